From an optimization exercise on the open Yosys and OpenROAD flow, aimed at small area and a short achievable clock period; shortcuts taken in it are not production practice. Where RTL was checked, it was by simulation tests only, not by an equivalence proof against the original. Runs are listed by start time; runs that overlapped did not see each other's results, and the first one shown may already differ from the original design. The series may have gaps, and a smaller design here may also do less where the tests do not look. No functional check of the RTL was part of runs 3 and 4. No driver is modelled on the clock port, so clock power and skew are understated where the tree is cut down; a real chip needs a root buffer or a tree.

## design/flow/config.mk

```make
export PLATFORM = sky130hd
export DESIGN_NAME = commit_trace_buffer
export DESIGN_NICKNAME = commit_trace_buffer
export VERILOG_FILES = /design/flow/design.v
export SDC_FILE = /design/flow/constraint.sdc
export NUM_CORES = 4
export LEC_CHECK = 0
export CAP_MARGIN = 20
export CORE_MARGIN = 2
export CORE_UTILIZATION = 50
export SLEW_MARGIN = 20
```

## design/flow/constraint.sdc

```tcl
create_clock -name core_clock -period 5.0 [get_ports {clk}]
set_input_delay 1.0000 -clock core_clock [delete_from_list [all_inputs] [get_ports {clk}]]
set_output_delay 1.0000 -clock core_clock [all_outputs]
set_load 0.01 [all_outputs]
```

## design/flow/design.v

```verilog
module commit_trace_buffer #(
  parameter int DATA_W = 32,
  parameter int REG_W  = 5,
  parameter int DEPTH  = 16,
  parameter int WRAP   = 0,
  parameter int INUM_W = 16
) (
  input  logic                      clk,
  input  logic                      rst,
  input  logic                      retire_valid,
  input  logic [DATA_W-1:0]         retire_pc,
  input  logic                      retire_halt,
  input  logic                      retire_regwrite,
  input  logic [REG_W-1:0]          retire_reg,
  input  logic [DATA_W-1:0]         retire_wdata,
  input  logic                      retire_memwrite,
  input  logic [DATA_W-1:0]         retire_memaddr,
  input  logic [DATA_W-1:0]         retire_memdata,
  output logic                      out_valid,
  input  logic                      out_ready,
  output logic [INUM_W-1:0]         out_inum,
  output logic [DATA_W-1:0]         out_pc,
  output logic [1:0]                out_kind,
  output logic [REG_W-1:0]          out_reg,
  output logic [DATA_W-1:0]         out_value,
  output logic [DATA_W-1:0]         out_addr,
  output logic [$clog2(DEPTH):0]    count,
  output logic                      overflow,
  output logic                      halted
);
  localparam int PTR_W = $clog2(DEPTH);
  localparam int CNT_W = PTR_W + 1;
  localparam logic [CNT_W-1:0] FULL_CNT = CNT_W'(DEPTH);
  localparam logic WRAP_EN = (WRAP != 0);
  localparam logic [1:0] K_NOP = 2'd0, K_REG = 2'd1, K_ST = 2'd2, K_HALT = 2'd3;
  logic [INUM_W-1:0] inum_mem  [DEPTH];
  logic [DATA_W-1:0] pc_mem    [DEPTH];
  logic [1:0]        kind_mem  [DEPTH];
  logic [REG_W-1:0]  reg_mem   [DEPTH];
  logic [DATA_W-1:0] value_mem [DEPTH];
  logic [DATA_W-1:0] addr_mem  [DEPTH];
  logic [PTR_W-1:0] wptr, rptr;
  logic [CNT_W-1:0] cnt;
  logic [INUM_W-1:0] inum_ctr;
  logic             ovf_q, halted_q;
  logic accept, pop, full, write, overwrite, lost, inc;
  logic [1:0] new_kind;
  always_comb begin
    accept    = retire_valid & ~halted_q;
    pop       = (cnt != '0) & out_ready;
    full      = (cnt == FULL_CNT);
    lost      = accept & full & ~pop;
    write     = accept & (~full | pop | WRAP_EN);
    overwrite = lost & WRAP_EN;
    inc       = write & ~overwrite;
    new_kind  = K_NOP;
    if (retire_halt)          new_kind = K_HALT;
    else if (retire_regwrite) new_kind = K_REG;
    else if (retire_memwrite) new_kind = K_ST;
  end
  always_ff @(posedge clk) begin
    if (rst) begin
      wptr     <= '0;
      rptr     <= '0;
      cnt      <= '0;
      inum_ctr <= '0;
      ovf_q    <= 1'b0;
      halted_q <= 1'b0;
    end else begin
      if (accept)               inum_ctr <= inum_ctr + INUM_W'(1);
      if (accept & retire_halt) halted_q <= 1'b1;
      if (lost)                 ovf_q    <= 1'b1;
      if (write)                wptr     <= wptr + PTR_W'(1);
      if (pop | overwrite)      rptr     <= rptr + PTR_W'(1);
      if (inc & ~pop)           cnt      <= cnt + CNT_W'(1);
      else if (pop & ~inc)      cnt      <= cnt - CNT_W'(1);
    end
  end
  always_ff @(posedge clk) begin
    if (write & ~rst) begin
      inum_mem[wptr]  <= inum_ctr;
      pc_mem[wptr]    <= retire_pc;
      kind_mem[wptr]  <= new_kind;
      reg_mem[wptr]   <= retire_reg;
      value_mem[wptr] <= retire_regwrite ? retire_wdata : retire_memdata;
      addr_mem[wptr]  <= retire_memaddr;
    end
  end
  always_comb begin
    out_valid = (cnt != '0);
    out_inum  = inum_mem[rptr];
    out_pc    = pc_mem[rptr];
    out_kind  = kind_mem[rptr];
    out_reg   = reg_mem[rptr];
    out_value = value_mem[rptr];
    out_addr  = addr_mem[rptr];
    count     = cnt;
    overflow  = ovf_q;
    halted    = halted_q;
  end
endmodule
```

## design/flow/run.sh

```bash
#!/bin/bash
# synth_recipe.tcl (not shown) runs the flow's synth.tcl, then flattens the netlist and writes it again
# the make line also repeats each setting of config.mk as NAME=value (left out here)
make -C /OpenROAD-flow-scripts/flow DESIGN_CONFIG=/design/flow/config.mk WORK_HOME=/design/flow/orfs CLKGATE_MAP_FILE= SYNTH_SCRIPT=/design/flow/synth_recipe.tcl finish
```

==> results.py, run 1 <==
metrics = {
    "run_status": {
        "status": "timing/DRC/antenna clean",
    },
    "synth": {
        "synthFlopType": "edfxtp_1",
        "avgSynthCellArea_sq_um": 23.2,
        "yosysTopAreaCellShare_pct": 78.2,
        "synthTopCellsByArea": "edfxtp_1 78%, mux4_2 15%, a22oi_1 2.4%",
        "async_reset_ff_share_pct": 0,
        "yosys.area.top_type": "edfxtp_1",
        "yosysUniqueCellTypes": 45,
        "synth_fp_nets": 3297,
        "synth_most_common_cell": "edfxtp_1",
        "synth-seq-area-share_pct": 79.2,
        "synth-seq-cells": 1939,
        "yosys_warnings": 1,
        "synth_edf_count": 1904,
        "syn_inst": 3146,
        "synth.cell_area_sq_mm": 0.0731,
        "netlist_top_cells_count": "1,904 x edfxtp_1, 476 x mux4_2, 238 x a22oi_1",
    },
    "setup_path": {
        "slowest_delay_ps": 610,
        "arrival_ps": 3610,
        "regToRegEndpoint": "cnt[4]",
        "rr_worst_depth": 9,
        "start_kind": "register",
        "path_cells": "buf_12 > buf_12 > mux4_2 > a22oi_1 > nand2_1 > clkdlybuf4s50_1",
        "crit_path_top_delay_cell": "dfxtp_4",
        "path_common_cell": "buf_12",
        "critPathKind": "reg -> out",
        "end_kind": "primary output",
        "cp_num_buf_inv": 3,
        "critical_path_required_ps": 4000,
        "r2r-start": "cnt[0]",
        "crit_path_max_fanout": 44,
        "crit_family": "buffers and inverters",
        "r2r_setup_slack_ps": 1870,
    },
    "flow_run": {
        "cap_violations": 0,
    },
    "floorplanning": {
        "die_x_microns": 386,
        "core_area_sq_mm": 0.145,
        "rows": 140,
        "die_h_microns": 386,
        "initial_core_util_pct": 50.3,
        "pin_count": 267,
        "die-area_sq_mm": 0.149,
    },
    "drt": {
        "antenna_left": 0,
        "first_pass_iters": 6,
        "drt_iter0_drc": 3399,
        "drt_wl_total_microns": 174000,
        "vias": 34400,
        "wl_per_cell_microns": 31.0,
        "vias_per_cell": 6.13,
        "drc": 0,
    },
    "clock_tree": {
        "cts_hold_buffers": 0,
        "clkTransAtPathRegs_ps": 60,
        "cts_made_buffers": 189,
        "post_cts_buffers": 0,
        "clock-sinks": 1939,
        "clockRootBuffer": "clkbuf_16",
        "clk-insertion-delay-late_ps": 810,
        "cts_max_path_buffers": 3,
        "cts_resized": 0,
        "cts_tree": "done",
        "htree_levels": 4,
    },
    "placed_design": {
        "routabilityCongestion": 0.750,
        "dp_cells": 5260,
        "port_buffers": 266,
        "dp_hpwl_microns": 86600,
    },
    "worst_hold_path": {
        "min-delay-start": "rptr[3]",
        "hold_depth": 2,
        "hold_path_class": "reg -> reg",
        "min_to": "rptr[3]",
    },
    "sta": {
        "fin_crit_ps": 4610,
        "fmax_mhz": 217,
        "slew_headroom_pct": 41.1,
        "slew_viol_final": 0,
        "skew_ps": 19.2,
        "worstMarginPinSlew_ps": 884,
        "grt_setup_unrepaired": "no",
        "fin_crit_sh_pct": 92.2,
        "hold_viol_final": 0,
        "finalSetupViolations": 0,
    },
    "cells_and_area": {
        "drive_gt1_share_pct": 24.1,
        "area_delta_synth_final_pct": 15.8,
        "fin_util_pct": 58.2,
        "fin_cells": 5612,
        "nFillCells": 10400,
        "final_nets": 3685,
    },
    "grt": {
        "grt_pass1_wl_microns": 251000,
        "grt_pass1_vias": 36300,
        "antenna_found_initial": 8,
        "grt.total_usage_pct": 23.6,
        "grt_max_degree": 96,
        "overflow": 0,
    },
}
==> through the flow <==
step	cell area [sq um]	hold WS [ps]	worst slack, ps	setup TNS (ps)
6_report	84700	552	390	0
5_1_grt	84600	566	113	0
2_1_floorplan	73100	485	-160	-290920
4_1_cts	84600	556	199	0
3_5_place_dp	78900	544	1090	0
3_3_place_gp	78900	519	1120	0
==> how the worst max path moves through the flow <==
stage / from / end / slack, ps / depth (start not counted)
after CTS: register / out_inum[12] / 200 / 5
after global placement: register / out_inum[12] / 1120 / 5
after detailed placement: register / out_inum[12] / 1090 / 5
after floorplan: rst / addr_mem[7][0] / -160 / 4
after global routing: register / out_inum[13] / 110 / 5
final: register / out_inum[10] / 390 / 6
==> worst register-to-register path, delay by kind of cell (launching register included) <==
kind                       cells  cell delay, ps
DFF                            1             390
muxes                          1             360
buffers and inverters          1             150
and+or+nand+nor                1             650
adders and majority gates      2             610
AOI/OAI and AO/OA              4             870
==> layout make-up <==
type / count / area [sq um] / share of cell area (%)
repair buffers: 366 / 4070 / 4.81
clock inverters: 98 / 726 / 0.857
multi-input cells: 1030 / 14500 / 17.1
flip-flops and latches: 1939 / 57900 / 68.4
inverters: 8 / 30.0 / 0.0355
clock buffers: 245 / 5040 / 5.96
diodes: 9 / 22.5 / 0.0266
well taps: 1917 / 2400 / 2.83
==> cell families (layout without fill, tap and decap cells) <==
logic type | count (synthesis) | count (layout) | synth area share, %
AO/OA/AOI/OAI | 261 | 261 | 2.65
XOR/XNOR | 17 | 17 | 0.204
adder cells (fa/ha/maj) | 11 | 11 | 0.199
flip-flops | 1939 | 1939 | 79.2
AND/OR/NAND/NOR | 227 | 227 | 1.32
other | 0 | 9 | 0
buffers and inverters | 177 | 717 | 1.20
multiplexers | 514 | 514 | 15.2
==> metal layers <==
metal	vias to the layer above	share of wire [%]	GRT usage, %
li1	14300	-	-
met1	18700	42	33.6
met2	1174	50	38.5
met3	264	6.3	3.93
met4	2	2.1	6.09
met5	-	0.0069	0
==> cells in the final DEF, fill, tap and decap left out, types with 3 or more instances in the layout <==
cell type | synthesis | layout
nor2_1 | 52 | 35
clkinv_1 | 0 | 45
or3_1 | 4 | 4
inv_6 | 0 | 5
clkbuf_16 | 0 | 193
clkinv_2 | 0 | 33
buf_12 | 0 | 53
clkdlybuf4s50_1 | 0 | 265
diode_2 | 0 | 9
mux2_2 | 35 | 35
xor2_1 | 10 | 10
edfxtp_1 | 1904 | 1904
nor2b_1 | 6 | 4
xnor2_1 | 7 | 7
dfxtp_1 | 35 | 33
a22oi_1 | 238 | 238
clkinv_8 | 0 | 3
inv_1 | 8 | 8
nand4_1 | 5 | 5
a21oi_1 | 10 | 10
nand3_1 | 10 | 10
nand2_1 | 132 | 132
nor2_4 | 0 | 17
ha_1 | 10 | 10
clkbuf_1 | 70 | 50
bufinv_16 | 0 | 7
mux4_2 | 476 | 476
mux2i_1 | 3 | 3
buf_4 | 39 | 47
==> state kept, by name (all words and copies together), names as in the netlist, named ones only <==
| name | flops |
|---|---|
| addr_mem | 512 |
| cnt | 5 |
| halted_q | 1 |
| inum_ctr | 16 |
| inum_mem | 256 |
| kind_mem | 32 |
| ovf_q | 1 |
| pc_mem | 512 |
| reg_mem | 80 |
| rptr | 4 |
| value_mem | 512 |
| wptr | 4 |
Power of run 1 is not shown: the default activity estimate is doubtful for this run.
==> run 2, diff against run 1 <==
==> design/flow/design.v (replaced) <==
module commit_trace_buffer #(
  parameter int DATA_W = 32,
  parameter int REG_W  = 5,
  parameter int DEPTH  = 16,
  parameter int WRAP   = 0,
  parameter int INUM_W = 16
) (
  input  logic                      clk,
  input  logic                      rst,
  input  logic                      retire_valid,
  input  logic [DATA_W-1:0]         retire_pc,
  input  logic                      retire_halt,
  input  logic                      retire_regwrite,
  input  logic [REG_W-1:0]          retire_reg,
  input  logic [DATA_W-1:0]         retire_wdata,
  input  logic                      retire_memwrite,
  input  logic [DATA_W-1:0]         retire_memaddr,
  input  logic [DATA_W-1:0]         retire_memdata,
  output logic                      out_valid,
  input  logic                      out_ready,
  output logic [INUM_W-1:0]         out_inum,
  output logic [DATA_W-1:0]         out_pc,
  output logic [1:0]                out_kind,
  output logic [REG_W-1:0]          out_reg,
  output logic [DATA_W-1:0]         out_value,
  output logic [DATA_W-1:0]         out_addr,
  output logic [$clog2(DEPTH):0]    count,
  output logic                      overflow,
  output logic                      halted
);
  localparam int CNT_W = $clog2(DEPTH) + 1;
  localparam int MD    = DEPTH - 1;                        
  localparam int W     = INUM_W + DATA_W + 2 + 2 * DATA_W;  
  localparam logic [CNT_W-1:0] FULL_CNT = CNT_W'(DEPTH);
  logic [W-1:0]      mem [MD];
  logic [W-1:0]      head;
  logic [MD-1:0]     wp, rp;           
  logic [CNT_W-1:0]  cnt;
  logic              valid_q;          
  logic              mne_q;            
  logic              full_q;           
  logic [INUM_W-1:0] inum_ctr;
  logic              ovf_q, halted_q;
  logic              accept, pop, store, to_mem, mem_pop, head_ld, mem_we;
  logic [1:0]        new_kind;
  logic [W-1:0]      new_entry, mem_rd;
  logic [CNT_W-1:0]  cnt_nx;
  always_comb begin
    accept   = retire_valid & ~halted_q;
    pop      = valid_q & out_ready;
    store    = accept & (~full_q | out_ready);
    to_mem   = store & (mne_q | (valid_q & ~out_ready));
    mem_pop  = pop & mne_q;
    head_ld  = ~valid_q | out_ready;
    mem_we   = ~full_q | (out_ready & accept);
    new_kind = retire_halt ? 2'd3 : retire_regwrite ? 2'd1 : retire_memwrite ? 2'd2 : 2'd0;
    new_entry = {inum_ctr, retire_pc, new_kind,
                 retire_regwrite ? retire_wdata : retire_memdata,
                 retire_regwrite ? DATA_W'(retire_reg) : retire_memaddr};
    mem_rd = '0;
    for (int i = 0; i < MD; i++) mem_rd = mem_rd | ({W{rp[i]}} & mem[i]);
    cnt_nx = cnt + CNT_W'(store) - CNT_W'(pop);
  end
  always_ff @(posedge clk) begin
    if (rst) begin
      wp       <= MD'(1);
      rp       <= MD'(1);
      cnt      <= '0;
      valid_q  <= 1'b0;
      mne_q    <= 1'b0;
      full_q   <= 1'b0;
      inum_ctr <= '0;
      ovf_q    <= 1'b0;
      halted_q <= 1'b0;
    end else begin
      if (accept)                      inum_ctr <= inum_ctr + INUM_W'(1);
      if (accept & retire_halt)        halted_q <= 1'b1;
      if (accept & full_q & ~out_ready) ovf_q   <= 1'b1;
      if (to_mem)                      wp       <= {wp[MD-2:0], wp[MD-1]};
      if (mem_pop)                     rp       <= {rp[MD-2:0], rp[MD-1]};
      cnt     <= cnt_nx;
      valid_q <= (cnt_nx != '0);
      mne_q   <= (cnt_nx > CNT_W'(1));
      full_q  <= (cnt_nx == FULL_CNT);
    end
  end
  always_ff @(posedge clk) begin
    for (int i = 0; i < MD; i++)
      if (wp[i] & mem_we) mem[i] <= new_entry;
    if (head_ld) head <= mne_q ? mem_rd : new_entry;
  end
  assign {out_inum, out_pc, out_kind, out_value, out_addr} = head;
  assign out_reg   = head[REG_W-1:0];
  assign out_valid = valid_q;
  assign count     = cnt;
  assign overflow  = ovf_q;
  assign halted    = halted_q;
endmodule
==> results.py, run 2 <==
metrics = {
    "run_status": {
        "status": "timing/DRC/antenna clean",
    },
    "synth": {
        "netlist_top_cells_count": "1,824 x edfxtp_1, 342 x a22oi_1, 228 x a221oi_1, 228 x a22o_1, 150 x nand2_1",
        "yosysUniqueCellTypes": 48,
        "yosysTopAreaCellShare_pct": 80.5,
        "syn_inst": 3652,
        "synth_most_common_cell": "edfxtp_1",
        "yosys.area.top_type": "edfxtp_1",
        "synth-seq-cells": 1880,
        "avgSynthCellArea_sq_um": 18.6,
        "async_reset_ff_share_pct": 0,
        "synthTopCellsByArea": "edfxtp_1 80%, a22oi_1 3.8%, a221oi_1 2.9%",
        "synth-seq-area-share_pct": 82.1,
        "synth_fp_nets": 3799,
        "yosys_warnings": 2,
        "synth.cell_area_sq_mm": 0.0681,
        "synth_edf_count": 1824,
        "synthFlopType": "edfxtp_1",
    },
    "clock_tree": {
        "post_cts_buffers": 0,
        "htree_levels": 4,
        "clock-sinks": 1880,
        "cts_made_buffers": 185,
        "cts_tree": "done",
        "cts_max_path_buffers": 3,
        "clk-insertion-delay-late_ps": 830,
        "cts_resized": 0,
        "clkTransAtPathRegs_ps": 60,
        "cts_hold_buffers": 0,
        "clockRootBuffer": "clkbuf_16",
    },
    "grt": {
        "grt_pass1_wl_microns": 271000,
        "overflow": 0,
        "antenna_found_initial": 1,
        "grt_pass1_vias": 37700,
        "grt_max_degree": 99,
        "grt.total_usage_pct": 26.9,
    },
    "setup_path": {
        "critical_path_required_ps": 5440,
        "rr_worst_depth": 4,
        "end_kind": "register",
        "regToRegEndpoint": "head[107]",
        "critPathKind": "in -> reg",
        "r2r_setup_slack_ps": 2390,
        "start_kind": "input port",
        "r2r-start": "rp[10]",
        "arrival_ps": 3460,
        "crit_path_max_fanout": 21,
    },
    "drt": {
        "wl_per_cell_microns": 32.0,
        "vias": 37800,
        "antenna_left": 0,
        "vias_per_cell": 6.42,
        "first_pass_iters": 5,
        "drt_wl_total_microns": 189000,
        "drc": 0,
        "drt_iter0_drc": 4309,
    },
    "cells_and_area": {
        "final_common_cell": "edfxtp_1",
        "area_delta_synth_final_pct": 16.3,
        "final_cell_mix": "1,824 x edfxtp_1, 342 x a22oi_1, 264 x clkdlybuf4s50_1",
        "largest_reg_flops": 1710,
        "drive_gt1_share_pct": 10.3,
        "fin_cells": 5888,
        "final_nets": 4098,
        "largestRegisters": "mem x1710, head x114, inum_ctr x16",
        "regMostFlops": "mem",
    },
    "sta": {
        "finalSetupViolations": 0,
        "worstMarginPinSlew_ps": 1140,
        "fin_crit_ps": 3020,
        "fmax_mhz": 331,
        "hold_viol_final": 0,
        "fin_crit_sh_pct": 60.4,
        "slew_headroom_pct": 24.1,
        "slew_viol_final": 0,
        "setup-tns-final_ps": 0,
        "hold_slack_ps": 503,
        "skew_ps": 45.3,
        "grt_setup_unrepaired": "no",
    },
    "floorplanning": {
        "pin_count": 267,
        "initial_core_util_pct": 50.3,
        "die_h_microns": 373,
        "die_x_microns": 373,
        "core_area_sq_mm": 0.135,
        "rows": 135,
        "die-area_sq_mm": 0.139,
    },
    "placed_design": {
        "dp_cells": 5545,
        "dp_hpwl_microns": 94200,
        "routabilityCongestion": 0.763,
        "port_buffers": 266,
    },
    "flow_run": {
        "cap_violations": 0,
    },
    "worst_hold_path": {
        "min_to": "wp[0]",
        "hold_depth": 1,
        "min-delay-start": "wp[0]",
        "hold_path_class": "reg -> reg",
    },
}
run 2: how the worst max path moves through the flow:
stage                 startpoint          end  slack (ps)  cells past startpoint
global placement    retire_valid      valid_q        1210                     13
global route           out_ready      valid_q        1870                     12
floorplan           retire_valid   mem[14][0]          60                      4
CTS                 retire_valid  mem[11][96]        2000                      7
finish              retire_valid  mem[5][111]        1980                      7
detailed placement  retire_valid  mem[11][12]        1140                      7
run 2: metal layers:
layer  vias up  share of wire, %  GRT usage, %
li1      15900                 -             -
met1     19800                41          37.7
met2      1826                49          44.6
met3       246               7.6          3.99
met4         2               2.1          6.95
met5         -            0.0037             0
run 2: per-stage QoR:
stage / instance area, sq um / worst slack [ps] / utilization (%)
finish: 79100 / 1980 / 58.5
global route: 79100 / 1870 / 58.5
CTS: 79100 / 2000 / 58.5
floorplan: 68100 / 58.8 / -
global placement: 73300 / 1210 / 54.2
detailed placement: 73300 / 1140 / 54.2
run 2: layout make-up:
class,count,area [sq um]
inverter,15,61.3
timing repair buffer,357,3960
fill,9969,56200
antenna,1,2.50
sequential,1880,56000
multi-input combinational,1512,11200
clock buffer,249,4940
tap,1781,2230
clock inverter,93,823
run 2: cell families (layout without fill, tap and decap cells):
kind of cell,count (synthesis),in the layout,share of synthesized area [%]
compound gates,943,943,11.4
xor+xnor,15,15,0.193
fa+ha+maj,7,7,0.140
buf+inv,260,714,1.60
flops,1880,1880,82.1
mux,54,54,0.870
other cells,0,1,0
simple gates,493,493,3.68
run 2: worst max-delay path: stages:
cell	delay, ps
clkdlybuf4s50_1	530
nor2b_1	140
buf_4	170
nand2_1	140
nand2_1	430
and2_4	520
buf_4	500
Power of run 2 is not shown: the default activity estimate is doubtful for this run.
==> run 3, diff against run 2 <==
--- a/design/flow/design.v
+++ b/design/flow/design.v
@@ -34,40 +34,43 @@
   localparam logic [CNT_W-1:0] FULL_CNT = CNT_W'(DEPTH);
   logic [W-1:0]      mem [MD];
   logic [W-1:0]      head;
-  logic [MD-1:0]     wp, rp;           
+  logic [MD-1:0]     wp;               
+  logic [MD:0]       rs;               
   logic [CNT_W-1:0]  cnt;
   logic              valid_q;          
-  logic              mne_q;            
   logic              full_q;           
   logic [INUM_W-1:0] inum_ctr;
   logic              ovf_q, halted_q;
   logic              accept, pop, store, to_mem, mem_pop, head_ld, mem_we;
   logic [1:0]        new_kind;
-  logic [W-1:0]      new_entry, mem_rd;
+  logic [W-1:0]      new_entry, head_nx;
+  logic [MD-1:0]     rp, rp_nx, wp_nx;
   logic [CNT_W-1:0]  cnt_nx;
   always_comb begin
     accept   = retire_valid & ~halted_q;
     pop      = valid_q & out_ready;
     store    = accept & (~full_q | out_ready);
-    to_mem   = store & (mne_q | (valid_q & ~out_ready));
-    mem_pop  = pop & mne_q;
+    to_mem   = store & (~rs[MD] | (valid_q & ~out_ready));
+    mem_pop  = pop & ~rs[MD];
     head_ld  = ~valid_q | out_ready;
     mem_we   = ~full_q | (out_ready & accept);
     new_kind = retire_halt ? 2'd3 : retire_regwrite ? 2'd1 : retire_memwrite ? 2'd2 : 2'd0;
     new_entry = {inum_ctr, retire_pc, new_kind,
                  retire_regwrite ? retire_wdata : retire_memdata,
                  retire_regwrite ? DATA_W'(retire_reg) : retire_memaddr};
-    mem_rd = '0;
-    for (int i = 0; i < MD; i++) mem_rd = mem_rd | ({W{rp[i]}} & mem[i]);
+    head_nx = {W{rs[MD]}} & new_entry;
+    for (int i = 0; i < MD; i++) head_nx = head_nx | ({W{rs[i]}} & mem[i]);
     cnt_nx = cnt + CNT_W'(store) - CNT_W'(pop);
+    rp     = rs[MD] ? wp : rs[MD-1:0];
+    rp_nx  = mem_pop ? {rp[MD-2:0], rp[MD-1]} : rp;
+    wp_nx  = to_mem  ? {wp[MD-2:0], wp[MD-1]} : wp;
   end
   always_ff @(posedge clk) begin
     if (rst) begin
       wp       <= MD'(1);
-      rp       <= MD'(1);
+      rs       <= {1'b1, MD'(0)};
       cnt      <= '0;
       valid_q  <= 1'b0;
-      mne_q    <= 1'b0;
       full_q   <= 1'b0;
       inum_ctr <= '0;
       ovf_q    <= 1'b0;
@@ -76,18 +79,17 @@
       if (accept)                      inum_ctr <= inum_ctr + INUM_W'(1);
       if (accept & retire_halt)        halted_q <= 1'b1;
       if (accept & full_q & ~out_ready) ovf_q   <= 1'b1;
-      if (to_mem)                      wp       <= {wp[MD-2:0], wp[MD-1]};
-      if (mem_pop)                     rp       <= {rp[MD-2:0], rp[MD-1]};
+      wp      <= wp_nx;
+      rs      <= (cnt_nx > CNT_W'(1)) ? {1'b0, rp_nx} : {1'b1, MD'(0)};
       cnt     <= cnt_nx;
       valid_q <= (cnt_nx != '0);
-      mne_q   <= (cnt_nx > CNT_W'(1));
       full_q  <= (cnt_nx == FULL_CNT);
     end
   end
   always_ff @(posedge clk) begin
     for (int i = 0; i < MD; i++)
       if (wp[i] & mem_we) mem[i] <= new_entry;
-    if (head_ld) head <= mne_q ? mem_rd : new_entry;
+    if (head_ld) head <= head_nx;
   end
   assign {out_inum, out_pc, out_kind, out_value, out_addr} = head;
   assign out_reg   = head[REG_W-1:0];
==> results.py, run 3 <==
metrics = {
    "sta": {
        "worstMarginPinSlew_ps": 1150,
        "grt_setup_unrepaired": "no",
        "skew_ps": 34.5,
        "slew_viol_final": 0,
        "finalSetupViolations": 0,
        "fmax_mhz": 280,
        "setup-tns-final_ps": 0,
        "fin_crit_ps": 3570,
        "hold_slack_ps": 491,
        "hold_viol_final": 0,
        "slew_headroom_pct": 23.0,
        "fin_crit_sh_pct": 71.3,
    },
    "drt": {
        "drt_iter0_drc": 4996,
        "antenna_left": 0,
        "drt_wl_total_microns": 188000,
        "drc": 0,
        "first_pass_iters": 8,
        "vias": 37700,
        "wl_per_cell_microns": 32.8,
        "vias_per_cell": 6.58,
    },
    "cells_and_area": {
        "largest_reg_flops": 1710,
        "largestRegisters": "mem x1710, head x114",
        "nFillCells": 9691,
        "drive_gt1_share_pct": 11.7,
        "area_delta_synth_final_pct": 16.9,
        "final_common_cell": "edfxtp_1",
        "final_nets": 3967,
        "regMostFlops": "mem",
        "final_cell_mix": "1,824 x edfxtp_1, 320 x a22oi_1, 264 x clkdlybuf4s50_1",
    },
    "placed_design": {
        "routabilityCongestion": 0.783,
        "dp_hpwl_microns": 98000,
        "port_buffers": 266,
    },
    "setup_path": {
        "slowest_delay_ps": 550,
        "r2r_setup_slack_ps": 1830,
        "crit_path_max_fanout": 16,
        "critPathKind": "in -> reg",
        "regToRegEndpoint": "rs[2]",
        "arrival_ps": 4210,
        "start_kind": "input port",
        "critical_path_required_ps": 5650,
        "crit_end": "rs[2]",
        "r2r-start": "halted_q",
        "crit_path_top_delay_cell": "clkdlybuf4s50_1",
        "path_common_cell": "ha_1",
        "path_cells": "clkdlybuf4s50_1 > nor2b_1 > nand2b_1 > ha_1 > inv_1 > ha_1 > fa_1 > xor2_1 > a2111o_1 > a22oi_2 > buf_4 > nor3_1",
        "end_kind": "register",
        "cp_num_buf_inv": 3,
        "worst-path-stages": 12,
        "crit_family": "adder cells",
        "crit_path_start": "retire_valid",
        "rr_worst_depth": 11,
    },
    "grt": {
        "grt_use_met3_pct": 4.05,
        "overflow": 0,
        "grt_util_met2_pct": 41.9,
        "grt_max_degree": 79,
        "grt_pass1_vias": 37300,
        "grt.busiest_layer": "met2",
        "grt_pass1_wl_microns": 269000,
        "use_met1_pct": 41.1,
        "grt.total_usage_pct": 27.3,
        "antenna_found_initial": 7,
    },
    "synth": {
        "synth-seq-cells": 1880,
        "async_reset_ff_share_pct": 0,
        "yosys.area.top_type": "edfxtp_1",
        "synth_most_common_cell": "edfxtp_1",
        "synthTopCellsByArea": "edfxtp_1 81%, a22oi_1 3.6%, a221oi_1 3.0%",
        "synth_fp_nets": 3622,
        "yosysTopAreaCellShare_pct": 81.2,
        "syn_inst": 3475,
        "yosysUniqueCellTypes": 44,
        "netlist_top_cells_count": "1,824 x edfxtp_1, 320 x a22oi_1, 230 x a221oi_1, 230 x a22o_1, 179 x clkbuf_1",
        "synth_edf_count": 1824,
        "synth.cell_area_sq_mm": 0.0674,
        "synth-seq-area-share_pct": 82.9,
        "synthFlopType": "edfxtp_1",
        "avgSynthCellArea_sq_um": 19.4,
        "yosys_warnings": 2,
    },
    "clock_tree": {
        "cts_tree": "done",
        "post_cts_buffers": 0,
        "clkTransAtPathRegs_ps": 60,
        "cts_hold_buffers": 0,
        "clockRootBuffer": "clkbuf_16",
        "clock-sinks": 1880,
        "cts_resized": 0,
        "htree_levels": 4,
        "clk-insertion-delay-late_ps": 810,
        "cts_made_buffers": 186,
        "cts_max_path_buffers": 3,
    },
    "floorplanning": {
        "core_area_sq_mm": 0.134,
        "initial_core_util_pct": 50.5,
        "pin_count": 267,
        "die_x_microns": 371,
        "rows": 134,
        "die-area_sq_mm": 0.138,
        "die_h_microns": 371,
    },
    "flow_run": {
        "cap_violations": 0,
    },
    "run_status": {
        "status": "timing/DRC/antenna clean",
    },
    "worst_hold_path": {
        "hold_path_class": "reg -> reg",
        "hold_depth": 2,
    },
}
run 3: area by class of cell:
| type | count | area (sq um) | area share, % |
|---|---|---|---|
| Sequential cell | 1880 | 56000 | 71.0 |
| Multi-Input combinational cell | 1352 | 10700 | 13.5 |
| Clock buffer | 246 | 4940 | 6.27 |
| Timing Repair Buffer | 390 | 4270 | 5.42 |
| Tap cell | 1768 | 2210 | 2.81 |
| Clock inverter | 89 | 753 | 0.955 |
| Inverter | 10 | 37.5 | 0.0476 |
| Antenna cell | 3 | 7.51 | 0.00952 |
run 3: cells by family after synthesis:
group                      Yosys count  synth area share, %
and+or+nand+nor                    319                 2.68
AOI/OAI and AO/OA                  927                 11.3
buffers and inverters              243                 1.42
adders and majority gates            7                0.141
xor gates and xnor gates            14                0.182
muxes                               85                 1.36
DFF                               1880                 82.9
run 3: routing by layer:
metal	vias to the layer above	share of wire, %
li1	15600	-
met1	19800	42
met2	2097	47
met3	258	9.1
met4	4	2.1
met5	-	0.0096
run 3: per-stage QoR:
step	worst slack, ps	cell area [sq um]	instances	util (%)
detailed placement	609	73100	5400	54.7
floorplan	118	67400	3475	-
global route	1220	78800	5737	59.0
global placement	660	73100	5400	54.7
finish	1430	78800	5738	59.0
CTS	1460	78800	5735	59.0
run 3: how the worst min path moves through the flow:
stage | startpoint | to
global route | ovf_q | ovf_q
CTS | ovf_q | ovf_q
detailed placement | ovf_q | ovf_q
global placement | ovf_q | ovf_q
floorplan | wp[14] | wp[0]
finish | ovf_q | ovf_q
run 3: worst min-delay path, stage by stage (launching register included):
cell     delay, ps
dfxtp_1        340
a21oi_1         50
nor2_1          70
Power of run 3 is not shown: the default activity estimate is doubtful for this run.
==> run 4, diff against run 3 <==
--- a/design/flow/config.mk
+++ b/design/flow/config.mk
@@ -8,4 +8,5 @@
 export CAP_MARGIN = 20
 export CORE_MARGIN = 2
 export CORE_UTILIZATION = 50
+export SETUP_SLACK_MARGIN = 2.8
 export SLEW_MARGIN = 20
==> results.py, run 4 <==
metrics = {
    "run_status": {
        "status": "timing/DRC/antenna clean",
    },
    "synth": {
        "synthSimpleGateAreaFrac_pct": 2.68,
        "synth-seq-cells": 1880,
        "netlist_top_cells_count": "1,824 x edfxtp_1, 320 x a22oi_1, 230 x a221oi_1, 230 x a22o_1, 179 x clkbuf_1",
        "synthMuxAreaShare_pct": 1.36,
        "syn_inst": 3475,
        "async_reset_ff_share_pct": 0,
        "synth_comb_area_leader": "compound AO/OA/AOI/OAI gates",
        "avgSynthCellArea_sq_um": 19.4,
        "synth.cell_area_sq_mm": 0.0674,
        "synth_most_common_cell": "edfxtp_1",
        "synthFlopType": "edfxtp_1",
        "yosys.area.top_type": "edfxtp_1",
        "synth_fa_ha_area_share_pct": 0.141,
        "yosysUniqueCellTypes": 44,
        "yosysTopAreaCellShare_pct": 81.2,
        "synthTopCellsByArea": "edfxtp_1 81%, a22oi_1 3.6%, a221oi_1 3.0%",
        "synth_edf_count": 1824,
        "synth_compound_area_share_pct": 11.3,
        "synth-seq-area-share_pct": 82.9,
        "synth_xor_area_share_pct": 0.182,
        "synth_fp_nets": 3622,
        "yosys_warnings": 2,
    },
    "placed_design": {
        "dp_hpwl_microns": 94900,
        "routabilityCongestion": 0.772,
        "port_buffers": 266,
        "dpl_cell_area_sq_mm": 0.0729,
    },
    "floorplanning": {
        "die-area_sq_mm": 0.138,
        "die_h_microns": 371,
        "rows": 134,
        "initial_core_util_pct": 50.5,
        "die_x_microns": 371,
        "pin_count": 267,
        "core_area_sq_mm": 0.134,
    },
    "cells_and_area": {
        "final_cell_mix": "1,824 x edfxtp_1, 320 x a22oi_1, 230 x a22o_1",
        "finalInstanceArea_sq_mm": 0.0797,
        "drive_gt1_share_pct": 17.9,
        "largestRegisters": "mem x1710, head x114",
        "final_nets": 4050,
        "fin_util_pct": 59.6,
        "nFillCells": 9706,
        "final_common_cell": "edfxtp_1",
        "largest_reg_flops": 1710,
        "regMostFlops": "mem",
        "area_delta_synth_final_pct": 18.1,
    },
    "sta": {
        "fmax_mhz": 385,
        "finalSetupViolations": 0,
        "hold_viol_final": 0,
        "grt_setup_unrepaired": "yes",
        "fin_crit_ps": 2600,
        "fin_crit_sh_pct": 52.0,
        "slew_viol_final": 0,
        "worstMarginPinSlew_ps": 1160,
        "setup-tns-final_ps": 0,
        "slew_headroom_pct": 22.2,
        "hold_slack_ps": 502,
        "skew_ps": 28.8,
    },
    "setup_path": {
        "cp_num_buf_inv": 3,
        "arrival_ps": 3250,
        "crit_path_top_delay_cell": "fa_2",
        "r2r-start": "full_q",
        "end_kind": "register",
        "path_cells": "buf_2 > nor2b_4 > nand2b_4 > ha_4 > inv_2 > ha_4 > fa_2 > xor2_2 > a2111o_1 > a22oi_2 > buf_6 > nor3_1",
        "slowest_delay_ps": 410,
        "critical_path_required_ps": 5650,
        "start_kind": "input port",
        "critPathKind": "in -> reg",
        "regToRegEndpoint": "rs[1]",
        "rr_worst_depth": 11,
        "crit_path_max_fanout": 8,
        "path_common_cell": "ha_4",
        "r2r_setup_slack_ps": 2420,
        "crit_family": "adder cells",
    },
    "clock_tree": {
        "htree_levels": 4,
        "cts_made_buffers": 183,
        "cts_max_path_buffers": 3,
        "clock-sinks": 1880,
        "clkTransAtPathRegs_ps": 60,
        "clk-insertion-delay-late_ps": 820,
        "clockRootBuffer": "clkbuf_16",
        "cts_tree": "done",
    },
    "grt": {
        "grt_pass1_vias": 37500,
        "grt.total_usage_pct": 28.8,
        "grt_pass1_wl_microns": 280000,
        "antenna_found_initial": 8,
        "grt_max_degree": 61,
        "overflow": 0,
    },
    "flow_run": {
        "cap_violations": 0,
    },
    "drt": {
        "wl_met2_microns": 96100,
        "highest_layer": "met5",
        "wl_per_cell_microns": 34.4,
        "vias_per_cell": 6.62,
        "antenna_left": 0,
        "first_pass_iters": 8,
        "met1Wirelength_microns": 80400,
        "drt_iter0_drc": 5392,
        "route.met3.wl_microns": 18300,
        "drt_wl_total_microns": 200000,
        "drc": 0,
        "vias": 38600,
    },
    "worst_hold_path": {
        "min_to": "ovf_q",
        "min-delay-start": "ovf_q",
        "hold_path_class": "reg -> reg",
        "hold_depth": 2,
    },
}
-- run 4: cell counts after synthesis --
Identical to the previous run, type by type.
-- run 4: cell families after synthesis --
kind of cell | after synthesis
XOR/XNOR | 14
buffers and inverters | 243
AND/OR/NAND/NOR | 319
flip-flops | 1880
AO/OA/AOI/OAI | 927
multiplexers | 85
adder cells (fa/ha/maj) | 7
-- run 4: area by class of cell --
| cell class | instances | area [sq um] | area share (%) |
|---|---|---|---|
| clock buffers | 237 | 4840 | 6.08 |
| clock inverters | 100 | 821 | 1.03 |
| multi-input cells | 1367 | 11000 | 13.8 |
| flip-flops and latches | 1880 | 56000 | 70.3 |
| diodes | 6 | 15.0 | 0.0188 |
| repair buffers | 461 | 4710 | 5.92 |
| inverters | 10 | 37.5 | 0.0471 |
| well taps | 1768 | 2210 | 2.78 |
-- run 4: timing repair --
| item | 4_1_cts | 5_1_grt |
|---|---|---|
| hold buffers | 0 | 0 |
| setup endpoints to repair | 2049 | 482 |
| setup buffers | 52 | 22 |
| gates resized for setup | 603 | 34 |
| gates cloned | 18 | 5 |
| pin swaps | 30 | 10 |
-- run 4: per-layer routing --
| layer | track usage [%] | vias up |
|---|---|---|
| met4 | 8.32 | 12 |
| met1 | 40.6 | 20300 |
| li1 | - | 15800 |
| met3 | 4.94 | 304 |
| met5 | 0 | - |
| met2 | 46.4 | 2164 |
-- run 4: worst reg2reg max path, cell delays in order, from the launching register on --
cell and delay (ps):
dfxtp_2 320, nor2b_4 120, nand2b_4 140, ha_4 260, inv_2 40, ha_4 150
fa_2 410, xor2_2 180, a2111o_1 310, a22oi_2 250, buf_6 210, nor3_1 60
-- run 4: through the flow --
stage               std cells  setup WS [ps]
finish                   5829           2400
global route             5823           2320
CTS                      5796           2440
detailed placement       5389            887
global placement         5389            928
floorplan                3475           1760
-- run 4: worst max path at each step --
stage	startpoint	endpoint	slack (ps)	cells past startpoint
finish	retire_valid	rs[1]	2400	12
global route	full_q	rs[1]	2320	11
CTS	head[65]	out_kind[1]	2440	1
detailed placement	retire_valid	rs[8]	890	11
global placement	retire_valid	rs[4]	930	11
floorplan	retire_valid	rs[10]	1760	11
Power of run 4 is not shown: the default activity estimate is doubtful for this run.
==> run 5, diff against run 4 <==
--- a/design/flow/design.v
+++ b/design/flow/design.v
@@ -45,7 +45,9 @@
   logic [1:0]        new_kind;
   logic [W-1:0]      new_entry, head_nx;
   logic [MD-1:0]     rp, rp_nx, wp_nx;
+  logic [MD:0]       hsel;
   logic [CNT_W-1:0]  cnt_nx;
+  logic              inc, dec, valid_nx, mne_nx, full_nx;
   always_comb begin
     accept   = retire_valid & ~halted_q;
     pop      = valid_q & out_ready;
@@ -58,9 +60,15 @@
     new_entry = {inum_ctr, retire_pc, new_kind,
                  retire_regwrite ? retire_wdata : retire_memdata,
                  retire_regwrite ? DATA_W'(retire_reg) : retire_memaddr};
-    head_nx = {W{rs[MD]}} & new_entry;
-    for (int i = 0; i < MD; i++) head_nx = head_nx | ({W{rs[i]}} & mem[i]);
-    cnt_nx = cnt + CNT_W'(store) - CNT_W'(pop);
+    hsel    = {rs[MD:0] & {(MD+1){head_ld}}};
+    head_nx = ({W{~head_ld}} & head) | ({W{hsel[MD]}} & new_entry);
+    for (int i = 0; i < MD; i++) head_nx = head_nx | ({W{hsel[i]}} & mem[i]);
+    inc      = store & ~pop;
+    dec      = pop & ~store;
+    cnt_nx   = inc ? cnt + CNT_W'(1) : dec ? cnt - CNT_W'(1) : cnt;
+    valid_nx = inc | (dec ? (cnt != CNT_W'(1)) : valid_q);
+    mne_nx   = inc ? valid_q : dec ? (cnt > CNT_W'(2)) : ~rs[MD];
+    full_nx  = inc ? (cnt == FULL_CNT - CNT_W'(1)) : (full_q & ~dec);
     rp     = rs[MD] ? wp : rs[MD-1:0];
     rp_nx  = mem_pop ? {rp[MD-2:0], rp[MD-1]} : rp;
     wp_nx  = to_mem  ? {wp[MD-2:0], wp[MD-1]} : wp;
@@ -80,16 +88,16 @@
       if (accept & retire_halt)        halted_q <= 1'b1;
       if (accept & full_q & ~out_ready) ovf_q   <= 1'b1;
       wp      <= wp_nx;
-      rs      <= (cnt_nx > CNT_W'(1)) ? {1'b0, rp_nx} : {1'b1, MD'(0)};
+      rs      <= mne_nx ? {1'b0, rp_nx} : {1'b1, MD'(0)};
       cnt     <= cnt_nx;
-      valid_q <= (cnt_nx != '0);
-      full_q  <= (cnt_nx == FULL_CNT);
+      valid_q <= valid_nx;
+      full_q  <= full_nx;
     end
   end
   always_ff @(posedge clk) begin
     for (int i = 0; i < MD; i++)
       if (wp[i] & mem_we) mem[i] <= new_entry;
-    if (head_ld) head <= head_nx;
+    head <= head_nx;
   end
   assign {out_inum, out_pc, out_kind, out_value, out_addr} = head;
   assign out_reg   = head[REG_W-1:0];
==> results.py, run 5 <==
metrics = {
    "setup_path": {
        "crit_path_start": "head[63]",
        "critPathKind": "reg -> out",
        "cp_num_buf_inv": 1,
        "critical_path_required_ps": 4000,
        "crit_path_max_fanout": 2,
        "start_kind": "register",
        "r2r-start": "rs[14]",
        "crit_path_top_delay_cell": "dfxtp_4",
        "arrival_ps": 1350,
        "end_kind": "primary output",
        "crit_family": "flip-flops",
        "path_cells": "buf_6",
        "slowest_delay_ps": 410,
    },
    "clock_tree": {
        "htree_levels": 4,
        "cts_tree": "done",
        "cts_max_path_buffers": 3,
        "cts_hold_buffers": 0,
        "clkTransAtPathRegs_ps": 60,
        "clock-sinks": 1880,
        "clockRootBuffer": "clkbuf_16",
        "clk-insertion-delay-late_ps": 820,
        "cts_made_buffers": 185,
    },
    "run_status": {
        "status": "timing/DRC/antenna clean",
    },
    "placed_design": {
        "dpl_cell_area_sq_mm": 0.0729,
        "routabilityCongestion": 0.786,
        "port_buffers": 266,
        "dp_hpwl_microns": 101000,
    },
    "synth": {
        "synthFlopType": "edfxtp_1",
        "synth.cell_area_sq_mm": 0.0677,
        "synth-seq-area-share_pct": 80.9,
        "synth_fp_nets": 3887,
        "synth_edf_count": 1710,
        "avgSynthCellArea_sq_um": 18.1,
        "yosysUniqueCellTypes": 49,
        "synthTopCellsByArea": "edfxtp_1 76%, dfxtp_1 5.0%, a22oi_1 3.9%",
        "async_reset_ff_share_pct": 0,
        "syn_inst": 3739,
        "yosysTopAreaCellShare_pct": 75.9,
        "synth-seq-cells": 1880,
        "synth_most_common_cell": "edfxtp_1",
        "yosys.area.top_type": "edfxtp_1",
        "yosys_warnings": 2,
        "netlist_top_cells_count": "1,710 x edfxtp_1, 354 x a22oi_1, 232 x a221oi_1, 232 x a22o_1, 170 x dfxtp_1",
    },
    "sta": {
        "hold_viol_final": 0,
        "fin_crit_sh_pct": 47.0,
        "grt_setup_unrepaired": "yes",
        "skew_ps": 27.8,
        "worstMarginPinSlew_ps": 1170,
        "slew_headroom_pct": 21.7,
        "finalSetupViolations": 0,
        "slew_viol_final": 0,
        "fin_crit_ps": 2350,
        "hold_slack_ps": 491,
        "fmax_mhz": 426,
        "setup-tns-final_ps": 0,
    },
    "cells_and_area": {
        "largest_reg_flops": 1710,
        "largestRegisters": "mem x1710, head x114",
        "regMostFlops": "mem",
        "final_common_cell": "edfxtp_1",
        "final_cell_mix": "1,710 x edfxtp_1, 354 x a22oi_1, 232 x a22o_1, 232 x a221oi_1, 194 x clkbuf_16",
        "multi_input_area_sq_mm": 0.0121,
        "area_delta_synth_final_pct": 19.3,
        "final_nets": 4287,
        "drive_gt1_share_pct": 20.0,
        "finalInstanceArea_sq_mm": 0.0807,
        "nFillCells": 9709,
        "regArea_sq_mm": 0.0551,
    },
    "flow_run": {
        "cap_violations": 0,
    },
    "worst_hold_path": {
        "hold_path_class": "reg -> reg",
        "min-delay-start": "head[20]",
    },
    "floorplanning": {
        "die-area_sq_mm": 0.138,
        "rows": 134,
        "die_h_microns": 372,
        "core_area_sq_mm": 0.134,
        "die_x_microns": 372,
        "initial_core_util_pct": 50.5,
        "pin_count": 267,
    },
    "drt": {
        "antenna_left": 0,
        "vias_per_cell": 6.58,
        "first_pass_iters": 5,
        "drt_iter0_drc": 5353,
        "vias": 39900,
        "drc": 0,
        "drt_wl_total_microns": 206000,
        "wl_per_cell_microns": 33.9,
    },
    "grt": {
        "grt_pass1_wl_microns": 289000,
        "grt_max_degree": 94,
        "overflow": 0,
        "antenna_found_initial": 3,
        "grt.total_usage_pct": 29.5,
        "grt_pass1_vias": 38500,
    },
}
-- run 5: timing repair --
item / 4_1_cts / 5_1_grt
gates cloned: 10 / 4
resized for setup: 865 / 21
setup buffers: 63 / 21
endpoints found under the setup margin: 1961 / 316
pin swaps: 13 / 2
-- run 5: logic make-up (layout without fill, tap and decap cells) --
logic type	Yosys count	in the layout	synth area share [%]
xor+xnor	15	15	0.194
simple gates	438	447	3.24
mux	83	83	1.33
other cells	0	3	0
fa+ha+maj	8	8	0.148
buf+inv	268	817	1.67
flops	1880	1880	80.9
compound gates	1047	1047	12.5
-- run 5: per-layer routing --
metal / vias to the layer above / share of wire, % / track usage (%)
met5: - / 0.0034 / 0
met3: 276 / 8.9 / 4.75
met4: 2 / 2.3 / 7.76
li1: 16500 / - / -
met1: 21000 / 41 / 42.5
met2: 2161 / 48 / 47.1
-- run 5: layout make-up --
type	instances	area share, %
inverter	9	0.0419
antenna	3	0.00930
timing repair buffer	463	6.53
clock inverter	105	1.14
clock buffer	240	6.31
tap	1768	2.74
multi-input combinational	1600	15.0
sequential	1880	68.3
-- run 5: through the flow --
stage	utilization [%]	instances	setup slack [ps]
final	60.2	6068	2650
after global routing	60.2	6066	2620
after CTS	60.0	6040	2550
after detailed placement	54.4	5622	1220
after global placement	54.4	5622	1240
after floorplan	-	3739	2240
-- run 5: final timing paths --
path / cells past startpoint / slack, ps / end
worst max-delay path: 1 / 2650 / out_value[31]
worst min-delay path: 2 / 490 / head[20]
worst max register to register: 3 / 2690 / head[16]
worst min register to register: 2 / 490 / head[20]
Power of run 5 is not shown: the default activity estimate is doubtful for this run.
==> run 6, diff against run 5 <==
==> design/flow/flow/run.sh (new file) <==
#!/bin/bash
# The standard layout, with smaller port buffers and a shallower clock tree.
set -euo pipefail
bash standard.sh \
  "BUFFER_PORTS_ARGS=-buffer_cell sky130_fd_sc_hd__buf_2" \
  "CTS_ARGS=-sink_clustering_enable -repair_clock_nets -dont_use_dummy_load -buf_list sky130_fd_sc_hd__clkbuf_8 -sink_clustering_size 20 -sink_clustering_max_diameter 60" \
  finish > standard.log 2>&1
==> design/flow/standard.sh (new file) <==
#!/bin/bash
# synth_recipe.tcl (not shown) runs the flow's synth.tcl, then flattens the netlist and writes it again
# the make line also repeats each setting of config.mk as NAME=value (left out here)
make -C /OpenROAD-flow-scripts/flow DESIGN_CONFIG=/design/flow/config.mk WORK_HOME=/design/flow/orfs CLKGATE_MAP_FILE= SYNTH_SCRIPT=/design/flow/synth_recipe.tcl "${@:-finish}"
removed: design/flow/run.sh
==> results.py, run 6 <==
metrics = {
    "sta": {
        "hold_viol_final": 0,
        "worstMarginPinSlew_ps": 1060,
        "skew_ps": 91.4,
        "fin_crit_ps": 2460,
        "finalSetupViolations": 0,
        "grt_setup_unrepaired": "yes",
        "fin_crit_sh_pct": 49.2,
        "slew_headroom_pct": 29.0,
        "slew_viol_final": 0,
        "fmax_mhz": 406,
        "setup-tns-final_ps": 0,
    },
    "floorplanning": {
        "die_x_microns": 372,
        "pin_count": 267,
        "core_area_sq_mm": 0.134,
        "die_h_microns": 372,
        "initial_core_util_pct": 50.5,
        "die-area_sq_mm": 0.138,
        "rows": 134,
    },
    "cells_and_area": {
        "area_delta_synth_final_pct": 11.5,
        "largestRegisters": "mem x1710, head x114",
        "largest_reg_flops": 1710,
        "regArea_sq_mm": 0.0551,
        "nFillCells": 10300,
        "drive_gt1_share_pct": 20.1,
        "final_nets": 4196,
        "final_common_cell": "edfxtp_1",
        "final_cell_mix": "1,710 x edfxtp_1, 354 x a22oi_1, 232 x a22o_1, 232 x a221oi_1, 139 x buf_2",
        "regMostFlops": "mem",
        "multi_input_area_sq_mm": 0.0121,
    },
    "synth": {
        "synth.cell_area_sq_mm": 0.0677,
        "synth_fp_nets": 3887,
        "synth-seq-cells": 1880,
        "netlist_top_cells_count": "1,710 x edfxtp_1, 354 x a22oi_1, 232 x a221oi_1, 232 x a22o_1, 170 x dfxtp_1",
        "synthFlopType": "edfxtp_1",
        "synth-seq-area-share_pct": 80.9,
        "synth_most_common_cell": "edfxtp_1",
        "async_reset_ff_share_pct": 0,
        "avgSynthCellArea_sq_um": 18.1,
        "yosys.area.top_type": "edfxtp_1",
        "synth_edf_count": 1710,
        "syn_inst": 3739,
        "yosysUniqueCellTypes": 49,
        "yosys_warnings": 2,
        "synthTopCellsByArea": "edfxtp_1 76%, dfxtp_1 5.0%, a22oi_1 3.9%",
        "yosysTopAreaCellShare_pct": 75.9,
    },
    "setup_path": {
        "crit_path_top_delay_cell": "dfxtp_4",
        "critPathKind": "reg -> out",
        "path_cells": "buf_2",
        "critical_path_required_ps": 4000,
        "end_kind": "primary output",
        "arrival_ps": 1460,
        "cp_num_buf_inv": 1,
        "crit_path_max_fanout": 2,
        "crit_family": "flip-flops",
        "slowest_delay_ps": 400,
        "start_kind": "register",
    },
    "grt": {
        "antenna_found_initial": 9,
        "grt_pass1_wl_microns": 282000,
        "grt.total_usage_pct": 29.0,
        "overflow": 0,
        "grt_pass1_vias": 37300,
        "grt_max_degree": 111,
    },
    "drt": {
        "first_pass_iters": 7,
        "drc": 0,
        "drt_wl_total_microns": 203000,
        "antenna_left": 0,
        "drt_iter0_drc": 5238,
        "vias_per_cell": 6.70,
        "vias": 39000,
        "wl_per_cell_microns": 34.9,
    },
    "placed_design": {
        "routabilityCongestion": 0.770,
        "port_buffers": 266,
        "dp_hpwl_microns": 93400,
    },
    "flow_run": {
        "cap_violations": 0,
    },
    "clock_tree": {
        "htree_levels": 4,
        "clk-insertion-delay-late_ps": 920,
        "cts_made_buffers": 134,
        "cts_max_path_buffers": 3,
        "clockRootBuffer": "clkbuf_8",
        "clkTransAtPathRegs_ps": 110,
        "cts_tree": "done",
        "clock-sinks": 1880,
        "cts_hold_buffers": 0,
    },
    "run_status": {
        "status": "timing/DRC/antenna clean",
    },
    "worst_hold_path": {
        "hold_path_class": "in -> reg",
    },
}
[run 6: layout make-up]
| type | instances | area share (%) |
|---|---|---|
| Timing Repair Buffer | 416 | 5.48 |
| Clock buffer | 134 | 2.44 |
| Tap cell | 1768 | 2.93 |
| Sequential cell | 1880 | 73.1 |
| Antenna cell | 5 | 0.0166 |
| Multi-Input combinational cell | 1607 | 16.0 |
| Inverter | 9 | 0.0448 |
[run 6: per-stage QoR]
step | hold slack, ps | util, % | setup slack [ps] | area [sq um] | instances
2_1_floorplan | 481 | - | 2240 | 67800 | 3739
3_3_place_gp | 466 | 53.2 | 1670 | 71300 | 5589
3_5_place_dp | 462 | 53.2 | 1650 | 71300 | 5589
4_1_cts | 315 | 56.2 | 2430 | 75300 | 5803
5_1_grt | 394 | 56.3 | 2490 | 75400 | 5817
6_report | 407 | 56.3 | 2540 | 75400 | 5819
[run 6: per-layer routing]
| layer | global-route usage (%) | part of all wire, % | wire length (microns) |
|---|---|---|---|
| met1 | 41.5 | 41 | 82600 |
| met4 | 8.03 | 2.5 | 5070 |
| met3 | 5.31 | 9.4 | 19100 |
| met2 | 45.9 | 47 | 96100 |
| met5 | 0 | 0 | 0 |
[run 6: repair_timing]
item / 4_1_cts / 5_1_grt
setup endpoints to repair: 1468 / 178
cloned: 16 / 2
setup buffers: 64 / 9
pin swaps: 15 / 1
gates resized for setup: 334 / 16
[run 6: worst paths after layout]
check               start      endpoint  slack [ps]  depth (start not counted)
max             head[110]  out_inum[12]        2540                          1
max reg2reg      halted_q   mem[2][106]        2770                          5
min          retire_valid      halted_q         410                          3
min reg2reg         ovf_q         ovf_q         490                          2
[run 6: cells by family (layout without fill, tap and decap cells)]
family | count (synthesis) | after routing | synth area share (%)
other cells | 0 | 5 | 0
buf+inv | 268 | 559 | 1.67
xor+xnor | 15 | 15 | 0.194
fa+ha+maj | 8 | 8 | 0.148
compound gates | 1047 | 1047 | 12.5
flops | 1880 | 1880 | 80.9
mux | 83 | 83 | 1.33
simple gates | 438 | 454 | 3.24
Power of run 6 is not shown: the default activity estimate is doubtful for this run.
==> run 7, diff against run 6 <==
==> design/flow/flow/run.sh (replaced) <==
#!/bin/bash
# The standard layout (standard.sh), with buf_2 port buffers and a clock tree of
# larger sink clusters without dummy loads. All tool output goes to standard.log
# here and to ORFS's per-step logs under orfs/logs/.
set -euo pipefail
bash standard.sh \
  "BUFFER_PORTS_ARGS=-buffer_cell sky130_fd_sc_hd__buf_2" \
  "CTS_ARGS=-sink_clustering_enable -repair_clock_nets -dont_use_dummy_load -buf_list sky130_fd_sc_hd__clkbuf_16 -sink_clustering_size 20 -sink_clustering_max_diameter 60" \
  finish > standard.log 2>&1
--- a/design/flow/config.mk
+++ b/design/flow/config.mk
@@ -8,5 +8,5 @@
 export CAP_MARGIN = 20
 export CORE_MARGIN = 2
 export CORE_UTILIZATION = 50
-export SETUP_SLACK_MARGIN = 2.8
+export SETUP_SLACK_MARGIN = 2.7
 export SLEW_MARGIN = 20
==> results.py, run 7 <==
metrics = {
    "cells_and_area": {
        "fin_cells": 5789,
        "area_delta_synth_final_pct": 12.4,
        "final_common_cell": "edfxtp_1",
        "regMostFlops": "mem",
        "drive_gt1_share_pct": 18.4,
        "largest_reg_flops": 1710,
        "final_cell_mix": "1,710 x edfxtp_1, 354 x a22oi_1, 232 x a22o_1, 232 x a221oi_1, 203 x buf_2",
        "nFillCells": 10100,
        "diodes": 0,
        "largestRegisters": "mem x1710, head x114",
        "final_nets": 4171,
    },
    "sta": {
        "slew_viol_final": 0,
        "hold_viol_final": 0,
        "fmax_mhz": 432,
        "finalSetupViolations": 0,
        "final.setup.worst_slack_ps": 2680,
        "setup-tns-final_ps": 0,
        "skew_ps": 57.1,
        "worstMarginPinSlew_ps": 1170,
        "fin_crit_sh_pct": 46.3,
        "grt_setup_unrepaired": "yes",
        "fin_crit_ps": 2320,
        "slew_headroom_pct": 21.7,
    },
    "clock_tree": {
        "cts_hold_buffers": 0,
        "clockRootBuffer": "clkbuf_16",
        "clock-sinks": 1880,
        "clkTransAtPathRegs_ps": 80,
        "cts_tree": "done",
        "cts_made_buffers": 130,
        "htree_levels": 4,
        "clk-insertion-delay-late_ps": 770,
        "cts_max_path_buffers": 3,
    },
    "floorplanning": {
        "die_x_microns": 372,
        "die_h_microns": 372,
        "pin_count": 267,
        "rows": 134,
        "die-area_sq_mm": 0.138,
        "core_area_sq_mm": 0.134,
        "initial_core_util_pct": 50.5,
    },
    "setup_path": {
        "crit_path_start": "head[65]",
        "r2r-start": "halted_q",
        "crit_end": "out_kind[1]",
        "path_cells": "buf_6",
        "arrival_ps": 1320,
        "critical_path_required_ps": 4000,
        "crit_family": "flip-flops",
        "rr_worst_depth": 4,
        "critPathKind": "reg -> out",
        "slowest_delay_ps": 420,
        "crit_path_max_fanout": 2,
        "start_kind": "register",
        "worst-path-stages": 1,
        "regToRegEndpoint": "mem[14][108]",
        "end_kind": "primary output",
        "cp_num_buf_inv": 1,
        "crit_path_top_delay_cell": "dfxtp_4",
        "r2r_setup_slack_ps": 2750,
    },
    "synth": {
        "synth_comb_area_leader": "compound AO/OA/AOI/OAI gates",
        "netlist_top_cells_count": "1,710 x edfxtp_1, 354 x a22oi_1, 232 x a221oi_1, 232 x a22o_1, 170 x dfxtp_1",
        "yosys_warnings": 2,
        "yosys.area.top_type": "edfxtp_1",
        "yosysTopAreaCellShare_pct": 75.9,
        "synth_edf_count": 1710,
        "syn_inst": 3739,
        "synthTopCellsByArea": "edfxtp_1 76%, dfxtp_1 5.0%, a22oi_1 3.9%",
        "synth_fa_ha_area_share_pct": 0.148,
        "avgSynthCellArea_sq_um": 18.1,
        "synth-seq-cells": 1880,
        "yosysUniqueCellTypes": 49,
        "synth.cell_area_sq_mm": 0.0677,
        "synth_fp_nets": 3887,
        "synth_most_common_cell": "edfxtp_1",
        "synth_compound_area_share_pct": 12.5,
        "synthMuxAreaShare_pct": 1.33,
        "synthFlopType": "edfxtp_1",
        "synthSimpleGateAreaFrac_pct": 3.24,
        "async_reset_ff_share_pct": 0,
        "synth-seq-area-share_pct": 80.9,
        "synth_xor_area_share_pct": 0.194,
    },
    "placed_design": {
        "port_buffers": 266,
        "dp_hpwl_microns": 91400,
        "pre_cts_ws_ps": 1690,
        "dp_cells": 5588,
        "routabilityCongestion": 0.755,
    },
    "drt": {
        "antenna_left": 0,
        "drt_iter0_drc": 5310,
        "vias": 39200,
        "wl_per_cell_microns": 34.7,
        "first_pass_iters": 6,
        "drt_wl_total_microns": 201000,
        "vias_per_cell": 6.77,
        "drc": 0,
    },
    "worst_hold_path": {
        "hold_path_class": "reg -> reg",
        "hold_depth": 2,
    },
    "grt": {
        "use_met1_pct": 41.5,
        "grt_max_degree": 156,
        "grt.busiest_layer": "met2",
        "grt_pass1_vias": 37700,
        "grt.total_usage_pct": 28.5,
        "grt_util_met2_pct": 45.3,
        "overflow": 0,
        "antenna_found_initial": 9,
        "grt_use_met3_pct": 4.48,
        "grt_pass1_wl_microns": 280000,
    },
    "run_status": {
        "status": "timing/DRC/antenna clean",
    },
    "flow_run": {
        "cap_violations": 0,
    },
}
run 7: cells by family after synthesis:
logic type,Yosys count
muxes,83
buffers and inverters,268
xor gates and xnor gates,15
adders and majority gates,8
DFF,1880
and+or+nand+nor,438
AOI/OAI and AO/OA,1047
run 7: final cells by class:
type | instances | area, sq um | area share, %
tap | 1768 | 2210 | 2.91
sequential | 1880 | 55100 | 72.4
clock buffer | 130 | 3250 | 4.28
timing repair buffer | 397 | 3490 | 4.59
inverter | 9 | 33.8 | 0.0444
multi-input combinational | 1605 | 12000 | 15.8
run 7: worst min-delay path by stage:
stage	from	end	slack [ps]
final	head[24]	head[24]	480
after detailed placement	head[24]	head[24]	480
after floorplan	wp[14]	wp[0]	480
after global routing	head[9]	head[9]	500
after CTS	ovf_q	ovf_q	490
after global placement	head[54]	head[54]	470
run 7: per-layer routing:
| layer | vias to the layer above | part of all wire (%) |
|---|---|---|
| met5 | - | 0.016 |
| met4 | 6 | 2.7 |
| met3 | 287 | 9.1 |
| met2 | 2142 | 47 |
| met1 | 20700 | 41 |
| li1 | 16100 | - |
run 7: stage by stage:
| stage | util, % | hold slack, ps | cell area [sq um] |
|---|---|---|---|
| detailed placement | 53.2 | 478 | 71300 |
| CTS | 56.6 | 485 | 75800 |
| floorplan | - | 481 | 67700 |
| global placement | 53.2 | 474 | 71300 |
| global route | 56.8 | 500 | 76000 |
| finish | 56.8 | 483 | 76000 |
run 7: repair_timing:
action                     in CTS  in global routing
setup buffers                  47                  8
pin swaps                      13                  3
gates cloned                   14                  2
setup endpoints to repair    1251                166
resized for setup             220                  8
Power of run 7 is not shown: the default activity estimate is doubtful for this run.
==> run 8, diff against run 7 <==
--- a/design/flow/config.mk
+++ b/design/flow/config.mk
@@ -7,6 +7,6 @@
 export LEC_CHECK = 0
 export CAP_MARGIN = 20
 export CORE_MARGIN = 2
-export CORE_UTILIZATION = 50
+export CORE_UTILIZATION = 65
 export SETUP_SLACK_MARGIN = 2.7
 export SLEW_MARGIN = 20
==> results.py, run 8 <==
metrics = {
    "worst_hold_path": {
        "hold_path_class": "reg -> reg",
        "min-delay-start": "head[43]",
        "min_to": "head[43]",
        "hold_depth": 1,
    },
    "clock_tree": {
        "cts_tree": "done",
        "cts_made_buffers": 131,
        "cts_max_path_buffers": 3,
        "clkTransAtPathRegs_ps": 70,
        "clockRootBuffer": "clkbuf_16",
        "htree_levels": 4,
        "clock-sinks": 1880,
        "clk-insertion-delay-late_ps": 760,
    },
    "drt": {
        "first_pass_iters": 10,
        "wl_per_cell_microns": 36.5,
        "drt_iter0_drc": 6312,
        "drc": 0,
        "vias": 39700,
        "antenna_left": 0,
        "drt_wl_total_microns": 197000,
        "vias_per_cell": 7.36,
    },
    "cells_and_area": {
        "nFillCells": 6288,
        "largestRegisters": "mem x1710, head x114",
        "final_common_cell": "edfxtp_1",
        "final_nets": 4159,
        "final_cell_mix": "1,710 x edfxtp_1, 354 x a22oi_1, 246 x buf_2",
        "largest_reg_flops": 1710,
        "regMostFlops": "mem",
        "finalInstanceArea_sq_mm": 0.0750,
        "area_delta_synth_final_pct": 10.9,
        "drive_gt1_share_pct": 17.6,
    },
    "setup_path": {
        "rr_worst_depth": 5,
        "critPathKind": "in -> reg",
        "start_kind": "input port",
        "arrival_ps": 3000,
        "r2r-start": "rs[6]",
        "r2r_setup_slack_ps": 2730,
        "critical_path_required_ps": 5620,
        "regToRegEndpoint": "head[69]",
        "end_kind": "register",
        "crit_path_max_fanout": 46,
    },
    "placed_design": {
        "dp_hpwl_microns": 91500,
        "pre_cts_ws_ps": 1670,
        "routabilityCongestion": 0.803,
        "port_buffers": 266,
        "dpl_cell_area_sq_mm": 0.0707,
    },
    "sta": {
        "finalSetupViolations": 0,
        "final.setup.worst_slack_ps": 2630,
        "setup-tns-final_ps": 0,
        "worstMarginPinSlew_ps": 1150,
        "slew_viol_final": 0,
        "skew_ps": 51.3,
        "fmax_mhz": 421,
        "grt_setup_unrepaired": "yes",
        "slew_headroom_pct": 23.3,
        "hold_viol_final": 0,
        "fin_crit_sh_pct": 47.5,
        "fin_crit_ps": 2370,
    },
    "grt": {
        "overflow": 0,
        "grt.total_usage_pct": 35.9,
        "grt_pass1_vias": 38600,
        "grt_max_degree": 115,
        "grt_pass1_wl_microns": 272000,
        "antenna_found_initial": 6,
    },
    "synth": {
        "synth.cell_area_sq_mm": 0.0677,
        "synth_most_common_cell": "edfxtp_1",
        "synthFlopType": "edfxtp_1",
        "synth-seq-cells": 1880,
        "syn_inst": 3739,
        "synth_edf_count": 1710,
        "async_reset_ff_share_pct": 0,
        "yosys_warnings": 2,
        "avgSynthCellArea_sq_um": 18.1,
        "synthTopCellsByArea": "edfxtp_1 76%, dfxtp_1 5.0%, a22oi_1 3.9%",
        "netlist_top_cells_count": "1,710 x edfxtp_1, 354 x a22oi_1, 232 x a221oi_1, 232 x a22o_1, 170 x dfxtp_1",
        "synth-seq-area-share_pct": 80.9,
        "yosys.area.top_type": "edfxtp_1",
        "synth_fp_nets": 3887,
        "yosysUniqueCellTypes": 49,
        "yosysTopAreaCellShare_pct": 75.9,
    },
    "floorplanning": {
        "pin_count": 267,
        "core_area_sq_mm": 0.103,
        "die_h_microns": 327,
        "rows": 118,
        "die_x_microns": 327,
        "die-area_sq_mm": 0.107,
        "initial_core_util_pct": 65.5,
    },
    "run_status": {
        "status": "timing/DRC/antenna clean",
    },
    "flow_run": {
        "cap_violations": 0,
    },
}
run 8: cell counts after synthesis:
Identical to the previous run, type by type.
run 8: worst max-delay path, cell delays in order:
cell and delay (ps):
buf_2 180, nand2b_4 680, buf_4 580, nand3_1 170, nor3_1 230, a21oi_1 90
run 8: cell type report:
class | instances | area (sq um) | area share [%]
flip-flops and latches | 1880 | 55000 | 73.3
inverters | 9 | 33.8 | 0.0450
clock buffers | 131 | 3280 | 4.37
repair buffers | 380 | 2970 | 3.96
diodes | 4 | 10.0 | 0.0133
multi-input cells | 1609 | 12000 | 16.0
well taps | 1380 | 1730 | 2.30
run 8: cells by family (layout without fill, tap and decap cells):
family / after synthesis / in the layout / share of synthesized area (%)
DFF: 1880 / 1880 / 80.9
AOI/OAI and AO/OA: 1047 / 1047 / 12.5
and+or+nand+nor: 438 / 456 / 3.24
buffers and inverters: 268 / 520 / 1.67
muxes: 83 / 83 / 1.33
xor gates and xnor gates: 15 / 15 / 0.194
adders and majority gates: 8 / 8 / 0.148
other: 0 / 4 / 0
run 8: per-stage QoR:
stage,hold WS (ps),instances,utilization (%)
after detailed placement,469,5198,68.4
after global routing,500,5391,72.6
after CTS,486,5357,72.2
after floorplan,481,3739,-
after global placement,471,5198,68.4
final,485,5393,72.6
run 8: metal layers:
metal	track usage (%)	part of all wire [%]	vias up
met4	11.7	2.8	4
met1	51.6	37	20400
li1	-	-	16100
met2	55.7	47	2927
met5	0	0.014	-
met3	7.82	12	335
run 8: what timing repair did:
action / in CTS / in global routing
cloned: 9 / 10
gates resized for setup: 128 / 26
endpoints found under the setup margin: 1076 / 980
hold buffers: 0 / 0
pin swaps: 12 / 9
setup buffers: 19 / 21
run 8: worst max path at each step:
stage	start	to	slack, ps	depth (start not counted)
6_report	out_ready	head[63]	2630	6
5_1_grt	out_ready	head[63]	2590	6
4_1_cts	full_q	mem[3][1]	2460	5
3_5_place_dp	retire_valid	mem[13][49]	1670	6
3_3_place_gp	retire_valid	mem[13][45]	1700	6
2_1_floorplan	retire_valid	mem[1][0]	2240	5
Power of run 8 is not shown: the default activity estimate is doubtful for this run.
==> run 9, diff against run 8 <==
--- a/design/flow/design.v
+++ b/design/flow/design.v
@@ -35,13 +35,14 @@
   logic [W-1:0]      mem [MD];
   logic [W-1:0]      head;
   logic [MD-1:0]     wp;               
+  logic [MD-1:0]     wa, wf;           
   logic [MD:0]       rs;               
   logic [CNT_W-1:0]  cnt;
   logic              valid_q;          
   logic              full_q;           
   logic [INUM_W-1:0] inum_ctr;
   logic              ovf_q, halted_q;
-  logic              accept, pop, store, to_mem, mem_pop, head_ld, mem_we;
+  logic              accept, pop, store, to_mem, mem_pop, head_ld;
   logic [1:0]        new_kind;
   logic [W-1:0]      new_entry, head_nx;
   logic [MD-1:0]     rp, rp_nx, wp_nx;
@@ -55,7 +56,6 @@
     to_mem   = store & (~rs[MD] | (valid_q & ~out_ready));
     mem_pop  = pop & ~rs[MD];
     head_ld  = ~valid_q | out_ready;
-    mem_we   = ~full_q | (out_ready & accept);
     new_kind = retire_halt ? 2'd3 : retire_regwrite ? 2'd1 : retire_memwrite ? 2'd2 : 2'd0;
     new_entry = {inum_ctr, retire_pc, new_kind,
                  retire_regwrite ? retire_wdata : retire_memdata,
@@ -76,6 +76,8 @@
   always_ff @(posedge clk) begin
     if (rst) begin
       wp       <= MD'(1);
+      wa       <= MD'(1);
+      wf       <= '0;
       rs       <= {1'b1, MD'(0)};
       cnt      <= '0;
       valid_q  <= 1'b0;
@@ -88,6 +90,8 @@
       if (accept & retire_halt)        halted_q <= 1'b1;
       if (accept & full_q & ~out_ready) ovf_q   <= 1'b1;
       wp      <= wp_nx;
+      wa      <= full_nx ? '0 : wp_nx;
+      wf      <= (full_nx & ~(halted_q | (accept & retire_halt))) ? wp_nx : '0;
       rs      <= mne_nx ? {1'b0, rp_nx} : {1'b1, MD'(0)};
       cnt     <= cnt_nx;
       valid_q <= valid_nx;
@@ -96,7 +100,7 @@
   end
   always_ff @(posedge clk) begin
     for (int i = 0; i < MD; i++)
-      if (wp[i] & mem_we) mem[i] <= new_entry;
+      if (wa[i] | (wf[i] & out_ready & retire_valid)) mem[i] <= new_entry;
     head <= head_nx;
   end
   assign {out_inum, out_pc, out_kind, out_value, out_addr} = head;
--- a/design/flow/config.mk
+++ b/design/flow/config.mk
@@ -7,6 +7,6 @@
 export LEC_CHECK = 0
 export CAP_MARGIN = 20
 export CORE_MARGIN = 2
-export CORE_UTILIZATION = 65
+export CORE_UTILIZATION = 50
 export SETUP_SLACK_MARGIN = 2.7
 export SLEW_MARGIN = 20
==> results.py, run 9 <==
metrics = {
    "setup_path": {
        "critical_path_required_ps": 4000,
        "cp_num_buf_inv": 1,
        "slowest_delay_ps": 460,
        "critPathKind": "reg -> out",
        "arrival_ps": 1350,
        "crit_path_max_fanout": 5,
        "r2r-start": "rs[3]",
        "crit_path_top_delay_cell": "dfxtp_4",
        "end_kind": "primary output",
        "path_cells": "buf_6",
        "crit_family": "flip-flops",
        "rr_worst_depth": 5,
        "start_kind": "register",
        "regToRegEndpoint": "head[111]",
        "r2r_setup_slack_ps": 2750,
    },
    "sta": {
        "slew_headroom_pct": 24.2,
        "finalSetupViolations": 0,
        "setup-tns-final_ps": 0,
        "fin_crit_ps": 2350,
        "slew_viol_final": 0,
        "fmax_mhz": 425,
        "worstMarginPinSlew_ps": 1140,
        "grt_setup_unrepaired": "yes",
        "final.setup.worst_slack_ps": 2650,
        "skew_ps": 66.3,
        "hold_viol_final": 0,
        "fin_crit_sh_pct": 47.1,
    },
    "cells_and_area": {
        "regMostFlops": "mem",
        "area_delta_synth_final_pct": 12.3,
        "final_common_cell": "edfxtp_1",
        "drive_gt1_share_pct": 18.1,
        "final_nets": 4233,
        "final_cell_mix": "1,710 x edfxtp_1, 350 x a22oi_1, 240 x a22o_1",
        "nFillCells": 10300,
        "largestRegisters": "mem x1710, head x114",
        "fin_util_pct": 56.7,
        "largest_reg_flops": 1710,
    },
    "synth": {
        "avgSynthCellArea_sq_um": 17.9,
        "netlist_top_cells_count": "1,710 x edfxtp_1, 350 x a22oi_1, 240 x a22o_1",
        "synth_fp_nets": 3967,
        "synthTopCellsByArea": "edfxtp_1 75%, dfxtp_1 5.8%, a22oi_1 3.8%",
        "synth_most_common_cell": "edfxtp_1",
        "synth.cell_area_sq_mm": 0.0685,
        "yosysUniqueCellTypes": 49,
        "async_reset_ff_share_pct": 0,
        "yosysTopAreaCellShare_pct": 75.0,
        "synth_edf_count": 1710,
        "synth-seq-area-share_pct": 80.9,
        "syn_inst": 3819,
        "yosys.area.top_type": "edfxtp_1",
        "synth-seq-cells": 1910,
        "synthFlopType": "edfxtp_1",
        "yosys_warnings": 2,
    },
    "floorplanning": {
        "die_x_microns": 374,
        "core_area_sq_mm": 0.136,
        "pin_count": 267,
        "die-area_sq_mm": 0.140,
        "rows": 135,
        "initial_core_util_pct": 50.5,
        "die_h_microns": 374,
    },
    "grt": {
        "grt_max_degree": 94,
        "overflow": 0,
        "grt.total_usage_pct": 28.1,
        "grt_pass1_vias": 38300,
        "antenna_found_initial": 4,
        "grt_pass1_wl_microns": 283000,
    },
    "placed_design": {
        "dp_hpwl_microns": 94300,
        "pre_cts_ws_ps": 1630,
        "routabilityCongestion": 0.762,
        "port_buffers": 266,
    },
    "clock_tree": {
        "clock-sinks": 1910,
        "clk-insertion-delay-late_ps": 770,
        "clkTransAtPathRegs_ps": 70,
        "cts_max_path_buffers": 3,
        "cts_made_buffers": 134,
        "htree_levels": 4,
        "cts_tree": "done",
        "clockRootBuffer": "clkbuf_16",
    },
    "drt": {
        "drt_wl_total_microns": 206000,
        "vias": 39600,
        "wl_per_cell_microns": 35.1,
        "drc": 0,
        "first_pass_iters": 7,
        "drt_iter0_drc": 5000,
        "vias_per_cell": 6.75,
        "antenna_left": 0,
    },
    "worst_hold_path": {
        "hold_depth": 2,
        "min-delay-start": "head[17]",
        "min_to": "head[17]",
        "hold_path_class": "reg -> reg",
    },
    "run_status": {
        "status": "timing/DRC/antenna clean",
    },
    "flow_run": {
        "cap_violations": 0,
    },
}
run 9: changes by cell type after synthesis, moves of 8 or more:
cell      delta
nor2_1      +35
dfxtp_1     +30
buf_2       -16
clkbuf_1    +16
a21o_1      +14
and2_1      -12
o22a_1       -9
a21oi_1      -8
a22o_1       +8
o21ai_0      +8
run 9: cell type report:
type                            instances  area (sq um)  area share, %
Sequential cell                      1910         55700           72.4
Multi-Input combinational cell       1652         12400           16.1
Clock buffer                          134          3350           4.36
Timing Repair Buffer                  377          3200           4.16
Tap cell                             1781          2230           2.90
Inverter                               10          37.5         0.0488
Antenna cell                            3          7.51        0.00977
run 9: logic make-up after synthesis:
| logic type | after synthesis | synth area share [%] |
|---|---|---|
| AO/OA/AOI/OAI | 1059 | 12.5 |
| flip-flops | 1910 | 80.9 |
| AND/OR/NAND/NOR | 471 | 3.36 |
| XOR/XNOR | 15 | 0.192 |
| multiplexers | 84 | 1.32 |
| buffers and inverters | 272 | 1.64 |
| adder cells (fa/ha/maj) | 8 | 0.146 |
run 9: through the flow:
stage	instances	hold WS [ps]	area [sq um]
finish	5867	483	76900
global route	5864	505	76800
CTS	5840	486	76500
detailed placement	5684	471	72200
global placement	5684	475	72200
floorplan	3819	461	68800
run 9: worst max-delay path by stage:
stage | startpoint | slack [ps] | cells past startpoint | end
6_report | halted_q | 2650 | 1 | halted
4_1_cts | retire_valid | 2440 | 4 | mem[10][49]
3_5_place_dp | retire_valid | 1630 | 4 | mem[11][60]
5_1_grt | halted_q | 2620 | 1 | halted
3_3_place_gp | retire_valid | 1650 | 4 | mem[11][60]
2_1_floorplan | out_ready | 2380 | 4 | mem[0][0]
run 9: timing repair:
item,CTS,global route
cloned,2,14
setup endpoints to repair,1129,1049
pin swaps,1,14
setup buffers,20,10
gates resized for setup,216,21
hold buffers,0,0
run 9: layer usage:
layer | up-vias | GRT usage [%] | share of wire, %
met5 | - | 0 | 0.0039
met4 | 2 | 6.98 | 2.5
met3 | 286 | 4.11 | 8.9
met2 | 2081 | 45.9 | 48
met1 | 20900 | 40.1 | 40
li1 | 16300 | - | -
Power of run 9 is not shown: the default activity estimate is doubtful for this run.
==> run 10, diff against run 9 <==
--- a/design/flow/design.v
+++ b/design/flow/design.v
@@ -35,14 +35,13 @@
   logic [W-1:0]      mem [MD];
   logic [W-1:0]      head;
   logic [MD-1:0]     wp;               
-  logic [MD-1:0]     wa, wf;           
   logic [MD:0]       rs;               
   logic [CNT_W-1:0]  cnt;
   logic              valid_q;          
   logic              full_q;           
   logic [INUM_W-1:0] inum_ctr;
   logic              ovf_q, halted_q;
-  logic              accept, pop, store, to_mem, mem_pop, head_ld;
+  logic              accept, pop, store, to_mem, mem_pop, head_ld, mem_we;
   logic [1:0]        new_kind;
   logic [W-1:0]      new_entry, head_nx;
   logic [MD-1:0]     rp, rp_nx, wp_nx;
@@ -56,6 +55,7 @@
     to_mem   = store & (~rs[MD] | (valid_q & ~out_ready));
     mem_pop  = pop & ~rs[MD];
     head_ld  = ~valid_q | out_ready;
+    mem_we   = ~full_q | (out_ready & accept);
     new_kind = retire_halt ? 2'd3 : retire_regwrite ? 2'd1 : retire_memwrite ? 2'd2 : 2'd0;
     new_entry = {inum_ctr, retire_pc, new_kind,
                  retire_regwrite ? retire_wdata : retire_memdata,
@@ -76,8 +76,6 @@
   always_ff @(posedge clk) begin
     if (rst) begin
       wp       <= MD'(1);
-      wa       <= MD'(1);
-      wf       <= '0;
       rs       <= {1'b1, MD'(0)};
       cnt      <= '0;
       valid_q  <= 1'b0;
@@ -90,8 +88,6 @@
       if (accept & retire_halt)        halted_q <= 1'b1;
       if (accept & full_q & ~out_ready) ovf_q   <= 1'b1;
       wp      <= wp_nx;
-      wa      <= full_nx ? '0 : wp_nx;
-      wf      <= (full_nx & ~(halted_q | (accept & retire_halt))) ? wp_nx : '0;
       rs      <= mne_nx ? {1'b0, rp_nx} : {1'b1, MD'(0)};
       cnt     <= cnt_nx;
       valid_q <= valid_nx;
@@ -100,7 +96,7 @@
   end
   always_ff @(posedge clk) begin
     for (int i = 0; i < MD; i++)
-      if (wa[i] | (wf[i] & out_ready & retire_valid)) mem[i] <= new_entry;
+      if (wp[i] & mem_we) mem[i] <= new_entry;
     head <= head_nx;
   end
   assign {out_inum, out_pc, out_kind, out_value, out_addr} = head;
--- a/design/flow/config.mk
+++ b/design/flow/config.mk
@@ -7,6 +7,6 @@
 export LEC_CHECK = 0
 export CAP_MARGIN = 20
 export CORE_MARGIN = 2
-export CORE_UTILIZATION = 50
+export CORE_UTILIZATION = 42
 export SETUP_SLACK_MARGIN = 2.7
 export SLEW_MARGIN = 20
==> results.py, run 10 <==
metrics = {
    "cells_and_area": {
        "final_cell_mix": "1,710 x edfxtp_1, 354 x a22oi_1, 232 x a22o_1, 232 x a221oi_1, 222 x buf_2",
        "final_common_cell": "edfxtp_1",
        "regArea_sq_mm": 0.0550,
        "drive_gt1_share_pct": 17.7,
        "largest_reg_flops": 1710,
        "multi_input_area_sq_mm": 0.0120,
        "regMostFlops": "mem",
        "largestRegisters": "mem x1710, head x114",
        "final_nets": 4150,
        "area_delta_synth_final_pct": 12.5,
        "nFillCells": 13400,
    },
    "synth": {
        "synth-seq-area-share_pct": 80.9,
        "avgSynthCellArea_sq_um": 18.1,
        "synth-seq-cells": 1880,
        "synthFlopType": "edfxtp_1",
        "synth_edf_count": 1710,
        "synth_most_common_cell": "edfxtp_1",
        "yosysUniqueCellTypes": 49,
        "syn_inst": 3739,
        "yosysTopAreaCellShare_pct": 75.9,
        "synth_fp_nets": 3887,
        "synthTopCellsByArea": "edfxtp_1 76%, dfxtp_1 5.0%, a22oi_1 3.9%",
        "async_reset_ff_share_pct": 0,
        "yosys_warnings": 2,
        "netlist_top_cells_count": "1,710 x edfxtp_1, 354 x a22oi_1, 232 x a221oi_1, 232 x a22o_1, 170 x dfxtp_1",
        "yosys.area.top_type": "edfxtp_1",
        "synth.cell_area_sq_mm": 0.0677,
    },
    "placed_design": {
        "dp_hpwl_microns": 96200,
        "port_buffers": 266,
        "routabilityCongestion": 0.755,
        "pre_cts_ws_ps": 1640,
    },
    "setup_path": {
        "arrival_ps": 1290,
        "path_cells": "buf_6",
        "critical_path_required_ps": 4000,
        "cp_num_buf_inv": 1,
        "crit_path_top_delay_cell": "dfxtp_4",
        "slowest_delay_ps": 420,
        "end_kind": "primary output",
        "start_kind": "register",
        "crit_path_max_fanout": 2,
        "crit_family": "flip-flops",
        "critPathKind": "reg -> out",
    },
    "grt": {
        "grt_pass1_vias": 37400,
        "overflow": 0,
        "antenna_found_initial": 8,
        "grt_pass1_wl_microns": 285000,
        "grt_max_degree": 86,
        "grt.total_usage_pct": 24.2,
    },
    "floorplanning": {
        "die-area_sq_mm": 0.164,
        "initial_core_util_pct": 42.2,
        "die_h_microns": 405,
        "core_area_sq_mm": 0.160,
        "die_x_microns": 405,
        "pin_count": 267,
        "rows": 147,
    },
    "drt": {
        "vias_per_cell": 6.35,
        "drc": 0,
        "vias": 39100,
        "drt_wl_total_microns": 205000,
        "wl_per_cell_microns": 33.3,
        "first_pass_iters": 5,
        "antenna_left": 0,
        "drt_iter0_drc": 5268,
    },
    "sta": {
        "fin_crit_sh_pct": 45.8,
        "finalSetupViolations": 0,
        "fin_crit_ps": 2290,
        "fmax_mhz": 437,
        "final.setup.worst_slack_ps": 2710,
        "skew_ps": 74.6,
        "worstMarginPinSlew_ps": 1090,
        "slew_headroom_pct": 26.9,
        "hold_viol_final": 0,
        "setup-tns-final_ps": 0,
        "hold_slack_ps": 492,
        "slew_viol_final": 0,
        "grt_setup_unrepaired": "yes",
    },
    "clock_tree": {
        "clockRootBuffer": "clkbuf_16",
        "clock-sinks": 1880,
        "cts_tree": "done",
        "htree_levels": 3,
        "cts_made_buffers": 119,
        "cts_max_path_buffers": 3,
        "clkTransAtPathRegs_ps": 70,
        "clk-insertion-delay-late_ps": 740,
    },
    "run_status": {
        "status": "timing/DRC/antenna clean",
    },
    "flow_run": {
        "cap_violations": 0,
    },
    "worst_hold_path": {
        "hold_path_class": "reg -> reg",
    },
}
[run 10: routing by layer]
layer / part of all wire (%) / up-vias / wire [microns] / track usage, %
met5: 0.0083 / - / 17 / 0
met4: 2.4 / 2 / 5000 / 6.16
met3: 8.6 / 257 / 17600 / 2.89
met2: 48 / 2073 / 98200 / 39.5
met1: 41 / 20700 / 84400 / 34.7
li1: - / 16100 / - / -
[run 10: layout make-up]
type,instances,share of cell area [%]
Inverter,9,0.0444
Sequential cell,1880,72.3
Tap cell,2160,3.55
Timing Repair Buffer,389,4.45
Antenna cell,3,0.00986
Clock buffer,119,3.91
Multi-Input combinational cell,1603,15.7
[run 10: cells by family (layout without fill, tap and decap cells)]
family / after synthesis / after routing / share of synthesized area [%]
and+or+nand+nor: 438 / 450 / 3.24
muxes: 83 / 83 / 1.33
AOI/OAI and AO/OA: 1047 / 1047 / 12.5
DFF: 1880 / 1880 / 80.9
buffers and inverters: 268 / 517 / 1.67
xor gates and xnor gates: 15 / 15 / 0.194
other: 0 / 3 / 0
adders and majority gates: 8 / 8 / 0.148
[run 10: final timing paths]
check / from / slack, ps / cells past startpoint / endpoint
worst min register to register: head[38] / 490 / 1 / head[38]
worst max-delay path: head[109] / 2710 / 1 / out_inum[11]
worst min-delay path: head[38] / 490 / 1 / head[38]
worst max register to register: rs[4] / 2740 / 5 / head[66]
[run 10: metrics by stage]
step	util, %	std cells	area, sq um
2_1_floorplan	-	3739	67700
3_3_place_gp	44.7	5980	71700
3_5_place_dp	44.7	5980	71700
4_1_cts	47.3	6139	75800
5_1_grt	47.5	6162	76100
6_report	47.5	6163	76100
[run 10: timing repair]
item | CTS | global route
setup buffers | 30 | 13
pin swaps | 11 | 6
endpoints found under the setup margin | 1158 | 624
cloned | 10 | 7
gates resized for setup | 189 | 14
hold buffers | 0 | 0
Power of run 10 is not shown: the default activity estimate is doubtful for this run.
==> run 11, diff against run 10 <==
--- a/design/flow/design.v
+++ b/design/flow/design.v
@@ -34,20 +34,18 @@
   localparam logic [CNT_W-1:0] FULL_CNT = CNT_W'(DEPTH);
   logic [W-1:0]      mem [MD];
   logic [W-1:0]      head;
-  logic [MD-1:0]     wp;               
   logic [MD:0]       rs;               
   logic [CNT_W-1:0]  cnt;
   logic              valid_q;          
   logic              full_q;           
   logic [INUM_W-1:0] inum_ctr;
   logic              ovf_q, halted_q;
-  logic              accept, pop, store, to_mem, mem_pop, head_ld, mem_we;
+  logic              accept, pop, store, to_mem, mem_pop, head_ld;
   logic [1:0]        new_kind;
   logic [W-1:0]      new_entry, head_nx;
-  logic [MD-1:0]     rp, rp_nx, wp_nx;
   logic [MD:0]       hsel;
   logic [CNT_W-1:0]  cnt_nx;
-  logic              inc, dec, valid_nx, mne_nx, full_nx;
+  logic              inc, dec, valid_nx, full_nx;
   always_comb begin
     accept   = retire_valid & ~halted_q;
     pop      = valid_q & out_ready;
@@ -55,7 +53,6 @@
     to_mem   = store & (~rs[MD] | (valid_q & ~out_ready));
     mem_pop  = pop & ~rs[MD];
     head_ld  = ~valid_q | out_ready;
-    mem_we   = ~full_q | (out_ready & accept);
     new_kind = retire_halt ? 2'd3 : retire_regwrite ? 2'd1 : retire_memwrite ? 2'd2 : 2'd0;
     new_entry = {inum_ctr, retire_pc, new_kind,
                  retire_regwrite ? retire_wdata : retire_memdata,
@@ -67,15 +64,10 @@
     dec      = pop & ~store;
     cnt_nx   = inc ? cnt + CNT_W'(1) : dec ? cnt - CNT_W'(1) : cnt;
     valid_nx = inc | (dec ? (cnt != CNT_W'(1)) : valid_q);
-    mne_nx   = inc ? valid_q : dec ? (cnt > CNT_W'(2)) : ~rs[MD];
     full_nx  = inc ? (cnt == FULL_CNT - CNT_W'(1)) : (full_q & ~dec);
-    rp     = rs[MD] ? wp : rs[MD-1:0];
-    rp_nx  = mem_pop ? {rp[MD-2:0], rp[MD-1]} : rp;
-    wp_nx  = to_mem  ? {wp[MD-2:0], wp[MD-1]} : wp;
   end
   always_ff @(posedge clk) begin
     if (rst) begin
-      wp       <= MD'(1);
       rs       <= {1'b1, MD'(0)};
       cnt      <= '0;
       valid_q  <= 1'b0;
@@ -84,19 +76,21 @@
       ovf_q    <= 1'b0;
       halted_q <= 1'b0;
     end else begin
-      if (accept)                      inum_ctr <= inum_ctr + INUM_W'(1);
-      if (accept & retire_halt)        halted_q <= 1'b1;
-      if (accept & full_q & ~out_ready) ovf_q   <= 1'b1;
-      wp      <= wp_nx;
-      rs      <= mne_nx ? {1'b0, rp_nx} : {1'b1, MD'(0)};
+      if (accept)                       inum_ctr <= inum_ctr + INUM_W'(1);
+      if (accept & retire_halt)         halted_q <= 1'b1;
+      if (accept & full_q & ~out_ready) ovf_q    <= 1'b1;
+      if (to_mem & ~mem_pop)            rs       <= {rs[MD-1:0], rs[MD]};
+      else if (mem_pop & ~to_mem)       rs       <= {rs[0], rs[MD:1]};
       cnt     <= cnt_nx;
       valid_q <= valid_nx;
       full_q  <= full_nx;
     end
   end
   always_ff @(posedge clk) begin
-    for (int i = 0; i < MD; i++)
-      if (wp[i] & mem_we) mem[i] <= new_entry;
+    if (to_mem) begin
+      mem[0] <= new_entry;
+      for (int i = 1; i < MD; i++) mem[i] <= mem[i-1];
+    end
     head <= head_nx;
   end
   assign {out_inum, out_pc, out_kind, out_value, out_addr} = head;
--- a/design/flow/config.mk
+++ b/design/flow/config.mk
@@ -7,6 +7,6 @@
 export LEC_CHECK = 0
 export CAP_MARGIN = 20
 export CORE_MARGIN = 2
-export CORE_UTILIZATION = 42
+export CORE_UTILIZATION = 50
 export SETUP_SLACK_MARGIN = 2.7
 export SLEW_MARGIN = 20
==> results.py, run 11 <==
metrics = {
    "run_status": {
        "status": "timing/DRC/antenna clean",
    },
    "floorplanning": {
        "die-area_sq_mm": 0.137,
        "rows": 134,
        "core_area_sq_mm": 0.133,
        "die_h_microns": 370,
        "pin_count": 267,
        "initial_core_util_pct": 50.3,
        "die_x_microns": 370,
    },
    "setup_path": {
        "path_cells": "buf_2 > nor2b_2 > o21ai_1 > a21oi_4 > clkbuf_16 > buf_12 > buf_16",
        "crit_path_max_fanout": 94,
        "critPathKind": "in -> reg",
        "start_kind": "input port",
        "critical_path_required_ps": 5370,
        "end_kind": "register",
        "arrival_ps": 2710,
        "crit_family": "buffers and inverters",
        "crit_path_top_delay_cell": "buf_16",
        "slowest_delay_ps": 310,
        "cp_num_buf_inv": 4,
    },
    "worst_hold_path": {
        "hold_path_class": "in -> reg",
    },
    "cells_and_area": {
        "area_delta_synth_final_pct": 12.4,
        "final_cell_mix": "1,710 x edfxtp_1, 362 x a22oi_1, 228 x a22o_1, 228 x a221oi_1, 172 x buf_2",
        "largestRegisters": "mem x1710, head x114",
        "final_nets": 4083,
        "final_common_cell": "edfxtp_1",
        "fin_util_pct": 56.6,
        "drive_gt1_share_pct": 17.2,
        "regMostFlops": "mem",
        "largest_reg_flops": 1710,
    },
    "clock_tree": {
        "clock-sinks": 1865,
        "cts_made_buffers": 133,
        "clk-insertion-delay-late_ps": 800,
        "cts_tree": "done",
        "cts_hold_buffers": 0,
        "clockRootBuffer": "clkbuf_16",
        "cts_max_path_buffers": 3,
        "htree_levels": 4,
        "clkTransAtPathRegs_ps": 80,
    },
    "sta": {
        "fin_crit_sh_pct": 46.7,
        "hold_viol_final": 0,
        "skew_ps": 74.2,
        "fmax_mhz": 428,
        "grt_setup_unrepaired": "yes",
        "fin_crit_ps": 2340,
        "finalSetupViolations": 0,
        "slew_headroom_pct": 32.7,
        "slew_viol_final": 0,
        "setup-tns-final_ps": 0,
        "worstMarginPinSlew_ps": 1010,
    },
    "grt": {
        "grt_max_degree": 133,
        "antenna_found_initial": 8,
        "overflow": 0,
        "grt_pass1_wl_microns": 248000,
        "grt.total_usage_pct": 24.7,
        "grt_pass1_vias": 36500,
    },
    "drt": {
        "first_pass_iters": 6,
        "vias_per_cell": 6.59,
        "drt_wl_total_microns": 174000,
        "antenna_left": 0,
        "drc": 0,
        "vias": 37600,
        "wl_per_cell_microns": 30.5,
        "drt_iter0_drc": 5220,
    },
    "placed_design": {
        "dp_hpwl_microns": 85100,
        "port_buffers": 266,
        "routabilityCongestion": 0.754,
    },
    "synth": {
        "synth_edf_count": 1710,
        "synth_most_common_cell": "edfxtp_1",
        "synth-seq-cells": 1865,
        "avgSynthCellArea_sq_um": 18.2,
        "yosys_warnings": 2,
        "synthTopCellsByArea": "edfxtp_1 77%, dfxtp_1 4.6%, a22oi_1 4.1%",
        "async_reset_ff_share_pct": 0,
        "yosysUniqueCellTypes": 43,
        "synth.cell_area_sq_mm": 0.0671,
        "yosys.area.top_type": "edfxtp_1",
        "synth-seq-area-share_pct": 81.2,
        "synthFlopType": "edfxtp_1",
        "syn_inst": 3689,
        "yosysTopAreaCellShare_pct": 76.5,
        "netlist_top_cells_count": "1,710 x edfxtp_1, 362 x a22oi_1, 228 x a221oi_1, 228 x a22o_1, 155 x dfxtp_1",
        "synth_fp_nets": 3837,
    },
    "flow_run": {
        "cap_violations": 0,
    },
}
[run 11: timing repair]
| item | 4_1_cts | 5_1_grt |
|---|---|---|
| pin swaps | 0 | 0 |
| setup buffers | 16 | 12 |
| cloned | 10 | 5 |
| resized for setup | 281 | 20 |
| endpoints found under the setup margin | 1851 | 1068 |
[run 11: logic make-up after synthesis]
kind of cell | share of synthesized area [%]
AOI/OAI and AO/OA | 12.7
xor gates and xnor gates | 0.183
adders and majority gates | 0.149
buffers and inverters | 1.83
DFF | 81.2
muxes | 0.906
and+or+nand+nor | 3.11
[run 11: final timing paths]
check,start,end,slack (ps),depth (start not counted)
worst max-delay path,retire_valid,mem[7][39],2660,7
worst min-delay path,retire_pc[0],mem[0][66],390,1
worst max register to register,halted_q,mem[7][39],2740,6
worst min register to register,mem[2][107],mem[3][107],400,0
[run 11: metrics by stage]
step / setup slack, ps / hold slack (ps) / area, sq um / cells
finish: 2660 / 392 / 75400 / 5703
global route: 2610 / 361 / 75400 / 5702
CTS: 2640 / 329 / 75000 / 5684
detailed placement: 1210 / 433 / 70300 / 5525
global placement: 1250 / 427 / 70300 / 5525
floorplan: -27170 / 426 / 67100 / 3689
[run 11: final cells by class]
| type | count | area [sq um] |
|---|---|---|
| clock buffers | 133 | 3330 |
| flip-flops and latches | 1865 | 54700 |
| repair buffers | 371 | 3620 |
| multi-input cells | 1555 | 11400 |
| diodes | 2 | 5.00 |
| fillers | 10200 | 57900 |
| well taps | 1768 | 2210 |
| inverters | 9 | 33.8 |
[run 11: worst register-to-register path, delay by kind of cell (launching register included)]
kind            cells  cell delay [ps]
compound gates      2              430
simple gates        1              210
flops               1              340
buf+inv             3              780
[run 11: metal layers]
layer  part of all wire, %  vias to the layer above  global-route usage (%)
li1                      -                    15800                       -
met1                    43                    19500                    37.6
met2                    45                     1986                    36.5
met3                   9.9                      245                    4.92
met4                   2.1                        4                    6.61
met5                 0.013                        -                       0
Power of run 11 is not shown: the default activity estimate is doubtful for this run.
==> run 12, diff against run 11 <==
==> design/flow/flow/run.sh (replaced) <==
#!/bin/bash
# The standard layout (standard.sh), with buf_2 port buffers and a clock tree without
# dummy loads whose sink clusters are driven by clkbuf_8 (clkbuf_16 above them). All tool
# output goes to standard.log here and to ORFS's per-step logs under orfs/logs/.
set -euo pipefail
bash standard.sh \
  "BUFFER_PORTS_ARGS=-buffer_cell sky130_fd_sc_hd__buf_2" \
  "CTS_ARGS=-sink_clustering_enable -repair_clock_nets -dont_use_dummy_load -root_buf sky130_fd_sc_hd__clkbuf_16 -buf_list sky130_fd_sc_hd__clkbuf_16 -sink_clustering_buffer sky130_fd_sc_hd__clkbuf_8 -sink_clustering_size 16 -sink_clustering_max_diameter 50" \
  finish > standard.log 2>&1
==> results.py, run 12 <==
metrics = {
    "run_status": {
        "status": "timing/DRC/antenna clean",
    },
    "synth": {
        "syn_inst": 3689,
        "synthFlopType": "edfxtp_1",
        "yosysTopAreaCellShare_pct": 76.5,
        "netlist_top_cells_count": "1,710 x edfxtp_1, 362 x a22oi_1, 228 x a221oi_1, 228 x a22o_1, 155 x dfxtp_1",
        "synth.cell_area_sq_mm": 0.0671,
        "synth_edf_count": 1710,
        "yosys.area.top_type": "edfxtp_1",
        "synth-seq-cells": 1865,
        "synth_most_common_cell": "edfxtp_1",
        "avgSynthCellArea_sq_um": 18.2,
        "synth-seq-area-share_pct": 81.2,
        "async_reset_ff_share_pct": 0,
        "yosys_warnings": 2,
        "yosysUniqueCellTypes": 43,
        "synthTopCellsByArea": "edfxtp_1 77%, dfxtp_1 4.6%, a22oi_1 4.1%",
        "synth_fp_nets": 3837,
    },
    "setup_path": {
        "rr_worst_depth": 6,
        "crit_path_top_delay_cell": "a21oi_4",
        "slowest_delay_ps": 290,
        "path_cells": "buf_2 > nor2b_2 > o21ai_1 > a21oi_4 > buf_12 > buf_4 > buf_16",
        "crit_path_max_fanout": 68,
        "worst-path-stages": 7,
        "cp_num_buf_inv": 4,
        "start_kind": "input port",
        "critical_path_required_ps": 5340,
        "end_kind": "register",
        "crit_family": "buffers and inverters",
        "critPathKind": "in -> reg",
        "arrival_ps": 2670,
    },
    "cells_and_area": {
        "regMostFlops": "mem",
        "largest_reg_flops": 1710,
        "nFillCells": 10300,
        "final_common_cell": "edfxtp_1",
        "final_cell_mix": "1,710 x edfxtp_1, 362 x a22oi_1, 228 x a22o_1, 228 x a221oi_1, 193 x buf_2",
        "multi_input_area_sq_mm": 0.0115,
        "final_nets": 4115,
        "area_delta_synth_final_pct": 10.8,
        "largestRegisters": "mem x1710, head x114",
        "drive_gt1_share_pct": 17.6,
        "regArea_sq_mm": 0.0547,
        "fin_util_pct": 55.8,
    },
    "sta": {
        "grt_setup_unrepaired": "yes",
        "slew_viol_final": 0,
        "slew_headroom_pct": 27.1,
        "fmax_mhz": 431,
        "skew_ps": 74.5,
        "fin_crit_sh_pct": 46.4,
        "fin_crit_ps": 2320,
        "hold_viol_final": 0,
        "finalSetupViolations": 0,
        "setup-tns-final_ps": 0,
        "worstMarginPinSlew_ps": 1090,
    },
    "grt": {
        "grt_pass1_vias": 36700,
        "grt.total_usage_pct": 24.8,
        "grt_pass1_wl_microns": 249000,
        "antenna_found_initial": 6,
        "overflow": 0,
        "grt_max_degree": 136,
    },
    "drt": {
        "antenna_left": 0,
        "first_pass_iters": 6,
        "vias": 37900,
        "vias_per_cell": 6.61,
        "drt_iter0_drc": 5233,
        "drc": 0,
        "wl_per_cell_microns": 30.7,
        "drt_wl_total_microns": 176000,
    },
    "floorplanning": {
        "core_area_sq_mm": 0.133,
        "pin_count": 267,
        "die_x_microns": 370,
        "rows": 134,
        "die-area_sq_mm": 0.137,
        "die_h_microns": 370,
        "initial_core_util_pct": 50.3,
    },
    "worst_hold_path": {
        "hold_depth": 0,
        "hold_path_class": "reg -> reg",
    },
    "clock_tree": {
        "clk-insertion-delay-late_ps": 780,
        "cts_made_buffers": 165,
        "cts_hold_buffers": 0,
        "cts_tree": "done",
        "htree_levels": 4,
        "clockRootBuffer": "clkbuf_16",
        "cts_max_path_buffers": 3,
        "clock-sinks": 1865,
        "clkTransAtPathRegs_ps": 100,
    },
    "flow_run": {
        "cap_violations": 0,
    },
    "placed_design": {
        "dp_hpwl_microns": 85100,
        "port_buffers": 266,
        "routabilityCongestion": 0.754,
    },
}
[run 12: cell counts after synthesis]
Identical to the previous run, type by type.
[run 12: path summary, 6_finish.rpt]
kind	start	end	slack [ps]
setup / recovery	retire_valid	mem[8][79]	2680
hold / removal	mem[4][108]	mem[5][108]	390
hold reg to reg	mem[4][108]	mem[5][108]	390
setup reg to reg	halted_q	mem[8][79]	2740
[run 12: logic make-up (layout without fill, tap and decap cells)]
group,Yosys count,in the layout,synth area share [%]
multiplexers,56,56,0.906
XOR/XNOR,14,14,0.183
AND/OR/NAND/NOR,416,416,3.11
other,0,1,0
AO/OA/AOI/OAI,1061,1061,12.7
flip-flops,1865,1865,81.2
buffers and inverters,269,545,1.83
adder cells (fa/ha/maj),8,8,0.149
[run 12: what timing repair did]
item,4_1_cts,5_1_grt
setup buffers,15,9
resized for setup,230,22
setup endpoints to repair,1854,1113
cloned,9,10
[run 12: layout make-up]
class / count / share of cell area [%]
sequential: 1865 / 73.6
tap: 1768 / 2.98
inverter: 9 / 0.0454
timing repair buffer: 371 / 4.67
multi-input combinational: 1555 / 15.4
antenna: 1 / 0.00337
clock buffer: 165 / 3.31
[run 12: worst register-to-register path, cell delays in order, from the launching register on]
cell     delay [ps]
dfxtp_4         360
nor2b_2         200
o21ai_1         190
a21oi_4         290
buf_12          260
buf_4           210
buf_16          290
[run 12: through the flow]
| stage | instance area, sq um | cells | hold slack, ps | setup slack, ps |
|---|---|---|---|---|
| floorplan | 67100 | 3689 | 426 | -27170 |
| global placement | 70300 | 5525 | 427 | 1250 |
| detailed placement | 70300 | 5525 | 433 | 1210 |
| CTS | 73900 | 5714 | 344 | 2650 |
| global route | 74300 | 5733 | 370 | 2640 |
| finish | 74400 | 5734 | 385 | 2680 |
[run 12: routing by layer]
layer / GRT usage, % / wire [microns]
met1: 37.7 / 75400
met2: 36.5 / 79300
met3: 5.12 / 17600
met4: 6.50 / 3960
met5: 0 / 27
Power of run 12 is not shown: the default activity estimate is doubtful for this run.
==> run 13, diff against run 12 <==
--- a/design/flow/design.v
+++ b/design/flow/design.v
@@ -34,23 +34,25 @@
   localparam logic [CNT_W-1:0] FULL_CNT = CNT_W'(DEPTH);
   logic [W-1:0]      mem [MD];
   logic [W-1:0]      head;
-  logic [MD:0]       rs;               
   logic [CNT_W-1:0]  cnt;
   logic              valid_q;          
   logic              full_q;           
+  logic              tm0_q, tm1_q;     
   logic [INUM_W-1:0] inum_ctr;
   logic              ovf_q, halted_q;
   logic              accept, pop, store, to_mem, mem_pop, head_ld;
   logic [1:0]        new_kind;
   logic [W-1:0]      new_entry, head_nx;
-  logic [MD:0]       hsel;
+  logic [MD:0]       rs, hsel;         
   logic [CNT_W-1:0]  cnt_nx;
-  logic              inc, dec, valid_nx, full_nx;
+  logic              inc, dec, valid_nx, full_nx, mne_nx, halted_nx;
   always_comb begin
+    for (int i = 0; i < MD; i++) rs[i] = (cnt == CNT_W'(i + 2));
+    rs[MD]   = (cnt < CNT_W'(2));
     accept   = retire_valid & ~halted_q;
     pop      = valid_q & out_ready;
     store    = accept & (~full_q | out_ready);
-    to_mem   = store & (~rs[MD] | (valid_q & ~out_ready));
+    to_mem   = retire_valid & (out_ready ? tm1_q : tm0_q);
     mem_pop  = pop & ~rs[MD];
     head_ld  = ~valid_q | out_ready;
     new_kind = retire_halt ? 2'd3 : retire_regwrite ? 2'd1 : retire_memwrite ? 2'd2 : 2'd0;
@@ -65,25 +67,28 @@
     cnt_nx   = inc ? cnt + CNT_W'(1) : dec ? cnt - CNT_W'(1) : cnt;
     valid_nx = inc | (dec ? (cnt != CNT_W'(1)) : valid_q);
     full_nx  = inc ? (cnt == FULL_CNT - CNT_W'(1)) : (full_q & ~dec);
+    mne_nx   = inc ? valid_q : dec ? (cnt > CNT_W'(2)) : ~rs[MD];
+    halted_nx = halted_q | (accept & retire_halt);
   end
   always_ff @(posedge clk) begin
     if (rst) begin
-      rs       <= {1'b1, MD'(0)};
       cnt      <= '0;
       valid_q  <= 1'b0;
       full_q   <= 1'b0;
+      tm0_q    <= 1'b0;
+      tm1_q    <= 1'b0;
       inum_ctr <= '0;
       ovf_q    <= 1'b0;
       halted_q <= 1'b0;
     end else begin
       if (accept)                       inum_ctr <= inum_ctr + INUM_W'(1);
-      if (accept & retire_halt)         halted_q <= 1'b1;
+      halted_q <= halted_nx;
       if (accept & full_q & ~out_ready) ovf_q    <= 1'b1;
-      if (to_mem & ~mem_pop)            rs       <= {rs[MD-1:0], rs[MD]};
-      else if (mem_pop & ~to_mem)       rs       <= {rs[0], rs[MD:1]};
       cnt     <= cnt_nx;
       valid_q <= valid_nx;
       full_q  <= full_nx;
+      tm0_q   <= ~halted_nx & ~full_nx & valid_nx;
+      tm1_q   <= ~halted_nx & mne_nx;
     end
   end
   always_ff @(posedge clk) begin
==> results.py, run 13 <==
metrics = {
    "synth": {
        "netlist_top_cells_count": "1,710 x edfxtp_1, 328 x a22oi_1, 145 x a221oi_1",
        "synth_comb_area_leader": "compound AO/OA/AOI/OAI gates",
        "synth-seq-cells": 1851,
        "synth_compound_area_share_pct": 11.4,
        "synthTopCellsByArea": "edfxtp_1 76%, dfxtp_1 4.2%, a22oi_1 3.6%",
        "synthFlopType": "edfxtp_1",
        "yosysTopAreaCellShare_pct": 75.9,
        "yosys.area.top_type": "edfxtp_1",
        "synth.cell_area_sq_mm": 0.0677,
        "async_reset_ff_share_pct": 0,
        "synth_fa_ha_area_share_pct": 0.166,
        "synth_fp_nets": 4010,
        "synthMuxAreaShare_pct": 1.46,
        "synthSimpleGateAreaFrac_pct": 4.94,
        "synth_xor_area_share_pct": 0.220,
        "synth-seq-area-share_pct": 80.0,
        "yosys_warnings": 2,
        "yosysUniqueCellTypes": 66,
        "syn_inst": 3861,
        "avgSynthCellArea_sq_um": 17.5,
        "synth_edf_count": 1710,
        "synth_most_common_cell": "edfxtp_1",
    },
    "drt": {
        "vias": 42700,
        "drc": 0,
        "vias_per_cell": 6.92,
        "wl_per_cell_microns": 36.1,
        "antenna_left": 0,
        "first_pass_iters": 8,
        "drt_wl_total_microns": 222000,
        "drt_iter0_drc": 6787,
    },
    "setup_path": {
        "crit_path_max_fanout": 23,
        "end_kind": "register",
        "arrival_ps": 3090,
        "crit_path_start": "out_ready",
        "start_kind": "input port",
        "critical_path_required_ps": 5630,
        "critPathKind": "in -> reg",
        "rr_worst_depth": 7,
        "r2r-start": "cnt[0]",
    },
    "cells_and_area": {
        "nFillCells": 9970,
        "regMostFlops": "mem",
        "largestRegisters": "mem x1710, head x114, inum_ctr x16",
        "largest_reg_flops": 1710,
        "drive_gt1_share_pct": 25.2,
        "area_delta_synth_final_pct": 17.7,
        "final_nets": 4536,
        "final_common_cell": "edfxtp_1",
        "final_cell_mix": "1,710 x edfxtp_1, 305 x a22oi_1, 176 x buf_2",
    },
    "floorplanning": {
        "die_h_microns": 372,
        "die-area_sq_mm": 0.138,
        "pin_count": 267,
        "initial_core_util_pct": 50.2,
        "rows": 135,
        "die_x_microns": 372,
        "core_area_sq_mm": 0.135,
    },
    "sta": {
        "finalSetupViolations": 0,
        "fin_crit_sh_pct": 49.3,
        "setup-tns-final_ps": 0,
        "hold_viol_final": 0,
        "fmax_mhz": 406,
        "slew_viol_final": 0,
        "grt_setup_unrepaired": "yes",
        "worstMarginPinSlew_ps": 870,
        "skew_ps": 76.0,
        "slew_headroom_pct": 42.0,
        "fin_crit_ps": 2460,
    },
    "clock_tree": {
        "clock-sinks": 1851,
        "cts_tree": "done",
        "cts_made_buffers": 160,
        "clkTransAtPathRegs_ps": 80,
        "htree_levels": 4,
        "clk-insertion-delay-late_ps": 790,
        "cts_max_path_buffers": 3,
        "clockRootBuffer": "clkbuf_16",
    },
    "grt": {
        "grt_pass1_vias": 39400,
        "grt_max_degree": 75,
        "overflow": 0,
        "grt_pass1_wl_microns": 297000,
        "grt.total_usage_pct": 30.5,
        "antenna_found_initial": 7,
    },
    "placed_design": {
        "port_buffers": 266,
        "routabilityCongestion": 0.792,
        "dp_hpwl_microns": 105000,
    },
    "flow_run": {
        "cap_violations": 0,
    },
    "run_status": {
        "status": "timing/DRC/antenna clean",
    },
    "worst_hold_path": {
        "hold_path_class": "reg -> reg",
        "hold_depth": 0,
        "min-delay-start": "mem[4][36]",
    },
}
## run 13: layer usage
layer / global-route usage (%) / vias up / share of wire, %
met5: 0 / - / 0.0058
met4: 10.9 / 2 / 4.5
met3: 5.84 / 518 / 12
met2: 46.5 / 3156 / 45
met1: 44.3 / 22000 / 38
li1: - / 17000 / -
## run 13: final timing paths
path / slack, ps / to
max: 2540 / head[67]
min: 390 / mem[5][36]
max reg2reg: 2570 / head[67]
min reg2reg: 390 / mem[5][36]
## run 13: per-stage QoR
stage          cells  area (sq um)  util [%]  hold WS, ps  worst slack, ps
2_1_floorplan   3861         67700         -          417           -22000
3_3_place_gp    5749         71400      52.9          421             1250
3_5_place_dp    5749         71400      52.9          425             1260
4_1_cts         6087         77800      57.6          367             2560
5_1_grt         6166         79700      59.0          383             2520
6_report        6169         79700      59.0          385             2540
## run 13: area by class of cell
cell class	count	area, sq um	area share, %
multi-input cells	1749	13400	16.9
well taps	1781	2230	2.80
flip-flops and latches	1851	54500	68.3
diodes	3	7.51	0.00942
clock buffers	160	2390	3.00
repair buffers	614	7100	8.91
inverters	11	55.1	0.0691
## run 13: worst max-delay path: stages
cell     delay, ps
buf_4          180
buf_12         160
nor2b_4        250
buf_12         260
nor3_4          70
buf_4          160
buf_12         170
a22oi_1        260
nand2_1         80
or4b_1         450
## run 13: repair_timing
action	4_1_cts	5_1_grt
resized for setup	440	216
cloned	43	18
setup buffers	135	61
setup endpoints to repair	1401	187
pin swaps	43	89
hold buffers	0	0
## run 13: kinds of logic after synthesis
group           count (synthesis)
mux                            93
flops                        1851
fa+ha+maj                       9
compound gates                972
xor+xnor                       17
simple gates                  642
buf+inv                       277
Power of run 13 is not shown: the default activity estimate is doubtful for this run.
==> run 14, diff against run 13 <==
==> design/flow/design.v: back to that of run 5 <==
==> results.py, run 14 <==
metrics = {
    "run_status": {
        "status": "timing/DRC/antenna clean",
    },
    "synth": {
        "syn_inst": 3739,
        "synthTopCellsByArea": "edfxtp_1 76%, dfxtp_1 5.0%, a22oi_1 3.9%",
        "synth_most_common_cell": "edfxtp_1",
        "synth_fp_nets": 3887,
        "yosys.area.top_type": "edfxtp_1",
        "synth_edf_count": 1710,
        "netlist_top_cells_count": "1,710 x edfxtp_1, 354 x a22oi_1, 232 x a221oi_1, 232 x a22o_1, 170 x dfxtp_1",
        "synth-seq-area-share_pct": 80.9,
        "avgSynthCellArea_sq_um": 18.1,
        "synth.cell_area_sq_mm": 0.0677,
        "yosysTopAreaCellShare_pct": 75.9,
        "synthFlopType": "edfxtp_1",
        "synth-seq-cells": 1880,
        "async_reset_ff_share_pct": 0,
        "yosysUniqueCellTypes": 49,
        "yosys_warnings": 2,
    },
    "cells_and_area": {
        "multi_input_area_sq_mm": 0.0120,
        "largestRegisters": "mem x1710, head x114",
        "final_common_cell": "edfxtp_1",
        "final_nets": 4202,
        "regMostFlops": "mem",
        "largest_reg_flops": 1710,
        "nFillCells": 10200,
        "area_delta_synth_final_pct": 11.4,
        "final_cell_mix": "1,710 x edfxtp_1, 354 x a22oi_1, 232 x a22o_1, 232 x a221oi_1, 183 x buf_2",
        "fin_util_pct": 56.3,
        "drive_gt1_share_pct": 19.3,
        "finalInstanceArea_sq_mm": 0.0754,
        "regArea_sq_mm": 0.0551,
    },
    "drt": {
        "drt_iter0_drc": 5583,
        "vias_per_cell": 6.74,
        "wl_met2_microns": 94700,
        "route.met3.wl_microns": 21400,
        "highest_layer": "met5",
        "first_pass_iters": 5,
        "wl_per_cell_microns": 34.9,
        "drc": 0,
        "drt_wl_total_microns": 203000,
        "met1Wirelength_microns": 81000,
        "vias": 39200,
        "antenna_left": 0,
    },
    "setup_path": {
        "crit_family": "flip-flops",
        "path_cells": "buf_6",
        "critPathKind": "reg -> out",
        "start_kind": "register",
        "crit_path_top_delay_cell": "dfxtp_4",
        "slowest_delay_ps": 430,
        "crit_path_max_fanout": 2,
        "cp_num_buf_inv": 1,
        "end_kind": "primary output",
        "critical_path_required_ps": 4000,
        "arrival_ps": 1350,
    },
    "clock_tree": {
        "clkTransAtPathRegs_ps": 100,
        "clockRootBuffer": "clkbuf_16",
        "cts_made_buffers": 160,
        "htree_levels": 4,
        "cts_hold_buffers": 0,
        "cts_tree": "done",
        "clock-sinks": 1880,
        "clk-insertion-delay-late_ps": 780,
        "cts_max_path_buffers": 3,
    },
    "floorplanning": {
        "die_h_microns": 372,
        "rows": 134,
        "die-area_sq_mm": 0.138,
        "die_x_microns": 372,
        "core_area_sq_mm": 0.134,
        "pin_count": 267,
        "initial_core_util_pct": 50.5,
    },
    "worst_hold_path": {
        "hold_path_class": "reg -> reg",
    },
    "grt": {
        "grt_pass1_vias": 37700,
        "antenna_found_initial": 9,
        "grt_pass1_wl_microns": 282000,
        "grt_max_degree": 156,
        "grt.total_usage_pct": 28.9,
        "overflow": 0,
    },
    "sta": {
        "grt_setup_unrepaired": "yes",
        "skew_ps": 61.9,
        "finalSetupViolations": 0,
        "fin_crit_sh_pct": 47.0,
        "final.setup.worst_slack_ps": 2650,
        "slew_headroom_pct": 23.9,
        "fin_crit_ps": 2350,
        "hold_viol_final": 0,
        "setup-tns-final_ps": 0,
        "worstMarginPinSlew_ps": 1140,
        "fmax_mhz": 426,
        "slew_viol_final": 0,
    },
    "placed_design": {
        "dpl_cell_area_sq_mm": 0.0713,
        "pre_cts_ws_ps": 1690,
        "routabilityCongestion": 0.755,
        "dp_hpwl_microns": 91400,
        "port_buffers": 266,
    },
    "flow_run": {
        "cap_violations": 0,
    },
}
## run 14: layout make-up
type | count | share of cell area [%]
flip-flops and latches | 1880 | 73.1
diodes | 3 | 0.00996
clock buffers | 160 | 3.18
multi-input cells | 1605 | 15.9
inverters | 9 | 0.0448
well taps | 1768 | 2.93
repair buffers | 398 | 4.87
## run 14: metrics by stage
step	std cells	hold slack, ps
finish	5823	483
global route	5821	499
CTS	5812	485
detailed placement	5588	478
global placement	5588	474
floorplan	3739	481
## run 14: worst paths after layout
path | start | endpoint | slack [ps] | cells after the start
setup / recovery | head[64] | out_kind[0] | 2650 | 1
hold / removal | ovf_q | ovf_q | 480 | 2
setup reg to reg | rs[10] | head[66] | 2730 | 5
hold reg to reg | ovf_q | ovf_q | 480 | 2
## run 14: logic make-up after synthesis
| group | count (synthesis) | synth area share, % |
|---|---|---|
| AOI/OAI and AO/OA | 1047 | 12.5 |
| xor gates and xnor gates | 15 | 0.194 |
| adders and majority gates | 8 | 0.148 |
| buffers and inverters | 268 | 1.67 |
| DFF | 1880 | 80.9 |
| muxes | 83 | 1.33 |
| and+or+nand+nor | 438 | 3.24 |
## run 14: timing repair
action | CTS | global route
gates cloned | 17 | 2
setup endpoints to repair | 1281 | 208
setup buffers | 47 | 6
gates resized for setup | 258 | 12
pin swaps | 13 | 2
## run 14: per-layer routing
layer / vias up / global-route usage (%)
li1: 16100 / -
met1: 20500 / 40.8
met2: 2316 / 45.5
met3: 320 / 6.21
met4: 6 / 8.55
met5: - / 0
Power of run 14 is not shown: the default activity estimate is doubtful for this run.
==> run 15, diff against run 14 <==
--- a/design/flow/design.v
+++ b/design/flow/design.v
@@ -34,28 +34,26 @@
   localparam logic [CNT_W-1:0] FULL_CNT = CNT_W'(DEPTH);
   logic [W-1:0]      mem [MD];
   logic [W-1:0]      head;
-  logic [MD-1:0]     wp;               
   logic [MD:0]       rs;               
   logic [CNT_W-1:0]  cnt;
   logic              valid_q;          
   logic              full_q;           
+  logic              tm0_q, tm1_q;     
   logic [INUM_W-1:0] inum_ctr;
   logic              ovf_q, halted_q;
-  logic              accept, pop, store, to_mem, mem_pop, head_ld, mem_we;
+  logic              accept, pop, store, to_mem, mem_pop, head_ld;
   logic [1:0]        new_kind;
   logic [W-1:0]      new_entry, head_nx;
-  logic [MD-1:0]     rp, rp_nx, wp_nx;
   logic [MD:0]       hsel;
   logic [CNT_W-1:0]  cnt_nx;
-  logic              inc, dec, valid_nx, mne_nx, full_nx;
+  logic              inc, dec, valid_nx, full_nx, mne_nx, halted_nx;
   always_comb begin
     accept   = retire_valid & ~halted_q;
     pop      = valid_q & out_ready;
     store    = accept & (~full_q | out_ready);
-    to_mem   = store & (~rs[MD] | (valid_q & ~out_ready));
+    to_mem   = retire_valid & (out_ready ? tm1_q : tm0_q);
     mem_pop  = pop & ~rs[MD];
     head_ld  = ~valid_q | out_ready;
-    mem_we   = ~full_q | (out_ready & accept);
     new_kind = retire_halt ? 2'd3 : retire_regwrite ? 2'd1 : retire_memwrite ? 2'd2 : 2'd0;
     new_entry = {inum_ctr, retire_pc, new_kind,
                  retire_regwrite ? retire_wdata : retire_memdata,
@@ -67,36 +65,39 @@
     dec      = pop & ~store;
     cnt_nx   = inc ? cnt + CNT_W'(1) : dec ? cnt - CNT_W'(1) : cnt;
     valid_nx = inc | (dec ? (cnt != CNT_W'(1)) : valid_q);
+    full_nx  = inc ? (cnt == FULL_CNT - CNT_W'(1)) : (full_q & ~dec);
     mne_nx   = inc ? valid_q : dec ? (cnt > CNT_W'(2)) : ~rs[MD];
-    full_nx  = inc ? (cnt == FULL_CNT - CNT_W'(1)) : (full_q & ~dec);
-    rp     = rs[MD] ? wp : rs[MD-1:0];
-    rp_nx  = mem_pop ? {rp[MD-2:0], rp[MD-1]} : rp;
-    wp_nx  = to_mem  ? {wp[MD-2:0], wp[MD-1]} : wp;
+    halted_nx = halted_q | (accept & retire_halt);
   end
   always_ff @(posedge clk) begin
     if (rst) begin
-      wp       <= MD'(1);
       rs       <= {1'b1, MD'(0)};
       cnt      <= '0;
       valid_q  <= 1'b0;
       full_q   <= 1'b0;
+      tm0_q    <= 1'b0;
+      tm1_q    <= 1'b0;
       inum_ctr <= '0;
       ovf_q    <= 1'b0;
       halted_q <= 1'b0;
     end else begin
-      if (accept)                      inum_ctr <= inum_ctr + INUM_W'(1);
-      if (accept & retire_halt)        halted_q <= 1'b1;
-      if (accept & full_q & ~out_ready) ovf_q   <= 1'b1;
-      wp      <= wp_nx;
-      rs      <= mne_nx ? {1'b0, rp_nx} : {1'b1, MD'(0)};
+      if (accept)                       inum_ctr <= inum_ctr + INUM_W'(1);
+      halted_q <= halted_nx;
+      if (accept & full_q & ~out_ready) ovf_q    <= 1'b1;
+      if (to_mem & ~mem_pop)            rs       <= {rs[MD-1:0], rs[MD]};
+      else if (mem_pop & ~to_mem)       rs       <= {rs[0], rs[MD:1]};
       cnt     <= cnt_nx;
       valid_q <= valid_nx;
       full_q  <= full_nx;
+      tm0_q   <= ~halted_nx & ~full_nx & valid_nx;
+      tm1_q   <= ~halted_nx & mne_nx;
     end
   end
   always_ff @(posedge clk) begin
-    for (int i = 0; i < MD; i++)
-      if (wp[i] & mem_we) mem[i] <= new_entry;
+    if (to_mem) begin
+      mem[0] <= new_entry;
+      for (int i = 1; i < MD; i++) mem[i] <= mem[i-1];
+    end
     head <= head_nx;
   end
   assign {out_inum, out_pc, out_kind, out_value, out_addr} = head;
==> results.py, run 15 <==
metrics = {
    "synth": {
        "synth.cell_area_sq_mm": 0.0670,
        "synth_fp_nets": 3828,
        "avgSynthCellArea_sq_um": 18.2,
        "synth-seq-cells": 1867,
        "async_reset_ff_share_pct": 0,
        "synthFlopType": "edfxtp_1",
        "yosys.area.top_type": "edfxtp_1",
        "synth_edf_count": 1710,
        "synth-seq-area-share_pct": 81.3,
        "yosys_warnings": 2,
        "synth_most_common_cell": "edfxtp_1",
        "yosysTopAreaCellShare_pct": 76.6,
        "synthTopCellsByArea": "edfxtp_1 77%, dfxtp_1 4.7%, a22o_1 4.1%",
        "netlist_top_cells_count": "1,710 x edfxtp_1, 313 x a22o_1, 311 x a221oi_1",
        "yosysUniqueCellTypes": 45,
        "syn_inst": 3679,
    },
    "setup_path": {
        "end_kind": "register",
        "crit_path_top_delay_cell": "clkbuf_16",
        "critical_path_required_ps": 5430,
        "slowest_delay_ps": 400,
        "critPathKind": "in -> reg",
        "path_cells": "buf_2 > mux2i_2 > nor2b_4 > buf_16 > buf_16 > clkbuf_16",
        "path_common_cell": "buf_16",
        "arrival_ps": 2820,
        "start_kind": "input port",
        "crit_path_max_fanout": 72,
    },
    "grt": {
        "antenna_found_initial": 10,
        "grt_use_met3_pct": 4.96,
        "grt.busiest_layer": "met2",
        "grt_pass1_vias": 36300,
        "use_met1_pct": 37.1,
        "grt_pass1_wl_microns": 248000,
        "grt_max_degree": 180,
        "overflow": 0,
        "grt.total_usage_pct": 24.7,
        "grt_util_met2_pct": 37.4,
    },
    "drt": {
        "wl_per_cell_microns": 30.6,
        "vias": 37500,
        "vias_per_cell": 6.58,
        "drt_iter0_drc": 4739,
        "drt_wl_total_microns": 175000,
        "antenna_left": 0,
        "first_pass_iters": 6,
        "drc": 0,
    },
    "sta": {
        "grt_setup_unrepaired": "yes",
        "slew_viol_final": 0,
        "fin_crit_sh_pct": 47.9,
        "slew_headroom_pct": 24.0,
        "setup-tns-final_ps": 0,
        "hold_viol_final": 0,
        "skew_ps": 67.1,
        "fin_crit_ps": 2400,
        "worstMarginPinSlew_ps": 1140,
        "fmax_mhz": 417,
        "hold_slack_ps": 390,
        "finalSetupViolations": 0,
    },
    "floorplanning": {
        "initial_core_util_pct": 50.3,
        "core_area_sq_mm": 0.133,
        "die_x_microns": 370,
        "die_h_microns": 370,
        "die-area_sq_mm": 0.137,
        "rows": 134,
        "pin_count": 267,
    },
    "run_status": {
        "status": "timing/DRC/antenna clean",
    },
    "cells_and_area": {
        "final_common_cell": "edfxtp_1",
        "final_nets": 4082,
        "largestRegisters": "mem x1710, head x114",
        "final_cell_mix": "1,710 x edfxtp_1, 313 x a22o_1, 311 x a221oi_1",
        "nFillCells": 10300,
        "regMostFlops": "mem",
        "drive_gt1_share_pct": 17.1,
        "area_delta_synth_final_pct": 10.6,
        "largest_reg_flops": 1710,
        "finalInstanceArea_sq_mm": 0.0742,
    },
    "clock_tree": {
        "htree_levels": 4,
        "clockRootBuffer": "clkbuf_16",
        "clk-insertion-delay-late_ps": 780,
        "cts_made_buffers": 160,
        "cts_tree": "done",
        "cts_hold_buffers": 0,
        "cts_max_path_buffers": 3,
        "clock-sinks": 1867,
        "clkTransAtPathRegs_ps": 100,
    },
    "flow_run": {
        "cap_violations": 0,
    },
    "worst_hold_path": {
        "hold_path_class": "reg -> reg",
    },
    "placed_design": {
        "dp_hpwl_microns": 83300,
        "dpl_cell_area_sq_mm": 0.0704,
        "port_buffers": 266,
        "routabilityCongestion": 0.750,
    },
}
run 15: cell count changes in the layout (fill, tap and decap cells not counted), sizes merged, moves of 28 or more:
cell	delta
a21oi	+70
a221oi	+79
a22o	+81
a22oi	-159
and2	-28
buf	-50
nand2	-43
nand4	-36
run 15: final cells by class:
class,instances,area [sq um],share of cell area (%)
Sequential cell,1867,54800,73.8
Multi-Input combinational cell,1543,11500,15.5
Timing Repair Buffer,350,3240,4.37
Clock buffer,160,2390,3.23
Tap cell,1768,2210,2.98
Inverter,11,41.3,0.0557
Antenna cell,5,12.5,0.0169
run 15: what timing repair did:
action / 4_1_cts / 5_1_grt
gates cloned: 4 / 5
setup buffers: 14 / 8
gates resized for setup: 224 / 24
endpoints found under the setup margin: 1273 / 1130
run 15: path summary, 6_finish.rpt:
path                    from    endpoint  slack [ps]  depth (start not counted)
setup / recovery   out_ready  mem[5][69]        2600                          6
hold / removal    mem[1][86]  mem[2][86]         390                          0
setup reg to reg       tm0_q  mem[5][69]        2730                          5
hold reg to reg   mem[1][86]  mem[2][86]         390                          0
run 15: stage by stage:
step	worst slack [ps]	std cells	utilization [%]
after global routing	2530	5701	55.6
after detailed placement	1590	5508	52.8
final	2600	5704	55.6
after global placement	1630	5508	52.8
after CTS	2480	5686	55.4
after floorplan	-23890	3679	-
run 15: logic make-up (layout without fill, tap and decap cells):
family          count (synthesis)  after routing  share of synthesized area (%)
buf+inv                       269            521                           1.61
mux                            57             57                          0.922
fa+ha+maj                       9              9                          0.168
other cells                     0              5                              0
flops                        1867           1867                           81.3
simple gates                  362            362                           2.65
xor+xnor                       16             16                          0.209
compound gates               1099           1099                           13.1
run 15: metal layers:
layer | vias up | routed length, microns
met5 | - | 59
met4 | 10 | 3410
met3 | 248 | 15400
met2 | 1769 | 79900
met1 | 19700 | 76000
li1 | 15800 | -
run 15: critical path, delay by kind of cell:
family	cells	cell delay, ps
buffers and inverters	4	1270
AND/OR/NAND/NOR	1	290
multiplexers	1	170
Power of run 15 is not shown: the default activity estimate is doubtful for this run.
==> run 16, diff against run 15 <==
--- a/design/flow/design.v
+++ b/design/flow/design.v
@@ -34,71 +34,72 @@
   localparam logic [CNT_W-1:0] FULL_CNT = CNT_W'(DEPTH);
   logic [W-1:0]      mem [MD];
   logic [W-1:0]      head;
+  logic [MD-1:0]     wp;               
+  logic [MD-1:0]     wa, wf;           
   logic [MD:0]       rs;               
   logic [CNT_W-1:0]  cnt;
   logic              valid_q;          
   logic              full_q;           
-  logic              tm0_q, tm1_q;     
   logic [INUM_W-1:0] inum_ctr;
   logic              ovf_q, halted_q;
   logic              accept, pop, store, to_mem, mem_pop, head_ld;
   logic [1:0]        new_kind;
   logic [W-1:0]      new_entry, head_nx;
-  logic [MD:0]       hsel;
+  logic [MD-1:0]     rp, rp_nx, wp_nx;
   logic [CNT_W-1:0]  cnt_nx;
-  logic              inc, dec, valid_nx, full_nx, mne_nx, halted_nx;
+  logic              inc, dec, valid_nx, mne_nx, full_nx;
   always_comb begin
     accept   = retire_valid & ~halted_q;
     pop      = valid_q & out_ready;
     store    = accept & (~full_q | out_ready);
-    to_mem   = retire_valid & (out_ready ? tm1_q : tm0_q);
+    to_mem   = store & (~rs[MD] | (valid_q & ~out_ready));
     mem_pop  = pop & ~rs[MD];
     head_ld  = ~valid_q | out_ready;
     new_kind = retire_halt ? 2'd3 : retire_regwrite ? 2'd1 : retire_memwrite ? 2'd2 : 2'd0;
     new_entry = {inum_ctr, retire_pc, new_kind,
                  retire_regwrite ? retire_wdata : retire_memdata,
                  retire_regwrite ? DATA_W'(retire_reg) : retire_memaddr};
-    hsel    = {rs[MD:0] & {(MD+1){head_ld}}};
-    head_nx = ({W{~head_ld}} & head) | ({W{hsel[MD]}} & new_entry);
-    for (int i = 0; i < MD; i++) head_nx = head_nx | ({W{hsel[i]}} & mem[i]);
+    head_nx = {W{rs[MD]}} & new_entry;
+    for (int i = 0; i < MD; i++) head_nx = head_nx | ({W{rs[i]}} & mem[i]);
     inc      = store & ~pop;
     dec      = pop & ~store;
     cnt_nx   = inc ? cnt + CNT_W'(1) : dec ? cnt - CNT_W'(1) : cnt;
     valid_nx = inc | (dec ? (cnt != CNT_W'(1)) : valid_q);
+    mne_nx   = inc ? valid_q : dec ? (cnt > CNT_W'(2)) : ~rs[MD];
     full_nx  = inc ? (cnt == FULL_CNT - CNT_W'(1)) : (full_q & ~dec);
-    mne_nx   = inc ? valid_q : dec ? (cnt > CNT_W'(2)) : ~rs[MD];
-    halted_nx = halted_q | (accept & retire_halt);
+    rp     = rs[MD] ? wp : rs[MD-1:0];
+    rp_nx  = mem_pop ? {rp[MD-2:0], rp[MD-1]} : rp;
+    wp_nx  = to_mem  ? {wp[MD-2:0], wp[MD-1]} : wp;
   end
   always_ff @(posedge clk) begin
     if (rst) begin
+      wp       <= MD'(1);
+      wa       <= MD'(1);
+      wf       <= '0;
       rs       <= {1'b1, MD'(0)};
       cnt      <= '0;
       valid_q  <= 1'b0;
       full_q   <= 1'b0;
-      tm0_q    <= 1'b0;
-      tm1_q    <= 1'b0;
       inum_ctr <= '0;
       ovf_q    <= 1'b0;
       halted_q <= 1'b0;
     end else begin
-      if (accept)                       inum_ctr <= inum_ctr + INUM_W'(1);
-      halted_q <= halted_nx;
-      if (accept & full_q & ~out_ready) ovf_q    <= 1'b1;
-      if (to_mem & ~mem_pop)            rs       <= {rs[MD-1:0], rs[MD]};
-      else if (mem_pop & ~to_mem)       rs       <= {rs[0], rs[MD:1]};
+      if (accept)                      inum_ctr <= inum_ctr + INUM_W'(1);
+      if (accept & retire_halt)        halted_q <= 1'b1;
+      if (accept & full_q & ~out_ready) ovf_q   <= 1'b1;
+      wp      <= wp_nx;
+      wa      <= full_nx ? '0 : wp_nx;
+      wf      <= (full_nx & ~(halted_q | (accept & retire_halt))) ? wp_nx : '0;
+      rs      <= mne_nx ? {1'b0, rp_nx} : {1'b1, MD'(0)};
       cnt     <= cnt_nx;
       valid_q <= valid_nx;
       full_q  <= full_nx;
-      tm0_q   <= ~halted_nx & ~full_nx & valid_nx;
-      tm1_q   <= ~halted_nx & mne_nx;
     end
   end
   always_ff @(posedge clk) begin
-    if (to_mem) begin
-      mem[0] <= new_entry;
-      for (int i = 1; i < MD; i++) mem[i] <= mem[i-1];
-    end
-    head <= head_nx;
+    for (int i = 0; i < MD; i++)
+      if (wa[i] | (wf[i] & out_ready & retire_valid)) mem[i] <= new_entry;
+    if (head_ld) head <= head_nx;
   end
   assign {out_inum, out_pc, out_kind, out_value, out_addr} = head;
   assign out_reg   = head[REG_W-1:0];
==> design/flow/flow/run.sh (replaced) <==
#!/bin/bash
# The standard layout (standard.sh) with buf_2 port buffers and a clock tree without dummy
# loads whose sink clusters are driven by clkbuf_8; after CTS the tree's root buffer is replaced by
# four roots by the clk port (flow/split_root.tcl), then the standard flow routes and finishes.
# Tool output: standard_cts.log, split_root.log, standard_finish.log here, and ORFS's step logs.
set -euo pipefail
ARGS=(
  "BUFFER_PORTS_ARGS=-buffer_cell sky130_fd_sc_hd__buf_2"
  "CTS_ARGS=-sink_clustering_enable -repair_clock_nets -dont_use_dummy_load -root_buf sky130_fd_sc_hd__clkbuf_16 -buf_list sky130_fd_sc_hd__clkbuf_16 -sink_clustering_buffer sky130_fd_sc_hd__clkbuf_8 -sink_clustering_size 16 -sink_clustering_max_diameter 50"
)
bash standard.sh "${ARGS[@]}" cts > standard_cts.log 2>&1
R=orfs/results/${FLOW_PLATFORM}/commit_trace_buffer/base
SPLIT_ODB=$R/4_cts.odb openroad -no_init -exit flow/split_root.tcl > split_root.log 2>&1
touch $R/4_cts.sdc
bash standard.sh "${ARGS[@]}" finish > standard_finish.log 2>&1
==> design/flow/flow/split_root.tcl (new file) <==
# Replace the clock tree's root buffer by four clkbuf_16 roots placed together by the clk port,
# each driving the quarter of the root's loads (the next tree level) nearest to one another:
# in effect a four-times stronger root. The clk port then feeds exactly these four pins.
read_db $::env(SPLIT_ODB)
set block [ord::get_db_block]
set root [$block findInst clkbuf_0_clk]
if {$root == "NULL"} { puts "split_root: no root buffer, layout left as it is"; exit 0 }
set onet [[$root findITerm X] getNet]
set inet [[$root findITerm A] getNet]
set port_loads 0
foreach it [$inet getITerms] { incr port_loads }
if {$port_loads != 1} { puts "split_root: clk port feeds $port_loads pins, layout left as it is"; exit 0 }
set loads {}
foreach it [$onet getITerms] { if {![$it isOutputSignal]} { lappend loads $it } }
puts "split_root: root drives [llength $loads] pins"
if {[llength $loads] < 8} { puts "split_root: too few loads, layout left as it is"; exit 0 }
proc cx {it} { set b [[$it getInst] getBBox]; return [expr {([$b xMin]+[$b xMax])/2}] }
proc cy {it} { set b [[$it getInst] getBBox]; return [expr {([$b yMin]+[$b yMax])/2}] }
# Quarter the loads: halves by x, then each half by y.
set sx [lsort -command {apply {{a b} {expr {[cx $a] - [cx $b]}}}} $loads]
set h [expr {[llength $sx] / 2}]
set groups {}
foreach half [list [lrange $sx 0 [expr {$h - 1}]] [lrange $sx $h end]] {
  set sy [lsort -command {apply {{a b} {expr {[cy $a] - [cy $b]}}}} $half]
  set q [expr {[llength $sy] / 2}]
  lappend groups [lrange $sy 0 [expr {$q - 1}]] [lrange $sy $q end]
}
set pb [[lindex [[$block findBTerm clk] getBPins] 0] getBBox]
set px [expr {([$pb xMin] + [$pb xMax]) / 2}]
set py [expr {([$pb yMin] + [$pb yMax]) / 2}]
set master [[ord::get_db] findMaster sky130_fd_sc_hd__clkbuf_16]
set k 0
foreach g $groups {
  set net [odb::dbNet_create $block clknet_root_$k]
  $net setSigType CLOCK
  set inst [odb::dbInst_create $block $master clkbuf_root_$k]
  set gx 0; set gy 0
  foreach it $g {
    set gx [expr {$gx + [cx $it]}]; set gy [expr {$gy + [cy $it]}]
    $it disconnect
    $it connect $net
  }
  set gx [expr {$gx / [llength $g]}]; set gy [expr {$gy / [llength $g]}]
  # 20 um in from the port toward the group's loads.
  set dx [expr {$gx - $px}]; set dy [expr {$gy - $py}]
  set d [expr {max(1.0, sqrt($dx * $dx + $dy * $dy))}]
  $inst setLocation [expr {int($px + $dx / $d * 20000)}] [expr {int($py + $dy / $d * 20000)}]
  $inst setPlacementStatus PLACED
  foreach p {VPWR VGND VPB VNB} {
    set rn [[$root findITerm $p] getNet]
    if {$rn != "NULL"} { [$inst findITerm $p] connect $rn }
  }
  [$inst findITerm A] connect $inet
  [$inst findITerm X] connect $net
  puts "split_root: clkbuf_root_$k drives [llength $g] pins"
  incr k
}
odb::dbInst_destroy $root
odb::dbNet_destroy $onet
detailed_placement
check_placement -verbose
write_db $::env(SPLIT_ODB)
==> results.py, run 16 <==
metrics = {
    "synth": {
        "synth_fp_nets": 3695,
        "async_reset_ff_share_pct": 0,
        "synth-seq-area-share_pct": 82.8,
        "yosysUniqueCellTypes": 48,
        "netlist_top_cells_count": "1,824 x edfxtp_1, 320 x a22oi_1, 230 x a221oi_1",
        "syn_inst": 3547,
        "synth_comb_area_leader": "compound AO/OA/AOI/OAI gates",
        "synth-seq-cells": 1910,
        "synth_edf_count": 1824,
        "synth_fa_ha_area_share_pct": 0.147,
        "synthSimpleGateAreaFrac_pct": 2.66,
        "avgSynthCellArea_sq_um": 19.2,
        "synth_most_common_cell": "edfxtp_1",
        "synth_compound_area_share_pct": 11.5,
        "synthTopCellsByArea": "edfxtp_1 80%, a22oi_1 3.5%, a221oi_1 3.0%",
        "synth_xor_area_share_pct": 0.154,
        "synthFlopType": "edfxtp_1",
        "yosys_warnings": 2,
        "yosysTopAreaCellShare_pct": 80.3,
        "synth.cell_area_sq_mm": 0.0682,
        "synthMuxAreaShare_pct": 1.31,
        "yosys.area.top_type": "edfxtp_1",
    },
    "sta": {
        "slew_headroom_pct": 26.9,
        "skew_ps": 114,
        "fmax_mhz": 430,
        "hold_viol_final": 0,
        "grt_setup_unrepaired": "yes",
        "slew_viol_final": 0,
        "setup-tns-final_ps": 0,
        "worstMarginPinSlew_ps": 1090,
        "fin_crit_sh_pct": 46.5,
        "finalSetupViolations": 0,
        "fin_crit_ps": 2320,
    },
    "floorplanning": {
        "rows": 135,
        "pin_count": 267,
        "core_area_sq_mm": 0.135,
        "die_h_microns": 373,
        "die_x_microns": 373,
        "initial_core_util_pct": 50.4,
        "die-area_sq_mm": 0.139,
    },
    "setup_path": {
        "slowest_delay_ps": 560,
        "arrival_ps": 2530,
        "critPathKind": "in -> reg",
        "start_kind": "input port",
        "crit_path_max_fanout": 27,
        "crit_path_top_delay_cell": "a21o_4",
        "critical_path_required_ps": 5210,
        "crit_path_start": "out_ready",
        "end_kind": "register",
        "path_cells": "buf_2 > and2_4 > a21o_4 > buf_4",
        "r2r-start": "rs[4]",
    },
    "cells_and_area": {
        "drive_gt1_share_pct": 18.5,
        "largestRegisters": "mem x1710, head x114",
        "regMostFlops": "mem",
        "final_common_cell": "edfxtp_1",
        "area_delta_synth_final_pct": 11.1,
        "final_cell_mix": "1,824 x edfxtp_1, 320 x a22oi_1, 258 x buf_2",
        "largest_reg_flops": 1710,
        "final_nets": 4074,
    },
    "drt": {
        "drc": 0,
        "drt_wl_total_microns": 205000,
        "vias": 38600,
        "first_pass_iters": 6,
        "wl_per_cell_microns": 36.0,
        "antenna_left": 0,
        "drt_iter0_drc": 5464,
        "vias_per_cell": 6.76,
    },
    "clock_tree": {
        "clkTransAtPathRegs_ps": 90,
        "clk-insertion-delay-late_ps": 600,
        "cts_hold_buffers": 0,
        "clock-sinks": 1910,
    },
    "grt": {
        "grt.total_usage_pct": 27.3,
        "antenna_found_initial": 20,
        "grt_pass1_vias": 36800,
        "grt_pass1_wl_microns": 274000,
        "grt_max_degree": 115,
        "overflow": 0,
    },
    "placed_design": {
        "dp_hpwl_microns": 95200,
        "port_buffers": 266,
        "routabilityCongestion": 0.744,
    },
    "run_status": {
        "status": "timing/DRC/antenna clean",
    },
    "flow_run": {
        "cap_violations": 0,
    },
    "worst_hold_path": {
        "hold_path_class": "reg -> reg",
        "min-delay-start": "mem[8][3]",
    },
}
==> run 16: stage by stage <==
stage / utilization [%] / instance area [sq um] / instances / setup WS [ps] / hold slack, ps
final: 55.9 / 75800 / 5706 / 2680 / 504
after global routing: 55.9 / 75800 / 5705 / 2610 / 515
after CTS: 55.3 / 74900 / 5629 / 2430 / 524
after detailed placement: 53.2 / 72100 / 5451 / 1740 / 537
after global placement: 53.2 / 72100 / 5451 / 1760 / 533
after floorplan: - / 68400 / 3547 / 2060 / 485
==> run 16: area by class of cell <==
type                            count  area (sq um)
Fill cell                       10400         59700
Sequential cell                  1910         56600
Multi-Input combinational cell   1409         11100
Timing Repair Buffer              432          3350
Clock buffer                      161          2400
Tap cell                         1781          2230
Buffer                              4           100
Inverter                            8          30.0
Antenna cell                        1          2.50
==> run 16: critical path: cells and delay by family <==
kind	cells	cell delay, ps
buf+inv	2	670
simple gates	1	280
compound gates	1	560
==> run 16: repair_timing <==
| item | CTS | global route |
|---|---|---|
| gates resized for setup | 29 | 25 |
| pin swaps | 5 | 14 |
| setup buffers | 12 | 57 |
| setup endpoints to repair | 269 | 1465 |
| hold endpoints to repair | 0 | 0 |
| cloned | 4 | 16 |
==> run 16: final timing paths <==
path	end	slack (ps)	depth (start not counted)
max	mem[10][11]	2680	4
min	head[3]	500	2
max reg2reg	head[96]	2730	4
min reg2reg	head[3]	500	2
==> run 16: metal layers <==
layer | share of wire [%] | track usage, % | vias to the layer above
met4 | 2.9 | 6.54 | 20
li1 | - | - | 15700
met3 | 11 | 4.25 | 328
met2 | 47 | 44.3 | 2320
met5 | 0.060 | 0 | -
met1 | 39 | 39.1 | 20200
==> run 16: cell families (layout without fill, tap and decap cells) <==
| group | after synthesis | after routing |
|---|---|---|
| AO/OA/AOI/OAI | 956 | 971 |
| adder cells (fa/ha/maj) | 8 | 8 |
| other | 0 | 1 |
| AND/OR/NAND/NOR | 333 | 335 |
| flip-flops | 1910 | 1910 |
| XOR/XNOR | 12 | 12 |
| buffers and inverters | 245 | 605 |
| multiplexers | 83 | 83 |
Power of run 16 is not shown: the default activity estimate is doubtful for this run.
==> run 17, diff against run 16 <==
--- a/design/flow/config.mk
+++ b/design/flow/config.mk
@@ -8,5 +8,5 @@
 export CAP_MARGIN = 20
 export CORE_MARGIN = 2
 export CORE_UTILIZATION = 50
-export SETUP_SLACK_MARGIN = 2.7
+export SETUP_SLACK_MARGIN = 2.9
 export SLEW_MARGIN = 20
==> results.py, run 17 <==
metrics = {
    "run_status": {
        "status": "timing/DRC/antenna clean",
    },
    "cells_and_area": {
        "fin_cells": 5769,
        "area_delta_synth_final_pct": 13.6,
        "finalInstanceArea_sq_mm": 0.0775,
        "largest_reg_flops": 1710,
        "largestRegisters": "mem x1710, head x114",
        "regMostFlops": "mem",
        "final_cell_mix": "1,824 x edfxtp_1, 320 x a22oi_1, 248 x buf_2",
        "final_common_cell": "edfxtp_1",
        "nFillCells": 10200,
        "drive_gt1_share_pct": 20.5,
        "final_nets": 4133,
    },
    "grt": {
        "overflow": 0,
        "grt_pass1_vias": 37900,
        "grt_util_met2_pct": 48.7,
        "grt.busiest_layer": "met2",
        "grt_max_degree": 95,
        "grt_use_met3_pct": 5.45,
        "use_met1_pct": 44.3,
        "antenna_found_initial": 13,
        "grt.total_usage_pct": 30.7,
        "grt_pass1_wl_microns": 303000,
    },
    "drt": {
        "wl_per_cell_microns": 39.0,
        "drt_iter0_drc": 6770,
        "first_pass_iters": 8,
        "drc": 0,
        "vias": 40200,
        "drt_wl_total_microns": 225000,
        "antenna_left": 0,
        "vias_per_cell": 6.96,
    },
    "placed_design": {
        "dp_hpwl_microns": 92000,
        "dpl_cell_area_sq_mm": 0.0723,
        "dp_cells": 5438,
        "routabilityCongestion": 0.773,
        "port_buffers": 266,
    },
    "floorplanning": {
        "die-area_sq_mm": 0.139,
        "die_h_microns": 373,
        "core_area_sq_mm": 0.135,
        "rows": 135,
        "die_x_microns": 373,
        "pin_count": 267,
        "initial_core_util_pct": 50.4,
    },
    "synth": {
        "synth.cell_area_sq_mm": 0.0682,
        "synthTopCellsByArea": "edfxtp_1 80%, a22oi_1 3.5%, a221oi_1 3.0%",
        "synth_fp_nets": 3695,
        "synth_most_common_cell": "edfxtp_1",
        "synth-seq-cells": 1910,
        "synthFlopType": "edfxtp_1",
        "avgSynthCellArea_sq_um": 19.2,
        "yosys_warnings": 2,
        "yosysUniqueCellTypes": 48,
        "syn_inst": 3547,
        "yosysTopAreaCellShare_pct": 80.3,
        "synth-seq-area-share_pct": 82.8,
        "yosys.area.top_type": "edfxtp_1",
        "async_reset_ff_share_pct": 0,
        "netlist_top_cells_count": "1,824 x edfxtp_1, 320 x a22oi_1, 230 x a221oi_1",
        "synth_edf_count": 1824,
    },
    "sta": {
        "hold_viol_final": 0,
        "skew_ps": 157,
        "fin_crit_ps": 2310,
        "slew_headroom_pct": 30.3,
        "setup-tns-final_ps": 0,
        "slew_viol_final": 0,
        "fmax_mhz": 433,
        "finalSetupViolations": 0,
        "grt_setup_unrepaired": "yes",
        "worstMarginPinSlew_ps": 1040,
        "fin_crit_sh_pct": 46.2,
    },
    "setup_path": {
        "crit_path_start": "head[12]",
        "cp_num_buf_inv": 1,
        "path_cells": "buf_6",
        "rr_worst_depth": 4,
        "arrival_ps": 1310,
        "crit_path_max_fanout": 1,
        "start_kind": "register",
        "r2r_setup_slack_ps": 2810,
        "r2r-start": "rs[15]",
        "regToRegEndpoint": "head[113]",
        "crit_path_top_delay_cell": "edfxtp_1",
        "critPathKind": "reg -> out",
        "slowest_delay_ps": 550,
        "critical_path_required_ps": 4000,
        "end_kind": "primary output",
        "crit_family": "flip-flops",
    },
    "clock_tree": {
        "clk-insertion-delay-late_ps": 630,
        "clock-sinks": 1910,
        "cts_hold_buffers": 0,
        "clkTransAtPathRegs_ps": 90,
    },
    "worst_hold_path": {
        "min-delay-start": "ovf_q",
        "hold_depth": 2,
        "min_to": "ovf_q",
        "hold_path_class": "reg -> reg",
    },
    "flow_run": {
        "cap_violations": 0,
    },
}
## run 17: cell counts after synthesis
No cell type changed its count.
## run 17: layer usage
layer,wire length [microns],part of all wire [%],vias to the layer above
met4,6930,3.1,6
li1,-,-,15900
met1,87000,39,21100
met2,105000,47,2825
met5,41,0.018,-
met3,25800,11,400
## run 17: kinds of logic after synthesis
| logic type | count (synthesis) | synth area share [%] |
|---|---|---|
| AOI/OAI and AO/OA | 956 | 11.5 |
| xor gates and xnor gates | 12 | 0.154 |
| adders and majority gates | 8 | 0.147 |
| buffers and inverters | 245 | 1.42 |
| DFF | 1910 | 82.8 |
| muxes | 83 | 1.31 |
| and+or+nand+nor | 333 | 2.66 |
## run 17: what timing repair did
item,CTS,global route
setup buffers,56,58
setup endpoints to repair,1205,1767
gates resized for setup,71,58
gates cloned,31,16
pin swaps,16,10
## run 17: cell type report
class	count	area, sq um	share of cell area, %
clock buffers	161	2400	3.09
flip-flops and latches	1910	56600	73.0
well taps	1781	2230	2.87
plain buffers	4	100	0.129
diodes	5	12.5	0.0161
repair buffers	485	4730	6.10
inverters	8	32.5	0.0420
multi-input cells	1415	11400	14.7
## run 17: worst max-delay path by stage
stage	endpoint	cells past startpoint	slack, ps
2_1_floorplan	wf[10]	5	2060
3_3_place_gp	wa[0]	5	1530
3_5_place_dp	wa[0]	5	1500
4_1_cts	out_kind[1]	1	2430
5_1_grt	out_kind[1]	1	2670
6_report	out_addr[12]	1	2690
## run 17: through the flow
step | setup slack [ps] | util (%) | hold slack, ps
6_report | 2690 | 57.2 | 504
5_1_grt | 2670 | 57.2 | 529
4_1_cts | 2430 | 56.3 | 504
3_5_place_dp | 1500 | 53.3 | 483
3_3_place_gp | 1530 | 53.3 | 501
2_1_floorplan | 2060 | - | 485
Power of run 17 is not shown: the default activity estimate is doubtful for this run.
==> run 18, diff against run 17 <==
==> design/flow/design.v: back to that of run 5 <==
--- a/design/flow/config.mk
+++ b/design/flow/config.mk
@@ -8,5 +8,5 @@
 export CAP_MARGIN = 20
 export CORE_MARGIN = 2
 export CORE_UTILIZATION = 50
-export SETUP_SLACK_MARGIN = 2.9
+export SETUP_SLACK_MARGIN = 2.8
 export SLEW_MARGIN = 20
==> results.py, run 18 <==
metrics = {
    "synth": {
        "yosysUniqueCellTypes": 49,
        "yosys_warnings": 2,
        "synth.cell_area_sq_mm": 0.0677,
        "yosys.area.top_type": "edfxtp_1",
        "synth-seq-cells": 1880,
        "synth_fp_nets": 3887,
        "synth_most_common_cell": "edfxtp_1",
        "syn_inst": 3739,
        "synth_edf_count": 1710,
        "avgSynthCellArea_sq_um": 18.1,
        "netlist_top_cells_count": "1,710 x edfxtp_1, 354 x a22oi_1, 232 x a221oi_1, 232 x a22o_1, 170 x dfxtp_1",
        "synth-seq-area-share_pct": 80.9,
        "synthFlopType": "edfxtp_1",
        "synthTopCellsByArea": "edfxtp_1 76%, dfxtp_1 5.0%, a22oi_1 3.9%",
        "async_reset_ff_share_pct": 0,
        "yosysTopAreaCellShare_pct": 75.9,
    },
    "placed_design": {
        "routabilityCongestion": 0.770,
        "port_buffers": 266,
        "dpl_cell_area_sq_mm": 0.0713,
        "dp_hpwl_microns": 93400,
        "dp_cells": 5589,
    },
    "setup_path": {
        "critPathKind": "in -> reg",
        "arrival_ps": 2520,
        "crit_path_max_fanout": 39,
        "end_kind": "register",
        "critical_path_required_ps": 5240,
        "start_kind": "input port",
    },
    "sta": {
        "fmax_mhz": 438,
        "slew_headroom_pct": 29.6,
        "fin_crit_ps": 2280,
        "setup-tns-final_ps": 0,
        "slew_viol_final": 0,
        "grt_setup_unrepaired": "yes",
        "finalSetupViolations": 0,
        "worstMarginPinSlew_ps": 1050,
        "skew_ps": 92.3,
        "hold_viol_final": 0,
        "fin_crit_sh_pct": 45.6,
        "hold_slack_ps": 487,
    },
    "drt": {
        "drt_wl_total_microns": 214000,
        "antenna_left": 0,
        "first_pass_iters": 8,
        "drc": 0,
        "wl_per_cell_microns": 36.3,
        "vias_per_cell": 6.74,
        "vias": 39800,
        "drt_iter0_drc": 5641,
    },
    "clock_tree": {
        "clk-insertion-delay-late_ps": 600,
        "clock-sinks": 1880,
        "clkTransAtPathRegs_ps": 70,
    },
    "floorplanning": {
        "die_h_microns": 372,
        "pin_count": 267,
        "die-area_sq_mm": 0.138,
        "initial_core_util_pct": 50.5,
        "core_area_sq_mm": 0.134,
        "rows": 134,
        "die_x_microns": 372,
    },
    "cells_and_area": {
        "final_cell_mix": "1,710 x edfxtp_1, 354 x a22oi_1, 232 x a22o_1",
        "regMostFlops": "mem",
        "final_nets": 4277,
        "fin_cells": 5902,
        "finalInstanceArea_sq_mm": 0.0773,
        "drive_gt1_share_pct": 21.7,
        "final_common_cell": "edfxtp_1",
        "largestRegisters": "mem x1710, head x114",
        "area_delta_synth_final_pct": 14.3,
        "largest_reg_flops": 1710,
    },
    "worst_hold_path": {
        "hold_path_class": "reg -> reg",
    },
    "grt": {
        "grt_pass1_wl_microns": 285000,
        "grt_max_degree": 111,
        "grt_pass1_vias": 37600,
        "grt.total_usage_pct": 29.0,
        "antenna_found_initial": 8,
        "overflow": 0,
    },
    "flow_run": {
        "cap_violations": 0,
    },
    "run_status": {
        "status": "timing/DRC/antenna clean",
    },
}
==> run 18: cell types whose count changed after synthesis, sizes merged, moves of 49 or more <==
| cell | change |
|---|---|
| edfxtp | -114 |
| nand2 | +69 |
| nand4 | -49 |
| buf | +69 |
| dfxtp | +84 |
==> run 18: cell type report <==
type                       instances  area (sq um)
multi-input combinational       1608         12100
antenna                            7          17.5
timing repair buffer             466          5320
inverter                           9          33.8
fill                           10100         56600
tap                             1768          2210
clock buffer                     160          2380
sequential                      1880         55100
buffer                             4           100
==> run 18: critical path, stage by stage <==
cell and delay (ps):
buf_2 130, and2b_4 220, nand2b_4 160, nand2_8 210, buf_4 150, and2_4 150, buf_12 160, buf_16 250
==> run 18: logic make-up after synthesis <==
logic type	after synthesis	share of synthesized area, %
simple gates	438	3.24
fa+ha+maj	8	0.148
xor+xnor	15	0.194
mux	83	1.33
buf+inv	268	1.67
flops	1880	80.9
compound gates	1047	12.5
==> run 18: repair_timing <==
item	4_1_cts	5_1_grt
hold buffers	0	0
endpoints found under the hold margin	0	0
cloned	17	26
gates resized for setup	341	65
setup endpoints to repair	1464	1352
pin swaps	15	5
setup buffers	64	35
==> run 18: worst paths after layout <==
kind                            slack (ps)          from           to  cells after the start
worst max-delay path                  2720  retire_valid  mem[14][52]                      8
worst min-delay path                   490         ovf_q        ovf_q                      2
worst max register to register        2760      halted_q  mem[14][52]                      8
worst min register to register         490         ovf_q        ovf_q                      2
==> run 18: per-stage QoR <==
| step | util, % | setup WS [ps] |
|---|---|---|
| after floorplan | - | 2240 |
| after global placement | 53.2 | 1670 |
| after detailed placement | 53.2 | 1650 |
| after CTS | 56.7 | 2630 |
| after global routing | 57.7 | 2700 |
| final | 57.7 | 2720 |
==> run 18: layer usage <==
| layer | vias up | wire (microns) | track usage, % |
|---|---|---|---|
| met4 | 0 | 6150 | 6.74 |
| met1 | 20800 | 84800 | 41.6 |
| met3 | 314 | 22700 | 4.97 |
| met2 | 2421 | 101000 | 46.6 |
| li1 | 16300 | - | - |
| met5 | - | 0 | 0 |
Power of run 18 is not shown: the default activity estimate is doubtful for this run.
==> run 19, diff against run 18 <==
--- a/design/flow/config.mk
+++ b/design/flow/config.mk
@@ -8,5 +8,5 @@
 export CAP_MARGIN = 20
 export CORE_MARGIN = 2
 export CORE_UTILIZATION = 50
-export SETUP_SLACK_MARGIN = 2.8
+export SETUP_SLACK_MARGIN = 2.9
 export SLEW_MARGIN = 20
==> results.py, run 19 <==
metrics = {
    "setup_path": {
        "critPathKind": "in -> reg",
        "critical_path_required_ps": 5460,
        "slowest_delay_ps": 400,
        "crit_path_top_delay_cell": "a311o_1",
        "crit_path_max_fanout": 8,
        "r2r-start": "halted_q",
        "crit_path_start": "retire_valid",
        "path_cells": "buf_6 > and2b_2 > nand2b_4 > buf_6 > ha_4 > nor2b_1 > a311o_1 > a21o_4 > nor2_2",
        "end_kind": "register",
        "arrival_ps": 2620,
        "start_kind": "input port",
        "path_common_cell": "buf_6",
    },
    "cells_and_area": {
        "final_common_cell": "edfxtp_1",
        "regMostFlops": "mem",
        "area_delta_synth_final_pct": 13.9,
        "drive_gt1_share_pct": 21.8,
        "largest_reg_flops": 1710,
        "largestRegisters": "mem x1710, head x114",
        "final_cell_mix": "1,710 x edfxtp_1, 354 x a22oi_1, 232 x a22o_1, 232 x a221oi_1, 154 x buf_6",
        "final_nets": 4267,
        "nFillCells": 9926,
    },
    "synth": {
        "synth_comb_area_leader": "compound AO/OA/AOI/OAI gates",
        "synthFlopType": "edfxtp_1",
        "synth_edf_count": 1710,
        "synth_xor_area_share_pct": 0.194,
        "synth_most_common_cell": "edfxtp_1",
        "async_reset_ff_share_pct": 0,
        "synth-seq-area-share_pct": 80.9,
        "yosysUniqueCellTypes": 49,
        "yosys_warnings": 2,
        "synthTopCellsByArea": "edfxtp_1 76%, dfxtp_1 5.0%, a22oi_1 3.9%",
        "synthSimpleGateAreaFrac_pct": 3.24,
        "synthMuxAreaShare_pct": 1.33,
        "yosys.area.top_type": "edfxtp_1",
        "synth-seq-cells": 1880,
        "synth_fp_nets": 3887,
        "synth.cell_area_sq_mm": 0.0677,
        "syn_inst": 3739,
        "yosysTopAreaCellShare_pct": 75.9,
        "synth_fa_ha_area_share_pct": 0.148,
        "avgSynthCellArea_sq_um": 18.1,
        "synth_compound_area_share_pct": 12.5,
        "netlist_top_cells_count": "1,710 x edfxtp_1, 354 x a22oi_1, 232 x a221oi_1, 232 x a22o_1, 170 x dfxtp_1",
    },
    "floorplanning": {
        "pin_count": 267,
        "die_x_microns": 372,
        "core_area_sq_mm": 0.134,
        "rows": 134,
        "initial_core_util_pct": 50.5,
        "die-area_sq_mm": 0.138,
        "die_h_microns": 372,
    },
    "drt": {
        "drt_wl_total_microns": 214000,
        "vias": 39800,
        "first_pass_iters": 8,
        "drc": 0,
        "wl_per_cell_microns": 36.3,
        "vias_per_cell": 6.76,
        "drt_iter0_drc": 5941,
        "antenna_left": 0,
    },
    "clock_tree": {
        "clock-sinks": 1880,
        "cts_hold_buffers": 0,
        "clk-insertion-delay-late_ps": 600,
        "clkTransAtPathRegs_ps": 50,
    },
    "sta": {
        "slew_headroom_pct": 31.3,
        "slew_viol_final": 0,
        "grt_setup_unrepaired": "yes",
        "worstMarginPinSlew_ps": 1030,
        "finalSetupViolations": 0,
        "skew_ps": 102,
        "setup-tns-final_ps": 0,
        "final.setup.worst_slack_ps": 2840,
        "fmax_mhz": 462,
        "fin_crit_ps": 2160,
        "hold_viol_final": 0,
        "fin_crit_sh_pct": 43.3,
    },
    "grt": {
        "use_met1_pct": 43.0,
        "grt_pass1_vias": 38200,
        "grt.busiest_layer": "met2",
        "antenna_found_initial": 6,
        "grt_util_met2_pct": 46.6,
        "grt_max_degree": 124,
        "overflow": 0,
        "grt.total_usage_pct": 29.8,
        "grt_pass1_wl_microns": 292000,
        "grt_use_met3_pct": 5.72,
    },
    "worst_hold_path": {
        "min-delay-start": "head[107]",
        "hold_path_class": "reg -> reg",
    },
    "placed_design": {
        "pre_cts_ws_ps": 1630,
        "routabilityCongestion": 0.761,
        "dp_hpwl_microns": 93800,
        "port_buffers": 266,
    },
    "run_status": {
        "status": "timing/DRC/antenna clean",
    },
    "flow_run": {
        "cap_violations": 0,
    },
}
run 19: logic make-up after synthesis:
| kind of cell | after synthesis |
|---|---|
| flip-flops | 1880 |
| AO/OA/AOI/OAI | 1047 |
| AND/OR/NAND/NOR | 438 |
| buffers and inverters | 268 |
| multiplexers | 83 |
| XOR/XNOR | 15 |
| adder cells (fa/ha/maj) | 8 |
run 19: cell type report:
cell class	count	area (sq um)	share of cell area (%)
Antenna cell	4	10.0	0.0130
Buffer	4	100	0.130
Clock buffer	155	2310	3.00
Inverter	9	33.8	0.0438
Multi-Input combinational cell	1611	12200	15.9
Sequential cell	1880	55100	71.5
Tap cell	1768	2210	2.87
Timing Repair Buffer	458	5080	6.59
run 19: worst max-delay path, delay by kind of cell:
kind | cells | cell delay (ps)
AOI/OAI and AO/OA | 2 | 700
adders and majority gates | 1 | 140
buffers and inverters | 2 | 230
and+or+nand+nor | 4 | 530
run 19: metal layers:
metal | vias up | wire length (microns)
li1 | 16300 | -
met1 | 20800 | 84600
met2 | 2436 | 98900
met3 | 373 | 22900
met4 | 0 | 7270
met5 | - | 0
run 19: path summary, 6_finish.rpt:
check                                   to  slack, ps  cells after the start
worst max-delay path                 rs[3]       2840                      9
worst min-delay path             head[107]        490                      2
worst max register to register  mem[3][65]       2880                      7
worst min register to register   head[107]        490                      2
run 19: per-stage QoR:
stage | instances | utilization [%] | hold slack [ps] | cell area, sq um
global route | 5888 | 57.5 | 518 | 77100
detailed placement | 5591 | 53.3 | 481 | 71300
floorplan | 3739 | - | 481 | 67900
global placement | 5591 | 53.3 | 478 | 71300
CTS | 5856 | 57.0 | 494 | 76400
finish | 5889 | 57.5 | 492 | 77100
run 19: timing repair:
| action | CTS | global route |
|---|---|---|
| pin swaps | 19 | 10 |
| setup buffers | 82 | 18 |
| cloned | 27 | 8 |
| resized for setup | 370 | 53 |
| endpoints found under the setup margin | 1762 | 1153 |
Power of run 19 is not shown: the default activity estimate is doubtful for this run.
==> run 20, diff against run 19 <==
--- a/design/flow/config.mk
+++ b/design/flow/config.mk
@@ -8,5 +8,5 @@
 export CAP_MARGIN = 20
 export CORE_MARGIN = 2
 export CORE_UTILIZATION = 50
-export SETUP_SLACK_MARGIN = 2.9
+export SETUP_SLACK_MARGIN = 3.1
 export SLEW_MARGIN = 20
==> results.py, run 20 <==
metrics = {
    "sta": {
        "finalSetupViolations": 0,
        "setup-tns-final_ps": 0,
        "slew_headroom_pct": 50.2,
        "grt_setup_unrepaired": "yes",
        "fin_crit_sh_pct": 43.5,
        "hold_viol_final": 0,
        "fin_crit_ps": 2170,
        "slew_viol_final": 0,
        "worstMarginPinSlew_ps": 747,
        "fmax_mhz": 460,
        "skew_ps": 143,
    },
    "grt": {
        "antenna_found_initial": 10,
        "overflow": 0,
        "grt_util_met2_pct": 49.8,
        "grt_pass1_vias": 39400,
        "use_met1_pct": 45.9,
        "grt_pass1_wl_microns": 310000,
        "grt.total_usage_pct": 31.9,
        "grt_use_met3_pct": 6.03,
        "grt.busiest_layer": "met2",
        "grt_max_degree": 73,
    },
    "synth": {
        "yosys.area.top_type": "edfxtp_1",
        "synthFlopType": "edfxtp_1",
        "synth_edf_count": 1710,
        "synth.cell_area_sq_mm": 0.0677,
        "avgSynthCellArea_sq_um": 18.1,
        "synth-seq-cells": 1880,
        "async_reset_ff_share_pct": 0,
        "yosysUniqueCellTypes": 49,
        "netlist_top_cells_count": "1,710 x edfxtp_1, 354 x a22oi_1, 232 x a221oi_1, 232 x a22o_1, 170 x dfxtp_1",
        "synthTopCellsByArea": "edfxtp_1 76%, dfxtp_1 5.0%, a22oi_1 3.9%",
        "yosys_warnings": 2,
        "synth_most_common_cell": "edfxtp_1",
        "syn_inst": 3739,
        "yosysTopAreaCellShare_pct": 75.9,
        "synth-seq-area-share_pct": 80.9,
        "synth_fp_nets": 3887,
    },
    "drt": {
        "antenna_left": 0,
        "drc": 0,
        "vias": 43800,
        "vias_per_cell": 7.03,
        "drt_iter0_drc": 7674,
        "drt_wl_total_microns": 258000,
        "first_pass_iters": 8,
        "wl_per_cell_microns": 41.5,
    },
    "cells_and_area": {
        "largestRegisters": "mem x1710, head x114",
        "final_nets": 4597,
        "area_delta_synth_final_pct": 25.0,
        "regMostFlops": "mem",
        "final_common_cell": "edfxtp_1",
        "final_cell_mix": "1,710 x edfxtp_1, 354 x a22oi_1, 232 x a22o_1",
        "largest_reg_flops": 1710,
        "drive_gt1_share_pct": 28.0,
    },
    "placed_design": {
        "routabilityCongestion": 0.747,
        "dp_hpwl_microns": 91600,
        "port_buffers": 266,
    },
    "clock_tree": {
        "clk-insertion-delay-late_ps": 630,
        "clkTransAtPathRegs_ps": 70,
        "clock-sinks": 1880,
        "cts_hold_buffers": 0,
    },
    "setup_path": {
        "r2r-start": "rs[13]",
        "critical_path_required_ps": 5300,
        "slowest_delay_ps": 290,
        "path_cells": "buf_8 > and2b_2 > nand2b_4 > buf_12 > nand2_8 > buf_12 > and2_4 > clkbuf_16 > clkbuf_16",
        "critPathKind": "in -> reg",
        "end_kind": "register",
        "start_kind": "input port",
        "crit_path_max_fanout": 7,
        "crit_path_start": "retire_valid",
        "crit_path_top_delay_cell": "and2_4",
        "arrival_ps": 2470,
    },
    "floorplanning": {
        "initial_core_util_pct": 50.5,
        "die-area_sq_mm": 0.138,
        "pin_count": 267,
        "core_area_sq_mm": 0.134,
        "die_x_microns": 372,
        "rows": 134,
        "die_h_microns": 372,
    },
    "worst_hold_path": {
        "min-delay-start": "head[41]",
        "hold_path_class": "reg -> reg",
    },
    "flow_run": {
        "cap_violations": 0,
    },
    "run_status": {
        "status": "timing/DRC/antenna clean",
    },
}
## run 20: cell counts after synthesis
Identical to the previous run, type by type.
## run 20: timing repair
item	4_1_cts	5_1_grt
pin swaps	18	15
setup buffers	133	100
cloned	59	172
resized for setup	452	285
setup endpoints to repair	1883	1922
## run 20: area by class of cell
type                    instances  area (sq um)
flip-flops and latches       1880         55100
plain buffers                   4           100
repair buffers                786         12200
fillers                      9040         49400
inverters                       9          36.3
well taps                    1768          2210
clock buffers                 159          2370
diodes                          7          17.5
multi-input cells            1609         12500
## run 20: worst paths after layout
check / slack [ps] / to / cells after the start
hold / removal: 490 / head[41] / 1
setup reg to reg: 2920 / head[26] / 5
hold reg to reg: 490 / head[41] / 1
setup / recovery: 2830 / mem[8][4] / 9
## run 20: logic make-up (layout without fill, tap and decap cells)
logic type                 Yosys count  in the layout  share of synthesized area (%)
adders and majority gates            8              8                          0.148
and+or+nand+nor                    438            455                           3.24
other                                0              7                              0
buffers and inverters              268            958                           1.67
muxes                               83             83                           1.33
AOI/OAI and AO/OA                 1047           1048                           12.5
xor gates and xnor gates            15             15                          0.194
DFF                               1880           1880                           80.9
## run 20: worst max-delay path: cells and delay by family
family,cells,cell delay (ps)
simple gates,4,650
buf+inv,5,790
## run 20: stage by stage
step	hold slack, ps	cell area (sq um)	std cells	utilization [%]	setup WS, ps
floorplan	481	68200	3739	-	2240
global placement	472	71500	5588	53.4	1730
CTS	498	78500	5940	58.6	2630
global route	512	84600	6218	63.1	2830
finish	494	84600	6222	63.1	2830
detailed placement	466	71500	5588	53.4	1720
## run 20: layer usage
layer  wire length, microns  vias up
met4                  13700        6
met1                  91200    22300
met3                  38400      726
met2                 115000     3741
li1                       -    17000
met5                    239        -
Power of run 20 is not shown: the default activity estimate is doubtful for this run.
==> run 21, diff against run 20 <==
--- a/design/flow/config.mk
+++ b/design/flow/config.mk
@@ -8,5 +8,5 @@
 export CAP_MARGIN = 20
 export CORE_MARGIN = 2
 export CORE_UTILIZATION = 50
-export SETUP_SLACK_MARGIN = 3.1
+export SETUP_SLACK_MARGIN = 3.0
 export SLEW_MARGIN = 20
==> results.py, run 21 <==
metrics = {
    "run_status": {
        "status": "timing/DRC/antenna clean",
    },
    "sta": {
        "worstMarginPinSlew_ps": 1160,
        "finalSetupViolations": 0,
        "setup-tns-final_ps": 0,
        "skew_ps": 96.0,
        "fin_crit_ps": 2190,
        "slew_headroom_pct": 22.4,
        "hold_viol_final": 0,
        "slew_viol_final": 0,
        "fin_crit_sh_pct": 43.8,
        "fmax_mhz": 457,
        "grt_setup_unrepaired": "yes",
    },
    "cells_and_area": {
        "final_common_cell": "edfxtp_1",
        "regMostFlops": "mem",
        "largest_reg_flops": 1710,
        "largestRegisters": "mem x1710, head x114",
        "area_delta_synth_final_pct": 19.2,
        "drive_gt1_share_pct": 25.0,
        "nFillCells": 9527,
        "final_nets": 4432,
        "final_cell_mix": "1,710 x edfxtp_1, 354 x a22oi_1, 232 x a22o_1, 232 x a221oi_1, 146 x buf_6",
    },
    "floorplanning": {
        "die_h_microns": 372,
        "die-area_sq_mm": 0.138,
        "core_area_sq_mm": 0.134,
        "pin_count": 267,
        "rows": 134,
        "die_x_microns": 372,
        "initial_core_util_pct": 50.5,
    },
    "setup_path": {
        "end_kind": "register",
        "start_kind": "input port",
        "critical_path_required_ps": 5210,
        "critPathKind": "in -> reg",
        "crit_path_max_fanout": 15,
        "arrival_ps": 2400,
    },
    "drt": {
        "wl_per_cell_microns": 39.2,
        "drc": 0,
        "drt_wl_total_microns": 237000,
        "vias_per_cell": 6.96,
        "vias": 42100,
        "first_pass_iters": 5,
        "antenna_left": 0,
        "drt_iter0_drc": 7122,
    },
    "grt": {
        "overflow": 0,
        "grt.total_usage_pct": 30.9,
        "grt_pass1_vias": 38700,
        "antenna_found_initial": 14,
        "grt_pass1_wl_microns": 302000,
        "grt_max_degree": 117,
    },
    "synth": {
        "yosys.area.top_type": "edfxtp_1",
        "yosysTopAreaCellShare_pct": 75.9,
        "netlist_top_cells_count": "1,710 x edfxtp_1, 354 x a22oi_1, 232 x a221oi_1, 232 x a22o_1, 170 x dfxtp_1",
        "syn_inst": 3739,
        "yosys_warnings": 2,
        "synth_edf_count": 1710,
        "synthFlopType": "edfxtp_1",
        "synth-seq-cells": 1880,
        "avgSynthCellArea_sq_um": 18.1,
        "synthTopCellsByArea": "edfxtp_1 76%, dfxtp_1 5.0%, a22oi_1 3.9%",
        "synth_most_common_cell": "edfxtp_1",
        "synth.cell_area_sq_mm": 0.0677,
        "synth_fp_nets": 3887,
        "async_reset_ff_share_pct": 0,
        "yosysUniqueCellTypes": 49,
        "synth-seq-area-share_pct": 80.9,
    },
    "clock_tree": {
        "cts_hold_buffers": 0,
        "clock-sinks": 1880,
        "clkTransAtPathRegs_ps": 90,
        "clk-insertion-delay-late_ps": 620,
    },
    "flow_run": {
        "cap_violations": 0,
    },
    "placed_design": {
        "routabilityCongestion": 0.742,
        "dp_hpwl_microns": 91600,
        "port_buffers": 266,
    },
    "worst_hold_path": {
        "hold_path_class": "reg -> reg",
    },
}
## run 21: final cells by class
| cell class | instances | area (sq um) | area share (%) |
|---|---|---|---|
| flip-flops and latches | 1880 | 55100 | 68.3 |
| multi-input cells | 1616 | 12400 | 15.4 |
| repair buffers | 612 | 8370 | 10.4 |
| clock buffers | 161 | 2400 | 2.97 |
| well taps | 1768 | 2210 | 2.74 |
| plain buffers | 4 | 100 | 0.124 |
| inverters | 9 | 36.3 | 0.0450 |
| diodes | 3 | 7.51 | 0.00931 |
## run 21: critical path, stage by stage
cell and delay [ps]:
buf_8 90, and2b_4 170, nand2b_4 120, nand2_8 170
buf_4 170, and2_2 650
## run 21: repair_timing
item / CTS / global route
pin swaps: 17 / 13
endpoints found under the setup margin: 1782 / 2045
resized for setup: 399 / 159
setup buffers: 81 / 90
gates cloned: 39 / 88
## run 21: worst paths after layout
check | from | endpoint | slack, ps | cells past startpoint
setup / recovery | retire_valid | mem[2][68] | 2810 | 6
hold / removal | head[5] | head[5] | 490 | 2
setup reg to reg | rs[13] | head[26] | 2880 | 5
hold reg to reg | head[5] | head[5] | 490 | 2
## run 21: stage by stage
stage	cell area (sq um)	hold slack, ps	utilization, %	std cells	setup slack, ps
after floorplan	68000	481	-	3739	2240
after detailed placement	71500	474	53.4	5587	1680
after CTS	77100	494	57.6	5869	2630
after global placement	71500	468	53.4	5587	1700
after global routing	80700	511	60.2	6051	2850
final	80700	493	60.2	6053	2810
## run 21: logic make-up after synthesis
family                   count (synthesis)  share of synthesized area, %
AND/OR/NAND/NOR                        438                          3.24
flip-flops                            1880                          80.9
multiplexers                            83                          1.33
AO/OA/AOI/OAI                         1047                          12.5
XOR/XNOR                                15                         0.194
adder cells (fa/ha/maj)                  8                         0.148
buffers and inverters                  268                          1.67
## run 21: metal layers
layer  part of all wire (%)  wire length [microns]  global-route usage, %
met5                  0.045                    107                      0
met3                     13                  30200                   5.30
met4                    3.6                   8600                   7.11
met1                     38                  89600                   45.0
met2                     46                 109000                   49.2
Power of run 21 is not shown: the default activity estimate is doubtful for this run.
==> run 22, diff against run 21 <==
--- a/design/flow/config.mk
+++ b/design/flow/config.mk
@@ -7,6 +7,6 @@
 export LEC_CHECK = 0
 export CAP_MARGIN = 20
 export CORE_MARGIN = 2
-export CORE_UTILIZATION = 50
-export SETUP_SLACK_MARGIN = 3.0
+export CORE_UTILIZATION = 55
+export SETUP_SLACK_MARGIN = 2.9
 export SLEW_MARGIN = 20
==> results.py, run 22 <==
metrics = {
    "grt": {
        "overflow": 0,
        "grt.total_usage_pct": 31.3,
        "grt_pass1_vias": 39000,
        "antenna_found_initial": 4,
        "grt_max_degree": 117,
        "grt_pass1_wl_microns": 285000,
    },
    "setup_path": {
        "arrival_ps": 2670,
        "critPathKind": "in -> reg",
        "crit_path_top_delay_cell": "nand2b_4",
        "end_kind": "register",
        "start_kind": "input port",
        "critical_path_required_ps": 5480,
        "crit_path_max_fanout": 56,
        "slowest_delay_ps": 600,
        "path_cells": "buf_4 > nand2b_4 > buf_6 > nor2_1 > a31oi_1",
    },
    "drt": {
        "wl_met2_microns": 103000,
        "vias_per_cell": 7.07,
        "vias": 41100,
        "drc": 0,
        "highest_layer": "met4",
        "first_pass_iters": 9,
        "drt_iter0_drc": 6813,
        "wl_per_cell_microns": 37.6,
        "met1Wirelength_microns": 83400,
        "drt_wl_total_microns": 219000,
        "route.met3.wl_microns": 26200,
        "antenna_left": 0,
    },
    "cells_and_area": {
        "largestRegisters": "mem x1710, head x114",
        "regMostFlops": "mem",
        "final_common_cell": "edfxtp_1",
        "final_nets": 4340,
        "final_cell_mix": "1,710 x edfxtp_1, 354 x a22oi_1, 232 x a22o_1, 232 x a221oi_1, 146 x buf_6",
        "largest_reg_flops": 1710,
        "drive_gt1_share_pct": 23.0,
        "area_delta_synth_final_pct": 15.0,
    },
    "synth": {
        "netlist_top_cells_count": "1,710 x edfxtp_1, 354 x a22oi_1, 232 x a221oi_1, 232 x a22o_1, 170 x dfxtp_1",
        "synthTopCellsByArea": "edfxtp_1 76%, dfxtp_1 5.0%, a22oi_1 3.9%",
        "synth-seq-area-share_pct": 80.9,
        "async_reset_ff_share_pct": 0,
        "avgSynthCellArea_sq_um": 18.1,
        "synthFlopType": "edfxtp_1",
        "yosysTopAreaCellShare_pct": 75.9,
        "yosys_warnings": 2,
        "yosysUniqueCellTypes": 49,
        "synth_fp_nets": 3887,
        "synth.cell_area_sq_mm": 0.0677,
        "syn_inst": 3739,
        "synth_most_common_cell": "edfxtp_1",
        "yosys.area.top_type": "edfxtp_1",
        "synth_edf_count": 1710,
        "synth-seq-cells": 1880,
    },
    "floorplanning": {
        "core_area_sq_mm": 0.122,
        "die_x_microns": 355,
        "rows": 128,
        "die_h_microns": 355,
        "pin_count": 267,
        "initial_core_util_pct": 55.5,
        "die-area_sq_mm": 0.126,
    },
    "worst_hold_path": {
        "hold_path_class": "reg -> reg",
    },
    "sta": {
        "slew_viol_final": 0,
        "setup-tns-final_ps": 0,
        "grt_setup_unrepaired": "yes",
        "hold_viol_final": 0,
        "finalSetupViolations": 0,
        "fin_crit_ps": 2180,
        "skew_ps": 100,
        "fmax_mhz": 458,
        "worstMarginPinSlew_ps": 1090,
        "fin_crit_sh_pct": 43.7,
        "slew_headroom_pct": 27.1,
    },
    "run_status": {
        "status": "timing/DRC/antenna clean",
    },
    "placed_design": {
        "port_buffers": 266,
        "routabilityCongestion": 0.801,
        "dp_hpwl_microns": 97400,
    },
    "clock_tree": {
        "clkTransAtPathRegs_ps": 70,
        "clock-sinks": 1880,
        "cts_hold_buffers": 0,
        "clk-insertion-delay-late_ps": 600,
    },
    "flow_run": {
        "cap_violations": 0,
    },
}
-- run 22: path summary, 6_finish.rpt --
path	cells past startpoint	from	to	slack (ps)
max	5	out_ready	head[15]	2820
max reg2reg	4	rs[13]	head[86]	2870
min	2	head[20]	head[20]	500
min reg2reg	2	head[20]	head[20]	500
-- run 22: cells by family (layout without fill, tap and decap cells) --
logic type               after synthesis  count (layout)  share of synthesized area, %
buffers and inverters                268             702                          1.67
multiplexers                          83              83                          1.33
adder cells (fa/ha/maj)                8               8                         0.148
other                                  0               5                             0
flip-flops                          1880            1880                          80.9
AND/OR/NAND/NOR                      438             455                          3.24
XOR/XNOR                              15              15                         0.194
AO/OA/AOI/OAI                       1047            1047                          12.5
-- run 22: routing by layer --
metal | vias up | GRT usage, %
met5 | - | 0
met4 | 0 | 7.52
met3 | 342 | 4.44
met2 | 3043 | 50.3
met1 | 21300 | 45.8
li1 | 16400 | -
-- run 22: worst max-delay path, delay by kind of cell --
family	cells	cell delay [ps]
compound gates	1	180
buf+inv	2	710
simple gates	2	700
-- run 22: cell type report --
cell class | instances | area, sq um
well taps | 1625 | 2030
multi-input cells | 1608 | 12200
flip-flops and latches | 1880 | 55100
clock buffers | 155 | 2310
plain buffers | 4 | 100
repair buffers | 534 | 6090
diodes | 5 | 12.5
inverters | 9 | 33.8
fillers | 8416 | 44000
-- run 22: repair_timing --
| item | CTS | global route |
|---|---|---|
| resized for setup | 327 | 79 |
| setup buffers | 35 | 107 |
| pin swaps | 1 | 15 |
| gates cloned | 1 | 56 |
| setup endpoints to repair | 1578 | 1897 |
-- run 22: through the flow --
step	cells	util (%)	hold WS (ps)	worst slack [ps]	area [sq um]
finish	5820	63.9	495	2820	77800
global placement	5457	58.5	463	1780	71300
global route	5817	63.9	499	2740	77800
floorplan	3739	-	481	2240	67900
CTS	5649	61.8	492	2510	75300
detailed placement	5457	58.5	471	1770	71300
Power of run 22 is not shown: the default activity estimate is doubtful for this run.

[afterwards: timing with drivers on the ports]
No port has a modelled driver above. Below, the same layouts with a new extraction and two added sets of constraints.
Step 1 assumes that a clkbuf_16 drives the clock port and a buf_2 every other input.
Step 2 also shifts input and output timing later by t, the mid clock arrival at the registers, as if the neighbouring blocks saw the same clock.
a / b / c = ideal ports / drivers / drivers and shift; a / b = the first two.
run | shift t [ns] | setup slack, ns | hold slack, ns | worst register clock-pin slew, ns | worst slew at a driven data input, ns
run 1 | 0.875 | 0.390 / 0.318 / 1.054 | 0.552 / 0.552 / 0.552 | 0.06 / 0.06 | 0.15
run 2 | 0.886 | 1.979 / 1.995 / 1.147 | 0.503 / 0.503 / 0.503 | 0.06 / 0.06 | 0.10
run 3 | 0.879 | 1.433 / 1.493 / 0.614 | 0.491 / 0.491 / 0.491 | 0.07 / 0.07 | 0.16
run 4 | 0.885 | 2.400 / 2.414 / 1.578 | 0.502 / 0.456 / 0.502 | 0.06 / 0.06 | 0.12
run 5 | 0.882 | 2.652 / 2.575 / 1.963 | 0.491 / 0.491 / 0.491 | 0.07 / 0.07 | 0.13
run 6 | 0.948 | 2.538 / 2.466 / 1.844 | 0.407 / 0.362 / 0.487 | 0.12 / 0.12 | 0.11
run 7 | 0.826 | 2.684 / 2.608 / 1.989 | 0.483 / 0.483 / 0.483 | 0.09 / 0.09 | 0.11
run 8 | 0.810 | 2.625 / 2.649 / 1.861 | 0.485 / 0.485 / 0.485 | 0.08 / 0.08 | 0.11
run 9 | 0.824 | 2.645 / 2.566 / 1.939 | 0.483 / 0.483 / 0.483 | 0.08 / 0.08 | 0.20
run 10 | 0.803 | 2.709 / 2.625 / 1.992 | 0.492 / 0.492 / 0.492 | 0.08 / 0.08 | 0.15
run 11 | 0.831 | 2.664 / 2.639 / 1.869 | 0.392 / 0.358 / 0.402 | 0.08 / 0.08 | 0.11
run 12 | 0.802 | 2.679 / 2.650 / 1.915 | 0.385 / 0.364 / 0.385 | 0.10 / 0.10 | 0.11
run 13 | 0.843 | 2.536 / 2.512 / 1.752 | 0.385 / 0.369 / 0.385 | 0.11 / 0.11 | 0.05
run 14 | 0.835 | 2.651 / 2.574 / 1.992 | 0.483 / 0.483 / 0.483 | 0.11 / 0.11 | 0.13
run 15 | 0.825 | 2.604 / 2.635 / 1.816 | 0.390 / 0.374 / 0.390 | 0.10 / 0.10 | 0.12
run 16 | 0.600 | 2.675 / 2.641 / 2.111 | 0.504 / 0.504 / 0.504 | 0.10 / 0.10 | 0.11
run 17 | 0.603 | 2.688 / 2.633 / 2.295 | 0.504 / 0.504 / 0.504 | 0.10 / 0.10 | 0.11
run 18 | 0.611 | 2.718 / 2.745 / 2.135 | 0.487 / 0.487 / 0.487 | 0.10 / 0.10 | 0.12
run 19 | 0.603 | 2.837 / 2.797 / 2.257 | 0.492 / 0.492 / 0.492 | 0.10 / 0.10 | 0.21
run 20 | 0.611 | 2.828 / 2.787 / 2.209 | 0.494 / 0.494 / 0.494 | 0.11 / 0.11 | 0.19
run 21 | 0.613 | 2.812 / 2.811 / 2.202 | 0.493 / 0.493 / 0.493 | 0.11 / 0.11 | 0.14
run 22 | 0.617 | 2.817 / 2.777 / 2.228 | 0.495 / 0.495 / 0.495 | 0.10 / 0.10 | 0.10
After both steps setup and hold are still met in every run listed. The setup slack of run 2, which loses most, moves by +0.016 ns with the drivers and by -0.832 ns with both steps.
